Background: an optimization exercise with open tools, aiming at small area, a short achievable clock period and few clock cycles per item. Do not read the settings as production practice. The RTL was checked by simulation tests, not by an equivalence proof against the original design. Order is by start time. A run may have started before the one above it ended, and the first run may already hold edits. Not every run is shown, and edits may drop behaviour that the tests do not exercise. Power figures rest on the tool's default switching activity, not on a simulated workload.

--- flow/config.mk ---
export PLATFORM = sky130hd
export DESIGN_NAME = permutation_unrank_queen_check_core
export DESIGN_NICKNAME = permutation_unrank_queen_check_core
export VERILOG_FILES = /design/flow/design.v
export SDC_FILE = /design/flow/constraint.sdc
export NUM_CORES = 4
export LEC_CHECK = 0
export CAP_MARGIN = 20
export CORE_MARGIN = 2
export CORE_UTILIZATION = 40
export SLEW_MARGIN = 20
--- flow/constraint.sdc ---
create_clock -name core_clock -period 10.0 [get_ports {clk}]
set_input_delay 2.0000 -clock core_clock [delete_from_list [all_inputs] [get_ports {clk}]]
set_output_delay 2.0000 -clock core_clock [all_outputs]
set_load 0.01 [all_outputs]
--- flow/design.v ---
module permutation_unrank_queen_check_core (
  input  logic        clk,
  input  logic        rst,
  input  logic        cfg_wr_en,
  input  logic [3:0]  cfg_wr_data,
  input  logic        rank_in_valid,
  output logic        rank_in_ready,
  input  logic [15:0] rank_in_perm_rank,
  output logic        result_out_valid,
  input  logic        result_out_ready,
  output logic [23:0] result_out_placement,
  output logic        result_out_is_solution,
  output logic        result_out_rank_out_of_range
);
  localparam int MAX_N      = 8;
  localparam int COL_W      = 3;
  localparam int RANK_W     = 16;
  localparam int SIZE_W     = 4;
  localparam int PLACE_W    = MAX_N * COL_W;
  localparam int NUM_DIV    = MAX_N - 1;
  localparam int BUMP_SPLIT = 4;
  localparam int NUM_STAGES = NUM_DIV + 1 + 2 + 1;
  localparam int LAST  = NUM_STAGES - 1;
  localparam int BUMP0 = NUM_DIV + 1;
  localparam int BUMP1 = NUM_DIV + 2;
  localparam int RW    = RANK_W;
  localparam int PW    = 2 * RW + 1;
  localparam int QW    = RW + 4;
  localparam logic [SIZE_W-1:0] SIZE_RESET = SIZE_W'(MAX_N);
  function automatic logic [SIZE_W-1:0] eff_size(input logic [SIZE_W-1:0] bsz);
    logic [SIZE_W-1:0] n;
    n = bsz;
    if (n < SIZE_W'(1)) n = SIZE_W'(1);
    if (n > SIZE_W'(MAX_N)) n = SIZE_W'(MAX_N);
    eff_size = n;
  endfunction
  function automatic logic [RANK_W:0] fact_of(input logic [SIZE_W-1:0] n);
    logic [RANK_W:0] f;
    case (n)
      SIZE_W'(0): f = (RANK_W+1)'(1);
      SIZE_W'(1): f = (RANK_W+1)'(1);
      SIZE_W'(2): f = (RANK_W+1)'(2);
      SIZE_W'(3): f = (RANK_W+1)'(6);
      SIZE_W'(4): f = (RANK_W+1)'(24);
      SIZE_W'(5): f = (RANK_W+1)'(120);
      SIZE_W'(6): f = (RANK_W+1)'(720);
      SIZE_W'(7): f = (RANK_W+1)'(5040);
      default:    f = (RANK_W+1)'(40320);
    endcase
    fact_of = f;
  endfunction
  function automatic logic [PLACE_W-1:0] bump_span(input logic [PLACE_W-1:0] dig,
                                                   input logic [PLACE_W-1:0] col,
                                                   input logic [SIZE_W-1:0] size,
                                                   input int first, input int last);
    logic [PLACE_W-1:0] res;
    int                 kp;
    res = col;
    for (int k = 0; k < MAX_N; k++) begin
      for (int j = first; j <= last; j++) begin
        kp = k + j;
        if (kp < MAX_N && kp < int'(size)) begin
          if (dig[kp*COL_W +: COL_W] <= res[k*COL_W +: COL_W])
            res[k*COL_W +: COL_W] = res[k*COL_W +: COL_W] + COL_W'(1);
        end
      end
    end
    bump_span = res;
  endfunction
  logic [SIZE_W-1:0]   board_size;
  logic [LAST:0]       vld;
  logic [LAST:0]       rdy;
  logic [RANK_W-1:0]   ds_quot [0:NUM_DIV];
  logic [PLACE_W-1:0]  ds_dig  [0:NUM_DIV];
  logic [SIZE_W-1:0]   ds_size [0:NUM_DIV];
  logic                ds_oor  [0:NUM_DIV];
  logic [PLACE_W-1:0]  bs_dig  [0:1];
  logic [PLACE_W-1:0]  bs_col  [0:1];
  logic [SIZE_W-1:0]   bs_size [0:1];
  logic                bs_oor  [0:1];
  logic [PLACE_W-1:0]  out_place;
  logic                out_sol;
  logic                out_oor;
  logic [SIZE_W-1:0]   in_size;
  logic [PLACE_W-1:0]  bump0_col;
  logic [PLACE_W-1:0]  bump1_col;
  logic [PLACE_W-1:0]  place_next;
  logic                conflict;
  always_ff @(posedge clk) begin
    if (rst) begin
      board_size <= SIZE_RESET;
    end else if (cfg_wr_en) begin
      board_size <= cfg_wr_data;
    end
  end
  always_comb begin
    rdy[LAST] = !vld[LAST] || result_out_ready;
    for (int i = LAST - 1; i >= 0; i--) begin
      rdy[i] = !vld[i] || rdy[i+1];
    end
  end
  assign rank_in_ready = rdy[0];
  always_ff @(posedge clk) begin
    if (rst) begin
      vld <= '0;
    end else begin
      if (rdy[0]) vld[0] <= rank_in_valid;
      for (int i = 1; i <= LAST; i++) begin
        if (rdy[i]) vld[i] <= vld[i-1];
      end
    end
  end
  assign in_size = eff_size(board_size);
  always_ff @(posedge clk) begin
    if (rdy[0] && rank_in_valid) begin
      ds_quot[0] <= rank_in_perm_rank;
      ds_dig[0]  <= '0;
      ds_size[0] <= in_size;
      ds_oor[0]  <= {1'b0, rank_in_perm_rank} >= fact_of(in_size);
    end
  end
  for (genvar k = 1; k <= NUM_DIV; k++) begin : g_div
    localparam int unsigned DIV   = k + 1;
    localparam int unsigned RECIP = (1 << RW) / DIV;
    logic [PW-1:0]      prod;
    logic [RW-1:0]      qhat;
    logic [QW-1:0]      qd;
    logic [QW-1:0]      rem;
    logic               fix;
    logic [PLACE_W-1:0] dig_next;
    always_comb begin
      prod = PW'(ds_quot[k-1]) * PW'(RECIP);
      qhat = prod[2*RW-1:RW];
      qd   = QW'(qhat) * QW'(DIV);
      rem  = QW'(ds_quot[k-1]) - qd;
      fix  = rem >= QW'(DIV);
      dig_next = ds_dig[k-1];
      dig_next[k*COL_W +: COL_W] = fix ? COL_W'(rem - QW'(DIV)) : COL_W'(rem);
    end
    always_ff @(posedge clk) begin
      if (rdy[k] && vld[k-1]) begin
        ds_quot[k] <= fix ? qhat + RW'(1) : qhat;
        ds_dig[k]  <= dig_next;
        ds_size[k] <= ds_size[k-1];
        ds_oor[k]  <= ds_oor[k-1];
      end
    end
  end
  assign bump0_col = bump_span(ds_dig[NUM_DIV], ds_dig[NUM_DIV], ds_size[NUM_DIV],
                               1, BUMP_SPLIT);
  assign bump1_col = bump_span(bs_dig[0], bs_col[0], bs_size[0],
                               BUMP_SPLIT + 1, MAX_N - 1);
  always_ff @(posedge clk) begin
    if (rdy[BUMP0] && vld[BUMP0-1]) begin
      bs_dig[0]  <= ds_dig[NUM_DIV];
      bs_col[0]  <= bump0_col;
      bs_size[0] <= ds_size[NUM_DIV];
      bs_oor[0]  <= ds_oor[NUM_DIV];
    end
    if (rdy[BUMP1] && vld[BUMP1-1]) begin
      bs_dig[1]  <= bs_dig[0];
      bs_col[1]  <= bump1_col;
      bs_size[1] <= bs_size[0];
      bs_oor[1]  <= bs_oor[0];
    end
  end
  always_comb begin
    logic [COL_W-1:0] cj;
    logic [COL_W-1:0] ck;
    logic [COL_W-1:0] diff;
    logic [COL_W-1:0] idx;
    conflict   = 1'b0;
    place_next = '0;
    cj         = '0;
    ck         = '0;
    diff       = '0;
    idx        = '0;
    for (int j = 0; j < MAX_N; j++) begin
      for (int kk = j + 1; kk < MAX_N; kk++) begin
        if (kk < int'(bs_size[1])) begin
          cj   = bs_col[1][j*COL_W +: COL_W];
          ck   = bs_col[1][kk*COL_W +: COL_W];
          diff = (cj > ck) ? cj - ck : ck - cj;
          if (diff == COL_W'(kk - j)) conflict = 1'b1;
        end
      end
    end
    for (int b = 0; b < MAX_N; b++) begin
      if (b < int'(bs_size[1])) begin
        idx = COL_W'(int'(bs_size[1]) - 1 - b);
        place_next[b*COL_W +: COL_W] = bs_col[1][idx*COL_W +: COL_W];
      end
    end
  end
  always_ff @(posedge clk) begin
    if (rdy[LAST] && vld[LAST-1]) begin
      out_place <= bs_oor[1] ? '0 : place_next;
      out_sol   <= !bs_oor[1] && !conflict;
      out_oor   <= bs_oor[1];
    end
  end
  assign result_out_valid             = vld[LAST];
  assign result_out_placement         = out_place;
  assign result_out_is_solution       = out_sol;
  assign result_out_rank_out_of_range = out_oor;
endmodule
--- flow/run.sh ---
#!/bin/bash
# synth_recipe.tcl (not shown) runs the flow's synth.tcl, then flattens the netlist and writes it again
# the make line also repeats each setting of config.mk as NAME=value (left out here)
make -C /OpenROAD-flow-scripts/flow DESIGN_CONFIG=/design/flow/config.mk WORK_HOME=/design/flow/orfs CLKGATE_MAP_FILE= SYNTH_SCRIPT=/design/flow/synth_recipe.tcl finish
==> results.cfg, run 1 <==
[grt]
grt_first_pass_wirelength_microns = 126000
grt_usage_pct = 16.9
antenna_found_initial = 0
grt_max_degree = 36
first_global_vias = 24192
grt_overflow_total = 0

[clock_network]
hold_buffers = 0
clk_path_buf_depth = 3
insertion_delay_ns = 0.55
numCtsBuffers = 36
cts_tree = built
cts_max_level = 2
cts_root_buf = clkbuf_16
cts.sinks = 303
clkTransAtPathRegs_ns = 0.06

[yosys]
syn_area_sq_um = 35700
async_reset_ff_share_pct = 0
synth-edff-count = 288
synth_area_per_cell_sq_um = 10.6
synth_top_area_share_pct = 25.9
ys_ff_latch = 303
synth_cell_types = 80
synthFlopType = edfxtp_1
synthCells = 3362
yosys-top-cells-area = ha_1 26%, edfxtp_1 24%, fa_1 16%
yosysTopAreaCell = ha_1
yosysWarnings = 9
yosysSeqAreaShare_pct = 25.1

[place]
port_buffers = 52
dp_cells = 4600
dp_hpwl_microns = 61700
post_dp_cell_area_sq_um = 37900
routabilityCongestion = 0.861

[final_layout]
syn2layout_area_growth_pct = 10.1
fin_area_sq_um = 39300
seq_area_sq_um = 8950
diodes = 0
drive_gt1_share_pct = 5.30
stdcell_count = 4672
nNetsFinal = 4527
fillers = 8398
multi_input_area_sq_um = 24500

[status]
status = no timing/DRC/antenna violations

[worst_setup_path]
path_delay_family = adder cells
worstPathRequired_ns = 10.29
start_kind = register
cp_max_fo = 8
path_class = register to register
path_buf_inv = 5
crit_slowest_cell = fa_1
critPathMaxStageDelay_ns = 0.54
cp-end-kind = register
cp.arrival_ns = 9.74

[die]
fp.dieH_microns = 303
row_count = 109
ios = 53
floorplan.initialDensity_pct = 40.4
die_w_microns = 303
core_sq_um = 88400
dieArea_sq_um = 91600

[timing]
slew_viol_final = 0
maxSlewHeadroom_pct = 40.4
worst-slew-pin-transition_ns = 0.894
finalSetupViolCount = 0
post-route-period-util_pct = 94.5
fin_tns_setup_ns = 0
finalHoldViolations = 0
finClkSkew_ns = 0.0277
min_period_ns = 9.45
rsz0062_at_grt = false
max_freq_mhz = 106

[drt]
avgRoutedWirePerCell_microns = 16.2
wirelength_microns = 75700
num_vias = 24010
first_iter_violations = 1265
drtPass1Iterations = 5
ant_nets = 0
drc = 0
viasPerCell = 5.14

[min_path]
hold_class = register to register

[job]
max-cap-violations = 0
==> Yosys cell counts (20+ instances only) <==
cell type,number
nand3_1,63
o21ai_0,102
edfxtp_1,288
a21o_1,65
and3_1,20
nor2_1,131
nor2b_1,54
clkbuf_1,21
fa_1,284
nand2_1,119
xnor2_1,124
mux4_2,24
ha_1,739
nand4_1,29
nand2b_1,20
a21oi_1,165
nor3_1,54
inv_1,599
mux2i_1,60
xor2_1,71
o21a_1,29
a31oi_1,48
==> final cells by class <==
class                   instances  share of cell area [%]
well taps                    1165                    3.71
clock buffers                  44                    2.48
flip-flops and latches        303                    22.8
repair buffers                101                    2.31
inverters                     599                    5.73
multi-input cells            2438                    62.4
clock inverters                22                   0.609
==> layout by cell type (no fill, tap or decap), drive strengths merged, types with 60 or more instances in the layout <==
cell type / count
ha: 739
inv: 602
edfxtp: 288
fa: 284
a21oi: 165
nor2: 133
xnor2: 124
nand2: 119
o21ai: 102
xor2: 71
a21o: 65
nand3: 63
mux2i: 60
==> stage by stage <==
| step | setup slack [ns] | utilization (%) | hold WS, ns |
|---|---|---|---|
| after floorplan | 0.484 | - | 0.400 |
| after global placement | 0.214 | 42.9 | 0.401 |
| after detailed placement | 0.0531 | 42.9 | 0.405 |
| after CTS | 0.0441 | 44.3 | 0.410 |
| after global routing | 0.00215 | 44.4 | 0.413 |
| final | 0.553 | 44.4 | 0.413 |
==> sequential cells by signal, summed over array words and instances (netlist names) <==
signal	cells
board_size	4
bs_col	48
bs_dig	6
bs_oor	2
bs_size	8
ds_dig	65
ds_oor	8
ds_quot	93
ds_size	32
out_oor	1
out_place	24
out_sol	1
vld	11
==> layer usage <==
| layer | track usage, % | vias up | wire, microns | part of all wire (%) |
|---|---|---|---|---|
| li1 | - | 11931 | - | - |
| met1 | 23.2 | 11639 | 35400 | 47 |
| met2 | 29.0 | 360 | 36200 | 48 |
| met3 | 2.10 | 80 | 2820 | 3.7 |
| met4 | 3.10 | 0 | 1220 | 1.6 |
| met5 | 0 | - | 0 | 0 |
==> final timing paths <==
| path | startpoint | end | slack [ns] | depth (start not counted) |
|---|---|---|---|---|
| setup / recovery | ds_quot[3][2] | ds_dig[4][14] | 0.55 | 32 |
| hold / removal | ds_size[3][1] | ds_size[4][1] | 0.41 | 0 |
| setup reg to reg | ds_quot[3][2] | ds_dig[4][14] | 0.55 | 32 |
| hold reg to reg | ds_size[3][1] | ds_size[4][1] | 0.41 | 0 |
==> repair_timing <==
action,CTS,global route
gates resized for setup,0,8
setup buffers,0,5
endpoints found under the setup margin,0,42
==> cells by family (layout without fill, tap and decap cells) <==
| logic type | after synthesis | in the layout | synth area share (%) |
|---|---|---|---|
| AOI/OAI and AO/OA | 555 | 555 | 10.1 |
| xor gates and xnor gates | 195 | 195 | 4.79 |
| adders and majority gates | 1023 | 1023 | 41.9 |
| buffers and inverters | 625 | 766 | 6.58 |
| DFF | 303 | 303 | 25.1 |
| muxes | 102 | 102 | 3.77 |
| other | 1 | 5 | 0.0105 |
| and+or+nand+nor | 558 | 558 | 7.79 |
Testbench counts, summed over its fixed seeds: cycles 32,088, items 32,000.
Power of run 1 is not shown: default switching activity piles up to over one toggle a cycle in this logic, so the estimate is an artifact.
==> run 2: changes to the inputs <==
==> flow/design.v (replaced) <==
module permutation_unrank_queen_check_core (
  input  logic        clk,
  input  logic        rst,
  input  logic        cfg_wr_en,
  input  logic [3:0]  cfg_wr_data,
  input  logic        rank_in_valid,
  output logic        rank_in_ready,
  input  logic [15:0] rank_in_perm_rank,
  output logic        result_out_valid,
  input  logic        result_out_ready,
  output logic [23:0] result_out_placement,
  output logic        result_out_is_solution,
  output logic        result_out_rank_out_of_range
);
  logic [3:0]  board_size;
  logic [2:0]  nm1;           
  logic        vld;
  logic        oor_q;
  logic [16:0] dig_q;         
  always_ff @(posedge clk) begin
    if (rst) board_size <= 4'd8;
    else if (cfg_wr_en) board_size <= cfg_wr_data;
  end
  always_comb begin
    if (board_size == 4'd0) nm1 = 3'd0;
    else if (board_size[3]) nm1 = 3'd7;
    else nm1 = board_size[2:0] - 3'd1;
  end
  logic [15:0] r;
  logic        oor_d;
  logic [16:0] dig_d;
  assign r = rank_in_perm_rank;
  always_comb begin
    case (nm1)
      3'd0: oor_d = r >= 16'd1;
      3'd1: oor_d = r >= 16'd2;
      3'd2: oor_d = r >= 16'd6;
      3'd3: oor_d = r >= 16'd24;
      3'd4: oor_d = r >= 16'd120;
      3'd5: oor_d = r >= 16'd720;
      3'd6: oor_d = r >= 16'd5040;
      default: oor_d = r >= 16'd40320;
    endcase
  end
  always_comb begin
    logic [14:0] q1;
    logic [12:0] q2;
    logic [10:0] q3;
    logic [8:0]  q4;
    logic [5:0]  q5;
    logic [2:0]  q6;
    logic [1:0]  r3;
    logic [2:0]  r5;
    logic [2:0]  r7;
    logic [2:0]  t3;
    logic [3:0]  t5;
    logic [3:0]  t7;
    logic [1:0]  m3;
    q1 = r[15:1];
    r3 = 2'd0;
    q2 = '0;
    for (int i = 14; i >= 0; i--) begin
      t3 = {r3, q1[i]};
      if (t3 >= 3'd3) begin
        if (i < 13) q2[i] = 1'b1;
        r3 = 2'(t3 - 3'd3);
      end else begin
        r3 = t3[1:0];
      end
    end
    dig_d[0]   = r[0];
    dig_d[2:1] = r3;
    dig_d[4:3] = q2[1:0];
    q3 = q2[12:2];
    r5 = 3'd0;
    q4 = '0;
    for (int i = 10; i >= 0; i--) begin
      t5 = {r5, q3[i]};
      if (t5 >= 4'd5) begin
        if (i < 9) q4[i] = 1'b1;
        r5 = 3'(t5 - 4'd5);
      end else begin
        r5 = t5[2:0];
      end
    end
    dig_d[7:5] = r5;
    m3 = 2'd0;
    q5 = '0;
    for (int i = 8; i >= 1; i--) begin
      t3 = {m3, q4[i]};
      if (t3 >= 3'd3) begin
        if (i - 1 < 6) q5[i-1] = 1'b1;
        m3 = 2'(t3 - 3'd3);
      end else begin
        m3 = t3[1:0];
      end
    end
    dig_d[10:8] = {m3, q4[0]};
    r7 = 3'd0;
    q6 = '0;
    for (int i = 5; i >= 0; i--) begin
      t7 = {r7, q5[i]};
      if (t7 >= 4'd7) begin
        if (i < 3) q6[i] = 1'b1;
        r7 = 3'(t7 - 4'd7);
      end else begin
        r7 = t7[2:0];
      end
    end
    dig_d[13:11] = r7;
    dig_d[16:14] = q6;
  end
  logic rdy;
  assign rdy = !vld || result_out_ready;
  assign rank_in_ready = rdy;
  always_ff @(posedge clk) begin
    if (rst) vld <= 1'b0;
    else if (rdy) vld <= rank_in_valid;
  end
  always_ff @(posedge clk) begin
    if (rdy && rank_in_valid) begin
      oor_q <= oor_d;
      dig_q <= dig_d;
    end
  end
  logic [2:0] dg [0:7];
  logic [2:0] c  [0:7];
  logic [2:0] p  [0:7];
  logic       conflict;
  logic [23:0] place;
  always_comb begin
    dg[0] = 3'd0;
    dg[1] = {2'd0, dig_q[0]};
    dg[2] = {1'b0, dig_q[2:1]};
    dg[3] = {1'b0, dig_q[4:3]};
    dg[4] = dig_q[7:5];
    dg[5] = dig_q[10:8];
    dg[6] = dig_q[13:11];
    dg[7] = dig_q[16:14];
    for (int b = 0; b < 8; b++) begin
      c[b] = 3'd0;
      for (int k = 0; k < 8 - b; k++)
        if (int'(nm1) == k + b) c[b] = dg[k];
    end
    for (int b = 0; b < 8; b++) begin
      p[b] = c[b];
      for (int a = b - 1; a >= 0; a--)
        if (c[a] <= p[b]) p[b] = p[b] + 3'd1;
    end
    conflict = 1'b0;
    for (int j = 0; j < 8; j++)
      for (int k = j + 1; k < 8; k++)
        if (k <= int'(nm1))
          if (p[j] == p[k] + 3'(k - j) && p[j] >= 3'(k - j) || p[k] == p[j] + 3'(k - j) && p[k] >= 3'(k - j))
            conflict = 1'b1;
    place = '0;
    for (int b = 0; b < 8; b++)
      if (b <= int'(nm1) && !oor_q) place[3*b +: 3] = p[b];
  end
  assign result_out_valid             = vld;
  assign result_out_placement         = place;
  assign result_out_is_solution       = !oor_q && !conflict;
  assign result_out_rank_out_of_range = oor_q;
endmodule
==> run 2 against run 1 <==
Net effect:
- clock skew shrank 0.026 ns
- first-iteration DRC count shrank 30%
- via count shrank 48%
- non-clock buffer count grew 457
- core utilization grew 20 points
- flip-flop and latch count shrank 280
- global-route usage grew 9.2 points
- the layout now fails its checks (setup timing)
==> results.cfg, run 2 <==
[status]
status = finished with violations
failed_checks = setup timing

[die]
row_count = 59
fp.dieH_microns = 167
dieArea_sq_um = 27700
core_sq_um = 26000
ios = 53
floorplan.initialDensity_pct = 40.7
die_w_microns = 167

[final_layout]
diodes = 0
largest_reg_flops = 17
final_cell_mix = 480 x buf_4, 130 x ha_1, 95 x inv_1
fin_area_sq_um = 16800
nNetsFinal = 2123
final_util_pct = 64.8
reg_top3 = dig_q: 17 flops, board_size: 4 flops
drive_gt1_share_pct = 44.2
fillers = 2171
final_common_cell = buf_4
stdcell_count = 2237
syn2layout_area_growth_pct = 59.2
largest_register = dig_q

[place]
dpl_worst_slack_ns = -2.39
dp_cells = 2146
post_dp_cell_area_sq_um = 15100
routabilityCongestion = 0.966
port_buffers = 52
dp_hpwl_microns = 29000

[worst_setup_path]
timing.critical_path.mode_cell = ha_4
cp-startpoint = board_size[0]
path_buf_inv = 10
critPathMaxStageDelay_ns = 0.43
cp_max_fo = 3
cp.arrival_ns = 9.70
crit_slowest_cell = or4_4
path_delay_family = adder cells
cp-end-kind = output pin
worstPathRequired_ns = 8.00
r2r_start = board_size[0]
worstReg2RegEnd = oor_q
crit_cells = 54
path_class = register to output pin
r2r_slack_ns = 7.52
rr_worst_depth = 11
critPathCapture = result_out_is_solution
start_kind = register

[grt]
grt_max_degree = 23
grt_overflow_total = 0
antenna_found_initial = 0
grt_usage_pct = 26.1
grt_first_pass_wirelength_microns = 60700
first_global_vias = 12240

[timing]
post-route-period-util_pct = 117
finalHoldViolations = 0
worst-slew-pin-transition_ns = 0.962
finClkSkew_ns = 0.00163
slew_viol_final = 0
finalSetupViolCount = 17
max_freq_mhz = 85.5
maxSlewHeadroom_pct = 35.4
setup_slack_ns = -1.70
min_period_ns = 11.70
rsz0062_at_grt = true

[yosys]
yosys-top-cells-area = ha_1 23%, xnor2_1 8.9%, edfxtp_1 5.1%
ys_ff_latch = 23
yosysWarnings = 4
synth_top_area_share_pct = 23.1
synth_cell_types = 109
async_reset_ff_share_pct = 0
synthCells = 1385
synthFlopType = edfxtp_1
yosysTopAreaCell = ha_1
syn_area_sq_um = 10600
synth-edff-count = 18
yosysSeqAreaShare_pct = 6.06
synth_area_per_cell_sq_um = 7.63
post-synth-top-count-cell = ha_1
netlist_top_cells_count = 195 x ha_1, 118 x inv_1, 107 x xnor2_1, 98 x a21oi_1, 89 x nor2_1

[clock_network]
clk_path_buf_depth = 2
clkTransAtPathRegs_ns = 0.06
cts.sinks = 23
cts_max_level = 1
cts_tree = built
hold_buffers = 0
numCtsBuffers = 3
cts_root_buf = clkbuf_16
insertion_delay_ns = 0.25

[drt]
viasPerCell = 5.55
first_iter_violations = 889
num_vias = 12410
wirelength_microns = 37700
drtPass1Iterations = 5
ant_nets = 0
drc = 0
avgRoutedWirePerCell_microns = 16.8

[min_path]
hold_class = register to register

[job]
max-cap-violations = 0
==> run 2: worst min-delay path by stage <==
stage,start,to,slack [ns],cells past startpoint
after floorplan,board_size[1],board_size[1],0.46,2
after global placement,vld,vld,0.52,2
after detailed placement,vld,vld,0.54,2
after CTS,vld,vld,0.55,2
after global routing,vld,vld,0.63,2
final,vld,vld,0.55,2
==> run 2: metrics by stage <==
stage,hold slack [ns],setup TNS (ns)
2_1_floorplan,0.460,-28.23
3_3_place_gp,0.525,-31.25
3_5_place_dp,0.538,-35.49
4_1_cts,0.550,-17.00
5_1_grt,0.630,-30.75
6_report,0.552,-19.94
==> run 2: kinds of logic (layout without fill, tap and decap cells) <==
family	count (synthesis)	in the layout	share of synthesized area [%]
muxes	55	55	5.69
buffers and inverters	173	690	6.44
DFF	23	23	6.06
AOI/OAI and AO/OA	411	411	27.4
and+or+nand+nor	378	378	18.7
adders and majority gates	202	202	23.8
xor gates and xnor gates	143	143	12.0
==> run 2: worst min-delay path, delay by kind of cell, from the launching register on <==
kind,cells,cell delay [ns]
DFF,1,0.32
and+or+nand+nor,1,0.11
AOI/OAI and AO/OA,1,0.07
==> run 2: per-layer routing <==
metal  GRT usage, %  vias to the layer above  wire length, microns
met2           45.0                      396                 17700
met5              0                        -                     0
met3           1.45                       76                  2280
li1               -                     6086                     -
met4           5.47                        0                   921
met1           36.0                     5852                 16800
==> run 2: timing repair <==
item	4_1_cts	5_1_grt
setup buffers	61	28
pin swaps	127	78
endpoints found under the setup margin	26	27
gates resized for setup	164	91
==> run 2: final cells by class <==
type	count	area [sq um]	share of cell area [%]
clock buffers	3	75.1	0.446
clock inverters	1	5.00	0.0297
inverters	128	493	2.93
multi-input cells	1189	10800	64.1
flip-flops and latches	23	646	3.84
well taps	335	419	2.49
repair buffers	558	4410	26.2
Testbench counts for the RTL of run 2, summed over its fixed seeds: cycles 32,008, items 32,000.
Power of run 2 is left out for the same reason.
==> run 3: changes to the inputs <==
==> flow/design.v (replaced) <==
module permutation_unrank_queen_check_core (
  input  logic        clk,
  input  logic        rst,
  input  logic        cfg_wr_en,
  input  logic [3:0]  cfg_wr_data,
  input  logic        rank_in_valid,
  output logic        rank_in_ready,
  input  logic [15:0] rank_in_perm_rank,
  output logic        result_out_valid,
  input  logic        result_out_ready,
  output logic [23:0] result_out_placement,
  output logic        result_out_is_solution,
  output logic        result_out_rank_out_of_range
);
  logic [3:0]  board_size;
  logic [2:0]  nm1;           
  logic [2:0]  vld;
  logic        en;
  always_ff @(posedge clk) begin
    if (rst) board_size <= 4'd8;
    else if (cfg_wr_en) board_size <= cfg_wr_data;
  end
  always_comb begin
    if (board_size == 4'd0) nm1 = 3'd0;
    else if (board_size[3]) nm1 = 3'd7;
    else nm1 = board_size[2:0] - 3'd1;
  end
  assign en            = !vld[2] || result_out_ready;
  assign rank_in_ready = en;
  always_ff @(posedge clk) begin
    if (rst) vld <= 3'd0;
    else if (en) vld <= {vld[1:0], rank_in_valid};
  end
  logic [15:0] r_q;
  logic        oor0_q;
  logic        oor_d;
  always_comb begin
    logic [15:0] r;
    r = rank_in_perm_rank;
    case (nm1)
      3'd0: oor_d = r >= 16'd1;
      3'd1: oor_d = r >= 16'd2;
      3'd2: oor_d = r >= 16'd6;
      3'd3: oor_d = r >= 16'd24;
      3'd4: oor_d = r >= 16'd120;
      3'd5: oor_d = r >= 16'd720;
      3'd6: oor_d = r >= 16'd5040;
      default: oor_d = r >= 16'd40320;
    endcase
  end
  always_ff @(posedge clk) begin
    if (en) begin
      r_q    <= rank_in_perm_rank;
      oor0_q <= oor_d;
    end
  end
  logic [16:0] dig_d;         
  logic [16:0] dig_q;
  logic        oor1_q;
  always_comb begin
    logic [2:0] s; logic [12:0] y;
    logic [5:0] a15; logic [4:0] b15; logic [3:0] m;
    logic [6:0] a9; logic [6:0] b9; logic [4:0] c9; logic [3:0] y9;
    logic [4:0] a7; logic [3:0] b7; logic [2:0] y7;
    logic [1:0] mm3; logic [4:0] y24; logic [3:0] m9; logic [2:0] m7;
    logic [4:0] e9; logic [3:0] e7; logic [1:0] q4m3; logic q4m2; logic [2:0] q4m7;
    logic [3:0] t6; logic [2:0] d5, d6, d7;
    s = r_q[2:0]; y = r_q[15:3];
    a15 = 6'(y[3:0]) + 6'(y[7:4]) + 6'(y[11:8]) + 6'(y[12]);
    b15 = 5'(a15[5:4]) + 5'(a15[3:0]);
    m = (b15 >= 5'd15) ? 4'(b15 - 5'd15) : b15[3:0];
    a9 = 7'(y[5:0]) + 7'(y[11:6]) + 7'(y[12]);
    b9 = 7'(a9[5:0]) + 7'(a9[6]);
    c9 = 5'(b9[2:0]) + 5'd9 - 5'(b9[6:3]);
    y9 = (c9 >= 5'd9) ? 4'(c9 - 5'd9) : c9[3:0];
    a7 = 5'(y[2:0]) + 5'(y[5:3]) + 5'(y[8:6]) + 5'(y[11:9]) + 5'(y[12]);
    b7 = 4'(a7[4:3]) + 4'(a7[2:0]);
    y7 = (b7 >= 4'd7) ? 3'(b7 - 4'd7) : b7[2:0];
    mm3 = (m >= 4'd12) ? 2'(m - 4'd12) : (m >= 4'd9) ? 2'(m - 4'd9) :
          (m >= 4'd6) ? 2'(m - 4'd6) : (m >= 4'd3) ? 2'(m - 4'd3) : 2'(m);
    dig_d[7:5] = (m >= 4'd12) ? 3'd4 : (m >= 4'd9) ? 3'd3 : (m >= 4'd6) ? 3'd2 :
                 (m >= 4'd3) ? 3'd1 : 3'd0;
    y24 = {mm3, s};           
    dig_d[0] = s[0];
    case (y24)
      5'd0, 5'd1, 5'd6, 5'd7, 5'd12, 5'd13, 5'd18, 5'd19: dig_d[2:1] = 2'd0;
      5'd2, 5'd3, 5'd8, 5'd9, 5'd14, 5'd15, 5'd20, 5'd21: dig_d[2:1] = 2'd1;
      default:                                            dig_d[2:1] = 2'd2;
    endcase
    dig_d[4:3] = (y24 >= 5'd18) ? 2'd3 : (y24 >= 5'd12) ? 2'd2 : (y24 >= 5'd6) ? 2'd1 : 2'd0;
    q4m2 = y[0] ^ m[0];
    m9 = (m >= 4'd9) ? 4'(m - 4'd9) : m;
    e9 = 5'(y9) + 5'd9 - 5'(m9);
    if (e9 >= 5'd9) e9 = e9 - 5'd9;
    q4m3 = (e9[3:0] == 4'd3) ? 2'd2 : (e9[3:0] == 4'd6) ? 2'd1 : 2'd0;
    m7 = (m >= 4'd14) ? 3'd0 : (m >= 4'd7) ? 3'(m - 4'd7) : m[2:0];
    e7 = 4'(y7) + 4'd7 - 4'(m7);
    q4m7 = (e7 >= 4'd7) ? 3'(e7 - 4'd7) : e7[2:0];
    case ({q4m3, q4m2})
      3'b000: d5 = 3'd0;
      3'b011: d5 = 3'd1;
      3'b100: d5 = 3'd2;
      3'b001: d5 = 3'd3;
      3'b010: d5 = 3'd4;
      default: d5 = 3'd5;
    endcase
    t6 = 4'(d5) + 4'd7 - 4'(q4m7);
    d6 = (t6 >= 4'd7) ? 3'(t6 - 4'd7) : t6[2:0];
    d7 = 3'(r_q >= 16'd5040) + 3'(r_q >= 16'd10080) + 3'(r_q >= 16'd15120) +
         3'(r_q >= 16'd20160) + 3'(r_q >= 16'd25200) + 3'(r_q >= 16'd30240) +
         3'(r_q >= 16'd35280);
    dig_d[10:8]  = d5;
    dig_d[13:11] = d6;
    dig_d[16:14] = d7;
  end
  always_ff @(posedge clk) begin
    if (en) begin
      dig_q  <= dig_d;
      oor1_q <= oor0_q;
    end
  end
  logic [2:0]  dg [0:7];
  logic [7:0]  td [0:7];      
  logic [7:0]  tb [0:7];      
  logic [7:0]  oh [0:7];      
  logic [7:0]  sel;
  logic [7:0]  rowv;
  logic        conflict;
  logic [23:0] place;
  always_comb begin
    dg[0] = 3'd0;
    dg[1] = {2'd0, dig_q[0]};
    dg[2] = {1'b0, dig_q[2:1]};
    dg[3] = {1'b0, dig_q[4:3]};
    dg[4] = dig_q[7:5];
    dg[5] = dig_q[10:8];
    dg[6] = dig_q[13:11];
    dg[7] = dig_q[16:14];
    for (int k = 0; k < 8; k++)
      for (int t = 0; t < 8; t++)
        td[k][t] = (t <= k) && (dg[k] >= 3'(t));
    for (int j = 0; j < 8; j++) begin
      sel[j]  = (nm1 == 3'(j));
      rowv[j] = (3'(j) <= nm1);
    end
    for (int b = 0; b < 8; b++) begin
      tb[b] = 8'd0;
      for (int k = 0; k < 8 - b; k++)
        if (sel[k+b]) tb[b] = tb[b] | td[k];
      tb[b][0] = 1'b1;
    end
    for (int b = 7; b >= 1; b--) begin
      for (int a = b - 1; a >= 0; a--) begin
        logic [7:0] nt;
        nt = tb[b];
        for (int t = 1; t < 8; t++)
          nt[t] = tb[b][t] | (tb[b][t-1] & !tb[a][t]);
        tb[b] = nt;
      end
    end
    for (int b = 0; b < 8; b++)
      for (int v = 0; v < 8; v++)
        oh[b][v] = rowv[b] && tb[b][v] && (v == 7 || !tb[b][v+1]);
    conflict = 1'b0;
    for (int m = 0; m < 15; m++) begin
      logic sa, sd;
      sa = 1'b0;
      sd = 1'b0;
      for (int b = 0; b < 8; b++) begin
        if (m - b >= 0 && m - b < 8) begin
          conflict = conflict | (sa & oh[b][m-b]);
          sa = sa | oh[b][m-b];
        end
        if (m - 7 + b >= 0 && m - 7 + b < 8) begin
          conflict = conflict | (sd & oh[b][m-7+b]);
          sd = sd | oh[b][m-7+b];
        end
      end
    end
    place = '0;
    for (int b = 0; b < 8; b++) begin
      logic [2:0] pb;
      pb[2] = tb[b][4];
      pb[1] = (tb[b][2] && !tb[b][4]) || tb[b][6];
      pb[0] = (tb[b][1] && !tb[b][2]) || (tb[b][3] && !tb[b][4]) ||
              (tb[b][5] && !tb[b][6]) || tb[b][7];
      if (rowv[b] && !oor1_q) place[3*b +: 3] = pb;
    end
  end
  logic [23:0] out_place;
  logic        out_sol;
  logic        out_oor;
  always_ff @(posedge clk) begin
    if (en) begin
      out_place <= place;
      out_sol   <= !oor1_q && !conflict;
      out_oor   <= oor1_q;
    end
  end
  assign result_out_valid             = vld[2];
  assign result_out_placement         = out_place;
  assign result_out_is_solution       = out_sol;
  assign result_out_rank_out_of_range = out_oor;
endmodule
--- a/flow/config.mk
+++ b/flow/config.mk
@@ -5,6 +5,7 @@
 export SDC_FILE = /design/flow/constraint.sdc
 export NUM_CORES = 4
 export LEC_CHECK = 0
+export ABC_AREA = 1
 export CAP_MARGIN = 20
 export CORE_MARGIN = 2
 export CORE_UTILIZATION = 40
==> run 3 against run 2 <==
Net effect:
- now clean on timing, DRC and antenna
- clock-buffer cell count grew 6
- flip-flop and latch count grew 45
- setup slack gained 3.1 ns
- cell count shrank 21%
- die area shrank 13%
- critical endpoint is now dig_q[13]
==> results.cfg, run 3 <==
[clock_network]
insertion_delay_ns = 0.36
cts_root_buf = clkbuf_16
clk_path_buf_depth = 2
post_cts_resized = 0
cts_tree = built
numCtsBuffers = 9
hold_buffers = 0
post-cts-setup-buffers = 0
cts_max_level = 3
cts.sinks = 68
clkTransAtPathRegs_ns = 0.06

[grt]
grt_overflow_total = 0
antenna_found_initial = 0
grt_max_degree = 64
grt_first_pass_wirelength_microns = 46100
first_global_vias = 8657
grt_usage_pct = 24.3

[worst_setup_path]
critPathMaxStageDelay_ns = 0.56
timing.critical_path.mode_cell = inv_1
r2r_start = r_q[7]
cp-end-kind = register
start_kind = register
cp_max_fo = 9
path_class = register to register
cp-startpoint = r_q[7]
crit_slowest_cell = edfxtp_1
worstPathRequired_ns = 10.10
cp.arrival_ns = 8.71

[yosys]
yosys-top-cells-area = edfxtp_1 20%, nand2_1 18%, nand3_1 7.9%
synthFlopType = edfxtp_1
synth_area_per_cell_sq_um = 6.37
yosysSeqAreaShare_pct = 21.5
post-synth-top-count-cell = nand2_1
yosysWarnings = 13
ys_ff_latch = 68
netlist_top_cells_count = 439 x nand2_1, 191 x inv_1, 162 x nor2_1, 144 x nand3_1, 61 x edfxtp_1
syn_area_sq_um = 9150
synthCells = 1436
synth_top_area_share_pct = 20.0
async_reset_ff_share_pct = 0
yosysTopAreaCell = edfxtp_1
synth-edff-count = 61
synth_cell_types = 57

[die]
die_w_microns = 155
fp.dieH_microns = 155
ios = 53
row_count = 55
dieArea_sq_um = 24100
core_sq_um = 22600
floorplan.initialDensity_pct = 40.5

[drt]
viasPerCell = 5.25
num_vias = 9321
drtPass1Iterations = 6
wirelength_microns = 28500
first_iter_violations = 830
ant_nets = 0
avgRoutedWirePerCell_microns = 16.1
drc = 0

[timing]
finalHoldViolations = 0
holdWs_ns = 0.422
maxSlewHeadroom_pct = 24.7
post-route-period-util_pct = 86.1
fin_tns_setup_ns = 0
finalSetupViolCount = 0
max_freq_mhz = 116
slew_viol_final = 0
worst-slew-pin-transition_ns = 1.12
rsz0062_at_grt = false
finClkSkew_ns = 0.00955
min_period_ns = 8.61

[place]
routabilityCongestion = 0.937
dp_hpwl_microns = 23200
port_buffers = 52

[final_layout]
largest_reg_flops = 24
largest_register = out_place
syn2layout_area_growth_pct = 11.7
final_common_cell = nand2_1
reg_top3 = out_place: 24 flops, dig_q: 17 flops, r_q: 16 flops
nNetsFinal = 1587
drive_gt1_share_pct = 8.79
diodes = 0
final_cell_mix = 439 x nand2_1, 190 x inv_1, 162 x nor2_1

[status]
status = no timing/DRC/antenna violations

[min_path]
worstHoldStart = oor0_q
hold_class = register to register

[job]
max-cap-violations = 0
[run 3: critical path, delay by kind of cell, from the launching register on]
family	cells	cell delay (ns)
DFF	1	0.56
buffers and inverters	9	0.75
adders and majority gates	12	3.99
and+or+nand+nor	10	1.36
xor gates and xnor gates	1	0.16
AOI/OAI and AO/OA	9	1.51
[run 3: cells by family (layout without fill, tap and decap cells)]
| kind of cell | after synthesis | in the layout | share of synthesized area, % |
|---|---|---|---|
| AOI/OAI and AO/OA | 171 | 171 | 11.5 |
| xor gates and xnor gates | 29 | 29 | 2.86 |
| adders and majority gates | 77 | 77 | 12.5 |
| buffers and inverters | 242 | 296 | 10.7 |
| DFF | 68 | 68 | 21.5 |
| and+or+nand+nor | 849 | 849 | 41.0 |
[run 3: stage by stage]
step / util (%) / setup WS (ns) / area, sq um / std cells
3_5_place_dp: 43.9 / 1.48 / 9910 / 1759
6_report: 45.3 / 1.39 / 10200 / 1775
5_1_grt: 45.3 / 0.485 / 10200 / 1775
2_1_floorplan: - / 2.20 / 9150 / 1436
4_1_cts: 45.3 / 1.41 / 10200 / 1775
3_3_place_gp: 43.9 / 1.67 / 9910 / 1759
[run 3: path summary, 6_finish.rpt]
path,endpoint,slack [ns],cells after the start
max reg2reg,dig_q[13],1.39,41
max,dig_q[13],1.39,41
min,oor1_q,0.42,0
min reg2reg,oor1_q,0.42,0
[run 3: area by class of cell]
| class | count | area (sq um) |
|---|---|---|
| clock buffers | 9 | 225 |
| clock inverters | 7 | 81.3 |
| flip-flops and latches | 68 | 1970 |
| inverters | 227 | 852 |
| repair buffers | 53 | 528 |
| multi-input cells | 1126 | 6200 |
| well taps | 285 | 357 |
| fillers | 2406 | 12400 |
[run 3: layer usage]
metal	share of wire, %	track usage, %
met1	49	36.3
met2	43	37.2
met3	6.8	3.01
met4	1.6	6.12
met5	0	0
Testbench counts for the RTL of run 3, summed over its fixed seeds: cycles 32,024, items 32,000.
Power of run 3 is left out for the same reason.
==> run 4: changes to the inputs <==
--- a/flow/design.v
+++ b/flow/design.v
@@ -12,18 +12,16 @@
   output logic        result_out_is_solution,
   output logic        result_out_rank_out_of_range
 );
-  logic [3:0]  board_size;
   logic [2:0]  nm1;           
   logic [2:0]  vld;
   logic        en;
   always_ff @(posedge clk) begin
-    if (rst) board_size <= 4'd8;
-    else if (cfg_wr_en) board_size <= cfg_wr_data;
-  end
-  always_comb begin
-    if (board_size == 4'd0) nm1 = 3'd0;
-    else if (board_size[3]) nm1 = 3'd7;
-    else nm1 = board_size[2:0] - 3'd1;
+    if (rst) nm1 <= 3'd7;
+    else if (cfg_wr_en) begin
+      if (cfg_wr_data == 4'd0) nm1 <= 3'd0;
+      else if (cfg_wr_data[3]) nm1 <= 3'd7;
+      else nm1 <= cfg_wr_data[2:0] - 3'd1;
+    end
   end
   assign en            = !vld[2] || result_out_ready;
   assign rank_in_ready = en;
==> flow/flow/run.sh (new file) <==
#!/bin/bash
# Standard layout with two changes:
#  - synthesis leaves adders to ABC instead of the platform's half/full
#    adder cells (ADDER_MAP_FILE empty);
#  - the port buffers are buf_1 cells.
cd "$(dirname "$0")/.."
export ADDER_MAP_FILE=
export BUFFER_PORTS_ARGS="-buffer_cell sky130_fd_sc_hd__buf_1"
bash standard.sh > standard.log 2>&1
==> flow/standard.sh (new file) <==
#!/bin/bash
# synth_recipe.tcl (not shown) runs the flow's synth.tcl, then flattens the netlist and writes it again
# the make line also repeats each setting of config.mk as NAME=value (left out here)
make -C /OpenROAD-flow-scripts/flow DESIGN_CONFIG=/design/flow/config.mk WORK_HOME=/design/flow/orfs CLKGATE_MAP_FILE= SYNTH_SCRIPT=/design/flow/synth_recipe.tcl "${@:-finish}"
removed: flow/run.sh
==> run 4 against run 3 <==
Net effect:
- highest routed layer unchanged
- clock-buffer cell count is the same
- area after synthesis shrank 12%
- sequential share of layout area grew 2.8 points
- global-route usage grew 0.69 points
- largest cell class unchanged
- critical endpoint is now out_sol
- maximum frequency grew 58%
==> results.cfg, run 4 <==
[die]
row_count = 51
ios = 53
die_w_microns = 146
fp.dieH_microns = 146
dieArea_sq_um = 21200
floorplan.initialDensity_pct = 41.0
core_sq_um = 19600

[min_path]
hold_depth = 0
hold_class = register to register
hold_path_end = oor1_q
worstHoldStart = oor0_q

[timing]
max_freq_mhz = 183
min_period_ns = 5.45
rsz0062_at_grt = false
finalHoldViolations = 0
slew_viol_final = 0
post-route-period-util_pct = 54.5
worst-slew-pin-transition_ns = 0.824
maxSlewHeadroom_pct = 43.7
finClkSkew_ns = 0.00710
finalSetupViolCount = 0
fin_tns_setup_ns = 0

[place]
port_buffers = 52
dp_hpwl_microns = 21500
routabilityCongestion = 0.987
post_dp_cell_area_sq_um = 8520
dp_cells = 1691

[yosys]
synth_cell_types = 56
synthFlopType = edfxtp_1
muxShareOfSynthArea_pct = 0
post-synth-top-count-cell = nand2_1
syn_area_sq_um = 8030
synthAdderAreaFrac_pct = 0
yosysSeqAreaShare_pct = 24.3
synth_compound_area_share_pct = 20.2
async_reset_ff_share_pct = 0
yosysWarnings = 13
synthCells = 1383
synth_comb_area_leader = simple AND/OR/NAND/NOR gates
synth_top_area_share_pct = 22.8
synthSimpleGateAreaFrac_pct = 40.4
ys_ff_latch = 67
yosys-top-cells-area = edfxtp_1 23%, nand2_1 17%, inv_1 11%
synth_xor_xnor_area_share_pct = 1.96
synth_area_per_cell_sq_um = 5.80
yosysTopAreaCell = edfxtp_1
synth-edff-count = 61
netlist_top_cells_count = 361 x nand2_1, 233 x inv_1, 197 x nor2_1, 101 x a21oi_1, 83 x o21ai_0

[final_layout]
fillers = 2142
final_common_cell = nand2_1
drive_gt1_share_pct = 8.04
stdcell_count = 1707
seq_area_sq_um = 1950
nNetsFinal = 1462
diodes = 0
fin_area_sq_um = 8820
largest_register = out_place
reg_top3 = out_place: 24 flops, dig_q: 17 flops, r_q: 16 flops
final_cell_mix = 361 x nand2_1, 232 x inv_1, 197 x nor2_1
syn2layout_area_growth_pct = 9.87
largest_reg_flops = 24
multi_input_area_sq_um = 5020

[drt]
drc = 0
num_vias = 9099
drtPass1Iterations = 5
avgRoutedWirePerCell_microns = 15.4
wirelength_microns = 26300
viasPerCell = 5.33
ant_nets = 0
first_iter_violations = 791

[worst_setup_path]
critPathMaxStageDelay_ns = 0.74
path_buf_inv = 4
cp_max_fo = 27
path_class = register to register
crit_slowest_cell = clkinv_1
cp.arrival_ns = 5.61
cp-end-kind = register
start_kind = register
worstReg2RegEnd = out_sol
r2r_start = nm1[0]
crit_chain = inv_1, nor2_1, clkinv_1, nor2_1, inv_1, o21ai_1, inv_1, a21oi_1, nor2_1, o21ai_0, o2111ai_1, a211oi_1, o2111ai_1, nor3_1, nand4_1, a2111oi_0, nand4_1, nor4_1
worstPathRequired_ns = 10.16
rr_worst_depth = 18
path_delay_family = compound AO/OA/AOI/OAI gates
r2r_slack_ns = 4.55

[grt]
grtUsageMet3_pct = 3.57
grt_max_degree = 65
antenna_found_initial = 0
use_met1_pct = 31.3
grt_usage_pct = 25.0
busiest_layer = met2
grt_first_pass_wirelength_microns = 42800
grt_overflow_total = 0
first_global_vias = 8563
use_met2_pct = 41.9

[clock_network]
numCtsBuffers = 9
cts_root_buf = clkbuf_16
cts_tree = built
cts_max_level = 3
clk_path_buf_depth = 2
post-cts-setup-buffers = 0
hold_buffers = 0
insertion_delay_ns = 0.34
clkTransAtPathRegs_ns = 0.06
post_cts_resized = 0
cts.sinks = 67

[status]
status = no timing/DRC/antenna violations

[job]
max-cap-violations = 0
[run 4: cell count changes after synthesis, moves of 12 or more]
cell and delta:
nand3_1 -70, nor2_2 -12, nand2_1 -78, nor2_1 +35
o21ai_0 +52, o22ai_1 +13, fa_1 -24, ha_1 -53
a21oi_1 +42, nor3_1 +18, o21ai_1 -12, inv_1 +42
[run 4: logic make-up (layout without fill, tap and decap cells)]
family / count (synthesis) / in the layout
xor gates and xnor gates: 18 / 18
DFF: 67 / 67
and+or+nand+nor: 745 / 745
buffers and inverters: 278 / 337
AOI/OAI and AO/OA: 275 / 275
[run 4: stage by stage]
| stage | hold slack [ns] | setup WS, ns | util (%) |
|---|---|---|---|
| after CTS | 0.420 | 4.75 | 45.0 |
| final | 0.420 | 4.55 | 45.0 |
| after floorplan | 0.400 | 4.67 | - |
| after global placement | 0.401 | 4.92 | 43.5 |
| after detailed placement | 0.405 | 4.80 | 43.5 |
| after global routing | 0.433 | 4.01 | 45.0 |
[run 4: how the worst max path moves through the flow]
stage,from,end,slack (ns),depth (start not counted)
after global routing,nm1[0],out_sol,4.01,18
after global placement,result_out_ready,rank_in_ready,4.92,5
after CTS,nm1[0],out_sol,4.75,18
final,nm1[0],out_sol,4.55,18
after floorplan,result_out_ready,rank_in_ready,4.67,2
after detailed placement,nm1[0],out_sol,4.80,18
[run 4: routing by layer]
| layer | up-vias | share of wire [%] |
|---|---|---|
| met1 | 4060 | 43 |
| met4 | 0 | 5.0 |
| met3 | 67 | 6.5 |
| li1 | 4606 | - |
| met2 | 366 | 46 |
| met5 | - | 0 |
[run 4: final cells by class]
type                       instances  share of cell area (%)
timing repair buffer              54                    2.38
clock inverter                     7                   0.866
inverter                         267                    11.4
tap                              265                    3.76
clock buffer                       9                    2.55
sequential                        67                    22.1
multi-input combinational       1038                    56.9
Testbench counts for the RTL of run 4, summed over its fixed seeds: cycles 32,024, items 32,000.
Power of run 4 is not shown: the default activity estimate is doubtful for this run.
==> run 5: changes to the inputs <==
--- a/flow/config.mk
+++ b/flow/config.mk
@@ -9,4 +9,5 @@
 export CAP_MARGIN = 20
 export CORE_MARGIN = 2
 export CORE_UTILIZATION = 40
+export SETUP_SLACK_MARGIN = 5
 export SLEW_MARGIN = 20
==> run 5 against run 4 <==
Net effect:
- largest cell class unchanged
- still clean on timing, DRC and antenna
- non-clock buffer count grew 56
- core utilization grew 6.1 points
- critical path depth decreased by 13
==> results.cfg, run 5 <==
[status]
status = no timing/DRC/antenna violations

[grt]
antenna_found_initial = 0
grt_first_pass_wirelength_microns = 42700
grt_usage_pct = 24.9
first_global_vias = 8414
grt_overflow_total = 0
grt_max_degree = 65

[job]
max-cap-violations = 0

[final_layout]
multi_input_area_sq_um = 5710
nNetsFinal = 1518
largest_reg_flops = 24
final_common_cell = nand2_1
fillers = 2117
seq_area_sq_um = 1950
drive_gt1_share_pct = 19.2
largest_register = out_place
final_cell_mix = 300 x nand2_1, 229 x inv_1, 182 x nor2_1
diodes = 0
reg_top3 = out_place: 24 flops, dig_q: 17 flops, r_q: 16 flops
final_util_pct = 51.1
syn2layout_area_growth_pct = 24.7

[yosys]
synthCells = 1383
netlist_top_cells_count = 361 x nand2_1, 233 x inv_1, 197 x nor2_1, 101 x a21oi_1, 83 x o21ai_0
ys_ff_latch = 67
yosysTopAreaCell = edfxtp_1
async_reset_ff_share_pct = 0
synth_top_area_share_pct = 22.8
yosys-top-cells-area = edfxtp_1 23%, nand2_1 17%, inv_1 11%
synth_cell_types = 56
post-synth-top-count-cell = nand2_1
syn_area_sq_um = 8030
yosysWarnings = 13
synth-edff-count = 61
synth_area_per_cell_sq_um = 5.80
synthFlopType = edfxtp_1
yosysSeqAreaShare_pct = 24.3

[drt]
drc = 0
first_iter_violations = 714
avgRoutedWirePerCell_microns = 16.1
num_vias = 9407
viasPerCell = 5.34
wirelength_microns = 28300
ant_nets = 0
drtPass1Iterations = 5

[timing]
holdWs_ns = 0.422
setup_slack_ns = 5.10
max_freq_mhz = 204
worst-slew-pin-transition_ns = 0.810
fin_tns_setup_ns = 0
finalSetupViolCount = 0
min_period_ns = 4.90
slew_viol_final = 0
finalHoldViolations = 0
post-route-period-util_pct = 49.0
maxSlewHeadroom_pct = 45.4
finClkSkew_ns = 0.00731
rsz0062_at_grt = true

[die]
row_count = 51
floorplan.initialDensity_pct = 41.0
ios = 53
die_w_microns = 146
fp.dieH_microns = 146
core_sq_um = 19600
dieArea_sq_um = 21200

[min_path]
worstHoldStart = oor0_q
hold_class = register to register

[place]
dp_hpwl_microns = 21700
dpl_worst_slack_ns = 4.85
routabilityCongestion = 1.02
port_buffers = 52

[worst_setup_path]
cp.arrival_ns = 2.90
crit_slowest_cell = buf_6
cp-startpoint = result_out_ready
crit_chain = buf_1, nor2_2, clkinvlp_4, buf_6, buf_1
start_kind = input pin
cp-end-kind = output pin
critPathMaxStageDelay_ns = 0.46
timing.critical_path.mode_cell = buf_1
cp_max_fo = 64
r2r_start = r_q[11]
r2r_slack_ns = 5.17
worstPathRequired_ns = 8.00
path_class = input pin to output pin

[clock_network]
cts_root_buf = clkbuf_16
cts_tree = built
hold_buffers = 0
cts_max_level = 3
cts.sinks = 67
numCtsBuffers = 9
clk_path_buf_depth = 2
clkTransAtPathRegs_ns = 0.06
insertion_delay_ns = 0.35
## run 5: layer usage
layer  global-route usage, %  routed length (microns)  vias to the layer above
li1                        -                        -                     4723
met1                    31.6                    11800                     4276
met2                    41.4                    13600                      332
met3                    3.29                     1660                       76
met4                    13.1                     1280                        0
met5                       0                        0                        -
## run 5: final cells by class
cell class,count,area share [%]
clock buffer,9,2.25
clock inverter,7,1.40
inverter,267,10.1
multi-input combinational,1038,57.1
sequential,67,19.5
tap,265,3.31
timing repair buffer,110,6.35
## run 5: through the flow
stage                     area, sq um  std cells
after floorplan                  8030       1383
after global placement           8530       1692
after detailed placement         8530       1692
after CTS                        8900       1708
after global routing            10000       1763
final                           10000       1763
## run 5: timing repair
item / in CTS / in global routing
setup buffers: 0 / 55
endpoints found under the setup margin: 2 / 4
pin swaps: 0 / 46
gates resized for setup: 2 / 179
## run 5: path summary, 6_finish.rpt
kind | end | cells past startpoint
worst min-delay path | oor1_q | 0
worst min register to register | oor1_q | 0
worst max register to register | dig_q[12] | 43
worst max-delay path | rank_in_ready | 5
## run 5: cells by family after synthesis
kind of cell / after synthesis / synth area share (%)
flip-flops: 67 / 24.3
AND/OR/NAND/NOR: 745 / 40.4
buffers and inverters: 278 / 13.1
AO/OA/AOI/OAI: 275 / 20.2
XOR/XNOR: 18 / 1.96
## run 5: critical path, delay by kind of cell
kind                   cells  cell delay [ns]
buffers and inverters      4             0.81
and+or+nand+nor            1             0.06
Power of run 5 is not shown: the default activity estimate is doubtful for this run.
==> run 6: changes to the inputs <==
==> flow/design.v (replaced) <==
module permutation_unrank_queen_check_core (
  input  logic        clk,
  input  logic        rst,
  input  logic        cfg_wr_en,
  input  logic [3:0]  cfg_wr_data,
  input  logic        rank_in_valid,
  output logic        rank_in_ready,
  input  logic [15:0] rank_in_perm_rank,
  output logic        result_out_valid,
  input  logic        result_out_ready,
  output logic [23:0] result_out_placement,
  output logic        result_out_is_solution,
  output logic        result_out_rank_out_of_range
);
  logic [7:1]  rowv_q;        
  logic [7:0]  rowv;          
  logic [7:0]  sel;           
  logic [2:0]  vld;
  logic        en;
  always_ff @(posedge clk) begin
    if (rst) rowv_q <= 7'h7f;
    else if (cfg_wr_en) begin
      for (int j = 1; j < 8; j++)
        rowv_q[j] <= cfg_wr_data[3] || (cfg_wr_data[2:0] > 3'(j));
    end
  end
  always_comb begin
    rowv = {rowv_q, 1'b1};
    for (int j = 0; j < 8; j++)
      sel[j] = rowv[j] && (j == 7 || !rowv[j+1]);
  end
  assign en            = !vld[2] || result_out_ready;
  assign rank_in_ready = en;
  always_ff @(posedge clk) begin
    if (rst) vld <= 3'd0;
    else if (en) vld <= {vld[1:0], rank_in_valid};
  end
  logic [15:0] r_q;
  logic        oor0_q;
  logic        oor_d;
  always_comb begin
    logic [15:0] r;
    r = rank_in_perm_rank;
    oor_d = (sel[0] && r >= 16'd1)    || (sel[1] && r >= 16'd2)    ||
            (sel[2] && r >= 16'd6)    || (sel[3] && r >= 16'd24)   ||
            (sel[4] && r >= 16'd120)  || (sel[5] && r >= 16'd720)  ||
            (sel[6] && r >= 16'd5040) || (sel[7] && r >= 16'd40320);
  end
  always_ff @(posedge clk) begin
    if (en) begin
      r_q    <= rank_in_perm_rank;
      oor0_q <= oor_d;
    end
  end
  logic [16:0] dig_d;         
  logic [16:0] dig_q;
  logic        oor1_q;
  always_comb begin
    logic [2:0] s; logic [12:0] y;
    logic [5:0] a15; logic [4:0] b15; logic [3:0] m;
    logic [6:0] a9; logic [6:0] b9; logic [4:0] c9; logic [3:0] y9;
    logic [4:0] a7; logic [3:0] b7; logic [2:0] y7;
    logic [1:0] mm3; logic [4:0] y24;
    logic [1:0] a, ap; logic [1:0] q4m3; logic q4m2;
    logic [4:0] t6; logic [2:0] d5, d6, d7;
    s = r_q[2:0]; y = r_q[15:3];
    a15 = 6'(y[3:0]) + 6'(y[7:4]) + 6'(y[11:8]) + 6'(y[12]);
    b15 = 5'(a15[5:4]) + 5'(a15[3:0]);
    m = (b15 >= 5'd15) ? 4'(b15 - 5'd15) : b15[3:0];
    a9 = 7'(y[5:0]) + 7'(y[11:6]) + 7'(y[12]);
    b9 = 7'(a9[5:0]) + 7'(a9[6]);
    c9 = 5'(b9[2:0]) + 5'd9 - 5'(b9[6:3]);
    y9 = (c9 >= 5'd9) ? 4'(c9 - 5'd9) : c9[3:0];
    a7 = 5'(y[2:0]) + 5'(y[5:3]) + 5'(y[8:6]) + 5'(y[11:9]) + 5'(y[12]);
    b7 = 4'(a7[4:3]) + 4'(a7[2:0]);
    y7 = (b7 >= 4'd7) ? 3'(b7 - 4'd7) : b7[2:0];
    case (m)
      4'd0, 4'd3, 4'd6, 4'd9, 4'd12: mm3 = 2'd0;
      4'd1, 4'd4, 4'd7, 4'd10, 4'd13: mm3 = 2'd1;
      default: mm3 = 2'd2;
    endcase
    dig_d[7:5] = (m >= 4'd12) ? 3'd4 : (m >= 4'd9) ? 3'd3 : (m >= 4'd6) ? 3'd2 : (m >= 4'd3) ? 3'd1 : 3'd0;
    y24 = {mm3, s};
    dig_d[0] = s[0];
    case (y24)
      0,1,6,7,12,13,18,19: dig_d[2:1] = 2'd0;
      2,3,8,9,14,15,20,21: dig_d[2:1] = 2'd1;
      default:             dig_d[2:1] = 2'd2;
    endcase
    dig_d[4:3] = (y24 >= 5'd18) ? 2'd3 : (y24 >= 5'd12) ? 2'd2 : (y24 >= 5'd6) ? 2'd1 : 2'd0;
    q4m2 = y[0] ^ m[0];
    a  = (y9 >= 4'd6) ? 2'd2 : (y9 >= 4'd3) ? 2'd1 : 2'd0;
    case (m)
      4'd0, 4'd1, 4'd2, 4'd9, 4'd10, 4'd11: ap = 2'd0;
      4'd3, 4'd4, 4'd5, 4'd12, 4'd13, 4'd14: ap = 2'd1;
      default: ap = 2'd2;
    endcase
    q4m3 = (ap == a) ? 2'd0 : (ap == 2'(a + 2'd1) || (a == 2'd2 && ap == 2'd0)) ? 2'd1 : 2'd2;
    case ({q4m3, q4m2})
      3'b000: d5 = 3'd0; 3'b011: d5 = 3'd1; 3'b100: d5 = 3'd2;
      3'b001: d5 = 3'd3; 3'b010: d5 = 3'd4; default: d5 = 3'd5;
    endcase
    t6 = 5'(d5) + 5'(m) + 5'd7 - 5'(y7);      
    d6 = (t6 >= 5'd21) ? 3'(t6 - 5'd21) : (t6 >= 5'd14) ? 3'(t6 - 5'd14) : (t6 >= 5'd7) ? 3'(t6 - 5'd7) : t6[2:0];
    d7 = 3'(r_q >= 16'd5040) + 3'(r_q >= 16'd10080) + 3'(r_q >= 16'd15120) + 3'(r_q >= 16'd20160) + 3'(r_q >= 16'd25200) + 3'(r_q >= 16'd30240) + 3'(r_q >= 16'd35280);
    dig_d[10:8]  = d5;
    dig_d[13:11] = d6;
    dig_d[16:14] = d7;
  end
  always_ff @(posedge clk) begin
    if (en) begin
      dig_q  <= dig_d;
      oor1_q <= oor0_q;
    end
  end
  logic [2:0]  dg [0:7];
  logic [7:0]  td [0:7];      
  logic [7:0]  tb [0:7];      
  logic [7:0]  oh [0:7];      
  logic [14:0] dup_a;        
  logic [14:0] dup_d;        
  logic [23:0] place;
  function automatic logic twice8(input logic [7:0] x);
    logic [3:0] s1, t1;
    logic [1:0] s2, t2;
    for (int i = 0; i < 4; i++) begin
      s1[i] = x[2*i] | x[2*i+1];
      t1[i] = x[2*i] & x[2*i+1];
    end
    for (int i = 0; i < 2; i++) begin
      s2[i] = s1[2*i] | s1[2*i+1];
      t2[i] = t1[2*i] | t1[2*i+1] | (s1[2*i] & s1[2*i+1]);
    end
    twice8 = t2[0] | t2[1] | (s2[0] & s2[1]);
  endfunction
  always_comb begin
    dg[0] = 3'd0;
    dg[1] = {2'd0, dig_q[0]};
    dg[2] = {1'b0, dig_q[2:1]};
    dg[3] = {1'b0, dig_q[4:3]};
    dg[4] = dig_q[7:5];
    dg[5] = dig_q[10:8];
    dg[6] = dig_q[13:11];
    dg[7] = dig_q[16:14];
    for (int k = 0; k < 8; k++)
      for (int t = 0; t < 8; t++)
        td[k][t] = (t <= k) && (dg[k] >= 3'(t));
    for (int b = 0; b < 8; b++) begin
      tb[b] = 8'd0;
      for (int k = 0; k < 8 - b; k++)
        if (sel[k+b]) tb[b] = tb[b] | td[k];
      tb[b][0] = 1'b1;
    end
    for (int b = 7; b >= 1; b--) begin
      for (int a = b - 1; a >= 0; a--) begin
        logic [7:0] nt;
        nt = tb[b];
        for (int t = 1; t < 8; t++)
          nt[t] = tb[b][t] | (tb[b][t-1] & !tb[a][t]);
        tb[b] = nt;
      end
    end
    for (int b = 0; b < 8; b++)
      for (int v = 0; v < 8; v++)
        oh[b][v] = rowv[b] && tb[b][v] && (v == 7 || !tb[b][v+1]);
    for (int m = 0; m < 15; m++) begin
      logic [7:0] xa, xd;
      xa = '0;
      xd = '0;
      for (int b = 0; b < 8; b++) begin
        if (m - b >= 0 && m - b < 8) xa[b] = oh[b][m-b];
        if (m - 7 + b >= 0 && m - 7 + b < 8) xd[b] = oh[b][m-7+b];
      end
      dup_a[m] = twice8(xa);
      dup_d[m] = twice8(xd);
    end
    place = '0;
    for (int b = 0; b < 8; b++) begin
      logic [2:0] pb;
      pb[2] = tb[b][4];
      pb[1] = (tb[b][2] && !tb[b][4]) || tb[b][6];
      pb[0] = (tb[b][1] && !tb[b][2]) || (tb[b][3] && !tb[b][4]) ||
              (tb[b][5] && !tb[b][6]) || tb[b][7];
      if (rowv[b] && !oor1_q) place[3*b +: 3] = pb;
    end
  end
  logic [23:0] out_place;
  logic        out_ca;        
  logic        out_cd;        
  logic        out_oor;
  always_ff @(posedge clk) begin
    if (en) begin
      out_place <= place;
      out_ca    <= |dup_a;
      out_cd    <= |dup_d;
      out_oor   <= oor1_q;
    end
  end
  assign result_out_valid             = vld[2];
  assign result_out_placement         = out_place;
  assign result_out_is_solution       = !out_oor && !out_ca && !out_cd;
  assign result_out_rank_out_of_range = out_oor;
endmodule
--- a/flow/config.mk
+++ b/flow/config.mk
@@ -9,5 +9,4 @@
 export CAP_MARGIN = 20
 export CORE_MARGIN = 2
 export CORE_UTILIZATION = 40
-export SETUP_SLACK_MARGIN = 5
 export SLEW_MARGIN = 20
==> run 6 against run 5 <==
Net effect:
- sequential share of layout area rose by 3.6 points
- synthesized cell count hardly changed
- global-route usage is 0.71 points lower
- flip-flop and latch count rose by 5
- area after synthesis up 2.1%
- cell count decreased by 3.2%
- hold slack worse by 0.0042 ns
- highest routed layer unchanged
- first-iteration DRC count shrank 0.56%
- still clean on timing, DRC and antenna
==> results.cfg, run 6 <==
[yosys]
yosysWarnings = 14
yosysTopAreaCell = edfxtp_1
synth_area_per_cell_sq_um = 5.93
synthCells = 1382
post-synth-top-count-cell = nand2_1
yosys-top-cells-area = edfxtp_1 23%, nand2_1 16%, inv_1 11%
yosysSeqAreaShare_pct = 25.2
synthFlopType = edfxtp_1
ys_ff_latch = 72
synth-edff-count = 62
synth_cell_types = 62
async_reset_ff_share_pct = 0
syn_area_sq_um = 8190
synth_top_area_share_pct = 22.7
netlist_top_cells_count = 340 x nand2_1, 244 x inv_1, 185 x nor2_1, 109 x a21oi_1, 77 x nand3_1

[job]
max-cap-violations = 0

[place]
dp_hpwl_microns = 21800
port_buffers = 52
routabilityCongestion = 1.04
dpl_worst_slack_ns = 4.92
dp_cells = 1691

[final_layout]
final_cell_mix = 340 x nand2_1, 243 x inv_1, 185 x nor2_1
multi_input_area_sq_um = 5050
syn2layout_area_growth_pct = 8.96
fillers = 2237
reg_top3 = out_place: 24 flops, dig_q: 17 flops, r_q: 16 flops
largest_register = out_place
nNetsFinal = 1457
largest_reg_flops = 24
diodes = 0
seq_area_sq_um = 2060
drive_gt1_share_pct = 7.03
final_common_cell = nand2_1
stdcell_count = 1707

[worst_setup_path]
critPathMaxStageDelay_ns = 0.64
worstPathRequired_ns = 8.00
cp.arrival_ns = 3.06
cp_max_fo = 65
r2r_start = r_q[10]
rr_worst_depth = 38
critPathCapture = rank_in_ready
worstReg2RegEnd = dig_q[12]
crit_slowest_cell = buf_4
path_class = input pin to output pin
cp-end-kind = output pin
crit_chain = buf_1, nor2_1, inv_2, buf_4, buf_1
cp-startpoint = result_out_ready
r2r_slack_ns = 5.20
start_kind = input pin
timing.critical_path.mode_cell = buf_1

[timing]
setup_slack_ns = 4.94
post-route-period-util_pct = 50.6
finalHoldViolations = 0
finalSetupViolCount = 0
rsz0062_at_grt = false
finClkSkew_ns = 0.00715
max_freq_mhz = 198
fin_tns_setup_ns = 0
maxSlewHeadroom_pct = 43.4
worst-slew-pin-transition_ns = 0.849
slew_viol_final = 0
min_period_ns = 5.06

[drt]
avgRoutedWirePerCell_microns = 15.5
ant_nets = 0
drc = 0
first_iter_violations = 710
num_vias = 9057
drtPass1Iterations = 6
wirelength_microns = 26500
viasPerCell = 5.31

[status]
status = no timing/DRC/antenna violations

[grt]
grt_max_degree = 66
grt_overflow_total = 0
antenna_found_initial = 0
grt_first_pass_wirelength_microns = 41900
grt_usage_pct = 24.2
first_global_vias = 8163

[clock_network]
post_cts_resized = 0
cts.sinks = 72
hold_buffers = 0
insertion_delay_ns = 0.35
cts_root_buf = clkbuf_16
post-cts-setup-buffers = 0
clk_path_buf_depth = 2
cts_tree = built
clkTransAtPathRegs_ns = 0.06
cts_max_level = 3
numCtsBuffers = 9

[die]
floorplan.initialDensity_pct = 40.6
dieArea_sq_um = 21600
fp.dieH_microns = 147
die_w_microns = 147
ios = 53
core_sq_um = 20200
row_count = 52

[min_path]
hold_depth = 0
hold_class = register to register
==> run 6: how the worst min path moves through the flow <==
stage                      start       end
after global routing      oor0_q    oor1_q
final                     oor0_q    oor1_q
after detailed placement  oor0_q    oor1_q
after floorplan           r_q[0]  dig_q[0]
after global placement    oor0_q    oor1_q
after CTS                 oor0_q    oor1_q
==> run 6: logic make-up after synthesis <==
kind of cell,Yosys count,synth area share (%)
DFF,72,25.2
muxes,1,0.122
AOI/OAI and AO/OA,296,21.5
and+or+nand+nor,713,38.2
buffers and inverters,283,13.2
xor gates and xnor gates,17,1.82
==> run 6: routing by layer <==
metal	vias up	share of wire [%]	global-route usage, %
li1	4653	-	-
met1	4020	45	32.2
met2	338	46	40.6
met3	46	6.1	2.58
met4	0	3.0	9.09
met5	-	0	0
==> run 6: critical path: cells and delay by family <==
kind	cells	cell delay, ns
simple gates	1	0.07
buf+inv	4	0.95
==> run 6: area by class of cell <==
class / instances / share of cell area, %
clock inverters: 7 / 0.434
flip-flops and latches: 72 / 23.1
inverters: 268 / 11.3
well taps: 270 / 3.78
repair buffers: 54 / 2.35
multi-input cells: 1027 / 56.5
clock buffers: 9 / 2.52
==> run 6: through the flow <==
step / instance area [sq um] / util (%) / hold slack, ns
global placement: 8660 / 43.0 / 0.402
finish: 8930 / 44.3 / 0.418
global route: 8930 / 44.3 / 0.439
CTS: 8930 / 44.3 / 0.420
floorplan: 8190 / - / 0.400
detailed placement: 8660 / 43.0 / 0.406
Testbench counts for the RTL of run 6, summed over its fixed seeds: cycles 32,024, items 32,000.
Power of run 6 is not shown: the default activity estimate is doubtful for this run.
==> run 7: changes to the inputs <==
--- a/flow/design.v
+++ b/flow/design.v
@@ -29,11 +29,16 @@
     for (int j = 0; j < 8; j++)
       sel[j] = rowv[j] && (j == 7 || !rowv[j+1]);
   end
+  logic        out_free;
   assign en            = !vld[2] || result_out_ready;
-  assign rank_in_ready = en;
+  assign rank_in_ready = out_free || result_out_ready;
   always_ff @(posedge clk) begin
     if (rst) vld <= 3'd0;
     else if (en) vld <= {vld[1:0], rank_in_valid};
+  end
+  always_ff @(posedge clk) begin
+    if (rst) out_free <= 1'b1;
+    else if (en) out_free <= !vld[1];
   end
   logic [15:0] r_q;
   logic        oor0_q;
==> run 7 against run 6 <==
Net effect:
- critical path depth rose by 16
- via count is 3.2% higher
- still clean
- clock-buffer cell count unchanged
- maximum frequency grew 0.61%
- largest cell class unchanged
- critical path type is now register to register
- non-clock buffer count is 3 higher
- global-route usage rose by 2.5 points
- sequential share of layout area is 0.15 points higher
- setup slack better by 0.030 ns
- die area fell by 0.73%
- synthesized cell count rose by 0.51%
==> results.cfg, run 7 <==
[grt]
busiest_layer = met1
grt_usage_pct = 26.7
grt_max_degree = 66
use_met2_pct = 39.2
use_met1_pct = 40.4
grtUsageMet3_pct = 4.44
first_global_vias = 8283
grt_first_pass_wirelength_microns = 45200
antenna_found_initial = 1
grt_overflow_total = 0

[clock_network]
cts.sinks = 73
post-cts-setup-buffers = 0
cts_max_level = 3
clkTransAtPathRegs_ns = 0.07
hold_buffers = 0
numCtsBuffers = 9
cts_root_buf = clkbuf_16
clk_path_buf_depth = 2
cts_tree = built
post_cts_resized = 0
insertion_delay_ns = 0.35

[min_path]
worstHoldStart = oor0_q
hold_class = register to register
hold_path_end = oor1_q
hold_depth = 0

[place]
dpl_worst_slack_ns = 5.09
dp_hpwl_microns = 23500
port_buffers = 52
routabilityCongestion = 0.997

[worst_setup_path]
r2r_slack_ns = 4.97
start_kind = register
worstReg2RegEnd = out_ca
worstPathRequired_ns = 10.07
cp.arrival_ns = 5.10
rr_worst_depth = 21
cp_max_fo = 12
cp-end-kind = register
r2r_start = rowv_q[6]
path_class = register to register

[timing]
finalHoldViolations = 0
fin_tns_setup_ns = 0
rsz0062_at_grt = false
slew_viol_final = 0
post-route-period-util_pct = 50.3
finalSetupViolCount = 0
finClkSkew_ns = 0.00823
holdWs_ns = 0.416
maxSlewHeadroom_pct = 34.7
min_period_ns = 5.03
setup_slack_ns = 4.97
worst-slew-pin-transition_ns = 0.972
max_freq_mhz = 199

[die]
ios = 53
fp.dieH_microns = 147
dieArea_sq_um = 21500
core_sq_um = 20100
die_w_microns = 147
floorplan.initialDensity_pct = 40.4
row_count = 52

[yosys]
ys_ff_latch = 73
yosys-top-cells-area = edfxtp_1 23%, nand2_1 17%, inv_1 11%
post-synth-top-count-cell = nand2_1
synthFlopType = edfxtp_1
synth_cell_types = 55
async_reset_ff_share_pct = 0
yosysSeqAreaShare_pct = 25.6
synth_area_per_cell_sq_um = 5.85
synth-edff-count = 62
synthCells = 1389
yosysWarnings = 14
yosysTopAreaCell = edfxtp_1
netlist_top_cells_count = 365 x nand2_1, 245 x inv_1, 187 x nor2_1, 111 x a21oi_1, 85 x nand3_1
syn_area_sq_um = 8130
synth_top_area_share_pct = 22.9

[final_layout]
drive_gt1_share_pct = 6.21
multi_input_area_sq_um = 4970
largest_register = out_place
seq_area_sq_um = 2080
syn2layout_area_growth_pct = 10.1
nNetsFinal = 1469
largest_reg_flops = 24
final_cell_mix = 364 x nand2_1, 245 x inv_1, 187 x nor2_1
final_common_cell = nand2_1
diodes = 0
fillers = 2183
reg_top3 = out_place: 24 flops, dig_q: 17 flops, r_q: 16 flops

[drt]
drc = 0
drtPass1Iterations = 5
ant_nets = 0
viasPerCell = 5.44
avgRoutedWirePerCell_microns = 16.8
first_iter_violations = 1058
num_vias = 9347
wirelength_microns = 28900

[job]
max-cap-violations = 0

[status]
status = no timing/DRC/antenna violations
[run 7: how the worst max path moves through the flow]
stage / startpoint / endpoint / slack [ns] / cells after the start
3_5_place_dp: rowv_q[6] / out_cd / 5.09 / 24
3_3_place_gp: rowv_q[6] / out_cd / 5.05 / 24
4_1_cts: rowv_q[6] / out_cd / 5.07 / 24
6_report: rowv_q[6] / out_ca / 4.97 / 21
5_1_grt: rowv_q[6] / out_cd / 4.49 / 24
2_1_floorplan: result_out_ready / rank_in_ready / 5.71 / 1
[run 7: area by class of cell]
type	instances	area share [%]
multi-input cells	1032	55.5
flip-flops and latches	73	23.2
clock buffers	9	2.52
inverters	271	11.4
repair buffers	57	2.60
clock inverters	7	0.978
well taps	270	3.77
[run 7: layer usage]
layer | wire length (microns) | share of wire, %
met5 | 13 | 0.045
met4 | 725 | 2.5
met3 | 2320 | 8.0
met2 | 12000 | 41
met1 | 13900 | 48
[run 7: per-stage QoR]
stage | util [%] | std cells | cell area (sq um)
6_report | 44.5 | 1719 | 8950
5_1_grt | 44.5 | 1719 | 8950
4_1_cts | 44.5 | 1719 | 8950
3_5_place_dp | 43.0 | 1703 | 8640
3_3_place_gp | 43.0 | 1703 | 8640
2_1_floorplan | - | 1389 | 8130
[run 7: cells by family (layout without fill, tap and decap cells)]
| family | after synthesis | after routing | share of synthesized area, % |
|---|---|---|---|
| and+or+nand+nor | 728 | 728 | 38.1 |
| AOI/OAI and AO/OA | 289 | 289 | 21.3 |
| buffers and inverters | 284 | 344 | 13.3 |
| DFF | 73 | 73 | 25.6 |
| xor gates and xnor gates | 15 | 15 | 1.71 |
[run 7: critical path, stage by stage (launching register included)]
cell and delay, ns:
dfxtp_1 0.41, clkinv_1 0.37, nor2_1 0.68, inv_1 0.40
o22ai_1 0.28, a21oi_1 0.10, inv_1 0.08, o21ai_0 0.14
a21oi_1 0.17, inv_1 0.07, a21oi_1 0.22, inv_1 0.07
a21oi_1 0.29, nor2_1 0.09, inv_1 0.08, nor2_1 0.08
inv_1 0.10, nor2_1 0.04, a2111oi_0 0.41, o2111ai_1 0.20
nor4_1 0.30, nand3_1 0.14
Testbench counts for the RTL of run 7, summed over its fixed seeds: cycles 32,024, items 32,000.
Power of run 7 is not shown: the default activity estimate is doubtful for this run.
==> run 8: changes to the inputs <==
--- a/flow/design.v
+++ b/flow/design.v
@@ -40,60 +40,66 @@
     if (rst) out_free <= 1'b1;
     else if (en) out_free <= !vld[1];
   end
-  logic [15:0] r_q;
+  logic [2:0]  s_q;
+  logic        y0_q;          
+  logic [5:0]  a15_q;
+  logic [6:0]  a9_q;
+  logic [4:0]  a7_q;
+  logic [2:0]  d7_q;          
   logic        oor0_q;
-  logic        oor_d;
-  always_comb begin
-    logic [15:0] r;
-    r = rank_in_perm_rank;
-    oor_d = (sel[0] && r >= 16'd1)    || (sel[1] && r >= 16'd2)    ||
-            (sel[2] && r >= 16'd6)    || (sel[3] && r >= 16'd24)   ||
-            (sel[4] && r >= 16'd120)  || (sel[5] && r >= 16'd720)  ||
-            (sel[6] && r >= 16'd5040) || (sel[7] && r >= 16'd40320);
-  end
   always_ff @(posedge clk) begin
     if (en) begin
-      r_q    <= rank_in_perm_rank;
-      oor0_q <= oor_d;
+      logic [15:0] r;
+      logic [12:0] y;
+      r = rank_in_perm_rank;
+      y = r[15:3];
+      s_q    <= r[2:0];
+      y0_q   <= y[0];
+      a15_q  <= 6'(y[3:0]) + 6'(y[7:4]) + 6'(y[11:8]) + 6'(y[12]);
+      a9_q   <= 7'(y[5:0]) + 7'(y[11:6]) + 7'(y[12]);
+      a7_q   <= 5'(y[2:0]) + 5'(y[5:3]) + 5'(y[8:6]) + 5'(y[11:9]) + 5'(y[12]);
+      d7_q   <= 3'(r >= 16'd5040) + 3'(r >= 16'd10080) + 3'(r >= 16'd15120) +
+                3'(r >= 16'd20160) + 3'(r >= 16'd25200) + 3'(r >= 16'd30240) +
+                3'(r >= 16'd35280);
+      oor0_q <= (sel[0] && r >= 16'd1)    || (sel[1] && r >= 16'd2)    ||
+                (sel[2] && r >= 16'd6)    || (sel[3] && r >= 16'd24)   ||
+                (sel[4] && r >= 16'd120)  || (sel[5] && r >= 16'd720)  ||
+                (sel[6] && r >= 16'd5040) || (sel[7] && r >= 16'd40320);
     end
   end
   logic [16:0] dig_d;         
   logic [16:0] dig_q;
   logic        oor1_q;
   always_comb begin
-    logic [2:0] s; logic [12:0] y;
-    logic [5:0] a15; logic [4:0] b15; logic [3:0] m;
-    logic [6:0] a9; logic [6:0] b9; logic [4:0] c9; logic [3:0] y9;
-    logic [4:0] a7; logic [3:0] b7; logic [2:0] y7;
+    logic [4:0] b15; logic [3:0] m;
+    logic [6:0] b9; logic [4:0] c9; logic [3:0] y9;
+    logic [3:0] b7; logic [2:0] y7;
     logic [1:0] mm3; logic [4:0] y24;
     logic [1:0] a, ap; logic [1:0] q4m3; logic q4m2;
-    logic [4:0] t6; logic [2:0] d5, d6, d7;
-    s = r_q[2:0]; y = r_q[15:3];
-    a15 = 6'(y[3:0]) + 6'(y[7:4]) + 6'(y[11:8]) + 6'(y[12]);
-    b15 = 5'(a15[5:4]) + 5'(a15[3:0]);
+    logic [4:0] t6; logic [2:0] d5, d6;
+    b15 = 5'(a15_q[5:4]) + 5'(a15_q[3:0]);
     m = (b15 >= 5'd15) ? 4'(b15 - 5'd15) : b15[3:0];
-    a9 = 7'(y[5:0]) + 7'(y[11:6]) + 7'(y[12]);
-    b9 = 7'(a9[5:0]) + 7'(a9[6]);
+    b9 = 7'(a9_q[5:0]) + 7'(a9_q[6]);
     c9 = 5'(b9[2:0]) + 5'd9 - 5'(b9[6:3]);
     y9 = (c9 >= 5'd9) ? 4'(c9 - 5'd9) : c9[3:0];
-    a7 = 5'(y[2:0]) + 5'(y[5:3]) + 5'(y[8:6]) + 5'(y[11:9]) + 5'(y[12]);
-    b7 = 4'(a7[4:3]) + 4'(a7[2:0]);
+    b7 = 4'(a7_q[4:3]) + 4'(a7_q[2:0]);
     y7 = (b7 >= 4'd7) ? 3'(b7 - 4'd7) : b7[2:0];
     case (m)
       4'd0, 4'd3, 4'd6, 4'd9, 4'd12: mm3 = 2'd0;
       4'd1, 4'd4, 4'd7, 4'd10, 4'd13: mm3 = 2'd1;
       default: mm3 = 2'd2;
     endcase
-    dig_d[7:5] = (m >= 4'd12) ? 3'd4 : (m >= 4'd9) ? 3'd3 : (m >= 4'd6) ? 3'd2 : (m >= 4'd3) ? 3'd1 : 3'd0;
-    y24 = {mm3, s};
-    dig_d[0] = s[0];
+    dig_d[7:5] = (m >= 4'd12) ? 3'd4 : (m >= 4'd9) ? 3'd3 : (m >= 4'd6) ? 3'd2 :
+                 (m >= 4'd3) ? 3'd1 : 3'd0;
+    y24 = {mm3, s_q};         
+    dig_d[0] = s_q[0];
     case (y24)
-      0,1,6,7,12,13,18,19: dig_d[2:1] = 2'd0;
-      2,3,8,9,14,15,20,21: dig_d[2:1] = 2'd1;
-      default:             dig_d[2:1] = 2'd2;
+      5'd0, 5'd1, 5'd6, 5'd7, 5'd12, 5'd13, 5'd18, 5'd19: dig_d[2:1] = 2'd0;
+      5'd2, 5'd3, 5'd8, 5'd9, 5'd14, 5'd15, 5'd20, 5'd21: dig_d[2:1] = 2'd1;
+      default:                                            dig_d[2:1] = 2'd2;
     endcase
     dig_d[4:3] = (y24 >= 5'd18) ? 2'd3 : (y24 >= 5'd12) ? 2'd2 : (y24 >= 5'd6) ? 2'd1 : 2'd0;
-    q4m2 = y[0] ^ m[0];
+    q4m2 = y0_q ^ m[0];
     a  = (y9 >= 4'd6) ? 2'd2 : (y9 >= 4'd3) ? 2'd1 : 2'd0;
     case (m)
       4'd0, 4'd1, 4'd2, 4'd9, 4'd10, 4'd11: ap = 2'd0;
@@ -102,15 +108,19 @@
     endcase
     q4m3 = (ap == a) ? 2'd0 : (ap == 2'(a + 2'd1) || (a == 2'd2 && ap == 2'd0)) ? 2'd1 : 2'd2;
     case ({q4m3, q4m2})
-      3'b000: d5 = 3'd0; 3'b011: d5 = 3'd1; 3'b100: d5 = 3'd2;
-      3'b001: d5 = 3'd3; 3'b010: d5 = 3'd4; default: d5 = 3'd5;
-    endcase
-    t6 = 5'(d5) + 5'(m) + 5'd7 - 5'(y7);      
-    d6 = (t6 >= 5'd21) ? 3'(t6 - 5'd21) : (t6 >= 5'd14) ? 3'(t6 - 5'd14) : (t6 >= 5'd7) ? 3'(t6 - 5'd7) : t6[2:0];
-    d7 = 3'(r_q >= 16'd5040) + 3'(r_q >= 16'd10080) + 3'(r_q >= 16'd15120) + 3'(r_q >= 16'd20160) + 3'(r_q >= 16'd25200) + 3'(r_q >= 16'd30240) + 3'(r_q >= 16'd35280);
+      3'b000: d5 = 3'd0;
+      3'b011: d5 = 3'd1;
+      3'b100: d5 = 3'd2;
+      3'b001: d5 = 3'd3;
+      3'b010: d5 = 3'd4;
+      default: d5 = 3'd5;
+    endcase
+    t6 = 5'(d5) + 5'(m) + 5'd7 - 5'(y7);
+    d6 = (t6 >= 5'd21) ? 3'(t6 - 5'd21) : (t6 >= 5'd14) ? 3'(t6 - 5'd14) :
+         (t6 >= 5'd7) ? 3'(t6 - 5'd7) : t6[2:0];
     dig_d[10:8]  = d5;
     dig_d[13:11] = d6;
-    dig_d[16:14] = d7;
+    dig_d[16:14] = d7_q;
   end
   always_ff @(posedge clk) begin
     if (en) begin
==> run 8 against run 7 <==
Net effect:
- setup slack improved by 0.46 ns
- register-to-register slack improved by 0.46 ns
- area after synthesis increased by 2.9%
- global-route usage decreased by 1.1 points
- clock-buffer cell count increased by 1
- first-iteration DRC count increased by 11%
- clock skew increased by 0.0015 ns
- flip-flop and latch count increased by 9
- sequential share of layout area increased by 2.4 points
- highest routed layer is now met4
==> results.cfg, run 8 <==
[status]
status = no timing/DRC/antenna violations

[clock_network]
insertion_delay_ns = 0.36
cts_tree = built
post-cts-setup-buffers = 0
numCtsBuffers = 9
cts.sinks = 82
hold_buffers = 0
clk_path_buf_depth = 2
cts_max_level = 3
clkTransAtPathRegs_ns = 0.06
post_cts_resized = 0
cts_root_buf = clkbuf_16

[grt]
busiest_layer = met2
grt_overflow_total = 0
use_met1_pct = 36.2
grt_usage_pct = 25.5
antenna_found_initial = 0
grt_first_pass_wirelength_microns = 44200
grtUsageMet3_pct = 3.99
first_global_vias = 8403
grt_max_degree = 75
use_met2_pct = 38.7

[min_path]
hold_class = register to register

[yosys]
synth_top_area_share_pct = 25.5
synth_area_per_cell_sq_um = 6.31
post-synth-top-count-cell = nand2_1
synth_cell_types = 62
syn_area_sq_um = 8370
ys_ff_latch = 82
synthCells = 1327
yosysSeqAreaShare_pct = 28.1
yosysTopAreaCell = edfxtp_1
yosys-top-cells-area = edfxtp_1 25%, nand2_1 14%, inv_1 9.8%
async_reset_ff_share_pct = 0
netlist_top_cells_count = 313 x nand2_1, 219 x inv_1, 156 x nor2_1, 99 x a21oi_1, 82 x o21ai_0
yosysWarnings = 14
synth-edff-count = 71
synthFlopType = edfxtp_1

[worst_setup_path]
cp_max_fo = 8
crit_chain = inv_1, nor2_1, inv_1, o22ai_1, a21oi_1, o21ai_1, a21oi_1, o21ai_1, inv_1, nor2_1, o21ai_1, nand3_1, nand2_1, a2111oi_0, nand4_1, nor4_1, nand3_1
worstPathRequired_ns = 10.09
cp.arrival_ns = 4.66
path_class = register to register
critPathMaxStageDelay_ns = 0.64
crit_slowest_cell = a2111oi_0
start_kind = register
cp-end-kind = register

[final_layout]
nNetsFinal = 1400
drive_gt1_share_pct = 8.91
multi_input_area_sq_um = 5000
largest_reg_flops = 24
final_common_cell = nand2_1
diodes = 0
fillers = 2195
seq_area_sq_um = 2350
syn2layout_area_growth_pct = 9.63
reg_top3 = out_place: 24 flops, dig_q: 17 flops
final_cell_mix = 312 x nand2_1, 219 x inv_1, 156 x nor2_1
largest_register = out_place

[die]
core_sq_um = 20400
floorplan.initialDensity_pct = 41.1
die_w_microns = 149
ios = 53
row_count = 52
dieArea_sq_um = 22100
fp.dieH_microns = 149

[timing]
finalHoldViolations = 0
finClkSkew_ns = 0.00971
fin_tns_setup_ns = 0
min_period_ns = 4.56
maxSlewHeadroom_pct = 32.8
rsz0062_at_grt = false
worst-slew-pin-transition_ns = 1.01
slew_viol_final = 0
max_freq_mhz = 219
finalSetupViolCount = 0
post-route-period-util_pct = 45.6

[place]
dp_hpwl_microns = 22000
routabilityCongestion = 1.03
port_buffers = 52

[drt]
viasPerCell = 5.49
first_iter_violations = 1172
drc = 0
avgRoutedWirePerCell_microns = 16.7
drtPass1Iterations = 6
num_vias = 9055
ant_nets = 0
wirelength_microns = 27500

[job]
max-cap-violations = 0
==> run 8: cell count changes after synthesis, sizes merged, moves of 9 or more <==
cell and delta:
a21oi -14, xor2 +15, nand2 -33, edfxtp +9
nor2 -24, inv -20, o21ai +16, nand3 -14
==> run 8: worst max-delay path: cells and delay by family (launching register included) <==
family                 cells  cell delay, ns
buffers and inverters      3            0.68
and+or+nand+nor            7            1.38
DFF                        1            0.62
AOI/OAI and AO/OA          7            1.63
==> run 8: final cells by class <==
class	count	share of cell area [%]
Multi-Input combinational cell	976	54.5
Clock buffer	10	2.50
Inverter	250	10.2
Tap cell	270	3.68
Sequential cell	82	25.6
Timing Repair Buffer	56	2.45
Clock inverter	6	0.968
==> run 8: cell families after synthesis <==
kind of cell | synth area share (%)
flip-flops | 28.1
XOR/XNOR | 3.54
AND/OR/NAND/NOR | 35.6
AO/OA/AOI/OAI | 20.4
adder cells (fa/ha/maj) | 0.120
buffers and inverters | 12.2
==> run 8: through the flow <==
stage	setup slack (ns)	area, sq um	cells	util, %	hold WS (ns)
CTS	5.51	9170	1650	45.0	0.419
global placement	5.52	8860	1634	43.5	0.402
finish	5.44	9170	1650	45.0	0.415
detailed placement	5.51	8860	1634	43.5	0.412
floorplan	5.69	8370	1327	-	0.400
global route	5.01	9170	1650	45.0	0.429
==> run 8: routing by layer <==
metal  share of wire [%]  vias to the layer above
met5                   0                        -
met4                 4.0                        0
met3                 8.3                       64
met2                  42                      406
met1                  46                     4109
li1                    -                     4476
==> run 8: worst paths after layout <==
check / startpoint / to / slack [ns] / depth (start not counted)
worst max register to register: rowv_q[2] / out_ca / 5.44 / 17
worst min-delay path: d7_q[1] / dig_q[15] / 0.42 / 0
worst max-delay path: rowv_q[2] / out_ca / 5.44 / 17
worst min register to register: d7_q[1] / dig_q[15] / 0.42 / 0
Testbench counts for the RTL of run 8, summed over its fixed seeds: cycles 32,024, items 32,000.
Power of run 8 is not shown: the default activity estimate is doubtful for this run.
==> run 9: changes to the inputs <==
--- a/flow/design.v
+++ b/flow/design.v
@@ -12,22 +12,24 @@
   output logic        result_out_is_solution,
   output logic        result_out_rank_out_of_range
 );
-  logic [7:1]  rowv_q;        
+  logic [7:0]  sel;           
   logic [7:0]  rowv;          
-  logic [7:0]  sel;           
   logic [2:0]  vld;
   logic        en;
   always_ff @(posedge clk) begin
-    if (rst) rowv_q <= 7'h7f;
+    if (rst) sel <= 8'h80;
     else if (cfg_wr_en) begin
-      for (int j = 1; j < 8; j++)
-        rowv_q[j] <= cfg_wr_data[3] || (cfg_wr_data[2:0] > 3'(j));
+      if (cfg_wr_data[3] || cfg_wr_data[2:0] == 3'd0)
+        sel <= cfg_wr_data[3] ? 8'h80 : 8'h01;
+      else
+        sel <= 8'h01 << (cfg_wr_data[2:0] - 3'd1);
     end
   end
   always_comb begin
-    rowv = {rowv_q, 1'b1};
-    for (int j = 0; j < 8; j++)
-      sel[j] = rowv[j] && (j == 7 || !rowv[j+1]);
+    for (int j = 0; j < 8; j++) begin
+      rowv[j] = 1'b0;
+      for (int i = j; i < 8; i++) rowv[j] = rowv[j] | sel[i];
+    end
   end
   logic        out_free;
   assign en            = !vld[2] || result_out_ready;
@@ -44,7 +46,6 @@
   logic        y0_q;          
   logic [5:0]  a15_q;
   logic [6:0]  a9_q;
-  logic [4:0]  a7_q;
   logic [2:0]  d7_q;          
   logic        oor0_q;
   always_ff @(posedge clk) begin
@@ -57,7 +58,6 @@
       y0_q   <= y[0];
       a15_q  <= 6'(y[3:0]) + 6'(y[7:4]) + 6'(y[11:8]) + 6'(y[12]);
       a9_q   <= 7'(y[5:0]) + 7'(y[11:6]) + 7'(y[12]);
-      a7_q   <= 5'(y[2:0]) + 5'(y[5:3]) + 5'(y[8:6]) + 5'(y[11:9]) + 5'(y[12]);
       d7_q   <= 3'(r >= 16'd5040) + 3'(r >= 16'd10080) + 3'(r >= 16'd15120) +
                 3'(r >= 16'd20160) + 3'(r >= 16'd25200) + 3'(r >= 16'd30240) +
                 3'(r >= 16'd35280);
@@ -73,7 +73,7 @@
   always_comb begin
     logic [4:0] b15; logic [3:0] m;
     logic [6:0] b9; logic [4:0] c9; logic [3:0] y9;
-    logic [3:0] b7; logic [2:0] y7;
+    logic [3:0] b7; logic [2:0] y7; 
     logic [1:0] mm3; logic [4:0] y24;
     logic [1:0] a, ap; logic [1:0] q4m3; logic q4m2;
     logic [4:0] t6; logic [2:0] d5, d6;
@@ -82,8 +82,8 @@
     b9 = 7'(a9_q[5:0]) + 7'(a9_q[6]);
     c9 = 5'(b9[2:0]) + 5'd9 - 5'(b9[6:3]);
     y9 = (c9 >= 5'd9) ? 4'(c9 - 5'd9) : c9[3:0];
-    b7 = 4'(a7_q[4:3]) + 4'(a7_q[2:0]);
-    y7 = (b7 >= 4'd7) ? 3'(b7 - 4'd7) : b7[2:0];
+    b7 = 4'(b9[6:3]) + 4'(b9[2:0]);
+    y7 = (b7 >= 4'd14) ? 3'(b7 - 4'd14) : (b7 >= 4'd7) ? 3'(b7 - 4'd7) : b7[2:0];
     case (m)
       4'd0, 4'd3, 4'd6, 4'd9, 4'd12: mm3 = 2'd0;
       4'd1, 4'd4, 4'd7, 4'd10, 4'd13: mm3 = 2'd1;
@@ -200,19 +200,19 @@
     end
   end
   logic [23:0] out_place;
-  logic        out_ca;        
-  logic        out_cd;        
+  logic [1:0]  out_ca;        
+  logic [1:0]  out_cd;        
   logic        out_oor;
   always_ff @(posedge clk) begin
     if (en) begin
       out_place <= place;
-      out_ca    <= |dup_a;
-      out_cd    <= |dup_d;
+      out_ca    <= {|dup_a[14:7], |dup_a[6:0]};
+      out_cd    <= {|dup_d[14:7], |dup_d[6:0]};
       out_oor   <= oor1_q;
     end
   end
   assign result_out_valid             = vld[2];
   assign result_out_placement         = out_place;
-  assign result_out_is_solution       = !out_oor && !out_ca && !out_cd;
+  assign result_out_is_solution       = !out_oor && out_ca == 2'b00 && out_cd == 2'b00;
   assign result_out_rank_out_of_range = out_oor;
 endmodule
==> run 9 against run 8 <==
Net effect:
- cell count decreased by 3.5%
- critical path depth decreased by 14
- still clean on timing, DRC and antenna
- via count decreased by 5.1%
==> results.cfg, run 9 <==
[final_layout]
diodes = 0
stdcell_count = 1592
final_cell_mix = 277 x nand2_1, 261 x inv_1, 166 x nor2_1
drive_gt1_share_pct = 6.25
largest_reg_flops = 24
syn2layout_area_growth_pct = 10.1
nNetsFinal = 1347
final_common_cell = nand2_1
final_util_pct = 44.6
largest_register = out_place
reg_top3 = out_place: 24 flops, dig_q: 17 flops, sel: 8 flops

[worst_setup_path]
crit_chain = buf_1, or2_2, buf_1
cp.arrival_ns = 2.47
r2r_slack_ns = 5.63
start_kind = input pin
path_class = input pin to output pin
cp-end-kind = output pin
r2r_start = sel[7]
worstReg2RegEnd = out_ca[1]
worstPathRequired_ns = 8.00
crit_slowest_cell = or2_2
rr_worst_depth = 14
cp_max_fo = 2
timing.critical_path.mode_cell = buf_1
critPathMaxStageDelay_ns = 0.26

[yosys]
syn_area_sq_um = 7860
synth_comb_area_leader = simple AND/OR/NAND/NOR gates
ys_ff_latch = 80
async_reset_ff_share_pct = 0
yosys-top-cells-area = edfxtp_1 26%, nand2_1 13%, inv_1 12%
synthFlopType = edfxtp_1
synth-edff-count = 68
synthAdderAreaFrac_pct = 0.255
synth_area_per_cell_sq_um = 6.19
post-synth-top-count-cell = nand2_1
muxShareOfSynthArea_pct = 0.127
synth_top_area_share_pct = 26.0
netlist_top_cells_count = 278 x nand2_1, 261 x inv_1, 166 x nor2_1, 119 x a21oi_1, 68 x edfxtp_1
yosysSeqAreaShare_pct = 29.0
yosysTopAreaCell = edfxtp_1
synth_xor_xnor_area_share_pct = 2.78
synthCells = 1271
synth_cell_types = 58
synth_compound_area_share_pct = 21.8
yosysWarnings = 13
synthSimpleGateAreaFrac_pct = 32.3

[die]
dieArea_sq_um = 20800
core_sq_um = 19400
fp.dieH_microns = 144
floorplan.initialDensity_pct = 40.5
ios = 53
die_w_microns = 144
row_count = 51

[timing]
rsz0062_at_grt = false
maxSlewHeadroom_pct = 35.7
holdWs_ns = 0.421
worst-slew-pin-transition_ns = 0.964
finClkSkew_ns = 0.0142
finalHoldViolations = 0
min_period_ns = 4.47
post-route-period-util_pct = 44.7
slew_viol_final = 0
max_freq_mhz = 224
fin_tns_setup_ns = 0
finalSetupViolCount = 0

[drt]
viasPerCell = 5.40
first_iter_violations = 824
avgRoutedWirePerCell_microns = 15.6
wirelength_microns = 24800
drtPass1Iterations = 5
drc = 0
num_vias = 8591
ant_nets = 0

[grt]
antenna_found_initial = 0
grt_first_pass_wirelength_microns = 39600
grt_max_degree = 72
first_global_vias = 7728
grt_usage_pct = 24.4
grt_overflow_total = 0

[clock_network]
hold_buffers = 0
cts_tree = built
cts.sinks = 80
clk_path_buf_depth = 2
clkTransAtPathRegs_ns = 0.06
post_cts_resized = 0
cts_max_level = 3
numCtsBuffers = 9
insertion_delay_ns = 0.35
cts_root_buf = clkbuf_16
post-cts-setup-buffers = 0

[place]
routabilityCongestion = 0.991
dp_hpwl_microns = 20200
dp_cells = 1575
port_buffers = 52

[status]
status = no timing/DRC/antenna violations

[min_path]
worstHoldStart = d7_q[2]
hold_class = register to register
hold_path_end = dig_q[16]
hold_depth = 0

[job]
max-cap-violations = 0
run 9: cell count changes in the layout (fill, tap and decap cells not counted), sizes merged, moves of 13 or more:
cell	delta
a21oi	+20
inv	+26
nand2	-43
nand3	-15
nor3	-13
o21ai	-24
run 9: how the worst max path moves through the flow:
| stage | startpoint | end | slack [ns] |
|---|---|---|---|
| floorplan | result_out_ready | rank_in_ready | 5.71 |
| finish | result_out_ready | rank_in_ready | 5.53 |
| CTS | result_out_ready | rank_in_ready | 5.53 |
| detailed placement | result_out_ready | rank_in_ready | 5.53 |
| global route | sel[7] | out_cd[1] | 5.25 |
| global placement | result_out_ready | rank_in_ready | 5.53 |
run 9: through the flow:
| stage | instance area, sq um | setup WS (ns) |
|---|---|---|
| 6_report | 8650 | 5.53 |
| 5_1_grt | 8650 | 5.25 |
| 4_1_cts | 8650 | 5.53 |
| 3_5_place_dp | 8350 | 5.53 |
| 3_3_place_gp | 8350 | 5.53 |
| 2_1_floorplan | 7860 | 5.71 |
run 9: final cells by class:
| cell class | count | area, sq um |
|---|---|---|
| clock buffers | 10 | 250 |
| clock inverters | 6 | 47.5 |
| inverters | 271 | 1020 |
| flip-flops and latches | 80 | 2280 |
| multi-input cells | 906 | 4520 |
| fillers | 2109 | 10700 |
| well taps | 265 | 332 |
| repair buffers | 54 | 208 |
run 9: logic make-up after synthesis:
logic type / after synthesis
AND/OR/NAND/NOR: 588
flip-flops: 80
multiplexers: 1
XOR/XNOR: 25
AO/OA/AOI/OAI: 290
adder cells (fa/ha/maj): 2
buffers and inverters: 285
run 9: worst max-delay path: cells and delay by family:
kind | cells | cell delay, ns
simple gates | 1 | 0.26
buf+inv | 2 | 0.21
run 9: metal layers:
layer | vias up | share of wire [%] | GRT usage (%)
met3 | 33 | 8.7 | 3.64
met5 | - | 0 | 0
li1 | 4277 | - | -
met4 | 0 | 1.7 | 6.23
met2 | 392 | 42 | 37.1
met1 | 3889 | 47 | 36.2
Testbench counts for the RTL of run 9, summed over its fixed seeds: cycles 32,024, items 32,000.
Power of run 9 is not shown: the default activity estimate is doubtful for this run.
==> run 10: changes to the inputs <==
--- a/flow/config.mk
+++ b/flow/config.mk
@@ -9,4 +9,5 @@
 export CAP_MARGIN = 20
 export CORE_MARGIN = 2
 export CORE_UTILIZATION = 40
+export CTS_BUF_LIST = sky130_fd_sc_hd__clkbuf_8
 export SLEW_MARGIN = 20
==> run 10 against run 9 <==
Net effect:
- still clean on timing, DRC and antenna
- die area did not move
- clock skew grew 0.0038 ns
- first-iteration DRC count up 6.9%
- critical path depth is the same
- setup slack about the same
- register-to-register slack improved by 0.12 ns
- global-route usage is essentially flat
- flip-flop and latch count unchanged
==> results.cfg, run 10 <==
[status]
status = no timing/DRC/antenna violations

[place]
routabilityCongestion = 0.991
dp_hpwl_microns = 20200
port_buffers = 52

[yosys]
synthCells = 1271
yosysSeqAreaShare_pct = 29.0
synth_top_area_share_pct = 26.0
yosysWarnings = 13
post-synth-top-count-cell = nand2_1
synth_cell_types = 58
synthFlopType = edfxtp_1
yosys-top-cells-area = edfxtp_1 26%, nand2_1 13%, inv_1 12%
yosysTopAreaCell = edfxtp_1
ys_ff_latch = 80
netlist_top_cells_count = 278 x nand2_1, 261 x inv_1, 166 x nor2_1, 119 x a21oi_1, 68 x edfxtp_1
synth_area_per_cell_sq_um = 6.19
synth-edff-count = 68
syn_area_sq_um = 7860
async_reset_ff_share_pct = 0

[timing]
min_period_ns = 4.47
maxSlewHeadroom_pct = 35.0
fin_tns_setup_ns = 0
slew_viol_final = 0
post-route-period-util_pct = 44.7
max_freq_mhz = 224
worst-slew-pin-transition_ns = 0.965
rsz0062_at_grt = false
finalHoldViolations = 0
finalSetupViolCount = 0
finClkSkew_ns = 0.0180

[final_layout]
nNetsFinal = 1347
fillers = 2119
syn2layout_area_growth_pct = 8.83
largest_reg_flops = 24
drive_gt1_share_pct = 6.25
final_common_cell = nand2_1
diodes = 0
multi_input_area_sq_um = 4520
final_cell_mix = 277 x nand2_1, 261 x inv_1, 166 x nor2_1
seq_area_sq_um = 2280
largest_register = out_place
reg_top3 = out_place: 24 flops, dig_q: 17 flops, sel: 8 flops

[clock_network]
cts_tree = built
post-cts-setup-buffers = 0
clk_path_buf_depth = 2
insertion_delay_ns = 0.39
hold_buffers = 0
cts_root_buf = clkbuf_8
numCtsBuffers = 9
post_cts_resized = 0
clkTransAtPathRegs_ns = 0.09
cts_max_level = 3
cts.sinks = 80

[grt]
antenna_found_initial = 0
grt_overflow_total = 0
grt_max_degree = 72
first_global_vias = 7727
grt_first_pass_wirelength_microns = 39600
grt_usage_pct = 24.4

[job]
max-cap-violations = 0

[drt]
drc = 0
wirelength_microns = 24700
num_vias = 8558
ant_nets = 0
avgRoutedWirePerCell_microns = 15.5
first_iter_violations = 881
viasPerCell = 5.38
drtPass1Iterations = 5

[die]
row_count = 51
floorplan.initialDensity_pct = 40.5
dieArea_sq_um = 20800
fp.dieH_microns = 144
ios = 53
die_w_microns = 144
core_sq_um = 19400

[worst_setup_path]
path_buf_inv = 2
cp_max_fo = 2
worstPathRequired_ns = 8.00
timing.critical_path.mode_cell = buf_1
cp-end-kind = output pin
start_kind = input pin
path_delay_family = simple AND/OR/NAND/NOR gates
critPathMaxStageDelay_ns = 0.26
crit_chain = buf_1, or2_2, buf_1
cp.arrival_ns = 2.47
crit_slowest_cell = or2_2
path_class = input pin to output pin

[min_path]
hold_class = register to register
[run 10: changes by cell type in the layout (fill, tap and decap cells not counted)]
cell       delta
clkbuf_8      +9
bufinv_16     +1
clkbuf_16    -10
[run 10: metal layers]
metal	GRT usage, %	share of wire [%]	vias up
met1	36.2	48	3870
li1	-	-	4277
met2	37.0	42	371
met3	3.31	8.3	40
met4	7.10	2.1	0
met5	0	0	-
[run 10: cell families (layout without fill, tap and decap cells)]
kind of cell | Yosys count | in the layout | synth area share [%]
flops | 80 | 80 | 29.0
mux | 1 | 1 | 0.127
compound gates | 290 | 290 | 21.8
buf+inv | 285 | 341 | 13.6
fa+ha+maj | 2 | 2 | 0.255
xor+xnor | 25 | 25 | 2.78
simple gates | 588 | 588 | 32.3
[run 10: cell type report]
class	instances	share of cell area (%)
well taps	265	3.87
multi-input cells	906	52.8
clock inverters	7	0.906
flip-flops and latches	80	26.7
clock buffers	9	1.45
repair buffers	54	2.43
inverters	271	11.9
[run 10: metrics by stage]
stage	setup slack, ns	std cells	utilization, %	hold slack, ns	instance area, sq um
after floorplan	5.71	1271	-	0.400	7860
after global placement	5.53	1575	43.1	0.403	8350
after detailed placement	5.53	1575	43.1	0.406	8350
after CTS	5.53	1591	44.1	0.428	8550
after global routing	5.24	1592	44.1	0.435	8560
final	5.53	1592	44.1	0.428	8560
[run 10: worst paths after layout]
path	depth (start not counted)	slack [ns]	endpoint	start
worst max-delay path	3	5.53	rank_in_ready	result_out_ready
worst min-delay path	0	0.43	oor1_q	oor0_q
worst max register to register	14	5.75	out_ca[1]	sel[7]
worst min register to register	0	0.43	oor1_q	oor0_q
Power of run 10 is not shown: the default activity estimate is doubtful for this run.
==> run 11: changes to the inputs <==
==> flow/flow/run.sh (replaced) <==
#!/bin/bash
cd "$(dirname "$0")/.."
export ADDER_MAP_FILE=
export BUFFER_PORTS_ARGS="-buffer_cell sky130_fd_sc_hd__buf_1"
bash standard.sh SETUP_SLACK_MARGIN=5.6 finish > standard.log 2>&1
--- a/flow/config.mk
+++ b/flow/config.mk
@@ -9,5 +9,4 @@
 export CAP_MARGIN = 20
 export CORE_MARGIN = 2
 export CORE_UTILIZATION = 40
-export CTS_BUF_LIST = sky130_fd_sc_hd__clkbuf_8
 export SLEW_MARGIN = 20
==> run 11 against run 10 <==
Net effect:
- still clean
- hold slack worse by 0.0072 ns
- critical path depth unchanged
- largest cell class unchanged
- non-clock buffer count unchanged
- register-to-register slack better by 0.15 ns
==> results.cfg, run 11 <==
[clock_network]
cts_tree = built
clk_path_buf_depth = 2
numCtsBuffers = 9
clkTransAtPathRegs_ns = 0.06
insertion_delay_ns = 0.35
cts_root_buf = clkbuf_16
cts_max_level = 3
cts.sinks = 80
hold_buffers = 0

[worst_setup_path]
start_kind = input pin
timing.critical_path.mode_cell = buf_6
crit_slowest_cell = or2_4
worstPathRequired_ns = 8.00
path_class = input pin to output pin
cp.arrival_ns = 2.42
cp-end-kind = output pin
path_delay_family = simple AND/OR/NAND/NOR gates
r2r_slack_ns = 5.90
rr_worst_depth = 17
r2r_start = sel[6]
crit_chain = buf_6, or2_4, buf_6
cp_max_fo = 2
path_buf_inv = 2
critPathMaxStageDelay_ns = 0.22
cp-startpoint = result_out_ready
worstReg2RegEnd = out_ca[1]

[drt]
ant_nets = 0
drc = 0
viasPerCell = 5.41
wirelength_microns = 24800
first_iter_violations = 828
avgRoutedWirePerCell_microns = 15.6
drtPass1Iterations = 7
num_vias = 8608

[final_layout]
fillers = 2102
largest_reg_flops = 24
syn2layout_area_growth_pct = 10.5
final_common_cell = nand2_1
nNetsFinal = 1347
drive_gt1_share_pct = 6.63
reg_top3 = out_place: 24 flops, dig_q: 17 flops, sel: 8 flops
final_cell_mix = 277 x nand2_1, 261 x inv_1, 166 x nor2_1
fin_area_sq_um = 8690
largest_register = out_place
diodes = 0
stdcell_count = 1592

[die]
floorplan.initialDensity_pct = 40.5
fp.dieH_microns = 144
core_sq_um = 19400
die_w_microns = 144
row_count = 51
dieArea_sq_um = 20800
ios = 53

[place]
port_buffers = 52
dp_cells = 1575
dp_hpwl_microns = 20200
routabilityCongestion = 0.991
post_dp_cell_area_sq_um = 8350

[timing]
maxSlewHeadroom_pct = 35.6
fin_tns_setup_ns = 0
worst-slew-pin-transition_ns = 0.966
max_freq_mhz = 226
min_period_ns = 4.42
finalHoldViolations = 0
slew_viol_final = 0
finalSetupViolCount = 0
finClkSkew_ns = 0.0128
rsz0062_at_grt = true
post-route-period-util_pct = 44.2

[grt]
grt_max_degree = 72
grt_first_pass_wirelength_microns = 39600
grt_overflow_total = 0
antenna_found_initial = 0
grt_usage_pct = 24.4
first_global_vias = 7729

[status]
status = no timing/DRC/antenna violations

[yosys]
async_reset_ff_share_pct = 0
ys_ff_latch = 80
synth_area_per_cell_sq_um = 6.19
synthFlopType = edfxtp_1
yosys-top-cells-area = edfxtp_1 26%, nand2_1 13%, inv_1 12%
synth_cell_types = 58
yosysSeqAreaShare_pct = 29.0
netlist_top_cells_count = 278 x nand2_1, 261 x inv_1, 166 x nor2_1, 119 x a21oi_1, 68 x edfxtp_1
syn_area_sq_um = 7860
post-synth-top-count-cell = nand2_1
yosysTopAreaCell = edfxtp_1
synth_top_area_share_pct = 26.0
synthCells = 1271
synth-edff-count = 68
yosysWarnings = 13

[job]
max-cap-violations = 0

[min_path]
hold_path_end = dig_q[16]
hold_class = register to register
worstHoldStart = d7_q[2]
hold_depth = 0
-- run 11: how the worst max path moves through the flow --
| stage | to | slack, ns | depth (start not counted) |
|---|---|---|---|
| final | rank_in_ready | 5.58 | 3 |
| after global routing | rank_in_ready | 5.57 | 3 |
| after CTS | rank_in_ready | 5.58 | 3 |
| after detailed placement | rank_in_ready | 5.53 | 3 |
| after global placement | rank_in_ready | 5.53 | 3 |
| after floorplan | rank_in_ready | 5.71 | 1 |
-- run 11: logic make-up (layout without fill, tap and decap cells) --
| family | Yosys count | count (layout) | share of synthesized area [%] |
|---|---|---|---|
| xor+xnor | 25 | 25 | 2.78 |
| compound gates | 290 | 290 | 21.8 |
| fa+ha+maj | 2 | 2 | 0.255 |
| buf+inv | 285 | 341 | 13.6 |
| flops | 80 | 80 | 29.0 |
| mux | 1 | 1 | 0.127 |
| simple gates | 588 | 588 | 32.3 |
-- run 11: metal layers --
metal	GRT usage, %	share of wire, %	vias up
met5	0	0	-
met4	6.23	2.0	0
met3	3.64	9.1	47
met2	37.1	42	392
met1	36.2	47	3893
li1	-	-	4276
-- run 11: cell type report --
class	count	area (sq um)	share of cell area [%]
clock buffer	10	250	2.88
inverter	271	1020	11.7
timing repair buffer	54	223	2.56
multi-input combinational	906	4530	52.2
tap	265	332	3.82
clock inverter	6	47.5	0.547
sequential	80	2280	26.3
-- run 11: worst reg2reg max path, cell delays in order (launching register included) --
cell and delay, ns:
dfxtp_1 0.67, inv_1 0.38, o22ai_1 0.35, inv_1 0.12, a21oi_1 0.14, inv_1 0.08
a21oi_1 0.17, o21a_1 0.16, a21oi_1 0.06, o21ai_0 0.30, inv_1 0.11, nand2_1 0.18
o22ai_1 0.13, a21oi_1 0.13, o31ai_1 0.10, a221oi_1 0.23, o2111ai_1 0.17, or3_1 0.38
-- run 11: per-stage QoR --
step	hold WS (ns)	utilization [%]	setup slack, ns
after global placement	0.403	43.1	5.53
after detailed placement	0.406	43.1	5.53
after global routing	0.429	44.8	5.57
after floorplan	0.400	-	5.71
after CTS	0.422	44.6	5.58
final	0.420	44.8	5.58
-- run 11: repair_timing --
| action | CTS | global route |
|---|---|---|
| gates resized for setup | 3 | 6 |
| setup endpoints to repair | 1 | 5 |
| pin swaps | 0 | 0 |
| endpoints found under the hold margin | 0 | 0 |
| gates cloned | 0 | 0 |
| setup buffers | 0 | 0 |
Power of run 11 is not shown: the default activity estimate is doubtful for this run.
==> run 12: changes to the inputs <==
--- a/flow/design.v
+++ b/flow/design.v
@@ -31,16 +31,11 @@
       for (int i = j; i < 8; i++) rowv[j] = rowv[j] | sel[i];
     end
   end
-  logic        out_free;
-  assign en            = !vld[2] || result_out_ready;
-  assign rank_in_ready = out_free || result_out_ready;
+  assign en            = result_out_ready;
+  assign rank_in_ready = result_out_ready;
   always_ff @(posedge clk) begin
     if (rst) vld <= 3'd0;
     else if (en) vld <= {vld[1:0], rank_in_valid};
-  end
-  always_ff @(posedge clk) begin
-    if (rst) out_free <= 1'b1;
-    else if (en) out_free <= !vld[1];
   end
   logic [2:0]  s_q;
   logic        y0_q;          
@@ -129,7 +124,6 @@
     end
   end
   logic [2:0]  dg [0:7];
-  logic [7:0]  td [0:7];      
   logic [7:0]  tb [0:7];      
   logic [7:0]  oh [0:7];      
   logic [14:0] dup_a;        
@@ -157,14 +151,13 @@
     dg[5] = dig_q[10:8];
     dg[6] = dig_q[13:11];
     dg[7] = dig_q[16:14];
-    for (int k = 0; k < 8; k++)
+    for (int b = 0; b < 8; b++) begin
+      logic [2:0] cb;
+      cb = 3'd0;
+      for (int k = 0; k < 8 - b; k++)
+        if (sel[k+b]) cb = cb | dg[k];
       for (int t = 0; t < 8; t++)
-        td[k][t] = (t <= k) && (dg[k] >= 3'(t));
-    for (int b = 0; b < 8; b++) begin
-      tb[b] = 8'd0;
-      for (int k = 0; k < 8 - b; k++)
-        if (sel[k+b]) tb[b] = tb[b] | td[k];
-      tb[b][0] = 1'b1;
+        tb[b][t] = (t <= 7 - b) && (cb >= 3'(t));
     end
     for (int b = 7; b >= 1; b--) begin
       for (int a = b - 1; a >= 0; a--) begin
--- a/flow/config.mk
+++ b/flow/config.mk
@@ -9,4 +9,5 @@
 export CAP_MARGIN = 20
 export CORE_MARGIN = 2
 export CORE_UTILIZATION = 40
+export CTS_BUF_LIST = sky130_fd_sc_hd__clkbuf_8
 export SLEW_MARGIN = 20
==> run 12 against run 11 <==
Net effect:
- critical path depth unchanged
- synthesized cell count fell by 2.4%
- design area is 2.3% lower
- core utilization is 0.45 points higher
- flip-flop and latch count is 1 lower
- critical path type unchanged
- largest cell class unchanged
==> results.cfg, run 12 <==
[min_path]
hold_path_end = dig_q[15]
hold_depth = 0
hold_class = register to register
worstHoldStart = d7_q[1]

[place]
dpl_worst_slack_ns = 4.93
post_dp_cell_area_sq_um = 8140
port_buffers = 52
dp_hpwl_microns = 19700
routabilityCongestion = 0.991

[timing]
setup_slack_ns = 5.61
finalSetupViolCount = 0
max_freq_mhz = 228
slew_viol_final = 0
fin_tns_setup_ns = 0
finClkSkew_ns = 0.0178
min_period_ns = 4.39
worst-slew-pin-transition_ns = 0.689
rsz0062_at_grt = true
maxSlewHeadroom_pct = 53.5
finalHoldViolations = 0
post-route-period-util_pct = 43.9

[yosys]
synthFlopType = edfxtp_1
synth_cell_types = 57
muxShareOfSynthArea_pct = 0
syn_area_sq_um = 7690
yosysSeqAreaShare_pct = 29.4
synth_top_area_share_pct = 26.5
synth_area_per_cell_sq_um = 6.20
yosysTopAreaCell = edfxtp_1
synthCells = 1240
synthSimpleGateAreaFrac_pct = 34.5
post-synth-top-count-cell = nand2_1
synthAdderAreaFrac_pct = 0
synth_compound_area_share_pct = 21.0
ys_ff_latch = 79
async_reset_ff_share_pct = 0
synth_comb_area_leader = simple AND/OR/NAND/NOR gates
synth_xor_xnor_area_share_pct = 2.80
synth-edff-count = 68
netlist_top_cells_count = 280 x nand2_1, 221 x inv_1, 184 x nor2_1, 92 x a21oi_1, 90 x o21ai_0
yosys-top-cells-area = edfxtp_1 27%, nand2_1 14%, inv_1 11%
yosysWarnings = 12

[die]
floorplan.initialDensity_pct = 41.0
row_count = 50
dieArea_sq_um = 20400
fp.dieH_microns = 143
die_w_microns = 143
core_sq_um = 18800
ios = 53

[worst_setup_path]
cp-end-kind = output pin
r2r_slack_ns = 5.97
cp_max_fo = 3
rr_worst_depth = 17
cp.arrival_ns = 2.39
worstReg2RegEnd = out_ca[1]
cp-startpoint = result_out_ready
worstPathRequired_ns = 8.00
critPathMaxStageDelay_ns = 0.14
path_class = input pin to output pin
crit_slowest_cell = clkbuf_16
start_kind = input pin
r2r_start = sel[6]
crit_chain = clkbuf_16, buf_16, buf_2

[final_layout]
syn2layout_area_growth_pct = 10.3
fin_area_sq_um = 8490
reg_top3 = out_place: 24 flops, dig_q: 17 flops, sel: 8 flops
fillers = 2049
drive_gt1_share_pct = 7.47
largest_reg_flops = 24
largest_register = out_place
final_cell_mix = 279 x nand2_1, 221 x inv_1, 179 x nor2_1
diodes = 0
nNetsFinal = 1319
final_common_cell = nand2_1
multi_input_area_sq_um = 4510
seq_area_sq_um = 2260

[drt]
wl_met2_microns = 11600
ant_nets = 0
viasPerCell = 5.46
met3_length_microns = 1510
drtPass1Iterations = 6
avgRoutedWirePerCell_microns = 16.1
wirelength_microns = 24600
met1_length_microns = 10200
first_iter_violations = 680
top_layer = met4
num_vias = 8365
drc = 0

[clock_network]
cts_root_buf = clkbuf_8
clkTransAtPathRegs_ns = 0.09
cts_max_level = 3
insertion_delay_ns = 0.39
cts_tree = built
numCtsBuffers = 9
cts.sinks = 79
clk_path_buf_depth = 2

[status]
status = no timing/DRC/antenna violations

[grt]
grt_max_degree = 37
grt_usage_pct = 25.2
antenna_found_initial = 0
first_global_vias = 8075
grt_first_pass_wirelength_microns = 40300
grt_overflow_total = 0

[job]
max-cap-violations = 0
[run 12: cell types whose count changed after synthesis, sizes merged, moves of 5 or more]
cell    before  now
inv        270  234
a21oi      120   93
o21ai       70   96
nor2       175  192
o22ai       38   29
nor3        15   22
nand2      304  299
o21bai       2    7
[run 12: critical path: cells and delay by family]
kind | cells | cell delay (ns)
buffers and inverters | 3 | 0.39
[run 12: metrics by stage]
| stage | hold WS (ns) | instances | util [%] |
|---|---|---|---|
| after floorplan | 0.400 | 1240 | - |
| after global placement | 0.402 | 1514 | 43.4 |
| after detailed placement | 0.405 | 1514 | 43.4 |
| after CTS | 0.428 | 1533 | 45.1 |
| after global routing | 0.450 | 1533 | 45.2 |
| final | 0.428 | 1533 | 45.2 |
[run 12: cell type report]
class	instances	area share, %
multi-input combinational	911	53.2
timing repair buffer	57	3.83
sequential	79	26.7
clock inverter	7	1.00
tap	234	3.45
inverter	236	10.4
clock buffer	9	1.46
[run 12: worst max-delay path by stage]
stage               endpoint  slack, ns  cells after the start
2_1_floorplan  rank_in_ready       5.88                      1
3_3_place_gp   rank_in_ready       4.95                      3
3_5_place_dp   rank_in_ready       4.93                      3
4_1_cts        rank_in_ready       5.60                      3
5_1_grt            out_ca[1]       5.53                     17
6_report       rank_in_ready       5.61                      3
[run 12: what timing repair did]
item / CTS / global route
pin swaps: 0 / 1
cloned: 2 / 0
setup buffers: 1 / 0
endpoints found under the setup margin: 1 / 5
resized for setup: 7 / 9
hold buffers: 0 / 0
[run 12: cells by family after synthesis]
| family | count (synthesis) |
|---|---|
| flops | 79 |
| simple gates | 613 |
| xor+xnor | 22 |
| compound gates | 276 |
| buf+inv | 250 |
[run 12: metal layers]
metal / up-vias / track usage [%]
li1: 4199 / -
met1: 3782 / 31.0
met2: 317 / 42.3
met3: 67 / 3.52
met4: 0 / 14.4
met5: - / 0
Testbench counts for the RTL of run 12, summed over its fixed seeds: cycles 32,024, items 32,000.
Power of run 12 is not shown: the default activity estimate is doubtful for this run.
==> run 13: changes to the inputs <==
==> flow/flow/run.sh (replaced) <==
#!/bin/bash
cd "$(dirname "$0")/.."
export ADDER_MAP_FILE=
export BUFFER_PORTS_ARGS="-buffer_cell sky130_fd_sc_hd__buf_1"
bash standard.sh SETUP_SLACK_MARGIN=5.8 finish > standard.log 2>&1
==> run 13 against run 12 <==
Net effect:
- flip-flop and latch count unchanged
- highest routed layer unchanged
- largest cell class unchanged
- critical endpoint unchanged
- global-route usage about the same
- critical path type unchanged
- core utilization up 1.0 points
- clock skew grew 0.0012 ns
- critical path depth is the same
- setup slack better by 0.045 ns
- die area unchanged
- clock-buffer cell count did not move
==> results.cfg, run 13 <==
[status]
status = no timing/DRC/antenna violations

[timing]
min_period_ns = 4.35
finalHoldViolations = 0
slew_viol_final = 0
post-route-period-util_pct = 43.5
maxSlewHeadroom_pct = 53.9
rsz0062_at_grt = true
finClkSkew_ns = 0.0190
max_freq_mhz = 230
worst-slew-pin-transition_ns = 0.684
fin_tns_setup_ns = 0
finalSetupViolCount = 0

[yosys]
synth_cell_types = 57
yosysTopAreaCell = edfxtp_1
synthFlopType = edfxtp_1
netlist_top_cells_count = 280 x nand2_1, 221 x inv_1, 184 x nor2_1, 92 x a21oi_1, 90 x o21ai_0
yosysWarnings = 12
async_reset_ff_share_pct = 0
syn_area_sq_um = 7690
post-synth-top-count-cell = nand2_1
ys_ff_latch = 79
yosysSeqAreaShare_pct = 29.4
synth_top_area_share_pct = 26.5
yosys-top-cells-area = edfxtp_1 27%, nand2_1 14%, inv_1 11%
synth_area_per_cell_sq_um = 6.20
synthCells = 1240
synth-edff-count = 68

[drt]
viasPerCell = 5.47
drtPass1Iterations = 5
wirelength_microns = 24900
num_vias = 8433
drc = 0
first_iter_violations = 656
avgRoutedWirePerCell_microns = 16.2
ant_nets = 0

[worst_setup_path]
cp-end-kind = output pin
r2r_slack_ns = 6.04
path_class = input pin to output pin
rr_worst_depth = 15
r2r_start = sel[7]
worstReg2RegEnd = out_ca[1]
worstPathRequired_ns = 8.00
start_kind = input pin
cp.arrival_ns = 2.35
cp_max_fo = 2

[clock_network]
cts_root_buf = clkbuf_8
cts_max_level = 3
insertion_delay_ns = 0.39
numCtsBuffers = 9
cts_tree = built
cts.sinks = 79
clk_path_buf_depth = 2
clkTransAtPathRegs_ns = 0.09

[grt]
grt_usage_pct = 25.2
grt_first_pass_wirelength_microns = 40300
grt_overflow_total = 0
grt_max_degree = 37
antenna_found_initial = 0
first_global_vias = 8081

[die]
row_count = 50
die_w_microns = 143
ios = 53
dieArea_sq_um = 20400
core_sq_um = 18800
floorplan.initialDensity_pct = 41.0
fp.dieH_microns = 143

[final_layout]
fin_area_sq_um = 8680
diodes = 0
syn2layout_area_growth_pct = 12.9
final_common_cell = nand2_1
reg_top3 = out_place: 24 flops, dig_q: 17 flops, sel: 8 flops
largest_reg_flops = 24
largest_register = out_place
drive_gt1_share_pct = 9.56
final_cell_mix = 275 x nand2_1, 220 x inv_1, 176 x nor2_1
nNetsFinal = 1328

[job]
max-cap-violations = 0

[place]
routabilityCongestion = 0.991
post_dp_cell_area_sq_um = 8140
dp_hpwl_microns = 19700
port_buffers = 52

[min_path]
hold_class = register to register
hold_depth = 0
hold_path_end = dig_q[15]
worstHoldStart = d7_q[1]
run 13: cell types whose count changed in the layout (fill, tap and decap cells not counted), moves of 2 or more:
cell,delta
buf_4,+9
clkinvlp_4,+2
nand2_1,-4
nand2_2,+2
nand2_4,+2
nand3_1,-6
nand3_2,+5
nor2_1,-3
nor2_4,+3
o21ai_0,-3
o21ai_1,+3
run 13: worst max path at each step:
stage / endpoint / slack [ns] / from
final: rank_in_ready / 5.65 / result_out_ready
after global routing: rank_in_ready / 5.64 / result_out_ready
after CTS: rank_in_ready / 5.65 / result_out_ready
after detailed placement: rank_in_ready / 4.93 / result_out_ready
after global placement: rank_in_ready / 4.95 / result_out_ready
after floorplan: rank_in_ready / 5.88 / result_out_ready
run 13: critical path: stages:
cell and delay, ns:
clkbuf_16 0.12, buf_16 0.11, buf_6 0.11
run 13: final cells by class:
| class | count | area, sq um |
|---|---|---|
| fillers | 2028 | 10100 |
| multi-input cells | 911 | 4620 |
| flip-flops and latches | 79 | 2260 |
| inverters | 236 | 893 |
| repair buffers | 66 | 399 |
| well taps | 234 | 293 |
| clock buffers | 9 | 124 |
| clock inverters | 7 | 85.1 |
run 13: routing by layer:
metal	track usage, %	vias to the layer above	share of wire, %
met4	14.1	0	5.5
met2	42.4	311	47
met1	31.0	3836	42
met5	0	-	0
li1	-	4208	-
met3	3.52	78	5.8
run 13: cells by family after synthesis:
group / count (synthesis) / synth area share, %
compound gates: 276 / 21.0
buf+inv: 250 / 12.3
simple gates: 613 / 34.5
xor+xnor: 22 / 2.80
flops: 79 / 29.4
run 13: timing repair:
action,in CTS,in global routing
endpoints found under the setup margin,2,8
setup buffers,2,8
gates resized for setup,9,39
hold buffers,0,0
cloned,2,0
pin swaps,0,7
run 13: through the flow:
stage | setup slack, ns | util [%] | hold WS [ns] | cells
floorplan | 5.88 | - | 0.400 | 1240
global placement | 4.95 | 43.4 | 0.402 | 1514
detailed placement | 4.93 | 43.4 | 0.405 | 1514
CTS | 5.65 | 45.2 | 0.428 | 1534
global route | 5.64 | 46.3 | 0.450 | 1542
finish | 5.65 | 46.3 | 0.428 | 1542
Power of run 13 is not shown: the default activity estimate is doubtful for this run.
==> run 14: changes to the inputs <==
--- a/flow/design.v
+++ b/flow/design.v
@@ -31,11 +31,11 @@
       for (int i = j; i < 8; i++) rowv[j] = rowv[j] | sel[i];
     end
   end
-  assign en            = result_out_ready;
+  assign en            = !vld[2] || result_out_ready;
   assign rank_in_ready = result_out_ready;
   always_ff @(posedge clk) begin
     if (rst) vld <= 3'd0;
-    else if (en) vld <= {vld[1:0], rank_in_valid};
+    else if (en) vld <= {vld[1:0], rank_in_valid && result_out_ready};
   end
   logic [2:0]  s_q;
   logic        y0_q;          
==> flow/flow/run.sh (replaced) <==
#!/bin/bash
cd "$(dirname "$0")/.."
export ADDER_MAP_FILE=
export BUFFER_PORTS_ARGS="-buffer_cell sky130_fd_sc_hd__buf_1"
bash standard.sh SETUP_SLACK_MARGIN=5.6 finish > standard.log 2>&1
==> run 14 against run 13 <==
Net effect:
- highest routed layer unchanged
- setup slack better by 0.076 ns
- clock-buffer cell count up 2
- core utilization down 1.5 points
- critical path type unchanged
- design area down 3.0%
- critical path depth down 1
- hold slack worse by 0.0029 ns
- clock skew down 0.00086 ns
- global-route usage down 1.6 points
- largest cell class unchanged
- via count down 0.40%
- die area up 0.14%
- wire length down 6.4%
==> results.cfg, run 14 <==
[status]
status = no timing/DRC/antenna violations

[drt]
viasPerCell = 5.34
wirelength_microns = 23300
first_iter_violations = 822
ant_nets = 0
num_vias = 8399
avgRoutedWirePerCell_microns = 14.8
drc = 0
drtPass1Iterations = 5

[timing]
maxSlewHeadroom_pct = 37.9
finalSetupViolCount = 0
fin_tns_setup_ns = 0
worst-slew-pin-transition_ns = 0.931
rsz0062_at_grt = false
slew_viol_final = 0
min_period_ns = 4.27
finalHoldViolations = 0
max_freq_mhz = 234
post-route-period-util_pct = 42.7
finClkSkew_ns = 0.0181

[yosys]
yosysTopAreaCell = edfxtp_1
ys_ff_latch = 79
yosys-top-cells-area = edfxtp_1 27%, nand2_1 14%, inv_1 11%
synth_cell_types = 57
yosysSeqAreaShare_pct = 29.4
synthFlopType = edfxtp_1
async_reset_ff_share_pct = 0
post-synth-top-count-cell = nand2_1
netlist_top_cells_count = 293 x nand2_1, 235 x inv_1, 173 x nor2_1, 99 x a21oi_1, 86 x o21ai_0
synthCells = 1255
synth-edff-count = 68
syn_area_sq_um = 7700
yosysWarnings = 12
synth_top_area_share_pct = 26.5
synth_area_per_cell_sq_um = 6.14

[place]
port_buffers = 52
dp_hpwl_microns = 18700
routabilityCongestion = 1.03

[clock_network]
cts_tree = built
cts.sinks = 79
clk_path_buf_depth = 2
cts_root_buf = clkbuf_8
insertion_delay_ns = 0.39
clkTransAtPathRegs_ns = 0.09
numCtsBuffers = 9
cts_max_level = 3

[final_layout]
reg_top3 = out_place: 24 flops, dig_q: 17 flops, sel: 8 flops
nNetsFinal = 1334
drive_gt1_share_pct = 6.70
final_common_cell = nand2_1
fillers = 2028
final_cell_mix = 292 x nand2_1, 235 x inv_1, 171 x nor2_1
syn2layout_area_growth_pct = 9.37
largest_register = out_place
largest_reg_flops = 24
diodes = 0

[worst_setup_path]
path_buf_inv = 2
crit_slowest_cell = buf_1
cp.arrival_ns = 2.27
crit_chain = buf_1, buf_1
path_delay_family = buffers and inverters
path_class = input pin to output pin
worstPathRequired_ns = 8.00
cp-end-kind = output pin
start_kind = input pin
timing.critical_path.mode_cell = buf_1
cp_max_fo = 3
critPathMaxStageDelay_ns = 0.16

[grt]
first_global_vias = 7522
grt_usage_pct = 23.6
grt_overflow_total = 0
grt_max_degree = 71
antenna_found_initial = 0
grt_first_pass_wirelength_microns = 38000

[min_path]
hold_class = register to register

[die]
fp.dieH_microns = 143
ios = 53
row_count = 50
die_w_microns = 143
floorplan.initialDensity_pct = 40.9
core_sq_um = 18800
dieArea_sq_um = 20400

[job]
max-cap-violations = 0
run 14: cell types whose count changed after synthesis, moves of 7 or more:
cell	before	now
nand2_1	280	293
a21oi_1	92	99
nand3_1	55	64
inv_1	221	235
nor2_1	184	173
run 14: per-stage QoR:
| stage | std cells | utilization, % | hold WS, ns | setup WS, ns | instance area [sq um] |
|---|---|---|---|---|---|
| after floorplan | 1255 | - | 0.400 | 5.88 | 7700 |
| after global placement | 1555 | 43.4 | 0.404 | 5.72 | 8180 |
| after detailed placement | 1555 | 43.4 | 0.405 | 5.72 | 8180 |
| after CTS | 1571 | 44.4 | 0.425 | 5.72 | 8370 |
| after global routing | 1574 | 44.7 | 0.446 | 5.61 | 8430 |
| final | 1574 | 44.7 | 0.425 | 5.73 | 8430 |
run 14: final cells by class:
class	count	area (sq um)	area share, %
inverter	247	935	11.1
timing repair buffer	55	218	2.58
clock inverter	5	32.5	0.386
sequential	79	2260	26.9
tap	260	325	3.86
multi-input combinational	917	4500	53.4
clock buffer	11	151	1.80
run 14: final timing paths:
kind                        end              from  cells after the start  slack (ns)
setup / recovery  rank_in_ready  result_out_ready                      2        5.73
hold / removal         dig_q[0]            s_q[0]                      0        0.43
setup reg to reg      out_ca[1]            sel[6]                     16        5.91
hold reg to reg        dig_q[0]            s_q[0]                      0        0.43
run 14: metal layers:
layer / part of all wire (%) / up-vias / global-route usage [%]
li1: - / 4230 / -
met1: 48 / 3743 / 35.1
met2: 40 / 387 / 34.1
met3: 11 / 39 / 6.17
met4: 1.6 / 0 / 5.37
met5: 0 / - / 0
run 14: what timing repair did:
action	in CTS	in global routing
gates resized for setup	0	10
hold buffers	0	0
setup buffers	0	3
hold endpoints to repair	0	0
setup endpoints to repair	0	4
run 14: cells by family after synthesis:
family,count (synthesis),share of synthesized area (%)
adders and majority gates,1,0.130
muxes,1,0.130
AOI/OAI and AO/OA,270,20.3
DFF,79,29.4
and+or+nand+nor,623,34.9
buffers and inverters,259,12.7
xor gates and xnor gates,22,2.50
Testbench counts for the RTL of run 14, summed over its fixed seeds: cycles 32,024, items 32,000.
Power of run 14 is not shown: the default activity estimate is doubtful for this run.
==> run 15: changes to the inputs <==
==> flow/flow/run.sh (replaced) <==
#!/bin/bash
cd "$(dirname "$0")/.."
export ADDER_MAP_FILE=
export BUFFER_PORTS_ARGS="-buffer_cell sky130_fd_sc_hd__buf_1"
bash standard.sh SETUP_SLACK_MARGIN=5.75 finish > standard.log 2>&1
==> run 15 against run 14 <==
Net effect:
- clock skew about the same
- first-iteration DRC count down 13%
- die area unchanged
- via count down 0.45%
- highest routed layer unchanged
- design area up 0.55%
- critical path depth unchanged
- still clean
- maximum frequency up 0.94%
==> results.cfg, run 15 <==
[yosys]
synth_xor_xnor_area_share_pct = 2.50
synth_compound_area_share_pct = 20.3
async_reset_ff_share_pct = 0
yosys-top-cells-area = edfxtp_1 27%, nand2_1 14%, inv_1 11%
synth_comb_area_leader = simple AND/OR/NAND/NOR gates
post-synth-top-count-cell = nand2_1
synthAdderAreaFrac_pct = 0.130
yosysSeqAreaShare_pct = 29.4
synthCells = 1255
synthSimpleGateAreaFrac_pct = 34.9
muxShareOfSynthArea_pct = 0.130
ys_ff_latch = 79
synth_top_area_share_pct = 26.5
yosysWarnings = 12
netlist_top_cells_count = 293 x nand2_1, 235 x inv_1, 173 x nor2_1, 99 x a21oi_1, 86 x o21ai_0
synth_area_per_cell_sq_um = 6.14
synthFlopType = edfxtp_1
synth-edff-count = 68
yosysTopAreaCell = edfxtp_1
syn_area_sq_um = 7700
synth_cell_types = 57

[place]
port_buffers = 52
routabilityCongestion = 1.03
dp_hpwl_microns = 18700

[drt]
num_vias = 8361
drc = 0
viasPerCell = 5.31
ant_nets = 0
first_iter_violations = 714
avgRoutedWirePerCell_microns = 14.9
wirelength_microns = 23400
drtPass1Iterations = 6

[final_layout]
largest_register = out_place
final_common_cell = nand2_1
diodes = 0
final_cell_mix = 291 x nand2_1, 235 x inv_1, 170 x nor2_1
largest_reg_flops = 24
reg_top3 = out_place: 24 flops, dig_q: 17 flops, sel: 8 flops
drive_gt1_share_pct = 7.38
nNetsFinal = 1334
syn2layout_area_growth_pct = 9.97
fillers = 2030

[worst_setup_path]
crit_slowest_cell = buf_2
r2r_slack_ns = 6.01
path_class = input pin to output pin
cp-end-kind = output pin
start_kind = input pin
rr_worst_depth = 13
cp.arrival_ns = 2.23
worstPathRequired_ns = 8.00
r2r_start = sel[4]
cp_max_fo = 3
crit_chain = buf_2, buf_6
worstReg2RegEnd = out_ca[0]
critPathMaxStageDelay_ns = 0.12
path_buf_inv = 2
path_delay_family = buffers and inverters

[timing]
rsz0062_at_grt = false
slew_viol_final = 0
post-route-period-util_pct = 42.3
finalSetupViolCount = 0
min_period_ns = 4.23
worst-slew-pin-transition_ns = 0.933
maxSlewHeadroom_pct = 37.8
finClkSkew_ns = 0.0184
finalHoldViolations = 0
max_freq_mhz = 236
fin_tns_setup_ns = 0

[grt]
grt_max_degree = 71
antenna_found_initial = 0
grt_overflow_total = 0
grt_usage_pct = 23.6
first_global_vias = 7522
grt_first_pass_wirelength_microns = 38000

[min_path]
worstHoldStart = s_q[0]
hold_depth = 0
hold_path_end = dig_q[0]
hold_class = register to register

[clock_network]
hold_buffers = 0
clk_path_buf_depth = 2
numCtsBuffers = 9
cts_tree = built
insertion_delay_ns = 0.39
cts_max_level = 3
clkTransAtPathRegs_ns = 0.09
cts_root_buf = clkbuf_8
cts.sinks = 79

[die]
core_sq_um = 18800
row_count = 50
dieArea_sq_um = 20400
ios = 53
fp.dieH_microns = 143
die_w_microns = 143
floorplan.initialDensity_pct = 40.9

[job]
max-cap-violations = 0

[status]
status = no timing/DRC/antenna violations
[run 15: cell families after synthesis]
group           count (synthesis)
flops                          79
xor+xnor                       22
mux                             1
buf+inv                       259
simple gates                  623
compound gates                270
fa+ha+maj                       1
[run 15: worst max-delay path by stage]
stage,endpoint,slack [ns],depth (start not counted),startpoint
after floorplan,rank_in_ready,5.88,1,result_out_ready
after global placement,oor0_q,5.72,11,rank_in_perm_rank[14]
after detailed placement,rank_in_ready,5.72,2,result_out_ready
after CTS,rank_in_ready,5.76,2,result_out_ready
after global routing,out_ca[0],5.76,18,dig_q[1]
final,rank_in_ready,5.77,2,result_out_ready
[run 15: final cells by class]
class	instances	area (sq um)	share of cell area, %
clock buffers	11	151	1.79
clock inverters	5	32.5	0.384
flip-flops and latches	79	2270	26.8
inverters	247	938	11.1
repair buffers	55	226	2.67
multi-input cells	917	4530	53.5
well taps	260	325	3.84
[run 15: repair_timing]
item,4_1_cts,5_1_grt
setup buffers,0,3
setup endpoints to repair,1,7
cloned,0,0
resized for setup,2,21
[run 15: stage by stage]
stage	std cells	hold WS, ns	worst slack (ns)	cell area [sq um]	util (%)
6_report	1574	0.425	5.77	8470	45.0
5_1_grt	1574	0.446	5.76	8470	45.0
4_1_cts	1571	0.425	5.76	8370	44.4
3_5_place_dp	1555	0.405	5.72	8180	43.4
3_3_place_gp	1555	0.404	5.72	8180	43.4
2_1_floorplan	1255	0.400	5.88	7700	-
[run 15: routing by layer]
layer	global-route usage, %	vias to the layer above	part of all wire [%]
met3	6.17	24	11
li1	-	4232	-
met1	35.1	3736	48
met2	34.1	369	40
met4	5.37	0	1.3
met5	0	-	0
Power of run 15 is not shown: the default activity estimate is doubtful for this run.
==> run 16: changes to the inputs <==
--- a/flow/config.mk
+++ b/flow/config.mk
@@ -10,4 +10,5 @@
 export CORE_MARGIN = 2
 export CORE_UTILIZATION = 40
 export CTS_BUF_LIST = sky130_fd_sc_hd__clkbuf_8
+export CTS_CLUSTER_SIZE = 25
 export SLEW_MARGIN = 20
==> run 16 against run 15 <==
Net effect:
- largest cell class unchanged
- still clean
- first-iteration DRC count unchanged
- synthesized cell count stayed put
- critical path depth unchanged
- clock-buffer cell count unchanged
- critical path type unchanged
==> results.cfg, run 16 <==
[drt]
viasPerCell = 5.31
first_iter_violations = 714
avgRoutedWirePerCell_microns = 14.9
ant_nets = 0
num_vias = 8361
drc = 0
wirelength_microns = 23400
drtPass1Iterations = 6

[yosys]
yosysSeqAreaShare_pct = 29.4
syn_area_sq_um = 7700
netlist_top_cells_count = 293 x nand2_1, 235 x inv_1, 173 x nor2_1, 99 x a21oi_1, 86 x o21ai_0
async_reset_ff_share_pct = 0
synth-edff-count = 68
synthFlopType = edfxtp_1
yosysTopAreaCell = edfxtp_1
synthCells = 1255
yosysWarnings = 12
synth_area_per_cell_sq_um = 6.14
yosys-top-cells-area = edfxtp_1 27%, nand2_1 14%, inv_1 11%
synth_top_area_share_pct = 26.5
post-synth-top-count-cell = nand2_1
ys_ff_latch = 79
synth_cell_types = 57

[clock_network]
cts.sinks = 79
cts_tree = built
numCtsBuffers = 9
cts_root_buf = clkbuf_8
clkTransAtPathRegs_ns = 0.09
insertion_delay_ns = 0.39
cts_max_level = 3
clk_path_buf_depth = 2

[status]
status = no timing/DRC/antenna violations

[final_layout]
reg_top3 = out_place: 24 flops, dig_q: 17 flops, sel: 8 flops
final_common_cell = nand2_1
largest_register = out_place
nNetsFinal = 1334
final_cell_mix = 291 x nand2_1, 235 x inv_1, 170 x nor2_1
fillers = 2030
largest_reg_flops = 24
syn2layout_area_growth_pct = 9.97
drive_gt1_share_pct = 7.38
diodes = 0

[timing]
fin_tns_setup_ns = 0
post-route-period-util_pct = 42.3
finClkSkew_ns = 0.0184
maxSlewHeadroom_pct = 37.8
max_freq_mhz = 236
finalHoldViolations = 0
worst-slew-pin-transition_ns = 0.933
min_period_ns = 4.23
finalSetupViolCount = 0
rsz0062_at_grt = false
slew_viol_final = 0

[grt]
grt_first_pass_wirelength_microns = 38000
grt_overflow_total = 0
first_global_vias = 7522
antenna_found_initial = 0
grt_max_degree = 71
grt_usage_pct = 23.6

[worst_setup_path]
crit_slowest_cell = buf_2
cp-end-kind = output pin
critPathMaxStageDelay_ns = 0.12
crit_chain = buf_2, buf_6
start_kind = input pin
r2r_start = sel[4]
worstPathRequired_ns = 8.00
cp.arrival_ns = 2.23
path_delay_family = buffers and inverters
cp-startpoint = result_out_ready
cp_max_fo = 3
path_buf_inv = 2
path_class = input pin to output pin

[place]
port_buffers = 52
dp_hpwl_microns = 18700
routabilityCongestion = 1.03

[die]
core_sq_um = 18800
die_w_microns = 143
fp.dieH_microns = 143
ios = 53
floorplan.initialDensity_pct = 40.9
row_count = 50
dieArea_sq_um = 20400

[min_path]
worstHoldStart = s_q[0]
hold_class = register to register

[job]
max-cap-violations = 0
run 16: cell counts after synthesis:
No cell type changed its count.
run 16: path summary, 6_finish.rpt:
| check | endpoint | slack, ns | depth (start not counted) |
|---|---|---|---|
| setup / recovery | rank_in_ready | 5.77 | 2 |
| hold reg to reg | dig_q[0] | 0.42 | 0 |
| hold / removal | dig_q[0] | 0.42 | 0 |
| setup reg to reg | out_ca[0] | 6.01 | 13 |
run 16: layout make-up:
cell class | instances | area, sq um | share of cell area [%]
Sequential cell | 79 | 2270 | 26.8
Tap cell | 260 | 325 | 3.84
Clock inverter | 5 | 32.5 | 0.384
Multi-Input combinational cell | 917 | 4530 | 53.5
Inverter | 247 | 938 | 11.1
Clock buffer | 11 | 151 | 1.79
Timing Repair Buffer | 55 | 226 | 2.67
run 16: what timing repair did:
item / 4_1_cts / 5_1_grt
setup buffers: 0 / 3
endpoints found under the hold margin: 0 / 0
setup endpoints to repair: 1 / 7
hold buffers: 0 / 0
gates resized for setup: 2 / 21
run 16: worst register-to-register path: cells and delay by family, from the launching register on:
| kind | cells | cell delay, ns |
|---|---|---|
| compound gates | 4 | 0.91 |
| buf+inv | 2 | 0.46 |
| flops | 1 | 0.39 |
| simple gates | 7 | 1.92 |
run 16: kinds of logic after synthesis:
kind of cell               synth area share [%]
muxes                                     0.130
DFF                                        29.4
buffers and inverters                      12.7
xor gates and xnor gates                   2.50
AOI/OAI and AO/OA                          20.3
adders and majority gates                 0.130
and+or+nand+nor                            34.9
run 16: per-layer routing:
layer | up-vias | share of wire, % | GRT usage, %
met2 | 369 | 40 | 34.1
li1 | 4232 | - | -
met5 | - | 0 | 0
met3 | 24 | 11 | 6.17
met1 | 3736 | 48 | 35.1
met4 | 0 | 1.3 | 5.37
run 16: per-stage QoR:
stage	cells	hold slack, ns	util [%]	setup WS, ns	cell area (sq um)
floorplan	1255	0.400	-	5.88	7700
global route	1574	0.446	45.0	5.76	8470
detailed placement	1555	0.405	43.4	5.72	8180
global placement	1555	0.404	43.4	5.72	8180
finish	1574	0.425	45.0	5.77	8470
CTS	1571	0.425	44.4	5.76	8370
Power of run 16 is not shown: the default activity estimate is doubtful for this run.
==> run 17: changes to the inputs <==
--- a/flow/design.v
+++ b/flow/design.v
@@ -157,7 +157,7 @@
       for (int k = 0; k < 8 - b; k++)
         if (sel[k+b]) cb = cb | dg[k];
       for (int t = 0; t < 8; t++)
-        tb[b][t] = (t <= 7 - b) && (cb >= 3'(t));
+        tb[b][t] = rowv[b] && !oor1_q && (t <= 7 - b) && (cb >= 3'(t));
     end
     for (int b = 7; b >= 1; b--) begin
       for (int a = b - 1; a >= 0; a--) begin
@@ -170,7 +170,7 @@
     end
     for (int b = 0; b < 8; b++)
       for (int v = 0; v < 8; v++)
-        oh[b][v] = rowv[b] && tb[b][v] && (v == 7 || !tb[b][v+1]);
+        oh[b][v] = tb[b][v] && (v == 7 || !tb[b][v+1]);
     for (int m = 0; m < 15; m++) begin
       logic [7:0] xa, xd;
       xa = '0;
@@ -189,7 +189,7 @@
       pb[1] = (tb[b][2] && !tb[b][4]) || tb[b][6];
       pb[0] = (tb[b][1] && !tb[b][2]) || (tb[b][3] && !tb[b][4]) ||
               (tb[b][5] && !tb[b][6]) || tb[b][7];
-      if (rowv[b] && !oor1_q) place[3*b +: 3] = pb;
+      place[3*b +: 3] = pb;
     end
   end
   logic [23:0] out_place;
--- a/flow/config.mk
+++ b/flow/config.mk
@@ -10,5 +10,4 @@
 export CORE_MARGIN = 2
 export CORE_UTILIZATION = 40
 export CTS_BUF_LIST = sky130_fd_sc_hd__clkbuf_8
-export CTS_CLUSTER_SIZE = 25
 export SLEW_MARGIN = 20
==> run 17 against run 16 <==
Net effect:
- still clean
- hold slack barely moved
- synthesized cell count shrank 5.3%
- area after synthesis is 0.84% lower
- register-to-register slack about the same
- cell count fell by 5.9%
- clock skew fell by 0.0089 ns
- highest routed layer unchanged
==> results.cfg, run 17 <==
[status]
status = no timing/DRC/antenna violations

[timing]
min_period_ns = 4.24
worst-slew-pin-transition_ns = 0.956
finClkSkew_ns = 0.00952
post-route-period-util_pct = 42.4
slew_viol_final = 0
setup_slack_ns = 5.76
finalSetupViolCount = 0
maxSlewHeadroom_pct = 36.2
rsz0062_at_grt = false
fin_tns_setup_ns = 0
max_freq_mhz = 236
finalHoldViolations = 0

[worst_setup_path]
path_buf_inv = 2
critPathMaxStageDelay_ns = 0.12
start_kind = input pin
path_delay_family = buffers and inverters
cp_max_fo = 3
cp.arrival_ns = 2.24
r2r_slack_ns = 6.00
worstPathRequired_ns = 8.00
crit_chain = buf_2, buf_6
crit_slowest_cell = buf_2
path_class = input pin to output pin
cp-end-kind = output pin

[yosys]
synth_top_area_share_pct = 26.7
netlist_top_cells_count = 274 x nand2_1, 210 x inv_1, 126 x nor2_1, 86 x o21ai_0, 79 x a21oi_1
synth-edff-count = 68
synth_compound_area_share_pct = 23.4
yosysSeqAreaShare_pct = 29.6
yosysTopAreaCell = edfxtp_1
post-synth-top-count-cell = nand2_1
synthFlopType = edfxtp_1
synthAdderAreaFrac_pct = 0.262
yosys-top-cells-area = edfxtp_1 27%, nand2_1 13%, inv_1 10%
synth_area_per_cell_sq_um = 6.43
yosysWarnings = 12
synth_comb_area_leader = simple AND/OR/NAND/NOR gates
synth_cell_types = 59
ys_ff_latch = 79
muxShareOfSynthArea_pct = 0
async_reset_ff_share_pct = 0
synthCells = 1188
synthSimpleGateAreaFrac_pct = 31.4
synth_xor_xnor_area_share_pct = 3.10
syn_area_sq_um = 7640

[place]
dp_hpwl_microns = 19500
port_buffers = 52
dp_cells = 1460
dpl_worst_slack_ns = 5.64
routabilityCongestion = 0.973

[final_layout]
largest_register = out_place
fillers = 1986
final_cell_mix = 266 x nand2_1, 211 x inv_1, 120 x nor2_1
syn2layout_area_growth_pct = 9.96
final_common_cell = nand2_1
diodes = 0
reg_top3 = out_place: 24 flops, dig_q: 17 flops, sel: 8 flops
drive_gt1_share_pct = 9.86
largest_reg_flops = 24
stdcell_count = 1481
nNetsFinal = 1267

[grt]
grt_overflow_total = 0
antenna_found_initial = 0
grt_usage_pct = 24.3
grt_max_degree = 71
grt_first_pass_wirelength_microns = 38700
first_global_vias = 7644

[clock_network]
hold_buffers = 0
cts_max_level = 3
cts.sinks = 79
insertion_delay_ns = 0.38
cts_tree = built
clk_path_buf_depth = 2
numCtsBuffers = 9
cts_root_buf = clkbuf_8
clkTransAtPathRegs_ns = 0.08

[drt]
ant_nets = 0
drtPass1Iterations = 7
num_vias = 8197
wirelength_microns = 24300
drc = 0
viasPerCell = 5.53
first_iter_violations = 666
avgRoutedWirePerCell_microns = 16.4

[die]
fp.dieH_microns = 142
dieArea_sq_um = 20200
core_sq_um = 18700
die_w_microns = 142
row_count = 50
floorplan.initialDensity_pct = 40.8
ios = 53

[job]
max-cap-violations = 0

[min_path]
hold_class = register to register
-- run 17: cell types whose count changed after synthesis, sizes merged, moves of 8 or more --
cell	delta
nor2	-44
nand2	-28
inv	-16
a21oi	-12
o21ai	+10
nor3	-9
nand4	+8
-- run 17: final timing paths --
kind / depth (start not counted) / start / endpoint
hold / removal: 0 / d7_q[0] / dig_q[14]
setup reg to reg: 21 / oor1_q / out_cd[0]
hold reg to reg: 0 / d7_q[0] / dig_q[14]
setup / recovery: 2 / result_out_ready / rank_in_ready
-- run 17: metal layers --
metal,global-route usage (%),part of all wire (%),routed length (microns),vias to the layer above
li1,-,-,-,4075
met4,11.5,3.8,932,0
met5,0,0,0,-
met2,41.9,48,11600,310
met1,29.9,43,10400,3746
met3,3.60,5.4,1300,66
-- run 17: layout make-up --
type,instances,area (sq um),share of cell area (%)
clock buffers,9,124,1.47
multi-input cells,862,4540,54.1
clock inverters,7,56.3,0.670
flip-flops and latches,79,2260,27.0
inverters,233,880,10.5
repair buffers,57,241,2.88
well taps,234,293,3.49
-- run 17: through the flow --
step	hold slack, ns	utilization, %	instance area (sq um)
after detailed placement	0.407	43.2	8070
final	0.424	44.9	8400
after global routing	0.435	44.9	8400
after floorplan	0.400	-	7640
after CTS	0.425	44.1	8260
after global placement	0.403	43.2	8070
-- run 17: cells by family after synthesis --
kind of cell,after synthesis
xor gates and xnor gates,27
adders and majority gates,2
DFF,79
and+or+nand+nor,545
AOI/OAI and AO/OA,288
buffers and inverters,247
-- run 17: what timing repair did --
action | 4_1_cts | 5_1_grt
setup endpoints to repair | 1 | 8
setup buffers | 0 | 5
resized for setup | 2 | 32
pin swaps | 0 | 3
Testbench counts for the RTL of run 17, summed over its fixed seeds: cycles 32,024, items 32,000.
Power of run 17 is not shown: the default activity estimate is doubtful for this run.
==> run 18: changes to the inputs <==
--- a/flow/design.v
+++ b/flow/design.v
@@ -193,19 +193,19 @@
     end
   end
   logic [23:0] out_place;
-  logic [1:0]  out_ca;        
-  logic [1:0]  out_cd;        
+  logic        out_ca;        
+  logic        out_cd;        
   logic        out_oor;
   always_ff @(posedge clk) begin
     if (en) begin
       out_place <= place;
-      out_ca    <= {|dup_a[14:7], |dup_a[6:0]};
-      out_cd    <= {|dup_d[14:7], |dup_d[6:0]};
+      out_ca    <= |dup_a;
+      out_cd    <= |dup_d;
       out_oor   <= oor1_q;
     end
   end
   assign result_out_valid             = vld[2];
   assign result_out_placement         = out_place;
-  assign result_out_is_solution       = !out_oor && out_ca == 2'b00 && out_cd == 2'b00;
+  assign result_out_is_solution       = !out_oor && !out_ca && !out_cd;
   assign result_out_rank_out_of_range = out_oor;
 endmodule
==> run 18 against run 17 <==
Net effect:
- register-to-register slack worse by 0.02 ns
- wire length down 1.6%
- clock skew up 0.0041 ns
- critical path depth unchanged
- design area up 0.82%
- via count up 0.35%
- still clean on timing, DRC and antenna
- global-route usage down 0.39 points
==> results.cfg, run 18 <==
[timing]
max_freq_mhz = 237
slew_viol_final = 0
min_period_ns = 4.23
finClkSkew_ns = 0.0136
rsz0062_at_grt = true
fin_tns_setup_ns = 0
maxSlewHeadroom_pct = 39.7
finalHoldViolations = 0
holdWs_ns = 0.416
worst-slew-pin-transition_ns = 0.904
finalSetupViolCount = 0
post-route-period-util_pct = 42.3

[yosys]
syn_area_sq_um = 7560
yosysTopAreaCell = edfxtp_1
ys_ff_latch = 77
yosys-top-cells-area = edfxtp_1 26%, nand2_1 15%, inv_1 9.3%
async_reset_ff_share_pct = 0
yosysSeqAreaShare_pct = 29.1
synthFlopType = edfxtp_1
synth-edff-count = 66
post-synth-top-count-cell = nand2_1
synth_area_per_cell_sq_um = 6.33
synth_top_area_share_pct = 26.2
synthCells = 1193
synth_cell_types = 55
netlist_top_cells_count = 294 x nand2_1, 187 x inv_1, 126 x nor2_1, 90 x a21oi_1, 77 x o21ai_0
yosysWarnings = 12

[drt]
first_iter_violations = 749
viasPerCell = 5.50
drc = 0
wirelength_microns = 23900
avgRoutedWirePerCell_microns = 16.0
drtPass1Iterations = 6
num_vias = 8226
ant_nets = 0

[final_layout]
reg_top3 = out_place: 24 flops, dig_q: 17 flops, sel: 8 flops
largest_reg_flops = 24
fillers = 2024
drive_gt1_share_pct = 11.6
final_cell_mix = 282 x nand2_1, 185 x inv_1, 119 x nor2_1
final_common_cell = nand2_1
nNetsFinal = 1281
diodes = 0
stdcell_count = 1495
syn2layout_area_growth_pct = 12.1
final_util_pct = 45.4
largest_register = out_place

[worst_setup_path]
critPathCapture = rank_in_ready
cp-end-kind = output pin
crit_cells = 2
r2r_slack_ns = 5.98
path_class = input pin to output pin
path_buf_inv = 2
start_kind = input pin
path_delay_family = buffers and inverters
critPathMaxStageDelay_ns = 0.13
rr_worst_depth = 22
crit_chain = clkbuf_2, buf_2
crit_slowest_cell = buf_2
cp.arrival_ns = 2.23
r2r_start = oor1_q
worstReg2RegEnd = out_ca
worstPathRequired_ns = 8.00
cp-startpoint = result_out_ready
cp_max_fo = 3

[die]
dieArea_sq_um = 20000
floorplan.initialDensity_pct = 40.5
row_count = 50
core_sq_um = 18600
ios = 53
die_w_microns = 141
fp.dieH_microns = 141

[grt]
first_global_vias = 7515
antenna_found_initial = 0
grt_max_degree = 69
grt_first_pass_wirelength_microns = 38100
grt_usage_pct = 23.9
grt_overflow_total = 0

[clock_network]
clk_path_buf_depth = 2
insertion_delay_ns = 0.39
cts_tree = built
cts.sinks = 77
hold_buffers = 0
cts_max_level = 3
cts_root_buf = clkbuf_8
clkTransAtPathRegs_ns = 0.10
numCtsBuffers = 9

[place]
dp_cells = 1470
routabilityCongestion = 0.944
port_buffers = 52
dp_hpwl_microns = 19000

[status]
status = no timing/DRC/antenna violations

[job]
max-cap-violations = 0

[min_path]
worstHoldStart = d7_q[1]
hold_class = register to register
-- run 18: cell type report --
type	instances	area (sq um)	share of cell area [%]
inverters	218	818	9.66
clock buffers	9	124	1.46
flip-flops and latches	77	2210	26.0
repair buffers	62	273	3.22
clock inverters	7	82.6	0.975
well taps	234	293	3.46
multi-input cells	888	4670	55.2
-- run 18: timing repair --
action	4_1_cts	5_1_grt
pin swaps	0	11
endpoints found under the setup margin	2	6
setup buffers	0	9
hold endpoints to repair	0	0
resized for setup	4	49
-- run 18: per-layer routing --
layer	part of all wire (%)	track usage (%)	wire, microns
met5	0	0	0
met2	45	38.6	10600
met4	3.1	8.95	734
met3	6.6	3.51	1580
met1	46	32.7	10900
-- run 18: worst min path at each step --
stage / end / slack [ns] / cells past startpoint
4_1_cts: dig_q[15] / 0.42 / 0
3_5_place_dp: oor1_q / 0.41 / 0
5_1_grt: dig_q[15] / 0.43 / 0
6_report: dig_q[15] / 0.42 / 0
3_3_place_gp: dig_q[14] / 0.40 / 0
2_1_floorplan: dig_q[0] / 0.40 / 0
-- run 18: cell families after synthesis --
family                 synth area share (%)
AND/OR/NAND/NOR                        33.3
AO/OA/AOI/OAI                          22.2
buffers and inverters                  11.4
flip-flops                             29.1
XOR/XNOR                               4.06
-- run 18: metrics by stage --
stage          setup slack (ns)  cell area [sq um]
2_1_floorplan              5.88               7560
3_3_place_gp               5.57               8010
3_5_place_dp               5.50               8010
4_1_cts                    5.76               8230
5_1_grt                    5.70               8470
6_report                   5.77               8470
Testbench counts for the RTL of run 18, summed over its fixed seeds: cycles 32,024, items 32,000.
Power of run 18 is not shown: the default activity estimate is doubtful for this run.
==> run 19: changes to the inputs <==
--- a/flow/design.v
+++ b/flow/design.v
@@ -193,19 +193,19 @@
     end
   end
   logic [23:0] out_place;
-  logic        out_ca;        
-  logic        out_cd;        
+  logic [1:0]  out_ca;        
+  logic [1:0]  out_cd;        
   logic        out_oor;
   always_ff @(posedge clk) begin
     if (en) begin
       out_place <= place;
-      out_ca    <= |dup_a;
-      out_cd    <= |dup_d;
+      out_ca    <= {|dup_a[14:7], |dup_a[6:0]};
+      out_cd    <= {|dup_d[14:7], |dup_d[6:0]};
       out_oor   <= oor1_q;
     end
   end
   assign result_out_valid             = vld[2];
   assign result_out_placement         = out_place;
-  assign result_out_is_solution       = !out_oor && !out_ca && !out_cd;
+  assign result_out_is_solution       = !out_oor && out_ca == 2'b00 && out_cd == 2'b00;
   assign result_out_rank_out_of_range = out_oor;
 endmodule
--- a/flow/config.mk
+++ b/flow/config.mk
@@ -8,6 +8,6 @@
 export ABC_AREA = 1
 export CAP_MARGIN = 20
 export CORE_MARGIN = 2
-export CORE_UTILIZATION = 40
+export CORE_UTILIZATION = 50
 export CTS_BUF_LIST = sky130_fd_sc_hd__clkbuf_8
 export SLEW_MARGIN = 20
==> run 19 against run 18 <==
Net effect:
- still clean on timing, DRC and antenna
- maximum frequency about the same
- core utilization rose by 10 points
- hold slack gained 0.012 ns
- area after synthesis increased by 1.1%
- synthesized cell count fell by 0.42%
- flip-flop and latch count rose by 2
- clock skew up 0.00085 ns
- register-to-register slack improved by 0.02 ns
- design area fell by 0.99%
==> results.cfg, run 19 <==
[final_layout]
final_common_cell = nand2_1
diodes = 0
largest_register = out_place
final_cell_mix = 269 x nand2_1, 211 x inv_1, 121 x nor2_1
nNetsFinal = 1271
syn2layout_area_growth_pct = 9.76
fillers = 1547
final_util_pct = 55.6
drive_gt1_share_pct = 10.1
fin_area_sq_um = 8380
largest_reg_flops = 24
reg_top3 = out_place: 24 flops, dig_q: 17 flops, sel: 8 flops

[yosys]
synthCells = 1188
yosysTopAreaCell = edfxtp_1
synth_top_area_share_pct = 26.7
yosysWarnings = 12
yosys-top-cells-area = edfxtp_1 27%, nand2_1 13%, inv_1 10%
synth_cell_types = 59
synth_area_per_cell_sq_um = 6.43
post-synth-top-count-cell = nand2_1
yosysSeqAreaShare_pct = 29.6
netlist_top_cells_count = 274 x nand2_1, 210 x inv_1, 126 x nor2_1, 86 x o21ai_0, 79 x a21oi_1
ys_ff_latch = 79
syn_area_sq_um = 7640
synth-edff-count = 68
synthFlopType = edfxtp_1
async_reset_ff_share_pct = 0

[timing]
maxSlewHeadroom_pct = 35.1
finalHoldViolations = 0
post-route-period-util_pct = 42.3
rsz0062_at_grt = true
fin_tns_setup_ns = 0
finClkSkew_ns = 0.0144
max_freq_mhz = 237
finalSetupViolCount = 0
worst-slew-pin-transition_ns = 0.974
slew_viol_final = 0
min_period_ns = 4.23

[clock_network]
hold_buffers = 0
cts_tree = built
numCtsBuffers = 9
clkTransAtPathRegs_ns = 0.08
cts_max_level = 3
insertion_delay_ns = 0.38
cts_root_buf = clkbuf_8
cts.sinks = 79
clk_path_buf_depth = 2

[worst_setup_path]
worstPathRequired_ns = 8.00
path_class = input pin to output pin
critPathMaxStageDelay_ns = 0.13
path_buf_inv = 2
start_kind = input pin
cp_max_fo = 3
crit_slowest_cell = buf_2
path_delay_family = buffers and inverters
crit_chain = clkbuf_2, buf_2
cp-end-kind = output pin
cp.arrival_ns = 2.23

[place]
dp_hpwl_microns = 19600
routabilityCongestion = 0.974
post_dp_cell_area_sq_um = 8020
port_buffers = 52

[die]
ios = 53
core_sq_um = 15100
dieArea_sq_um = 16300
row_count = 45
floorplan.initialDensity_pct = 50.6
fp.dieH_microns = 128
die_w_microns = 128

[grt]
grt_usage_pct = 30.4
grt_first_pass_wirelength_microns = 38800
first_global_vias = 7685
antenna_found_initial = 0
grt_overflow_total = 0
grt_max_degree = 71

[drt]
ant_nets = 0
num_vias = 8403
viasPerCell = 5.84
drc = 0
first_iter_violations = 974
avgRoutedWirePerCell_microns = 17.0
drtPass1Iterations = 5
wirelength_microns = 24400

[status]
status = no timing/DRC/antenna violations

[job]
max-cap-violations = 0

[min_path]
hold_class = register to register
[run 19: cell count changes in the layout (fill, tap and decap cells not counted), sizes merged, moves of 4 or more]
cell    delta
nand2     -28
inv       +13
a21oi      -7
xor2       -6
a211oi     +5
a31oi      +5
o21ai      +4
[run 19: layout make-up]
type / instances / area, sq um / share of cell area (%)
inverters: 233 / 883 / 10.5
repair buffers: 61 / 267 / 3.18
multi-input cells: 862 / 4550 / 54.2
flip-flops and latches: 79 / 2260 / 27.0
clock buffers: 9 / 124 / 1.48
clock inverters: 7 / 65.1 / 0.776
well taps: 188 / 235 / 2.81
[run 19: per-layer routing]
layer,vias to the layer above,share of wire [%],track usage (%)
met5,-,0,0
met1,3802,40,37.7
met4,0,4.6,15.1
li1,4075,-,-
met3,96,7.8,4.31
met2,430,48,51.8
[run 19: worst reg2reg max path: stages (launching register included)]
cell and delay (ns):
dfxtp_1 0.57, clkinvlp_4 0.32, o22ai_1 0.19, a21oi_1 0.05, o21ai_0 0.20, nor2_1 0.13
nor2_2 0.23, inv_2 0.11, a21oi_2 0.26, inv_1 0.14, a21oi_1 0.21, o21ai_0 0.16
a21oi_1 0.21, inv_2 0.09, nand2_1 0.14, inv_1 0.08, nand2_1 0.10, o221a_2 0.19
nand2_1 0.05, nor4_1 0.22, nand4_1 0.11
[run 19: cells by family after synthesis]
group | after synthesis | synth area share [%]
buffers and inverters | 247 | 12.3
AOI/OAI and AO/OA | 288 | 23.4
DFF | 79 | 29.6
and+or+nand+nor | 545 | 31.4
adders and majority gates | 2 | 0.262
xor gates and xnor gates | 27 | 3.10
[run 19: path summary, 6_finish.rpt]
kind	start	depth (start not counted)	endpoint	slack, ns
setup / recovery	result_out_ready	2	rank_in_ready	5.77
hold / removal	d7_q[1]	0	dig_q[15]	0.43
setup reg to reg	sel[5]	20	out_ca[1]	6.00
hold reg to reg	d7_q[1]	0	dig_q[15]	0.43
[run 19: through the flow]
step	std cells	worst slack (ns)	hold WS [ns]
after global placement	1414	4.96	0.402
after global routing	1439	5.72	0.435
after CTS	1430	5.76	0.431
after detailed placement	1414	5.15	0.406
after floorplan	1188	5.88	0.400
final	1439	5.77	0.428
[run 19: timing repair]
action | CTS | global route
gates resized for setup | 2 | 30
setup buffers | 0 | 9
pin swaps | 0 | 2
endpoints found under the setup margin | 2 | 10
Testbench counts for the RTL of run 19, summed over its fixed seeds: cycles 32,024, items 32,000.
Power of run 19 is not shown: the default activity estimate is doubtful for this run.
==> run 20: changes to the inputs <==
==> flow/flow/run.sh (replaced) <==
#!/bin/bash
cd "$(dirname "$0")/.."
rm -rf scripts_copy
cp -r "$FLOW_HOME/scripts" scripts_copy > copy.log 2>&1
cp flow/abc_area.script scripts_copy/abc_area.script
export SCRIPTS_DIR="$PWD/scripts_copy"
export ADDER_MAP_FILE=
export BUFFER_PORTS_ARGS="-buffer_cell sky130_fd_sc_hd__buf_1"
bash standard.sh SETUP_SLACK_MARGIN=5.75 finish > standard.log 2>&1
==> flow/flow/abc_area.script (new file) <==
strash
dch
amap
topo
stime -c
buffer -c
upsize -c
dnsize -c
--- a/flow/config.mk
+++ b/flow/config.mk
@@ -8,6 +8,6 @@
 export ABC_AREA = 1
 export CAP_MARGIN = 20
 export CORE_MARGIN = 2
-export CORE_UTILIZATION = 50
+export CORE_UTILIZATION = 40
 export CTS_BUF_LIST = sky130_fd_sc_hd__clkbuf_8
 export SLEW_MARGIN = 20
==> run 20 against run 19 <==
Net effect:
- sequential share of layout area grew 1.3 points
- area after synthesis decreased by 11%
- still clean on timing, DRC and antenna
- maximum frequency shrank 19%
- synthesized cell count is 18% lower
- critical endpoint is now dig_q[13]
- clock skew fell by 0.0013 ns
- core utilization down 7.1 points
- global-route usage fell by 5.6 points
- design area decreased by 4.2%
- critical path depth grew 41
- clock-buffer cell count did not move
- first-iteration DRC count shrank 15%
- hold slack got worse by 0.0034 ns
==> results.cfg, run 20 <==
[yosys]
synth_cell_types = 67
post-synth-top-count-cell = nor2_1
synthSimpleGateAreaFrac_pct = 24.8
synth_top_area_share_pct = 30.1
synthCells = 973
synth-edff-count = 68
synth_xor_xnor_area_share_pct = 0.129
muxShareOfSynthArea_pct = 0
synthAdderAreaFrac_pct = 0
syn_area_sq_um = 6780
netlist_top_cells_count = 222 x nor2_1, 115 x inv_1, 86 x a21oi_1, 86 x o21ai_0, 80 x nand2_1
yosysSeqAreaShare_pct = 33.4
yosysWarnings = 12
async_reset_ff_share_pct = 0
yosysTopAreaCell = edfxtp_1
synth_area_per_cell_sq_um = 6.97
ys_ff_latch = 79
yosys-top-cells-area = edfxtp_1 30%, nor2_1 12%, inv_1 6.4%
synth_compound_area_share_pct = 33.9
synthFlopType = edfxtp_1
synth_comb_area_leader = compound AO/OA/AOI/OAI gates

[die]
floorplan.initialDensity_pct = 40.9
fp.dieH_microns = 134
core_sq_um = 16600
row_count = 47
dieArea_sq_um = 18000
die_w_microns = 134
ios = 53

[final_layout]
final_common_cell = nor2_1
largest_reg_flops = 24
seq_area_sq_um = 2270
fin_area_sq_um = 8040
nNetsFinal = 1085
fillers = 1670
largest_register = out_place
final_cell_mix = 208 x nor2_1, 111 x inv_1, 78 x nand2_1, 78 x a21oi_1, 69 x o21ai_0
syn2layout_area_growth_pct = 18.5
drive_gt1_share_pct = 15.0
stdcell_count = 1285
reg_top3 = out_place: 24 flops, dig_q: 17 flops, sel: 8 flops
final_util_pct = 48.5
diodes = 0
multi_input_area_sq_um = 4350

[power_and_ir_drop]
p_per_area_nw_per_um2 = 356
ir_worst_vdd_v = 0.000164
leakagePower_nw = 3.13
power.total_mw = 2.86

[timing]
post-route-period-util_pct = 52.1
finalHoldViolations = 0
maxSlewHeadroom_pct = 47.3
min_period_ns = 5.21
max_freq_mhz = 192
finClkSkew_ns = 0.0131
slew_viol_final = 0
fin_tns_setup_ns = 0
holdWs_ns = 0.425
worst-slew-pin-transition_ns = 0.791
finalSetupViolCount = 0
setup_slack_ns = 4.79
rsz0062_at_grt = true

[worst_setup_path]
critPathMaxStageDelay_ns = 0.39
worstReg2RegEnd = dig_q[13]
cp-startpoint = a9_q[0]
cp.arrival_ns = 5.34
critPathCapture = dig_q[13]
path_class = register to register
rr_worst_depth = 43
crit_slowest_cell = edfxtp_1
cp_max_fo = 4
cp-end-kind = register
r2r_slack_ns = 4.79
worstPathRequired_ns = 10.13
r2r_start = a9_q[0]
timing.critical_path.mode_cell = a21oi_2
start_kind = register

[place]
dp_cells = 1239
routabilityCongestion = 1.00
port_buffers = 52
post_dp_cell_area_sq_um = 7260
dp_hpwl_microns = 17100
dpl_worst_slack_ns = 4.43

[drt]
num_vias = 7618
drtPass1Iterations = 7
ant_nets = 0
drc = 0
first_iter_violations = 830
viasPerCell = 5.93
avgRoutedWirePerCell_microns = 17.4
wirelength_microns = 22400

[grt]
grt_max_degree = 49
grt_usage_pct = 24.8
antenna_found_initial = 0
first_global_vias = 7229
grt_first_pass_wirelength_microns = 35500
grt_overflow_total = 0

[status]
status = no timing/DRC/antenna violations

[clock_network]
clk_path_buf_depth = 2
cts.sinks = 79
numCtsBuffers = 9
clkTransAtPathRegs_ns = 0.08
cts_max_level = 3
cts_root_buf = clkbuf_8
insertion_delay_ns = 0.38
cts_tree = built

[min_path]
hold_class = register to register
hold_depth = 0

[job]
max-cap-violations = 0
==> run 20: cell count changes after synthesis, sizes merged, moves of 20 or more <==
cell   before  now
inv       229  126
nor2      136  228
nand3      71    7
nand2     287   87
xor2       21    1
o21a        2   26
==> run 20: final cells by class <==
type / count / area share [%]
Multi-Input combinational cell: 755 / 54.1
Tap cell: 220 / 3.43
Clock buffer: 9 / 1.54
Timing Repair Buffer: 84 / 5.54
Clock inverter: 7 / 0.903
Inverter: 131 / 6.18
Sequential cell: 79 / 28.3
==> run 20: critical path: cells and delay by family, from the launching register on <==
kind	cells	cell delay (ns)
AOI/OAI and AO/OA	18	2.28
xor gates and xnor gates	1	0.08
buffers and inverters	6	0.39
DFF	1	0.39
and+or+nand+nor	18	1.81
==> run 20: logic make-up after synthesis <==
group	count (synthesis)
simple gates	392
compound gates	362
buf+inv	139
flops	79
xor+xnor	1
==> run 20: per-layer routing <==
metal  GRT usage, %  vias to the layer above  wire, microns
li1               -                     3687              -
met1           29.3                     3506           8960
met2           42.4                      347          10800
met3           3.70                       78           1450
met4           15.1                        0           1120
met5              0                        -              0
==> run 20: worst min path at each step <==
| stage | endpoint | from | slack (ns) |
|---|---|---|---|
| 6_report | oor1_q | oor0_q | 0.42 |
| 5_1_grt | oor1_q | oor0_q | 0.44 |
| 4_1_cts | oor1_q | oor0_q | 0.43 |
| 3_5_place_dp | dig_q[14] | d7_q[0] | 0.41 |
| 3_3_place_gp | dig_q[16] | d7_q[2] | 0.40 |
| 2_1_floorplan | dig_q[0] | s_q[0] | 0.40 |
==> run 20: what timing repair did <==
action / CTS / global route
pin swaps: 15 / 6
gates resized for setup: 51 / 56
hold buffers: 0 / 0
setup buffers: 24 / 6
endpoints found under the setup margin: 23 / 10
==> run 20: report_power, final <==
part | switching, mW | leakage, nW | internal, mW | total [mW]
Clock | 0.129 | 0.103 | 0.116 | 0.244
Sequential | 0.0569 | 0.796 | 0.513 | 0.570
Combinational | 1.30 | 2.23 | 0.750 | 2.05
Total | 1.48 | 3.13 | 1.38 | 2.86
==> run 21: changes to the inputs <==
--- a/flow/flow/run.sh
+++ b/flow/flow/run.sh
@@ -6,4 +6,4 @@
 export SCRIPTS_DIR="$PWD/scripts_copy"
 export ADDER_MAP_FILE=
 export BUFFER_PORTS_ARGS="-buffer_cell sky130_fd_sc_hd__buf_1"
-bash standard.sh SETUP_SLACK_MARGIN=5.75 finish > standard.log 2>&1
+bash standard.sh SETUP_SLACK_MARGIN=5.5 finish > standard.log 2>&1
==> run 21 against run 20 <==
Net effect:
- global-route usage is essentially flat
- setup slack gained 0.00067 ns
- clock skew grew 0.0025 ns
- non-clock buffer count shrank 4
- core utilization shrank 0.63 points
- sequential share of layout area grew 0.29 points
- clock power is essentially flat
- largest power group unchanged
- area after synthesis is the same
- sequential power is essentially flat
- register-to-register slack is essentially flat
==> results.cfg, run 21 <==
[worst_setup_path]
critPathMaxStageDelay_ns = 0.39
cp-startpoint = a9_q[0]
cp-end-kind = register
start_kind = register
critPathCapture = dig_q[13]
crit_slowest_cell = edfxtp_1
cp.arrival_ns = 5.34
path_class = register to register
rr_worst_depth = 43
r2r_slack_ns = 4.79
worstReg2RegEnd = dig_q[13]
timing.critical_path.mode_cell = a21oi_2
r2r_start = a9_q[0]
worstPathRequired_ns = 10.13
cp_max_fo = 4

[timing]
rsz0062_at_grt = true
finalSetupViolCount = 0
slew_viol_final = 0
worst-slew-pin-transition_ns = 0.990
min_period_ns = 5.21
post-route-period-util_pct = 52.1
finalHoldViolations = 0
finClkSkew_ns = 0.0156
max_freq_mhz = 192
maxSlewHeadroom_pct = 34.0
setup_slack_ns = 4.79
fin_tns_setup_ns = 0

[place]
dp_hpwl_microns = 17100
port_buffers = 52
dpl_worst_slack_ns = 4.43
routabilityCongestion = 1.00
dp_cells = 1239

[final_layout]
reg_top3 = out_place: 24 flops, dig_q: 17 flops, sel: 8 flops
multi_input_area_sq_um = 4290
syn2layout_area_growth_pct = 17.0
fillers = 1683
diodes = 0
largest_reg_flops = 24
final_cell_mix = 211 x nor2_1, 113 x inv_1, 79 x a21oi_1
largest_register = out_place
nNetsFinal = 1081
drive_gt1_share_pct = 13.1
stdcell_count = 1281
seq_area_sq_um = 2260
final_common_cell = nor2_1

[grt]
grtUsageMet3_pct = 3.74
grt_first_pass_wirelength_microns = 35500
first_global_vias = 7217
grt_overflow_total = 0
use_met2_pct = 42.3
use_met1_pct = 29.6
antenna_found_initial = 0
grt_usage_pct = 24.8
grt_max_degree = 49
busiest_layer = met2

[yosys]
syn_area_sq_um = 6780
synth_cell_types = 67
yosysTopAreaCell = edfxtp_1
async_reset_ff_share_pct = 0
synth_area_per_cell_sq_um = 6.97
yosys-top-cells-area = edfxtp_1 30%, nor2_1 12%, inv_1 6.4%
yosysSeqAreaShare_pct = 33.4
synthFlopType = edfxtp_1
yosysWarnings = 12
synthCells = 973
post-synth-top-count-cell = nor2_1
ys_ff_latch = 79
synth_top_area_share_pct = 30.1
netlist_top_cells_count = 222 x nor2_1, 115 x inv_1, 86 x a21oi_1, 86 x o21ai_0, 80 x nand2_1
synth-edff-count = 68

[die]
dieArea_sq_um = 18000
row_count = 47
floorplan.initialDensity_pct = 40.9
fp.dieH_microns = 134
core_sq_um = 16600
ios = 53
die_w_microns = 134

[power_and_ir_drop]
leakagePower_nw = 3.07
ir_worst_vdd_v = 0.000164
p_per_area_nw_per_um2 = 357
power.total_mw = 2.83

[clock_network]
hold_buffers = 0
cts.sinks = 79
numCtsBuffers = 9
clk_path_buf_depth = 2
cts_max_level = 3
cts_tree = built
insertion_delay_ns = 0.39
clkTransAtPathRegs_ns = 0.08
cts_root_buf = clkbuf_8

[drt]
drc = 0
first_iter_violations = 829
viasPerCell = 5.96
num_vias = 7638
drtPass1Iterations = 7
avgRoutedWirePerCell_microns = 17.4
wirelength_microns = 22300
ant_nets = 0

[min_path]
worstHoldStart = oor0_q
hold_class = register to register

[job]
max-cap-violations = 0

[status]
status = no timing/DRC/antenna violations
==> run 21: cell counts after synthesis <==
Identical to the previous run, type by type.
==> run 21: logic make-up (layout without fill, tap and decap cells) <==
group | after synthesis | in the layout | synth area share, %
flip-flops | 79 | 79 | 33.4
buffers and inverters | 139 | 227 | 7.77
XOR/XNOR | 1 | 1 | 0.129
AO/OA/AOI/OAI | 362 | 362 | 33.9
AND/OR/NAND/NOR | 392 | 392 | 24.8
==> run 21: area by class of cell <==
cell class,instances,share of cell area (%)
clock buffers,9,1.56
clock inverters,7,0.915
inverters,131,6.26
multi-input cells,755,54.1
repair buffers,80,5.11
well taps,220,3.47
flip-flops and latches,79,28.6
==> run 21: critical path, delay by kind of cell (launching register included) <==
family,cells,cell delay [ns]
compound gates,18,2.28
xor+xnor,1,0.08
buf+inv,6,0.39
flops,1,0.39
simple gates,18,1.81
==> run 21: repair_timing <==
action	4_1_cts	5_1_grt
pin swaps	15	5
resized for setup	41	33
setup buffers	24	2
endpoints found under the setup margin	17	7
==> run 21: worst min-delay path by stage <==
stage / to / slack [ns] / cells past startpoint
final: oor1_q / 0.42 / 0
after global routing: oor1_q / 0.44 / 0
after CTS: oor1_q / 0.43 / 0
after detailed placement: dig_q[14] / 0.41 / 0
after global placement: dig_q[16] / 0.40 / 0
after floorplan: dig_q[0] / 0.40 / 0
==> run 21: per-stage QoR <==
| step | util [%] | hold slack (ns) | instance area (sq um) |
|---|---|---|---|
| finish | 47.8 | 0.425 | 7930 |
| global route | 47.8 | 0.441 | 7930 |
| CTS | 47.2 | 0.425 | 7820 |
| detailed placement | 43.8 | 0.405 | 7260 |
| global placement | 43.8 | 0.401 | 7260 |
| floorplan | - | 0.400 | 6810 |
==> run 21: per-layer routing <==
layer / wire length (microns) / up-vias / share of wire (%)
li1: - / 3683 / -
met1: 8950 / 3504 / 40
met2: 10800 / 367 / 48
met3: 1500 / 84 / 6.7
met4: 1120 / 0 / 5.0
met5: 0 / - / 0
==> run 21: power by group <==
part	internal [mW]	switching, mW	leakage [nW]
logic	0.733	1.28	2.18
clock network	0.116	0.130	0.103
registers	0.513	0.0564	0.794
total	1.36	1.47	3.07
==> run 22: changes to the inputs <==
--- a/flow/design.v
+++ b/flow/design.v
@@ -67,18 +67,17 @@
   logic        oor1_q;
   always_comb begin
     logic [4:0] b15; logic [3:0] m;
-    logic [6:0] b9; logic [4:0] c9; logic [3:0] y9;
-    logic [3:0] b7; logic [2:0] y7; 
+    logic [4:0] c9;
+    logic [4:0] b7; logic [2:0] y7;
     logic [1:0] mm3; logic [4:0] y24;
     logic [1:0] a, ap; logic [1:0] q4m3; logic q4m2;
-    logic [4:0] t6; logic [2:0] d5, d6;
+    logic [2:0] m7; logic [3:0] e7; logic [2:0] q4m7; logic [2:0] d5, d6;
     b15 = 5'(a15_q[5:4]) + 5'(a15_q[3:0]);
     m = (b15 >= 5'd15) ? 4'(b15 - 5'd15) : b15[3:0];
-    b9 = 7'(a9_q[5:0]) + 7'(a9_q[6]);
-    c9 = 5'(b9[2:0]) + 5'd9 - 5'(b9[6:3]);
-    y9 = (c9 >= 5'd9) ? 4'(c9 - 5'd9) : c9[3:0];
-    b7 = 4'(b9[6:3]) + 4'(b9[2:0]);
-    y7 = (b7 >= 4'd14) ? 3'(b7 - 4'd14) : (b7 >= 4'd7) ? 3'(b7 - 4'd7) : b7[2:0];
+    c9 = 5'(a9_q[2:0]) + 5'd18 - 5'(a9_q[6:3]);         
+    b7 = 5'(a9_q[2:0]) + 5'(a9_q[6:3]);                 
+    y7 = (b7 >= 5'd21) ? 3'(b7 - 5'd21) : (b7 >= 5'd14) ? 3'(b7 - 5'd14) :
+         (b7 >= 5'd7) ? 3'(b7 - 5'd7) : b7[2:0];
     case (m)
       4'd0, 4'd3, 4'd6, 4'd9, 4'd12: mm3 = 2'd0;
       4'd1, 4'd4, 4'd7, 4'd10, 4'd13: mm3 = 2'd1;
@@ -95,7 +94,11 @@
     endcase
     dig_d[4:3] = (y24 >= 5'd18) ? 2'd3 : (y24 >= 5'd12) ? 2'd2 : (y24 >= 5'd6) ? 2'd1 : 2'd0;
     q4m2 = y0_q ^ m[0];
-    a  = (y9 >= 4'd6) ? 2'd2 : (y9 >= 4'd3) ? 2'd1 : 2'd0;
+    case (c9)                 
+      5'd3, 5'd4, 5'd5, 5'd12, 5'd13, 5'd14, 5'd21, 5'd22, 5'd23: a = 2'd1;
+      5'd6, 5'd7, 5'd8, 5'd15, 5'd16, 5'd17, 5'd24, 5'd25:        a = 2'd2;
+      default:                                                    a = 2'd0;
+    endcase
     case (m)
       4'd0, 4'd1, 4'd2, 4'd9, 4'd10, 4'd11: ap = 2'd0;
       4'd3, 4'd4, 4'd5, 4'd12, 4'd13, 4'd14: ap = 2'd1;
@@ -110,9 +113,54 @@
       3'b010: d5 = 3'd4;
       default: d5 = 3'd5;
     endcase
-    t6 = 5'(d5) + 5'(m) + 5'd7 - 5'(y7);
-    d6 = (t6 >= 5'd21) ? 3'(t6 - 5'd21) : (t6 >= 5'd14) ? 3'(t6 - 5'd14) :
-         (t6 >= 5'd7) ? 3'(t6 - 5'd7) : t6[2:0];
+    m7 = (m >= 4'd14) ? 3'd0 : (m >= 4'd7) ? 3'(m - 4'd7) : m[2:0];
+    e7 = 4'(y7) + 4'd7 - 4'(m7);
+    q4m7 = (e7 >= 4'd7) ? 3'(e7 - 4'd7) : e7[2:0];
+    case ({q4m7, q4m3, q4m2})
+      6'd0: d6 = 3'd0;
+      6'd11: d6 = 3'd0;
+      6'd20: d6 = 3'd0;
+      6'd25: d6 = 3'd0;
+      6'd34: d6 = 3'd0;
+      6'd45: d6 = 3'd0;
+      6'd48: d6 = 3'd1;
+      6'd3: d6 = 3'd1;
+      6'd12: d6 = 3'd1;
+      6'd17: d6 = 3'd1;
+      6'd26: d6 = 3'd1;
+      6'd37: d6 = 3'd1;
+      6'd40: d6 = 3'd2;
+      6'd51: d6 = 3'd2;
+      6'd4: d6 = 3'd2;
+      6'd9: d6 = 3'd2;
+      6'd18: d6 = 3'd2;
+      6'd29: d6 = 3'd2;
+      6'd32: d6 = 3'd3;
+      6'd43: d6 = 3'd3;
+      6'd52: d6 = 3'd3;
+      6'd1: d6 = 3'd3;
+      6'd10: d6 = 3'd3;
+      6'd21: d6 = 3'd3;
+      6'd24: d6 = 3'd4;
+      6'd35: d6 = 3'd4;
+      6'd44: d6 = 3'd4;
+      6'd49: d6 = 3'd4;
+      6'd2: d6 = 3'd4;
+      6'd13: d6 = 3'd4;
+      6'd16: d6 = 3'd5;
+      6'd27: d6 = 3'd5;
+      6'd36: d6 = 3'd5;
+      6'd41: d6 = 3'd5;
+      6'd50: d6 = 3'd5;
+      6'd5: d6 = 3'd5;
+      6'd8: d6 = 3'd6;
+      6'd19: d6 = 3'd6;
+      6'd28: d6 = 3'd6;
+      6'd33: d6 = 3'd6;
+      6'd42: d6 = 3'd6;
+      6'd53: d6 = 3'd6;
+      default: d6 = 3'd0;
+    endcase
     dig_d[10:8]  = d5;
     dig_d[13:11] = d6;
     dig_d[16:14] = d7_q;
--- a/flow/flow/run.sh
+++ b/flow/flow/run.sh
@@ -6,4 +6,4 @@
 export SCRIPTS_DIR="$PWD/scripts_copy"
 export ADDER_MAP_FILE=
 export BUFFER_PORTS_ARGS="-buffer_cell sky130_fd_sc_hd__buf_1"
-bash standard.sh SETUP_SLACK_MARGIN=5.5 finish > standard.log 2>&1
+bash standard.sh SETUP_SLACK_MARGIN=5.75 finish > standard.log 2>&1
==> run 22 against run 21 <==
Net effect:
- still clean
- flip-flop and latch count unchanged
- clock-buffer cell count unchanged
- core utilization increased by 1.1 points
- non-clock buffer count increased by 15
==> results.cfg, run 22 <==
[status]
status = no timing/DRC/antenna violations

[worst_setup_path]
critPathMaxStageDelay_ns = 0.46
start_kind = register
cp-end-kind = register
path_class = register to register
worstPathRequired_ns = 10.12
timing.critical_path.mode_cell = nor2_4
cp_max_fo = 7
cp.arrival_ns = 4.38
crit_slowest_cell = edfxtp_1

[clock_network]
clk_path_buf_depth = 2
cts_tree = built
numCtsBuffers = 9
cts.sinks = 79
cts_root_buf = clkbuf_8
cts_max_level = 3
clkTransAtPathRegs_ns = 0.09
insertion_delay_ns = 0.38

[yosys]
synthAdderAreaFrac_pct = 0
netlist_top_cells_count = 222 x nor2_1, 113 x inv_1, 86 x nand2_1, 77 x a21oi_1, 71 x o21ai_0
synth_area_per_cell_sq_um = 7.04
synthCells = 985
muxShareOfSynthArea_pct = 0
synthSimpleGateAreaFrac_pct = 27.3
ys_ff_latch = 79
syn_area_sq_um = 6940
yosysWarnings = 12
synth_cell_types = 66
synthFlopType = edfxtp_1
synth_comb_area_leader = compound AO/OA/AOI/OAI gates
synth-edff-count = 68
yosysTopAreaCell = edfxtp_1
synth_top_area_share_pct = 29.4
synth_xor_xnor_area_share_pct = 0.126
async_reset_ff_share_pct = 0
yosysSeqAreaShare_pct = 32.6
post-synth-top-count-cell = nor2_1
yosys-top-cells-area = edfxtp_1 29%, nor2_1 12%, inv_1 6.1%
synth_compound_area_share_pct = 32.4

[place]
dp_hpwl_microns = 18300
routabilityCongestion = 1.02
dp_cells = 1256
dpl_worst_slack_ns = 4.79
port_buffers = 52

[die]
row_count = 48
fp.dieH_microns = 136
ios = 53
dieArea_sq_um = 18400
die_w_microns = 136
core_sq_um = 17100
floorplan.initialDensity_pct = 40.5

[drt]
viasPerCell = 5.94
num_vias = 7799
first_iter_violations = 1115
drc = 0
avgRoutedWirePerCell_microns = 18.4
ant_nets = 0
wirelength_microns = 24200
drtPass1Iterations = 11

[final_layout]
syn2layout_area_growth_pct = 20.7
largest_reg_flops = 24
reg_top3 = out_place: 24 flops, dig_q: 17 flops, sel: 8 flops
largest_register = out_place
stdcell_count = 1312
fillers = 1709
final_common_cell = nor2_1
drive_gt1_share_pct = 18.2
diodes = 0
multi_input_area_sq_um = 4600
final_cell_mix = 201 x nor2_1, 106 x inv_1, 80 x nand2_1
nNetsFinal = 1107
seq_area_sq_um = 2270

[timing]
maxSlewHeadroom_pct = 39.8
finClkSkew_ns = 0.0110
max_freq_mhz = 235
rsz0062_at_grt = true
setup_slack_ns = 5.74
min_period_ns = 4.26
holdWs_ns = 0.427
finalHoldViolations = 0
worst-slew-pin-transition_ns = 0.904
post-route-period-util_pct = 42.6
fin_tns_setup_ns = 0
finalSetupViolCount = 0
slew_viol_final = 0

[grt]
grt_max_degree = 70
grt_first_pass_wirelength_microns = 37500
first_global_vias = 7080
grt_usage_pct = 26.1
grt_overflow_total = 0
antenna_found_initial = 0

[min_path]
hold_class = register to register

[job]
max-cap-violations = 0
==> run 22: cell count changes after synthesis, moves of 8 or more <==
cell / change
o21ai_0: -15
a21oi_1: -9
nor3_1: +12
o211ai_1: -8
==> run 22: layer usage <==
layer	up-vias	share of wire (%)	track usage, %
met5	-	0	0
met4	0	2.3	8.22
met3	59	8.1	5.27
met2	378	47	43.3
met1	3594	43	34.2
li1	3768	-	-
==> run 22: area by class of cell <==
class	instances	share of cell area, %
multi-input cells	770	54.9
flip-flops and latches	79	27.1
repair buffers	95	6.38
inverters	127	5.78
well taps	225	3.36
clock buffers	9	1.48
clock inverters	7	1.02
==> run 22: worst max-delay path: cells and delay by family (launching register included) <==
kind            cells  cell delay, ns
simple gates       12            1.35
flops               1            0.46
buf+inv             3            0.26
compound gates     12            1.92
==> run 22: cell families (layout without fill, tap and decap cells) <==
logic type             Yosys count  after routing
AND/OR/NAND/NOR                425            425
AO/OA/AOI/OAI                  344            344
buffers and inverters          136            238
flip-flops                      79             79
XOR/XNOR                         1              1
==> run 22: what timing repair did <==
item,CTS,global route
gates resized for setup,57,76
setup endpoints to repair,12,11
hold endpoints to repair,0,0
setup buffers,19,21
pin swaps,19,27
hold buffers,0,0
==> run 22: final timing paths <==
| kind | start | end | slack, ns | depth (start not counted) |
|---|---|---|---|---|
| min reg2reg | d7_q[1] | dig_q[15] | 0.43 | 0 |
| min | d7_q[1] | dig_q[15] | 0.43 | 0 |
| max reg2reg | a15_q[5] | dig_q[12] | 5.74 | 27 |
| max | a15_q[5] | dig_q[12] | 5.74 | 27 |
==> run 22: stage by stage <==
stage / util [%] / cell area, sq um
floorplan: - / 6940
global placement: 43.2 / 7390
detailed placement: 43.2 / 7400
CTS: 46.5 / 7960
global route: 48.9 / 8380
finish: 48.9 / 8380
Testbench counts for the RTL of run 22, summed over its fixed seeds: cycles 32,024, items 32,000.
Power of run 22 is not shown: the default activity estimate is doubtful for this run.
==> run 23: changes to the inputs <==
--- a/flow/flow/run.sh
+++ b/flow/flow/run.sh
@@ -6,4 +6,4 @@
 export SCRIPTS_DIR="$PWD/scripts_copy"
 export ADDER_MAP_FILE=
 export BUFFER_PORTS_ARGS="-buffer_cell sky130_fd_sc_hd__buf_1"
-bash standard.sh SETUP_SLACK_MARGIN=5.75 finish > standard.log 2>&1
+bash standard.sh SETUP_SLACK_MARGIN=5.65 finish > standard.log 2>&1
==> run 23 against run 22 <==
Net effect:
- die area did not move
- core utilization fell by 1.4 points
- synthesized cell count did not move
- global-route usage fell by 0.36 points
==> results.cfg, run 23 <==
[timing]
worst-slew-pin-transition_ns = 0.906
max_freq_mhz = 231
finClkSkew_ns = 0.0137
maxSlewHeadroom_pct = 39.6
fin_tns_setup_ns = 0
finalHoldViolations = 0
holdWs_ns = 0.427
min_period_ns = 4.34
slew_viol_final = 0
finalSetupViolCount = 0
post-route-period-util_pct = 43.4
rsz0062_at_grt = true

[final_layout]
largest_reg_flops = 24
fillers = 1741
largest_register = out_place
final_cell_mix = 203 x nor2_1, 107 x inv_1, 80 x nand2_1
drive_gt1_share_pct = 15.4
syn2layout_area_growth_pct = 17.4
final_common_cell = nor2_1
reg_top3 = out_place: 24 flops, dig_q: 17 flops, sel: 8 flops
diodes = 0
nNetsFinal = 1095

[worst_setup_path]
start_kind = register
critPathMaxStageDelay_ns = 0.43
r2r_slack_ns = 5.66
path_buf_inv = 3
path_delay_family = compound AO/OA/AOI/OAI gates
cp.arrival_ns = 4.46
timing.critical_path.mode_cell = nor2_4
crit_cells = 26
cp_max_fo = 5
cp-end-kind = register
crit_slowest_cell = edfxtp_1
worstPathRequired_ns = 10.13
path_class = register to register
rr_worst_depth = 26

[die]
floorplan.initialDensity_pct = 40.5
fp.dieH_microns = 136
dieArea_sq_um = 18400
core_sq_um = 17100
ios = 53
row_count = 48
die_w_microns = 136

[clock_network]
cts_max_level = 3
clk_path_buf_depth = 2
clkTransAtPathRegs_ns = 0.09
numCtsBuffers = 9
cts_root_buf = clkbuf_8
cts.sinks = 79
cts_tree = built
insertion_delay_ns = 0.39

[drt]
ant_nets = 0
drtPass1Iterations = 7
avgRoutedWirePerCell_microns = 18.4
first_iter_violations = 1109
wirelength_microns = 23900
viasPerCell = 6.00
drc = 0
num_vias = 7795

[min_path]
hold_class = register to register
hold_depth = 0

[job]
max-cap-violations = 0

[yosys]
ys_ff_latch = 79
yosysWarnings = 12
synthCells = 985
yosys-top-cells-area = edfxtp_1 29%, nor2_1 12%, inv_1 6.1%
yosysSeqAreaShare_pct = 32.6
syn_area_sq_um = 6940
yosysTopAreaCell = edfxtp_1
synthFlopType = edfxtp_1
post-synth-top-count-cell = nor2_1
async_reset_ff_share_pct = 0
netlist_top_cells_count = 222 x nor2_1, 113 x inv_1, 86 x nand2_1, 77 x a21oi_1, 71 x o21ai_0
synth_area_per_cell_sq_um = 7.04
synth-edff-count = 68
synth_top_area_share_pct = 29.4
synth_cell_types = 66

[place]
dp_hpwl_microns = 18300
port_buffers = 52
routabilityCongestion = 1.02

[status]
status = no timing/DRC/antenna violations

[grt]
grt_first_pass_wirelength_microns = 37000
antenna_found_initial = 0
grt_usage_pct = 25.7
grt_max_degree = 70
grt_overflow_total = 0
first_global_vias = 6993
==> run 23: kinds of logic after synthesis <==
group,count (synthesis),share of synthesized area [%]
AND/OR/NAND/NOR,425,27.3
AO/OA/AOI/OAI,344,32.4
buffers and inverters,136,7.52
flip-flops,79,32.6
XOR/XNOR,1,0.126
==> run 23: layer usage <==
metal | track usage [%] | vias up | part of all wire, % | routed length [microns]
met5 | 0 | - | 0 | 0
met4 | 8.16 | 0 | 2.8 | 665
met3 | 5.54 | 62 | 8.7 | 2070
met2 | 42.4 | 386 | 46 | 11000
met1 | 33.7 | 3604 | 42 | 10100
li1 | - | 3743 | - | -
==> run 23: stage by stage <==
step	setup slack (ns)	cell area, sq um	util (%)	instances
after global placement	4.64	7390	43.2	1256
after global routing	5.45	8140	47.6	1300
final	5.66	8140	47.6	1300
after CTS	5.66	7840	45.8	1280
after detailed placement	4.79	7400	43.2	1256
after floorplan	5.84	6940	-	985
==> run 23: cell type report <==
cell class                      instances  area, sq um  area share [%]
Clock inverter                          7         85.1            1.05
Timing Repair Buffer                   83          433            5.32
Tap cell                              225          282            3.46
Clock buffer                            9          124            1.52
Multi-Input combinational cell        770         4460            54.8
Inverter                              127          484            5.95
Sequential cell                        79         2270            27.9
==> run 23: worst reg2reg max path: stages (launching register included) <==
cell and delay, ns:
edfxtp_1 0.43, o21ai_2 0.22, o21ai_2 0.10, nand2_2 0.10, o21ai_2 0.08, o22a_1 0.21, a21oi_2 0.18, inv_2 0.11
nor2_4 0.18, o22ai_4 0.13, nor2_4 0.15, buf_4 0.11, a21oi_1 0.05, or3_1 0.42, nand2_1 0.13, o21a_1 0.17
o21ai_2 0.09, nor2_4 0.15, nor2_8 0.06, nor2_4 0.15, a21oi_4 0.06, buf_6 0.15, nor2_4 0.09, nor2_1 0.05
a21oi_1 0.11, nor2_1 0.05, o32a_1 0.35
==> run 23: path summary, 6_finish.rpt <==
check,startpoint,end
setup / recovery,a15_q[5],dig_q[12]
setup reg to reg,a15_q[5],dig_q[12]
hold reg to reg,d7_q[1],dig_q[15]
hold / removal,d7_q[1],dig_q[15]
==> run 23: timing repair <==
item | in CTS | in global routing
pin swaps | 9 | 27
gates resized for setup | 41 | 53
setup buffers | 8 | 20
endpoints found under the hold margin | 0 | 0
setup endpoints to repair | 8 | 9
hold buffers | 0 | 0
Power of run 23 is not shown: the default activity estimate is doubtful for this run.

[separate check: timing with driven ports]
The flow's constraints put no driver on any port. The routed layouts listed below were extracted and timed again, unchanged, in two steps. Step 1 sets driving cells, clkbuf_16 on the clock port and buf_2 on the other inputs (assumed; they add their load-dependent delay and slew). Step 2 moves the port delays by t, midway between the first and last clock arrival at a register: inputs arrive t later, outputs are due t later. That takes back most of the time a late clock gives input paths. Slacks: ideal ports / drivers / drivers and shift; pairs: ideal ports / drivers.
run	shift t [ns]	slack for setup (ns)	hold slack, ns	worst data-port slew with drivers (ns)
run 1	0.601	0.553 / 0.553 / 0.553	0.413 / 0.413 / 0.413	0.08
run 2	0.285	-1.698 / -1.732 / -1.936	0.552 / 0.552 / 0.552	0.04
run 3	0.399	1.385 / 1.385 / 1.385	0.422 / 0.422 / 0.422	0.03
run 4	0.381	4.546 / 4.546 / 4.546	0.420 / 0.420 / 0.420	0.03
run 5	0.395	5.101 / 5.078 / 5.078	0.422 / 0.422 / 0.422	0.04
run 6	0.386	4.942 / 4.916 / 4.916	0.418 / 0.418 / 0.418	0.03
run 7	0.395	4.972 / 4.972 / 4.972	0.416 / 0.416 / 0.416	0.05
run 8	0.395	5.436 / 5.436 / 5.436	0.415 / 0.415 / 0.415	0.06
run 9	0.390	5.534 / 5.505 / 5.505	0.421 / 0.421 / 0.421	0.04
run 10	0.418	5.534 / 5.505 / 5.505	0.428 / 0.428 / 0.428	0.04
run 11	0.393	5.575 / 5.539 / 5.539	0.420 / 0.420 / 0.420	0.04
run 12	0.415	5.608 / 5.569 / 5.569	0.428 / 0.428 / 0.428	0.05
run 13	0.421	5.653 / 5.613 / 5.613	0.428 / 0.428 / 0.428	0.05
run 14	0.424	5.729 / 5.708 / 5.708	0.425 / 0.425 / 0.425	0.04
run 15	0.422	5.769 / 5.751 / 5.711	0.425 / 0.425 / 0.425	0.04
run 16	0.422	5.769 / 5.751 / 5.711	0.425 / 0.425 / 0.425	0.04
run 17	0.412	5.764 / 5.743 / 5.624	0.424 / 0.424 / 0.424	0.03
run 18	0.430	5.773 / 5.748 / 5.748	0.416 / 0.416 / 0.416	0.05
run 19	0.415	5.774 / 5.752 / 5.500	0.428 / 0.428 / 0.428	0.05
run 20	0.414	4.787 / 4.787 / 4.787	0.425 / 0.425 / 0.425	0.03
run 21	0.417	4.787 / 4.787 / 4.787	0.425 / 0.425 / 0.425	0.03
run 22	0.414	5.744 / 5.744 / 5.537	0.427 / 0.427 / 0.427	0.03
run 23	0.417	5.663 / 5.663 / 5.350	0.427 / 0.427 / 0.427	0.03
The setup slack of run 23, which loses most, moves by 0.000 ns with the drivers and by -0.313 ns with both steps.
